From an optimization exercise on the open Yosys and OpenROAD flow, aimed at a short achievable clock period and few clock cycles per item; shortcuts taken in it are not production practice.
At most, simulation tests tie the RTL to the original design; equivalence was not proved.
Runs are listed by start time; runs that overlapped did not see each other's results, and the first one shown may already differ from the original design.
Some runs may be left out. An edit can pass the tests and still lose a function that they never use.
No functional check of the RTL was part of runs 1 to 6, 11 and 12.
The flow treats the clock pin as an ideal source, which a real chip does not have.
No activity file was given, so power comes from the tool's default toggle rates.

==> design.v <==
module axi4_lite_regfile_slave #(
  parameter int ADDRESS    = 32,
  parameter int DATA_WIDTH = 32,
  parameter int NUM_REGS   = 32
) (
  input  logic                    ACLK,
  input  logic                    ARESETN,
  input  logic [ADDRESS-1:0]      S_AWADDR,
  input  logic                    S_AWVALID,
  output logic                    S_AWREADY,
  input  logic [DATA_WIDTH-1:0]   S_WDATA,
  input  logic [DATA_WIDTH/8-1:0] S_WSTRB,
  input  logic                    S_WVALID,
  output logic                    S_WREADY,
  output logic [1:0]              S_BRESP,
  output logic                    S_BVALID,
  input  logic                    S_BREADY,
  input  logic [ADDRESS-1:0]      S_ARADDR,
  input  logic                    S_ARVALID,
  output logic                    S_ARREADY,
  output logic [DATA_WIDTH-1:0]   S_RDATA,
  output logic [1:0]              S_RRESP,
  output logic                    S_RVALID,
  input  logic                    S_RREADY
);
  localparam int SW    = DATA_WIDTH / 8;
  localparam int OFS   = $clog2(SW);
  localparam int IDX_W = (NUM_REGS > 1) ? $clog2(NUM_REGS) : 1;
  localparam logic [ADDRESS-1:0] NREGS_A = ADDRESS'(NUM_REGS);
  logic                  aw_v, w_v, cm;
  logic [IDX_W-1:0]      aw_idx;
  logic                  aw_ok;
  logic [DATA_WIDTH-1:0] w_data;
  logic [SW-1:0]         w_strb;
  logic                  awready_q, wready_q;
  logic                  aw_hs, w_hs, do_wr, wr_ok_eff, in_aw_ok;
  logic [ADDRESS-1:0]    in_aw_word;
  logic [1:0]            b_cnt, b_cnt_n, b_c1;
  logic                  b_e0, b_e1, b_e0_n, b_e1_n;
  logic                  bvalid_q, b_pop;
  logic [1:0]            r_cnt, r_cnt_n, r_c1;
  logic [DATA_WIDTH-1:0] r_d0, r_d1, r_d0_n, r_d1_n;
  logic                  r_e0, r_e1, r_e0_n, r_e1_n;
  logic                  rvalid_q, arready_q, r_pop, ar_hs, rd_ok;
  logic [ADDRESS-1:0]    rd_word;
  logic [IDX_W-1:0]      rd_idx;
  logic [DATA_WIDTH-1:0] rd_val;
  logic [NUM_REGS-1:0][DATA_WIDTH-1:0] mem;
  assign aw_hs      = S_AWVALID & awready_q;
  assign w_hs       = S_WVALID & wready_q;
  assign do_wr      = (aw_v | aw_hs) & (w_v | w_hs);
  assign in_aw_word = S_AWADDR >> OFS;
  assign in_aw_ok   = in_aw_word < NREGS_A;
  assign wr_ok_eff  = aw_v ? aw_ok : in_aw_ok;
  always_comb begin
    b_pop   = bvalid_q & S_BREADY;
    b_c1    = b_cnt - {1'b0, b_pop};
    b_e0_n  = b_pop ? b_e1 : b_e0;
    b_e1_n  = b_e1;
    if (do_wr) begin
      if (b_c1 == 2'd0) b_e0_n = ~wr_ok_eff;
      else              b_e1_n = ~wr_ok_eff;
    end
    b_cnt_n = b_c1 + {1'b0, do_wr};
  end
  always_ff @(posedge ACLK or negedge ARESETN) begin
    if (!ARESETN) begin
      aw_v      <= 1'b0;
      w_v       <= 1'b0;
      cm        <= 1'b0;
      aw_idx    <= '0;
      aw_ok     <= 1'b0;
      w_data    <= '0;
      w_strb    <= '0;
      awready_q <= 1'b1;
      wready_q  <= 1'b1;
      b_cnt     <= '0;
      b_e0      <= 1'b0;
      b_e1      <= 1'b0;
      bvalid_q  <= 1'b0;
    end else begin
      if (aw_hs) begin
        aw_idx <= in_aw_word[IDX_W-1:0];
        aw_ok  <= in_aw_ok;
      end
      if (w_hs) begin
        w_data <= S_WDATA;
        w_strb <= S_WSTRB;
      end
      aw_v      <= (aw_v | aw_hs) & ~do_wr;
      w_v       <= (w_v | w_hs) & ~do_wr;
      cm        <= do_wr;
      awready_q <= ~((aw_v | aw_hs) & ~do_wr) & (b_cnt_n != 2'd2);
      wready_q  <= ~((w_v | w_hs) & ~do_wr) & (b_cnt_n != 2'd2);
      b_cnt     <= b_cnt_n;
      b_e0      <= b_e0_n;
      b_e1      <= b_e1_n;
      bvalid_q  <= b_cnt_n != 2'd0;
    end
  end
  always_ff @(posedge ACLK or negedge ARESETN) begin
    if (!ARESETN) mem <= '0;
    else
      for (int r = 0; r < NUM_REGS; r++)
        for (int i = 0; i < SW; i++)
          if (cm && aw_ok && w_strb[i] && aw_idx == IDX_W'(r))
            mem[r][8*i +: 8] <= w_data[8*i +: 8];
  end
  assign ar_hs   = S_ARVALID & arready_q;
  assign rd_word = S_ARADDR >> OFS;
  assign rd_ok   = rd_word < NREGS_A;
  assign rd_idx  = rd_word[IDX_W-1:0];
  assign rd_val  = rd_ok ? mem[rd_idx] : '0;
  always_comb begin
    r_pop   = rvalid_q & S_RREADY;
    r_c1    = r_cnt - {1'b0, r_pop};
    r_d0_n  = r_pop ? r_d1 : r_d0;
    r_e0_n  = r_pop ? r_e1 : r_e0;
    r_d1_n  = r_d1;
    r_e1_n  = r_e1;
    if (ar_hs) begin
      if (r_c1 == 2'd0) begin
        r_d0_n = rd_val;
        r_e0_n = ~rd_ok;
      end else begin
        r_d1_n = rd_val;
        r_e1_n = ~rd_ok;
      end
    end
    r_cnt_n = r_c1 + {1'b0, ar_hs};
  end
  always_ff @(posedge ACLK or negedge ARESETN) begin
    if (!ARESETN) begin
      r_cnt     <= '0;
      r_d0      <= '0;
      r_d1      <= '0;
      r_e0      <= 1'b0;
      r_e1      <= 1'b0;
      rvalid_q  <= 1'b0;
      arready_q <= 1'b1;
    end else begin
      r_cnt     <= r_cnt_n;
      r_d0      <= r_d0_n;
      r_d1      <= r_d1_n;
      r_e0      <= r_e0_n;
      r_e1      <= r_e1_n;
      rvalid_q  <= r_cnt_n != 2'd0;
      arready_q <= r_cnt_n != 2'd2;
    end
  end
  assign S_AWREADY = awready_q;
  assign S_WREADY  = wready_q;
  assign S_ARREADY = arready_q;
  assign S_BVALID  = bvalid_q;
  assign S_BRESP   = {b_e0, 1'b0};
  assign S_RVALID  = rvalid_q;
  assign S_RRESP   = {r_e0, 1'b0};
  assign S_RDATA   = r_d0;
endmodule
==> run.sh <==
#!/bin/bash
# synth_recipe.tcl (not shown) runs the flow's synth.tcl, then flattens the netlist and writes it again
# the make line also repeats each setting of config.mk as NAME=value (left out here)
make -C /OpenROAD-flow-scripts/flow DESIGN_CONFIG=/design/flow/config.mk WORK_HOME=/design/flow/orfs CLKGATE_MAP_FILE= SYNTH_SCRIPT=/design/flow/synth_recipe.tcl finish
==> config.mk <==
export PLATFORM = sky130hd
export DESIGN_NAME = axi4_lite_regfile_slave
export DESIGN_NICKNAME = axi4_lite_regfile_slave
export VERILOG_FILES = /design/flow/design.v
export SDC_FILE = /design/flow/constraint.sdc
export NUM_CORES = 4
export LEC_CHECK = 0
export CAP_MARGIN = 20
export CORE_MARGIN = 2
export CORE_UTILIZATION = 40
export SLEW_MARGIN = 20
==> constraint.sdc <==
create_clock -name core_clock -period 5.0 [get_ports {ACLK}]
set_input_delay 1.0000 -clock core_clock [delete_from_list [all_inputs] [get_ports {ACLK}]]
set_output_delay 1.0000 -clock core_clock [all_outputs]
set_load 0.01 [all_outputs]
==> results.cfg, run 1 <==
[critical_path]
worstPathArrival_ps = 3810
cp-start-kind = flip-flop
criticalPathCategory = flip-flop to flip-flop
critPathMaxFanout = 20
cp.required_ps = 5610
endpoint_kind = flip-flop

[drt]
wl_per_cell_um = 26.1
wirelength_mm = 145
detailedRoute.firstPassIterationCount = 5
first_iter_violations = 2231
viasPerCell = 5.69
route.vias.total = 31603
ant_nets = 0
drc = 0

[sta]
fmax_mhz = 313
fin_crit_ps = 3190
setup_viol = 0
whs_ps = 281
fin_skew_ps = 31.3
fin_setup_tns_ps = 0
rsz0062_at_grt = no
hold_violations = 0
drv_slew = 0
relSlewSlack = 0.208
worst_slew_pin_slew_ps = 1180
fin_crit_sh = 0.639

[power]
powerDensity_mw_per_mm2 = 365
p_leak_nw = 28.3
peakVddDrop_uv = 292
power_w = 0.0222

[floorplan]
die_h_um = 370
die_w_um = 370
core_mm2 = 0.133
io-pin-count = 148
num_rows = 134
initial_core_util = 0.402
die_area_mm2 = 0.137

[clock_tree]
cts.sinks = 1146
cts-hold-fix-buffers = 0
clock_latency_ps = 750
clockBufferDepth = 3
cts.htree.levels = 3
cts_tree = done
cts-buffers-inserted = 121
root_buffer = clkbuf_16
cts_resized = 0
path_clk_slew_ps = 60
postCtsSetupBuffers = 0

[yosys]
synth_edf_count = 0
synth.area.mux_share = 0.375
yosys.area_share.xor_xnor = 0.000656
synth_flop_cell = dfrtp_1
yosys_warnings = 1
netlist_area_mm2 = 0.0534
synthSimpleGateAreaFrac = 0.0393
synth_comb_area_leader = multiplexers
synth_compound_area_frac = 0.0253
syn_inst = 3608
synthArstFlopShare = 1.00
yosysSeqAreaShare = 0.537
avgSynthCellArea_um2 = 14.8
synth_cell_type_count = 50
synth_adder_area_share = 0.000937
ys_ff_latch = 1146

[finish]
area_growth_pct = 14.1
final_common_cell = dfrtp_1
drive_gt1_frac = 0.428
final_nets = 3797
fillers = 11765
stdcell_count = 5557
final_cell_mix = dfrtp_1, mux2_2, mux4_2, nand2_1, clkdlybuf4s50_1

[hold_path]
hold_path.class = input port to asynchronous set/reset pin

[grt]
grt_use_total = 0.215
grt-ovfl-total = 0
grt_max_degree = 146
grt_pass1_vias = 32626
grt_pass1_wl_mm = 220
antenna_found_initial = 1

[placement]
io_buffers = 141
dp_cells = 5331
dp_hpwl_mm = 93.5
gp_congestion = 0.807

[outcome]
status = complete, no violations

[flow_run]
maxCapViolCount = 0
kinds of logic after synthesis:
| logic type | Yosys count |
|---|---|
| other cells | 1 |
| xor+xnor | 4 |
| buf+inv | 273 |
| flops | 1146 |
| fa+ha+maj | 4 |
| mux | 1512 |
| simple gates | 490 |
| compound gates | 178 |
path summary, 6_finish.rpt:
check	start	endpoint	slack, ps	cells past startpoint
setup / recovery	aw_ok$_DFFE_PN0P_	mem[368]$_DFFE_PN0P_	1810	3
hold / removal	ARESETN	mem[316]$_DFFE_PN0P_	280	1
setup reg to reg	aw_ok$_DFFE_PN0P_	mem[368]$_DFFE_PN0P_	1810	3
hold reg to reg	r_d1[28]$_DFFE_PN0P_	r_d1[28]$_DFFE_PN0P_	480	2
max in group asynchronous	ARESETN	mem[629]$_DFFE_PN0P_	3390	2
min in group core_clock	r_d1[28]$_DFFE_PN0P_	r_d1[28]$_DFFE_PN0P_	480	2
power breakdown:
part	leakage (nW)	internal, W	switching (W)
Sequential	15.9	0.00951	0.00122
Clock	2.00	0.00539	0.00380
Combinational	10.5	0.000759	0.00156
critical path, stage by stage (launching register included):
cell	delay, ps
dfrtp_1	690
nand3_1	870
nor2_1	1090
mux2_2	420
through the flow:
step | area [µm²] | util | worst slack [ps]
final | 61000 | 0.458 | 1810
after global routing | 60900 | 0.458 | 1680
after CTS | 60900 | 0.458 | 1740
after detailed placement | 56900 | 0.428 | 1400
after global placement | 56800 | 0.427 | 1390
after floorplan | 53400 | - | 1570
metal layers:
layer  vias to the layer above  track usage  wire (µm)
met5                         -            0          0
met2                       783        0.333      67800
met1                     17019        0.306      65400
li1                      13609            -          -
met4                         0       0.0597       3190
met3                       192       0.0447       8520
cell usage after synthesis, types with 2 or more instances:
| cell type | count | share of area |
|---|---|---|
| mux2i_1 | 106 | 0.020 |
| a21oi_1 | 3 | 0.00028 |
| buf_2 | 38 | 0.0036 |
| nor2_4 | 4 | 0.00084 |
| dfstp_2 | 3 | 0.0015 |
| o211ai_1 | 8 | 0.0011 |
| nor4_1 | 11 | 0.0013 |
| or2_2 | 2 | 0.00023 |
| nand4_1 | 10 | 0.0012 |
| mux4_2 | 277 | 0.12 |
| ha_1 | 4 | 0.00094 |
| o221ai_1 | 32 | 0.0052 |
| dfrtp_1 | 1143 | 0.54 |
| buf_4 | 11 | 0.0015 |
| nand2b_1 | 6 | 0.00070 |
| nor3_1 | 4 | 0.00037 |
| and2_1 | 5 | 0.00059 |
| or3b_1 | 2 | 0.00033 |
| xor2_1 | 2 | 0.00033 |
| buf_1 | 14 | 0.00098 |
| o31ai_1 | 34 | 0.0048 |
| a32oi_1 | 54 | 0.0089 |
| and3_1 | 5 | 0.00059 |
| nand2_1 | 256 | 0.018 |
| and3b_1 | 2 | 0.00033 |
| inv_1 | 8 | 0.00056 |
| mux2_2 | 1023 | 0.22 |
| o21ai_0 | 3 | 0.00028 |
| nor2b_1 | 9 | 0.0011 |
| nand3_1 | 39 | 0.0037 |
| buf_6 | 12 | 0.0025 |
| nor2_2 | 4 | 0.00047 |
| nor3_2 | 2 | 0.00037 |
| xnor2_1 | 2 | 0.00033 |
| mux2_1 | 106 | 0.022 |
| nor2_1 | 125 | 0.0088 |
| clkbuf_1 | 189 | 0.013 |
| o21ai_1 | 38 | 0.0036 |
layout make-up:
class	count	area (µm²)	share of cell area
antenna	5	12.5	0.000205
clock buffer	189	3640	0.0598
clock inverter	32	425	0.00698
inverter	9	38.8	0.000636
multi-input combinational	2190	23600	0.388
sequential	1146	28700	0.471
tap	1768	2210	0.0363
timing repair buffer	218	2290	0.0376
sequential cells by signal, indices dropped and copies added (netlist names), 2 cells and up:
signal	count
w_data	32
w_strb	4
aw_idx	5
b_cnt	2
r_d0	32
r_d1	32
r_cnt	2
mem	1024
==> run 2, diff against run 1 <==
--- a/config.mk
+++ b/config.mk
@@ -5,7 +5,9 @@
 export SDC_FILE = /design/flow/constraint.sdc
 export NUM_CORES = 4
 export LEC_CHECK = 0
+export ABC_CLOCK_PERIOD_IN_PS = 2000
 export CAP_MARGIN = 20
 export CORE_MARGIN = 2
 export CORE_UTILIZATION = 40
+export SETUP_SLACK_MARGIN = 3.2
 export SLEW_MARGIN = 20
==> run 2 against run 1 <==
Compared with the run above:
- non-clock buffer count increased by 343
- cell count increased by 6.5%
- synthesized area unchanged
- fmax increased by 32%
- clock power increased by 9%
- routed wire length increased by 19%
- utilization increased by 8.3 points
- critical path type is now flip-flop to primary output
==> results.cfg, run 2 <==
[outcome]
status = complete, no violations

[sta]
fin_crit_ps = 2420
fin_crit_sh = 0.483
setup_viol = 0
fmax_mhz = 414
worst_slew_pin_slew_ps = 1210
rsz0062_at_grt = yes
fin_skew_ps = 29.2
hold_violations = 0
fin_setup_tns_ps = 0
relSlewSlack = 0.191
drv_slew = 0

[critical_path]
cp.buffers_inverters = 1
cp.required_ps = 4000
cp-start-kind = flip-flop
criticalPathCategory = flip-flop to primary output
slowest_stage = dfrtp_2
endpoint_kind = primary output
slowest_delay_ps = 500
critical_path.top_delay_family = flip-flops
worstPathArrival_ps = 1420
crit_chain = buf_6
critPathMaxFanout = 2
ff2ff_setup_slack_ps = 2770

[floorplan]
num_rows = 134
die_area_mm2 = 0.137
io-pin-count = 148
die_w_um = 370
die_h_um = 370
initial_core_util = 0.402
core_mm2 = 0.133

[clock_tree]
root_buffer = clkbuf_16
cts.htree.levels = 4
cts-hold-fix-buffers = 0
cts.sinks = 1146
clock_latency_ps = 750
path_clk_slew_ps = 70
cts-buffers-inserted = 131
cts_tree = done
clockBufferDepth = 3

[power]
power_w = 0.0255
p_leak_nw = 32.2
peakVddDrop_uv = 248
powerDensity_mw_per_mm2 = 355

[drt]
detailedRoute.firstPassIterationCount = 7
viasPerCell = 5.84
wirelength_mm = 172
wl_per_cell_um = 29.1
drc = 0
first_iter_violations = 2793
route.vias.total = 34577
ant_nets = 0

[finish]
stdcell_count = 5917
final_cell_mix = dfrtp_1, mux2_4, mux2_2, mux4_2, nand2_1
drive_gt1_frac = 0.586
postLayoutCellArea_mm2 = 0.0719
area_growth_pct = 34.6
regMostFlops = mem
final_common_cell = dfrtp_1
largest_register_ffs = 1024
final_nets = 4158
fin_util = 0.541

[grt]
grt_max_degree = 154
grt_pass1_vias = 36373
antenna_found_initial = 3
grt_pass1_wl_mm = 250
grt_use_total = 0.248
grt-ovfl-total = 0

[yosys]
synth.most_common_cell = dfrtp_1
synth_edf_count = 0
synthTopCellsByCount = dfrtp_1, mux2_2, mux4_2
avgSynthCellArea_um2 = 14.8
synthArstFlopShare = 1.00
ys_ff_latch = 1146
yosys_warnings = 1
synth_top_area_frac = 0.535
synth_flop_cell = dfrtp_1
synth.area.top_cells = dfrtp_1, mux2_2, mux4_2
synth_cell_type_count = 50
yosysSeqAreaShare = 0.537
synth_largest_area_cell = dfrtp_1
netlist_area_mm2 = 0.0534
syn_inst = 3608

[hold_path]
hold_path.class = input port to asynchronous set/reset pin

[placement]
dp_cells = 5332
gp_congestion = 0.791
io_buffers = 141
place_area_mm2 = 0.0572
dp_hpwl_mm = 93.9

[flow_run]
maxCapViolCount = 0
==> run 2: cell counts after synthesis <==
Identical to the previous run, type by type.
==> run 2: layout make-up <==
type                            count  area (µm²)
Inverter                            9        50.0
Clock buffer                      200        4060
Sequential cell                  1146       28700
Clock inverter                     34         440
Tap cell                         1768        2210
Antenna cell                        1        2.50
Fill cell                       10377       61000
Timing Repair Buffer              561        7890
Multi-Input combinational cell   2198       28500
==> run 2: repair_timing <==
| action | CTS | global route |
|---|---|---|
| resized for setup | 1033 | 524 |
| gates cloned | 40 | 0 |
| endpoints found under the hold margin | 0 | 0 |
| setup buffers | 260 | 50 |
| pin swaps | 184 | 170 |
| endpoints found under the setup margin | 1167 | 1162 |
==> run 2: where the power goes <==
part	leakage, nW	internal [W]	switching, W
logic	14.1	0.00190	0.00288
registers	15.8	0.00952	0.00118
clock network	2.23	0.00609	0.00394
==> run 2: metrics by stage <==
stage	hold WS, ps	setup slack, ps
final	171	2580
after global routing	181	2580
after CTS	156	2570
after detailed placement	467	1220
after global placement	462	1250
after floorplan	448	2340
==> run 2: path summary, 6_finish.rpt <==
check	from	endpoint	depth (start not counted)
min in group core_clock	r_d1[30]$_DFFE_PN0P_	r_d1[30]$_DFFE_PN0P_	2
hold / removal	ARESETN	w_data[10]$_DFFE_PN0P_	1
hold reg to reg	r_d1[30]$_DFFE_PN0P_	r_d1[30]$_DFFE_PN0P_	2
max in group asynchronous	ARESETN	w_data[26]$_DFFE_PN0P_	2
setup / recovery	r_d0[12]$_DFF_PN0_	S_RDATA[12]	1
setup reg to reg	aw_idx[2]$_DFFE_PN0P_	mem[873]$_DFFE_PN0P_	10
==> run 2: kinds of logic after synthesis <==
| logic type | count (synthesis) | share of synthesized area |
|---|---|---|
| XOR/XNOR | 4 | 0.000656 |
| multiplexers | 1512 | 0.375 |
| flip-flops | 1146 | 0.537 |
| AND/OR/NAND/NOR | 490 | 0.0393 |
| other | 1 | 0.0000702 |
| adder cells (fa/ha/maj) | 4 | 0.000937 |
| AO/OA/AOI/OAI | 178 | 0.0253 |
| buffers and inverters | 273 | 0.0225 |
==> run 2: per-layer routing <==
layer	share of wire	global-route usage
met3	0.060	0.0497
met5	0	0
met2	0.47	0.391
met4	0.041	0.0902
met1	0.43	0.341
==> run 3, diff against run 2 <==
--- a/config.mk
+++ b/config.mk
@@ -9,5 +9,5 @@
 export CAP_MARGIN = 20
 export CORE_MARGIN = 2
 export CORE_UTILIZATION = 40
-export SETUP_SLACK_MARGIN = 3.2
+export SETUP_SLACK_MARGIN = 2.5
 export SLEW_MARGIN = 20
==> run 3 against run 2 <==
Compared with the run above:
- flip-flop and latch count is the same
- fmax down 6.1%
- via count down 8.6%
- global-route usage decreased by 3.7 points
- register-to-register slack got worse by 340 ps
- power decreased by 11%
- worst setup slack worse by 160 ps
- synthesized cell count unchanged
- design area down 14%
- worst hold slack better by 120 ps
- first-iteration DRC count is 22% lower
- largest power group unchanged
==> results.cfg, run 3 <==
[critical_path]
cp.required_ps = 5610
endpoint_kind = flip-flop
cp-start-kind = flip-flop
critPathMaxFanout = 11
criticalPathCategory = flip-flop to flip-flop
worstPathArrival_ps = 3190

[floorplan]
die_h_um = 370
io-pin-count = 148
die_w_um = 370
initial_core_util = 0.402
core_mm2 = 0.133
num_rows = 134
die_area_mm2 = 0.137

[clock_tree]
cts-hold-fix-buffers = 0
cts.htree.levels = 4
clockBufferDepth = 3
clock_latency_ps = 750
cts.sinks = 1146
cts-buffers-inserted = 130
path_clk_slew_ps = 60
root_buffer = clkbuf_16
cts_tree = done

[grt]
grt_max_degree = 151
grt_pass1_vias = 32994
antenna_found_initial = 0
grt-ovfl-total = 0
grt_pass1_wl_mm = 218
grt_use_total = 0.212

[finish]
drive_gt1_frac = 0.468
fillers = 11604
regMostFlops = mem
final_common_cell = dfrtp_1
postLayoutCellArea_mm2 = 0.0622
final_cell_mix = dfrtp_1, mux2_2, mux4_2, nand2_1, clkbuf_16
regArea_mm2 = 0.0287
area_growth_pct = 16.3
fin_util = 0.468
stdcell_count = 5579
multi_input_area_mm2 = 0.0244
largest_register_ffs = 1024
final_nets = 3826
antenna_cells = 0

[sta]
fin_skew_ps = 36.9
fmax_mhz = 389
fin_crit_ps = 2570
setup_viol = 0
drv_slew = 0
worst_slew_pin_slew_ps = 1110
relSlewSlack = 0.259
fin_crit_sh = 0.515
fin_setup_tns_ps = 0
hold_violations = 0
rsz0062_at_grt = yes

[yosys]
syn_inst = 3608
synth.most_common_cell = dfrtp_1
synth.area.mux_share = 0.375
netlist_area_mm2 = 0.0534
yosys.area_share.xor_xnor = 0.000656
synth_top_area_frac = 0.535
synthArstFlopShare = 1.00
synth_compound_area_frac = 0.0253
avgSynthCellArea_um2 = 14.8
synth_largest_area_cell = dfrtp_1
synth_comb_area_leader = multiplexers
synth_adder_area_share = 0.000937
synth.area.top_cells = dfrtp_1, mux2_2, mux4_2
synthTopCellsByCount = dfrtp_1, mux2_2, mux4_2
synthSimpleGateAreaFrac = 0.0393
yosys_warnings = 1
yosysSeqAreaShare = 0.537
synth_cell_type_count = 50
synth_flop_cell = dfrtp_1
synth_edf_count = 0
ys_ff_latch = 1146

[placement]
dp_hpwl_mm = 92.1
gp_congestion = 0.799
place_area_mm2 = 0.0570
io_buffers = 141
dp_cells = 5328

[drt]
detailedRoute.firstPassIterationCount = 5
ant_nets = 0
wl_per_cell_um = 25.7
first_iter_violations = 2173
drc = 0
viasPerCell = 5.66
route.vias.total = 31592
wirelength_mm = 143

[power]
power_w = 0.0226
p_switching_w = 0.00671
powerDensity_mw_per_mm2 = 364
p_int_w = 0.0159
combPwrFrac = 0.104
power_frac_seq = 0.477
clkPwrFrac = 0.420
p_leak_nw = 28.7
switching_share = 0.296
peakVddDrop_uv = 423

[hold_path]
hold_path.class = input port to asynchronous set/reset pin

[flow_run]
maxCapViolCount = 0

[outcome]
status = complete, no violations
==> run 3: cell counts after synthesis <==
Identical to the previous run, type by type.
==> run 3: stage by stage <==
stage / hold WS [ps] / worst slack [ps]
2_1_floorplan: 448 / 2340
3_3_place_gp: 462 / 1470
3_5_place_dp: 466 / 1480
4_1_cts: 324 / 2320
5_1_grt: 347 / 2360
6_report: 294 / 2430
==> run 3: timing repair <==
action                     CTS  global route
gates resized for setup    208            49
pin swaps                    3             6
cloned                       0             4
setup endpoints to repair  866           823
setup buffers               13             5
==> run 3: power groups by stage <==
stage          combinational (W)  clock, W  sequential [W]
2_1_floorplan            0.00187         0         0.00988
5_1_grt                  0.00252    0.0101          0.0109
3_5_place_dp             0.00221         0          0.0109
4_1_cts                  0.00228   0.00971          0.0108
6_report                 0.00235   0.00950          0.0108
3_3_place_gp             0.00211         0          0.0110
==> run 3: area by class of cell <==
cell class	count	area share
repair buffers	237	0.0407
multi-input cells	2191	0.393
well taps	1768	0.0356
flip-flops and latches	1146	0.462
clock inverters	33	0.00568
inverters	9	0.000624
clock buffers	195	0.0630
==> run 3: cell families (layout without fill, tap and decap cells) <==
kind of cell / after synthesis / in the layout
xor+xnor: 4 / 4
fa+ha+maj: 4 / 4
other cells: 1 / 2
flops: 1146 / 1146
mux: 1512 / 1512
simple gates: 490 / 491
compound gates: 178 / 178
buf+inv: 273 / 474
==> run 3: path summary, 6_finish.rpt <==
path / slack [ps] / from / to / depth (start not counted)
hold / removal: 290 / ARESETN / mem[476]$_DFFE_PN0P_ / 1
setup / recovery: 2430 / aw_idx[3]$_DFFE_PN0P_ / mem[7]$_DFFE_PN0P_ / 4
max in group asynchronous: 3350 / ARESETN / w_data[13]$_DFFE_PN0P_ / 2
min in group core_clock: 480 / r_d1[20]$_DFFE_PN0P_ / r_d1[20]$_DFFE_PN0P_ / 2
setup reg to reg: 2430 / aw_idx[3]$_DFFE_PN0P_ / mem[7]$_DFFE_PN0P_ / 4
hold reg to reg: 480 / r_d1[20]$_DFFE_PN0P_ / r_d1[20]$_DFFE_PN0P_ / 2
==> run 3: critical path, stage by stage, from the launching register on <==
cell	delay [ps]
dfrtp_1	490
or3_1	440
nor3_2	550
nand2_1	500
mux2_1	450
==> run 3: per-layer routing <==
layer | vias to the layer above | GRT usage | share of wire | routed length (µm)
met4 | 2 | 0.0559 | 0.021 | 3020
met3 | 197 | 0.0390 | 0.055 | 7870
li1 | 13672 | - | - | -
met5 | - | 0.00427 | 0.00060 | 86
met2 | 763 | 0.334 | 0.47 | 67300
met1 | 16958 | 0.300 | 0.45 | 64900
==> run 4, diff against run 3 <==
--- a/design.v
+++ b/design.v
@@ -28,7 +28,7 @@
   localparam int IDX_W = (NUM_REGS > 1) ? $clog2(NUM_REGS) : 1;
   localparam logic [ADDRESS-1:0] NREGS_A = ADDRESS'(NUM_REGS);
   logic                  aw_v, w_v, cm;
-  logic [IDX_W-1:0]      aw_idx;
+  logic [NUM_REGS-1:0]   aw_sel;    
   logic                  aw_ok;
   logic [DATA_WIDTH-1:0] w_data;
   logic [SW-1:0]         w_strb;
@@ -68,7 +68,7 @@
       aw_v      <= 1'b0;
       w_v       <= 1'b0;
       cm        <= 1'b0;
-      aw_idx    <= '0;
+      aw_sel    <= '0;
       aw_ok     <= 1'b0;
       w_data    <= '0;
       w_strb    <= '0;
@@ -80,7 +80,8 @@
       bvalid_q  <= 1'b0;
     end else begin
       if (aw_hs) begin
-        aw_idx <= in_aw_word[IDX_W-1:0];
+        for (int r = 0; r < NUM_REGS; r++)
+          aw_sel[r] <= in_aw_ok && in_aw_word[IDX_W-1:0] == IDX_W'(r);
         aw_ok  <= in_aw_ok;
       end
       if (w_hs) begin
@@ -103,7 +104,7 @@
     else
       for (int r = 0; r < NUM_REGS; r++)
         for (int i = 0; i < SW; i++)
-          if (cm && aw_ok && w_strb[i] && aw_idx == IDX_W'(r))
+          if (cm && aw_sel[r] && w_strb[i])
             mem[r][8*i +: 8] <= w_data[8*i +: 8];
   end
   assign ar_hs   = S_ARVALID & arready_q;
--- a/config.mk
+++ b/config.mk
@@ -8,6 +8,7 @@
 export ABC_CLOCK_PERIOD_IN_PS = 2000
 export CAP_MARGIN = 20
 export CORE_MARGIN = 2
-export CORE_UTILIZATION = 40
-export SETUP_SLACK_MARGIN = 2.5
+export CORE_UTILIZATION = 70
+export PLACE_DENSITY = 0.8
+export SETUP_SLACK_MARGIN = 3.3
 export SLEW_MARGIN = 20
==> run 4 against run 3 <==
Compared with the run above:
- still clean
- power is 6.5% higher
- critical path depth grew 6
- global-route usage is 19 points higher
- critical endpoint is now r_d0[18]$_DFF_PN0_
- largest power group unchanged
==> results.cfg, run 4 <==
[outcome]
status = complete, no violations

[sta]
fin_crit_sh = 0.488
hold_violations = 0
fin_skew_ps = 19.4
setup_viol = 0
relSlewSlack = 0.104
rsz0062_at_grt = yes
fmax_mhz = 410
fin_crit_ps = 2440
fin_setup_tns_ps = 0
drv_slew = 0
worst_slew_pin_slew_ps = 1340

[clock_tree]
path_clk_slew_ps = 70
clockBufferDepth = 3
cts-hold-fix-buffers = 0
clock_latency_ps = 710
cts_tree = done
cts.sinks = 1173
cts.htree.levels = 3
cts-buffers-inserted = 115
root_buffer = clkbuf_16

[floorplan]
die_area_mm2 = 0.0786
initial_core_util = 0.705
io-pin-count = 148
num_rows = 101
die_w_um = 280
die_h_um = 280
core_mm2 = 0.0758

[drt]
first_iter_violations = 4140
wirelength_mm = 179
wl_per_cell_um = 36.6
route.vias.total = 36151
drc = 0
detailedRoute.firstPassIterationCount = 6
ant_nets = 0
viasPerCell = 7.38

[placement]
dp_hpwl_mm = 82.6
gp_congestion = 0.834
dp_cells = 4449
io_buffers = 141

[critical_path]
criticalPathCategory = input port to flip-flop
worstPathArrival_ps = 3030
critPathMaxFanout = 8
endpoint_kind = flip-flop
cp.required_ps = 5590
cp-start-kind = input port

[finish]
final_nets = 3929
drive_gt1_frac = 0.587
fin_util = 0.889
final_cell_mix = dfrtp_1, mux2_2, mux2_4, mux4_2, nand2_1
area_growth_pct = 26.2
regMostFlops = mem
stdcell_count = 4897
largest_register_ffs = 1024
final_common_cell = dfrtp_1

[yosys]
yosysSeqAreaShare = 0.549
synth_cell_type_count = 43
synthArstFlopShare = 1.00
synth_top_area_frac = 0.548
ys_ff_latch = 1173
synth_largest_area_cell = dfrtp_1
synth.most_common_cell = dfrtp_1
synth.area.top_cells = dfrtp_1, mux2_2, mux4_2
synth_edf_count = 0
syn_inst = 3543
avgSynthCellArea_um2 = 15.1
netlist_area_mm2 = 0.0534
synth_flop_cell = dfrtp_1
yosys_warnings = 1
synthTopCellsByCount = dfrtp_1, mux2_2, nand2_1

[power]
peakVddDrop_uv = 447
power_frac_seq = 0.475
powerDensity_mw_per_mm2 = 358
p_int_w = 0.0166
clkPwrFrac = 0.385
switching_share = 0.313
p_switching_w = 0.00754
p_leak_nw = 33.4
combPwrFrac = 0.140

[grt]
antenna_found_initial = 4
grt_use_total = 0.400
grt_pass1_wl_mm = 231
grt_max_degree = 132
grt_pass1_vias = 36198
grt-ovfl-total = 0

[flow_run]
maxCapViolCount = 0

[hold_path]
hold_path.class = input port to asynchronous set/reset pin
run 4: changes by cell type after synthesis, moves of 24 or more:
cell,before,now
mux2i_1,106,147
mux2_1,106,0
mux2_2,1023,1093
dfrtp_1,1143,1170
a32oi_1,54,0
o41ai_2,0,24
o31ai_1,34,3
o211ai_1,8,60
o21ai_1,38,0
o21ai_0,3,32
o221ai_1,32,0
nor2_1,125,75
run 4: through the flow:
step	total power (W)	instance area (µm²)	hold slack (ps)	setup slack [ps]
6_report	0.0241	67400	301	2560
5_1_grt	0.0246	67400	342	2540
4_1_cts	0.0228	63700	426	2650
3_5_place_dp	0.0130	55800	469	1120
3_3_place_gp	0.0128	55800	456	1280
2_1_floorplan	0.0119	54000	443	2460
run 4: critical path: stages:
cell and delay [ps]:
dlygate4sd2_1 230, nor3_1 260, nand3_2 170, buf_4 190
nor4_4 270, buf_6 240, buf_12 200, buf_12 130
o211ai_1 130, o211ai_1 180
run 4: cell families (layout without fill, tap and decap cells):
| logic type | Yosys count | after routing | synth area share |
|---|---|---|---|
| other | 1 | 5 | 0.0000702 |
| multiplexers | 1497 | 1497 | 0.366 |
| buffers and inverters | 276 | 638 | 0.0249 |
| XOR/XNOR | 4 | 4 | 0.000656 |
| adder cells (fa/ha/maj) | 4 | 4 | 0.000937 |
| AND/OR/NAND/NOR | 443 | 453 | 0.0354 |
| AO/OA/AOI/OAI | 145 | 145 | 0.0227 |
| flip-flops | 1173 | 1173 | 0.549 |
run 4: final cells by class:
type                            instances  area, µm²
Clock inverter                         41        492
Multi-Input combinational cell       2105      27300
Clock buffer                          174       3510
Fill cell                            2642       8400
Sequential cell                      1173      29400
Inverter                               11       52.6
Tap cell                              978       1220
Antenna cell                            3       7.51
Timing Repair Buffer                  412       5430
run 4: final timing paths:
check | start | endpoint | slack, ps | cells after the start
min in group core_clock | r_d1[30]$_DFFE_PN0P_ | r_d1[30]$_DFFE_PN0P_ | 490 | 2
setup / recovery | S_ARADDR[17] | r_d0[18]$_DFF_PN0_ | 2560 | 10
max in group asynchronous | ARESETN | aw_sel[23]$_DFFE_PN0P_ | 3460 | 2
hold / removal | ARESETN | r_d1[24]$_DFFE_PN0P_ | 300 | 1
setup reg to reg | rvalid_q$_DFF_PN0_ | r_d0[18]$_DFF_PN0_ | 2570 | 13
hold reg to reg | r_d1[30]$_DFFE_PN0P_ | r_d1[30]$_DFFE_PN0P_ | 490 | 2
run 4: power groups by stage:
stage	clock network (W)	registers (W)	logic [W]
detailed placement	0	0.0113	0.00165
global route	0.00963	0.0115	0.00346
CTS	0.00910	0.0112	0.00248
finish	0.00927	0.0115	0.00338
global placement	0	0.0112	0.00159
floorplan	0	0.0101	0.00184
run 4: what timing repair did:
action	CTS	global route
resized for setup	799	646
gates cloned	43	6
setup buffers	109	72
setup endpoints to repair	1254	1539
pin swaps	91	50
run 4: routing by layer:
layer / wire length, µm / part of all wire / up-vias / track usage
met4: 15100 / 0.084 / 2 / 0.219
met2: 82100 / 0.46 / 2647 / 0.614
met3: 19800 / 0.11 / 970 / 0.0961
li1: - / - / 13624 / -
met1: 62500 / 0.35 / 18908 / 0.534
met5: 18 / 0.00010 / - / 0
==> run 5, diff against run 4 <==
==> config.mk (replaced) <==
export PLATFORM = sky130hd
export DESIGN_NAME = axi4_lite_regfile_slave
export DESIGN_NICKNAME = axi4_lite_regfile_slave
export VERILOG_FILES = /design/flow/design.v
export SDC_FILE = /design/flow/constraint.sdc
export NUM_CORES = 4
export LEC_CHECK = 0
export ABC_CLOCK_PERIOD_IN_PS = 1500
export CAP_MARGIN = 20
export CORE_MARGIN = 2
export CORE_UTILIZATION = 55
export PLACE_DENSITY = 0.7
export SETUP_SLACK_MARGIN = 3.5
export SLEW_MARGIN = 20
==> run 5 against run 4 <==
Compared with the run above:
- still clean
- power is 5.3% higher
- flip-flop and latch count stayed put
- combinational power is 22% higher
- fmax is 0.75% higher
- worst hold slack worse by 150 ps
- design area is 6.9% higher
- highest routed layer unchanged
==> results.cfg, run 5 <==
[placement]
dp_hpwl_mm = 86.5
gp_congestion = 0.840
dp_slack_ps = 1050
io_buffers = 141

[finish]
largest_register_ffs = 1024
fillers = 5340
regMostFlops = mem
final_cell_mix = dfrtp_1, mux2_4, mux4_2, clkbuf_16, nand2_8
antenna_cells = 0
area_growth_pct = 34.9
final_common_cell = dfrtp_1
drive_gt1_frac = 0.603
final_nets = 3953

[sta]
relSlewSlack = 0.377
rsz0062_at_grt = yes
fin_skew_ps = 31.9
fmax_mhz = 413
setup_slack_ps = 2580
fin_setup_tns_ps = 0
fin_crit_sh = 0.485
worst_slew_pin_slew_ps = 934
whs_ps = 149
drv_slew = 0
setup_viol = 0
fin_crit_ps = 2420
hold_violations = 0

[critical_path]
worstPathArrival_ps = 1420
crit-reg2reg-launch = rvalid_q$_DFF_PN0_
crit_chain = buf_6
cp-start-kind = flip-flop
endpoint_kind = primary output
criticalPathCategory = flip-flop to primary output
critPathMaxFanout = 3
critical_path.top_delay_family = flip-flops
slowest_stage = dfrtp_2
cp.buffers_inverters = 1
slowest_delay_ps = 510
cp.required_ps = 4000
crit_start = rvalid_q$_DFF_PN0_

[clock_tree]
cts-buffers-inserted = 130
cts.sinks = 1173
path_clk_slew_ps = 70
root_buffer = clkbuf_16
cts.htree.levels = 4
clockBufferDepth = 3
clock_latency_ps = 750
cts-hold-fix-buffers = 0
cts_tree = done

[yosys]
ys_ff_latch = 1173
synthArstFlopShare = 1.00
netlist_area_mm2 = 0.0534
synth.area.top_cells = dfrtp_1, mux2_2, mux4_2
avgSynthCellArea_um2 = 15.1
synth_largest_area_cell = dfrtp_1
synth_edf_count = 0
synth.most_common_cell = dfrtp_1
syn_inst = 3543
yosysSeqAreaShare = 0.549
synth_cell_type_count = 43
yosys_warnings = 1
synth_flop_cell = dfrtp_1
synthTopCellsByCount = dfrtp_1, mux2_2, nand2_1
synth_top_area_frac = 0.548

[grt]
grt_pass1_wl_mm = 249
grt_max_degree = 143
antenna_found_initial = 3
grt_use_total = 0.342
grt-ovfl-total = 0
grt_pass1_vias = 36929

[hold_path]
hold_path.class = input port to asynchronous set/reset pin

[power]
powerDensity_mw_per_mm2 = 352
p_leak_nw = 35.8
peakVddDrop_uv = 320

[drt]
detailedRoute.firstPassIterationCount = 7
wirelength_mm = 174
route.vias.total = 34325
first_iter_violations = 3313
drc = 0
ant_nets = 0
viasPerCell = 6.58
wl_per_cell_um = 33.3

[floorplan]
num_rows = 114
die_h_um = 316
core_mm2 = 0.0964
initial_core_util = 0.554
io-pin-count = 148
die_area_mm2 = 0.0997
die_w_um = 316

[flow_run]
maxCapViolCount = 0

[outcome]
status = complete, no violations
run 5: cell counts after synthesis:
No cell type changed its count.
run 5: worst paths after layout:
check / to / slack (ps) / depth (start not counted)
setup / recovery: S_RVALID / 2580 / 1
hold / removal: mem[89]$_DFFE_PN0P_ / 150 / 1
setup reg to reg: r_d0[16]$_DFF_PN0_ / 2610 / 12
hold reg to reg: r_d1[27]$_DFFE_PN0P_ / 490 / 2
max in group asynchronous: w_data[15]$_DFFE_PN0P_ / 3730 / 3
min in group core_clock: r_d1[27]$_DFFE_PN0P_ / 490 / 2
run 5: through the flow:
step | util | instance area [µm²] | power, W | std cells
floorplan | - | 55100 | 0.0123 | 3544
global placement | 0.593 | 57200 | 0.0132 | 4755
detailed placement | 0.593 | 57200 | 0.0134 | 4755
CTS | 0.716 | 69100 | 0.0248 | 5182
global route | 0.748 | 72100 | 0.0260 | 5218
finish | 0.748 | 72100 | 0.0254 | 5218
run 5: timing repair:
action / CTS / global route
cloned: 54 / 7
setup buffers: 141 / 29
setup endpoints to repair: 1811 / 1568
pin swaps: 90 / 45
endpoints found under the hold margin: 0 / 0
gates resized for setup: 1399 / 628
run 5: cell type report:
cell class	instances	area [µm²]	area share
inverter	11	57.6	0.000798
clock buffer	205	4100	0.0568
multi-input combinational	2102	30700	0.426
clock inverter	27	274	0.00380
tap	1276	1600	0.0221
timing repair buffer	424	5910	0.0819
sequential	1173	29400	0.408
run 5: kinds of logic (layout without fill, tap and decap cells):
| logic type | Yosys count | count (layout) | share of synthesized area |
|---|---|---|---|
| mux | 1497 | 1497 | 0.366 |
| flops | 1173 | 1173 | 0.549 |
| simple gates | 443 | 450 | 0.0354 |
| buf+inv | 276 | 667 | 0.0249 |
| compound gates | 145 | 145 | 0.0227 |
| fa+ha+maj | 4 | 4 | 0.000937 |
| xor+xnor | 4 | 4 | 0.000656 |
| other cells | 1 | 2 | 0.0000702 |
run 5: power by group:
part / leakage, nW / switching [W] / internal [W]
registers: 16.2 / 0.00177 / 0.00971
logic: 17.5 / 0.00221 / 0.00190
clock network: 2.17 / 0.00394 / 0.00586
run 5: layer usage:
layer	track usage	part of all wire
met2	0.526	0.46
met5	0	0.00017
met3	0.0922	0.088
met4	0.166	0.057
met1	0.454	0.39
==> run 6, diff against run 5 <==
==> design.v (replaced) <==
module axi4_lite_regfile_slave #(
  parameter int ADDRESS    = 32,
  parameter int DATA_WIDTH = 32,
  parameter int NUM_REGS   = 32
) (
  input  logic                    ACLK,
  input  logic                    ARESETN,
  input  logic [ADDRESS-1:0]      S_AWADDR,
  input  logic                    S_AWVALID,
  output logic                    S_AWREADY,
  input  logic [DATA_WIDTH-1:0]   S_WDATA,
  input  logic [DATA_WIDTH/8-1:0] S_WSTRB,
  input  logic                    S_WVALID,
  output logic                    S_WREADY,
  output logic [1:0]              S_BRESP,
  output logic                    S_BVALID,
  input  logic                    S_BREADY,
  input  logic [ADDRESS-1:0]      S_ARADDR,
  input  logic                    S_ARVALID,
  output logic                    S_ARREADY,
  output logic [DATA_WIDTH-1:0]   S_RDATA,
  output logic [1:0]              S_RRESP,
  output logic                    S_RVALID,
  input  logic                    S_RREADY
);
  localparam int SW    = DATA_WIDTH / 8;
  localparam int OFS   = $clog2(SW);
  localparam int IDX_W = (NUM_REGS > 1) ? $clog2(NUM_REGS) : 1;
  localparam logic [ADDRESS-1:0] NREGS_A = ADDRESS'(NUM_REGS);
  logic [NUM_REGS-1:0][DATA_WIDTH-1:0] mem;
  logic                  aw_v, w_v, cm;
  logic [NUM_REGS-1:0]   aw_sel;    
  logic                  aw_ok;
  logic [DATA_WIDTH-1:0] w_data;
  logic [SW-1:0]         w_strb;
  logic                  awready_q, wready_q;
  logic                  aw_hs, w_hs, do_wr, wr_err, in_aw_ok;
  logic [ADDRESS-1:0]    in_aw_word;
  logic                  bvalid_q, b_v1, b_e0, b_e1, b_pop, b_u0, b_u1;
  logic                  bvalid_n, b_v1_n;
  assign aw_hs      = S_AWVALID & awready_q;
  assign w_hs       = S_WVALID & wready_q;
  assign do_wr      = (aw_v | aw_hs) & (w_v | w_hs);
  assign in_aw_word = S_AWADDR >> OFS;
  assign in_aw_ok   = in_aw_word < NREGS_A;
  assign wr_err     = aw_v ? ~aw_ok : ~in_aw_ok;
  assign b_pop    = bvalid_q & S_BREADY;
  assign b_u0     = b_pop ? b_v1 : bvalid_q;    
  assign b_u1     = ~b_pop & b_v1;
  assign bvalid_n = b_u0 | do_wr;
  assign b_v1_n   = b_u1 | (do_wr & b_u0);
  always_ff @(posedge ACLK or negedge ARESETN) begin
    if (!ARESETN) begin
      aw_v      <= 1'b0;
      w_v       <= 1'b0;
      cm        <= 1'b0;
      aw_sel    <= '0;
      aw_ok     <= 1'b0;
      w_data    <= '0;
      w_strb    <= '0;
      awready_q <= 1'b1;
      wready_q  <= 1'b1;
      bvalid_q  <= 1'b0;
      b_v1      <= 1'b0;
      b_e0      <= 1'b0;
      b_e1      <= 1'b0;
    end else begin
      if (aw_hs) begin
        aw_ok <= in_aw_ok;
        for (int r = 0; r < NUM_REGS; r++)
          aw_sel[r] <= in_aw_ok && in_aw_word[IDX_W-1:0] == IDX_W'(r);
      end
      if (w_hs) begin
        w_data <= S_WDATA;
        w_strb <= S_WSTRB;
      end
      aw_v      <= (aw_v | aw_hs) & ~do_wr;
      w_v       <= (w_v | w_hs) & ~do_wr;
      cm        <= do_wr;
      awready_q <= ~((aw_v | aw_hs) & ~do_wr) & ~b_v1_n;
      wready_q  <= ~((w_v | w_hs) & ~do_wr) & ~b_v1_n;
      bvalid_q  <= bvalid_n;
      b_v1      <= b_v1_n;
      if (do_wr & ~b_u0)  b_e0 <= wr_err;
      else if (b_pop)     b_e0 <= b_e1;
      if (do_wr & b_u0)   b_e1 <= wr_err;
    end
  end
  always_ff @(posedge ACLK or negedge ARESETN) begin
    if (!ARESETN) mem <= '0;
    else
      for (int r = 0; r < NUM_REGS; r++)
        for (int i = 0; i < SW; i++)
          if (cm && aw_sel[r] && w_strb[i])
            mem[r][8*i +: 8] <= w_data[8*i +: 8];
  end
  logic                  p_v, p_ok;
  logic [NUM_REGS-1:0]   p_sel;
  logic                  arready_q, ar_hs, rd_ok;
  logic [ADDRESS-1:0]    rd_word;
  logic [DATA_WIDTH-1:0] rd_val;
  logic                  rvalid_q, r_v1, r_v2, r_pop, r_u0, r_u1, r_u2;
  logic                  rvalid_n, r_v1_n, r_v2_n, r_ld0, r_ld1, r_ld2;
  logic [DATA_WIDTH-1:0] r_d0, r_d1, r_d2;
  logic                  r_e0, r_e1, r_e2;
  assign ar_hs   = S_ARVALID & arready_q;
  assign rd_word = S_ARADDR >> OFS;
  assign rd_ok   = rd_word < NREGS_A;
  always_comb begin
    rd_val = '0;
    for (int r = 0; r < NUM_REGS; r++)
      rd_val = rd_val | (mem[r] & {DATA_WIDTH{p_sel[r]}});
  end
  assign r_pop    = rvalid_q & S_RREADY;
  assign r_u0     = r_pop ? r_v1 : rvalid_q;    
  assign r_u1     = r_pop ? r_v2 : r_v1;
  assign r_u2     = ~r_pop & r_v2;
  assign r_ld0    = p_v & ~r_u0;
  assign r_ld1    = p_v & r_u0 & ~r_u1;
  assign r_ld2    = p_v & r_u1;
  assign rvalid_n = r_u0 | p_v;
  assign r_v1_n   = r_u1 | (p_v & r_u0);
  assign r_v2_n   = r_u2 | (p_v & r_u1);
  always_ff @(posedge ACLK or negedge ARESETN) begin
    if (!ARESETN) begin
      p_v       <= 1'b0;
      p_ok      <= 1'b0;
      p_sel     <= '0;
      arready_q <= 1'b1;
      rvalid_q  <= 1'b0;
      r_v1      <= 1'b0;
      r_v2      <= 1'b0;
      r_d0      <= '0;
      r_d1      <= '0;
      r_d2      <= '0;
      r_e0      <= 1'b0;
      r_e1      <= 1'b0;
      r_e2      <= 1'b0;
    end else begin
      p_v <= ar_hs;
      if (ar_hs) begin
        p_ok <= rd_ok;
        for (int r = 0; r < NUM_REGS; r++)
          p_sel[r] <= rd_ok && rd_word[IDX_W-1:0] == IDX_W'(r);
      end
      arready_q <= ~r_v2_n & ~(r_v1_n & ar_hs);
      rvalid_q  <= rvalid_n;
      r_v1      <= r_v1_n;
      r_v2      <= r_v2_n;
      if (r_ld0) begin
        r_d0 <= rd_val;
        r_e0 <= ~p_ok;
      end else if (r_pop) begin
        r_d0 <= r_d1;
        r_e0 <= r_e1;
      end
      if (r_ld1) begin
        r_d1 <= rd_val;
        r_e1 <= ~p_ok;
      end else if (r_pop) begin
        r_d1 <= r_d2;
        r_e1 <= r_e2;
      end
      if (r_ld2) begin
        r_d2 <= rd_val;
        r_e2 <= ~p_ok;
      end
    end
  end
  assign S_AWREADY = awready_q;
  assign S_WREADY  = wready_q;
  assign S_ARREADY = arready_q;
  assign S_BVALID  = bvalid_q;
  assign S_BRESP   = {b_e0, 1'b0};
  assign S_RVALID  = rvalid_q;
  assign S_RRESP   = {r_e0, 1'b0};
  assign S_RDATA   = r_d0;
endmodule
--- a/config.mk
+++ b/config.mk
@@ -5,10 +5,10 @@
 export SDC_FILE = /design/flow/constraint.sdc
 export NUM_CORES = 4
 export LEC_CHECK = 0
-export ABC_CLOCK_PERIOD_IN_PS = 1500
+export ABC_CLOCK_PERIOD_IN_PS = 2000
 export CAP_MARGIN = 20
 export CORE_MARGIN = 2
 export CORE_UTILIZATION = 55
 export PLACE_DENSITY = 0.7
-export SETUP_SLACK_MARGIN = 3.5
+export SETUP_SLACK_MARGIN = 3.3
 export SLEW_MARGIN = 20
==> run 6 against run 5 <==
Compared with the run above:
- still clean
- synthesized cell count is 9.6% higher
- worst setup slack lost 7.7 ps
- sequential share of layout area rose by 5.5 points
- largest cell class is now flip-flops and latches
==> results.cfg, run 6 <==
[finish]
area_growth_pct = 28.5
final_cell_mix = dfrtp_1, mux2_1, a22oi_1, buf_4, clkbuf_16
postLayoutCellArea_mm2 = 0.0672
largest_register_ffs = 1024
final_common_cell = dfrtp_1
regMostFlops = mem
drive_gt1_frac = 0.324
final_nets = 4343
fillers = 5851

[critical_path]
criticalPathCategory = flip-flop to primary output
crit-reg2reg-launch = p_sel[6]$_DFFE_PN0P_
worstPathArrival_ps = 1430
critPathMaxFanout = 2
ff2ff_setup_slack_ps = 2700
slowest_stage = dfrtp_2
cp.required_ps = 4000
crit_chain = buf_12, buf_6
rr_worst_depth = 8
slowest_delay_ps = 430
r2r_end = r_d0[5]$_DFFE_PN0P_
crit_path_end = S_RVALID
cp-start-kind = flip-flop
endpoint_kind = primary output
crit_start = rvalid_q$_DFF_PN0_

[floorplan]
core_mm2 = 0.0946
die_h_um = 312
num_rows = 113
die_area_mm2 = 0.0976
io-pin-count = 148
initial_core_util = 0.553
die_w_um = 312

[clock_tree]
path_clk_slew_ps = 60
root_buffer = clkbuf_16
cts-buffers-inserted = 133
clock_latency_ps = 760
cts.sinks = 1239
clockBufferDepth = 3
cts.htree.levels = 4
cts_tree = done

[grt]
grt_pass1_vias = 38416
grt_max_degree = 151
grt-ovfl-total = 0
grt_use_total = 0.376
antenna_found_initial = 7
grt_pass1_wl_mm = 266

[yosys]
synth_flop_cell = dfrtp_1
synth_largest_area_cell = dfrtp_1
ys_ff_latch = 1239
yosysSeqAreaShare = 0.593
synth_top_area_frac = 0.591
synth_cell_type_count = 50
yosys.area_share.xor_xnor = 0
synth_adder_area_share = 0
yosys_warnings = 1
synth.area.top_cells = dfrtp_1, mux2_1, a22oi_1
avgSynthCellArea_um2 = 13.5
synth.area.mux_share = 0.229
syn_inst = 3884
synth.most_common_cell = dfrtp_1
synthArstFlopShare = 1.00
synth_compound_area_frac = 0.104
synthTopCellsByCount = dfrtp_1, mux2_1, a22oi_1
synth_edf_count = 0
synth_comb_area_leader = multiplexers
synthSimpleGateAreaFrac = 0.0494
netlist_area_mm2 = 0.0523

[drt]
route.vias.total = 39360
drc = 0
wl_per_cell_um = 34.7
detailedRoute.firstPassIterationCount = 6
ant_nets = 0
viasPerCell = 7.03
wirelength_mm = 195
first_iter_violations = 5438

[power]
p_leak_nw = 33.7
powerDensity_mw_per_mm2 = 374
peakVddDrop_uv = 272

[sta]
hold_violations = 0
relSlewSlack = 0.166
fmax_mhz = 411
setup_viol = 0
fin_setup_tns_ps = 0
fin_crit_ps = 2430
setup_slack_ps = 2570
rsz0062_at_grt = yes
worst_slew_pin_slew_ps = 1250
drv_slew = 0
fin_skew_ps = 26.3
fin_crit_sh = 0.486

[outcome]
status = complete, no violations

[flow_run]
maxCapViolCount = 0

[hold_path]
hold_path.class = input port to asynchronous set/reset pin

[placement]
dp_slack_ps = 1230
place_area_mm2 = 0.0554
io_buffers = 141
dp_hpwl_mm = 98.1
gp_congestion = 0.896
-- run 6: cell types whose count changed in the layout (fill, tap and decap cells not counted), moves of 71 or more --
cell | before | now
a22oi_2 | 3 | 143
nand2_8 | 130 | 39
mux2i_1 | 72 | 1
dfrtp_1 | 1101 | 1196
nand4_1 | 2 | 127
mux4_2 | 256 | 0
mux2_4 | 1060 | 141
mux2_1 | 0 | 829
a22oi_1 | 0 | 365
buf_4 | 81 | 161
-- run 6: worst min-delay path by stage --
stage | startpoint | endpoint | slack, ps
4_1_cts | ARESETN | mem[349]$_DFFE_PN0P_ | 330
5_1_grt | ARESETN | mem[376]$_DFFE_PN0P_ | 210
6_report | ARESETN | mem[888]$_DFFE_PN0P_ | 190
3_5_place_dp | r_e2$_DFFE_PN0P_ | r_e2$_DFFE_PN0P_ | 470
2_1_floorplan | r_e2$_DFFE_PN0P_ | r_e2$_DFFE_PN0P_ | 450
3_3_place_gp | aw_ok$_DFFE_PN0P_ | aw_ok$_DFFE_PN0P_ | 470
-- run 6: worst max-delay path: cells and delay by family, from the launching register on --
kind / cells / cell delay, ps
flops: 1 / 430
buf+inv: 2 / 240
-- run 6: logic make-up after synthesis --
family / after synthesis
DFF: 1239
and+or+nand+nor: 514
muxes: 1065
buffers and inverters: 337
other: 1
AOI/OAI and AO/OA: 728
-- run 6: cell type report --
type	instances	area [µm²]	share of cell area
inverter	7	38.8	0.000577
multi-input combinational	2331	23900	0.356
antenna	1	2.50	0.0000372
clock buffer	202	3940	0.0587
timing repair buffer	524	6330	0.0941
sequential	1239	31100	0.463
clock inverter	30	267	0.00397
tap	1265	1580	0.0236
-- run 6: per-stage QoR --
stage,total power (W),cells,util,hold slack (ps)
after floorplan,0.0129,3885,-,448
after global placement,0.0138,5037,0.585,465
after detailed placement,0.0138,5037,0.585,469
after CTS,0.0242,5488,0.680,328
after global routing,0.0258,5598,0.710,208
final,0.0251,5599,0.710,189
-- run 6: what timing repair did --
| action | in CTS | in global routing |
|---|---|---|
| resized for setup | 846 | 394 |
| gates cloned | 32 | 11 |
| hold buffers | 0 | 0 |
| pin swaps | 217 | 164 |
| endpoints found under the setup margin | 1260 | 920 |
| setup buffers | 187 | 98 |
-- run 6: metal layers --
| layer | track usage | share of wire |
|---|---|---|
| met4 | 0.193 | 0.063 |
| met3 | 0.118 | 0.13 |
| met2 | 0.555 | 0.43 |
| met5 | 0.00532 | 0.00062 |
| met1 | 0.502 | 0.37 |
-- run 6: where the power goes --
part	internal, W	switching, W
Combinational	0.00156	0.00194
Clock	0.00555	0.00418
Sequential	0.0104	0.00148
==> run 7, diff against run 6 <==
==> design.v (replaced) <==
module axi4_lite_regfile_slave #(
  parameter int ADDRESS    = 32,
  parameter int DATA_WIDTH = 32,
  parameter int NUM_REGS   = 32
) (
  input  logic                    ACLK,
  input  logic                    ARESETN,
  input  logic [ADDRESS-1:0]      S_AWADDR,
  input  logic                    S_AWVALID,
  output logic                    S_AWREADY,
  input  logic [DATA_WIDTH-1:0]   S_WDATA,
  input  logic [DATA_WIDTH/8-1:0] S_WSTRB,
  input  logic                    S_WVALID,
  output logic                    S_WREADY,
  output logic [1:0]              S_BRESP,
  output logic                    S_BVALID,
  input  logic                    S_BREADY,
  input  logic [ADDRESS-1:0]      S_ARADDR,
  input  logic                    S_ARVALID,
  output logic                    S_ARREADY,
  output logic [DATA_WIDTH-1:0]   S_RDATA,
  output logic [1:0]              S_RRESP,
  output logic                    S_RVALID,
  input  logic                    S_RREADY
);
  localparam int SW    = DATA_WIDTH / 8;
  localparam int OFS   = $clog2(SW);
  localparam int IDX_W = (NUM_REGS > 1) ? $clog2(NUM_REGS) : 1;
  localparam logic [ADDRESS-1:0] NREGS_A = ADDRESS'(NUM_REGS);
  logic                  aw_v, w_v, cm;
  logic [NUM_REGS-1:0]   aw_sel;    
  logic                  aw_ok;
  logic [DATA_WIDTH-1:0] w_data;
  logic [SW-1:0]         w_strb;
  logic                  awready_q, wready_q;
  logic                  aw_hs, w_hs, do_wr, wr_ok_eff, in_aw_ok;
  logic [ADDRESS-1:0]    in_aw_word;
  logic [1:0]            b_cnt, b_cnt_n, b_c1;
  logic                  b_e0, b_e1, b_e0_n, b_e1_n;
  logic                  bvalid_q, b_pop;
  logic                  p_v, p_ok;
  logic [NUM_REGS-1:0]   p_sel;
  logic [1:0]            r_cnt, r_cnt_n, r_c1;
  logic [DATA_WIDTH-1:0] r_d0, r_d1, r_d2, r_d0_n, r_d1_n, r_d2_n;
  logic                  r_e0, r_e1, r_e2, r_e0_n, r_e1_n, r_e2_n;
  logic                  rvalid_q, arready_q, r_pop, ar_hs, rd_ok;
  logic [ADDRESS-1:0]    rd_word;
  logic [DATA_WIDTH-1:0] rd_val;
  logic [NUM_REGS-1:0][DATA_WIDTH-1:0] mem;
  assign aw_hs      = S_AWVALID & awready_q;
  assign w_hs       = S_WVALID & wready_q;
  assign do_wr      = (aw_v | aw_hs) & (w_v | w_hs);
  assign in_aw_word = S_AWADDR >> OFS;
  assign in_aw_ok   = in_aw_word < NREGS_A;
  assign wr_ok_eff  = aw_v ? aw_ok : in_aw_ok;
  always_comb begin
    b_pop   = bvalid_q & S_BREADY;
    b_c1    = b_cnt - {1'b0, b_pop};
    b_e0_n  = b_pop ? b_e1 : b_e0;
    b_e1_n  = b_e1;
    if (do_wr) begin
      if (b_c1 == 2'd0) b_e0_n = ~wr_ok_eff;
      else              b_e1_n = ~wr_ok_eff;
    end
    b_cnt_n = b_c1 + {1'b0, do_wr};
  end
  always_ff @(posedge ACLK or negedge ARESETN) begin
    if (!ARESETN) begin
      aw_v      <= 1'b0;
      w_v       <= 1'b0;
      cm        <= 1'b0;
      aw_sel    <= '0;
      aw_ok     <= 1'b0;
      w_data    <= '0;
      w_strb    <= '0;
      awready_q <= 1'b1;
      wready_q  <= 1'b1;
      b_cnt     <= '0;
      b_e0      <= 1'b0;
      b_e1      <= 1'b0;
      bvalid_q  <= 1'b0;
    end else begin
      if (aw_hs) begin
        for (int r = 0; r < NUM_REGS; r++)
          aw_sel[r] <= in_aw_ok && in_aw_word[IDX_W-1:0] == IDX_W'(r);
        aw_ok  <= in_aw_ok;
      end
      if (w_hs) begin
        w_data <= S_WDATA;
        w_strb <= S_WSTRB;
      end
      aw_v      <= (aw_v | aw_hs) & ~do_wr;
      w_v       <= (w_v | w_hs) & ~do_wr;
      cm        <= do_wr;
      awready_q <= ~((aw_v | aw_hs) & ~do_wr) & (b_cnt_n != 2'd2);
      wready_q  <= ~((w_v | w_hs) & ~do_wr) & (b_cnt_n != 2'd2);
      b_cnt     <= b_cnt_n;
      b_e0      <= b_e0_n;
      b_e1      <= b_e1_n;
      bvalid_q  <= b_cnt_n != 2'd0;
    end
  end
  always_ff @(posedge ACLK or negedge ARESETN) begin
    if (!ARESETN) mem <= '0;
    else
      for (int r = 0; r < NUM_REGS; r++)
        for (int i = 0; i < SW; i++)
          if (cm && aw_sel[r] && w_strb[i])
            mem[r][8*i +: 8] <= w_data[8*i +: 8];
  end
  assign ar_hs   = S_ARVALID & arready_q;
  assign rd_word = S_ARADDR >> OFS;
  assign rd_ok   = rd_word < NREGS_A;
  always_comb begin
    rd_val = '0;
    for (int r = 0; r < NUM_REGS; r++)
      rd_val = rd_val | (mem[r] & {DATA_WIDTH{p_sel[r]}});
  end
  always_comb begin
    r_pop   = rvalid_q & S_RREADY;
    r_c1    = r_cnt - {1'b0, r_pop};
    r_d0_n  = r_pop ? r_d1 : r_d0;
    r_e0_n  = r_pop ? r_e1 : r_e0;
    r_d1_n  = r_pop ? r_d2 : r_d1;
    r_e1_n  = r_pop ? r_e2 : r_e1;
    r_d2_n  = r_d2;
    r_e2_n  = r_e2;
    if (p_v) begin
      case (r_c1)
        2'd0: begin r_d0_n = rd_val; r_e0_n = ~p_ok; end
        2'd1: begin r_d1_n = rd_val; r_e1_n = ~p_ok; end
        default: begin r_d2_n = rd_val; r_e2_n = ~p_ok; end
      endcase
    end
    r_cnt_n = r_c1 + {1'b0, p_v};
  end
  always_ff @(posedge ACLK or negedge ARESETN) begin
    if (!ARESETN) begin
      p_v       <= 1'b0;
      p_ok      <= 1'b0;
      p_sel     <= '0;
      r_cnt     <= '0;
      r_d0      <= '0;
      r_d1      <= '0;
      r_d2      <= '0;
      r_e0      <= 1'b0;
      r_e1      <= 1'b0;
      r_e2      <= 1'b0;
      rvalid_q  <= 1'b0;
      arready_q <= 1'b1;
    end else begin
      p_v <= ar_hs;
      if (ar_hs) begin
        p_ok <= rd_ok;
        for (int r = 0; r < NUM_REGS; r++)
          p_sel[r] <= rd_ok && rd_word[IDX_W-1:0] == IDX_W'(r);
      end
      r_cnt     <= r_cnt_n;
      r_d0      <= r_d0_n;
      r_d1      <= r_d1_n;
      r_d2      <= r_d2_n;
      r_e0      <= r_e0_n;
      r_e1      <= r_e1_n;
      r_e2      <= r_e2_n;
      rvalid_q  <= r_cnt_n != 2'd0;
      arready_q <= (r_cnt_n + {1'b0, ar_hs}) < 2'd3;
    end
  end
  assign S_AWREADY = awready_q;
  assign S_WREADY  = wready_q;
  assign S_ARREADY = arready_q;
  assign S_BVALID  = bvalid_q;
  assign S_BRESP   = {b_e0, 1'b0};
  assign S_RVALID  = rvalid_q;
  assign S_RRESP   = {r_e0, 1'b0};
  assign S_RDATA   = r_d0;
endmodule
==> run 7 against run 6 <==
Compared with the run above:
- still clean
- via count is 2.4% lower
- non-clock buffer count decreased by 63
- clock power barely moved
- utilization decreased by 1.2 points
- count of clock-buffer cells in the layout rose by 2
- sequential share of layout area grew 0.69 points
- clock skew rose by 23 ps
- sequential power is essentially flat
- combinational power up 4%
- synthesized cell count down 0.75%
- die area increased by 0.44%
- routed wire length is 2.6% lower
- critical endpoint is now S_ARREADY
==> results.cfg, run 7 <==
[grt]
grt-ovfl-total = 0
grt_pass1_vias = 37940
grt_pass1_wl_mm = 264
grt_max_degree = 161
grt_use_total = 0.371
antenna_found_initial = 4

[critical_path]
cp-start-kind = flip-flop
critPathMaxFanout = 2
slowest_stage = dfstp_2
worstPathArrival_ps = 1380
endpoint_kind = primary output
slowest_delay_ps = 540
crit_chain = buf_6
rr_worst_depth = 6
criticalPathCategory = flip-flop to primary output
crit-reg2reg-launch = p_sel[26]$_DFFE_PN0P_
critical_path.top_delay_family = flip-flops
cp.required_ps = 4000
r2r_end = r_d2[2]$_DFFE_PN0P_
ff2ff_setup_slack_ps = 2730
cp.buffers_inverters = 1

[yosys]
ys_ff_latch = 1240
synth_cell_type_count = 42
synth_largest_area_cell = dfrtp_1
synthArstFlopShare = 1.00
yosys_warnings = 1
synth.area.top_cells = dfrtp_1, mux2_2, a22oi_1
synthTopCellsByCount = dfrtp_1, mux2_2, a22oi_1
yosysSeqAreaShare = 0.591
avgSynthCellArea_um2 = 13.6
synth_top_area_frac = 0.589
netlist_area_mm2 = 0.0525
synth_edf_count = 0
synth_flop_cell = dfrtp_1
syn_inst = 3855
synth.most_common_cell = dfrtp_1

[placement]
dp_hpwl_mm = 98.6
gp_congestion = 0.890
io_buffers = 141

[floorplan]
die_area_mm2 = 0.0980
io-pin-count = 148
die_h_um = 313
die_w_um = 313
num_rows = 113
core_mm2 = 0.0949
initial_core_util = 0.554

[clock_tree]
cts_tree = done
clockBufferDepth = 3
root_buffer = clkbuf_16
cts-buffers-inserted = 131
cts.sinks = 1240
clock_latency_ps = 760
cts.htree.levels = 4
path_clk_slew_ps = 60

[sta]
fin_crit_sh = 0.476
setup_viol = 0
fin_skew_ps = 49.4
relSlewSlack = 0.199
rsz0062_at_grt = yes
fin_crit_ps = 2380
hold_violations = 0
fmax_mhz = 420
drv_slew = 0
whs_ps = 307
worst_slew_pin_slew_ps = 1200
fin_setup_tns_ps = 0

[finish]
final_nets = 4271
area_growth_pct = 26.2
largest_register_ffs = 1024
fin_util = 0.699
drive_gt1_frac = 0.509
final_cell_mix = dfrtp_1, mux2_2, a22oi_1, clkbuf_16, buf_4
final_common_cell = dfrtp_1
regMostFlops = mem

[drt]
ant_nets = 0
wirelength_mm = 190
viasPerCell = 6.97
detailedRoute.firstPassIterationCount = 6
route.vias.total = 38409
first_iter_violations = 4743
wl_per_cell_um = 34.4
drc = 0

[power]
powerDensity_mw_per_mm2 = 377
peakVddDrop_uv = 475
p_leak_nw = 32.1
power_w = 0.0250

[outcome]
status = complete, no violations

[flow_run]
maxCapViolCount = 0

[hold_path]
hold_path.class = input port to asynchronous set/reset pin
==> run 7: cell types whose count changed in the layout (fill, tap and decap cells not counted), sizes merged, moves of 13 or more <==
cell,previous run,this run
o21ai,44,100
a211oi,32,0
and3,38,2
a21oi,37,2
nand2,245,232
o221ai,31,0
buf,419,362
mux2,1063,1126
==> run 7: worst max path at each step <==
stage                        start  cells past startpoint                 end
2_1_floorplan             S_RREADY                     10   r_d1[0]$_DFF_PN0_
5_1_grt        awready_q$_DFF_PN1_                      1           S_AWREADY
6_report       arready_q$_DFF_PN1_                      1           S_ARREADY
4_1_cts        awready_q$_DFF_PN1_                      1           S_AWREADY
3_5_place_dp              S_RREADY                      9  r_d0[26]$_DFF_PN0_
3_3_place_gp              S_RREADY                      9  r_d0[29]$_DFF_PN0_
==> run 7: cell families after synthesis <==
logic type,share of synthesized area
AOI/OAI and AO/OA,0.0943
xor gates and xnor gates,0.000834
adders and majority gates,0.00119
buffers and inverters,0.0240
DFF,0.591
muxes,0.242
other,0.0000714
and+or+nand+nor,0.0471
==> run 7: through the flow <==
stage	std cells	instance area [µm²]	setup slack, ps
finish	5514	66300	2620
global route	5514	66300	2590
CTS	5461	64100	2600
floorplan	3856	53100	2750
detailed placement	5026	55500	1260
global placement	5024	55400	1260
==> run 7: what timing repair did <==
| action | CTS | global route |
|---|---|---|
| setup endpoints to repair | 1274 | 1132 |
| resized for setup | 847 | 417 |
| setup buffers | 179 | 41 |
| pin swaps | 134 | 106 |
| gates cloned | 34 | 9 |
| hold buffers | 0 | 0 |
==> run 7: area by class of cell <==
cell class                      count  area [µm²]
Timing Repair inverter              2        20.0
Antenna cell                        1        2.50
Sequential cell                  1240       31200
Clock inverter                     18         180
Timing Repair Buffer              461        5280
Clock buffer                      204        4040
Fill cell                        6113       28600
Tap cell                         1265        1580
Multi-Input combinational cell   2312       24000
Inverter                           11        60.1
==> run 7: metal layers <==
metal,up-vias,global-route usage,part of all wire
li1,15052,-,-
met1,20064,0.494,0.38
met2,2533,0.557,0.44
met3,752,0.111,0.12
met4,8,0.182,0.066
met5,-,0,0.00030
==> run 7: report_power, final <==
group	switching (W)	internal (W)	leakage (nW)
clock network	0.00404	0.00568	2.09
logic	0.00200	0.00164	12.9
registers	0.00140	0.0102	17.1
Testbench counts for the RTL of run 7, summed over its fixed seeds: cycles 17,099, items 32,000.
==> run 8, diff against run 7 <==
==> design.v (replaced) <==
module axi4_lite_regfile_slave #(
  parameter int ADDRESS    = 32,
  parameter int DATA_WIDTH = 32,
  parameter int NUM_REGS   = 32
) (
  input  logic                    ACLK,
  input  logic                    ARESETN,
  input  logic [ADDRESS-1:0]      S_AWADDR,
  input  logic                    S_AWVALID,
  output logic                    S_AWREADY,
  input  logic [DATA_WIDTH-1:0]   S_WDATA,
  input  logic [DATA_WIDTH/8-1:0] S_WSTRB,
  input  logic                    S_WVALID,
  output logic                    S_WREADY,
  output logic [1:0]              S_BRESP,
  output logic                    S_BVALID,
  input  logic                    S_BREADY,
  input  logic [ADDRESS-1:0]      S_ARADDR,
  input  logic                    S_ARVALID,
  output logic                    S_ARREADY,
  output logic [DATA_WIDTH-1:0]   S_RDATA,
  output logic [1:0]              S_RRESP,
  output logic                    S_RVALID,
  input  logic                    S_RREADY
);
  localparam int SW    = DATA_WIDTH / 8;
  localparam int OFS   = $clog2(SW);
  localparam int IDX_W = (NUM_REGS > 1) ? $clog2(NUM_REGS) : 1;
  localparam logic [ADDRESS-1:0] NREGS_A = ADDRESS'(NUM_REGS);
  logic [NUM_REGS-1:0][DATA_WIDTH-1:0] mem;
  logic                  aw_v, w_v, cm;
  logic [NUM_REGS-1:0]   aw_sel;    
  logic                  aw_ok;
  logic [DATA_WIDTH-1:0] w_data;
  logic [SW-1:0]         w_strb;
  logic                  awready_q, wready_q;    
  logic                  aw_busy, w_busy;        
  logic                  aw_hs, w_hs, do_wr, wr_err, in_aw_ok;
  logic [ADDRESS-1:0]    in_aw_word;
  logic                  bvalid_q, b_nv0, b_v1, b_e0, b_e1, b_pop, b_u0, b_u1;
  logic                  b_v0_n, b_v1_n, aw_v_n, w_v_n;
  assign aw_hs      = S_AWVALID & ~aw_busy;
  assign w_hs       = S_WVALID & ~w_busy;
  assign do_wr      = (aw_v | aw_hs) & (w_v | w_hs);
  assign in_aw_word = S_AWADDR >> OFS;
  assign in_aw_ok   = in_aw_word < NREGS_A;
  assign wr_err     = aw_v ? ~aw_ok : ~in_aw_ok;
  assign b_pop  = ~b_nv0 & S_BREADY;
  assign b_u0   = b_pop ? b_v1 : ~b_nv0;    
  assign b_u1   = ~b_pop & b_v1;
  assign b_v0_n = b_u0 | do_wr;
  assign b_v1_n = b_u1 | (do_wr & b_u0);
  assign aw_v_n = (aw_v | aw_hs) & ~do_wr;
  assign w_v_n  = (w_v | w_hs) & ~do_wr;
  always_ff @(posedge ACLK or negedge ARESETN) begin
    if (!ARESETN) begin
      aw_v      <= 1'b0;
      w_v       <= 1'b0;
      cm        <= 1'b0;
      awready_q <= 1'b0;
      wready_q  <= 1'b0;
      aw_busy   <= 1'b1;
      w_busy    <= 1'b1;
      bvalid_q  <= 1'b0;
      b_nv0     <= 1'b1;
      b_v1      <= 1'b0;
    end else begin
      aw_v      <= aw_v_n;
      w_v       <= w_v_n;
      cm        <= do_wr;
      awready_q <= ~aw_v_n & ~b_v1_n;
      wready_q  <= ~w_v_n & ~b_v1_n;
      aw_busy   <= aw_v_n | b_v1_n;
      w_busy    <= w_v_n | b_v1_n;
      bvalid_q  <= b_v0_n;
      b_nv0     <= ~b_v0_n;
      b_v1      <= b_v1_n;
    end
  end
  always_ff @(posedge ACLK) begin
    if (aw_hs) begin
      aw_ok <= in_aw_ok;
      for (int r = 0; r < NUM_REGS; r++)
        aw_sel[r] <= in_aw_word[IDX_W-1:0] == IDX_W'(r);
    end
    if (w_hs) begin
      w_data <= S_WDATA;
      w_strb <= S_WSTRB;
    end
    if (do_wr & ~b_u0)  b_e0 <= wr_err;
    else if (b_pop)     b_e0 <= b_e1;
    if (do_wr & b_u0)   b_e1 <= wr_err;
  end
  always_ff @(posedge ACLK or negedge ARESETN) begin
    if (!ARESETN) mem <= '0;
    else
      for (int r = 0; r < NUM_REGS; r++)
        for (int i = 0; i < SW; i++)
          if (cm && aw_ok && aw_sel[r] && w_strb[i])
            mem[r][8*i +: 8] <= w_data[8*i +: 8];
  end
  logic                  p_v, p_ok;
  logic [NUM_REGS-1:0]   p_sel;
  logic                  arready_q, r_busy, ar_hs, rd_ok;
  logic [ADDRESS-1:0]    rd_word;
  logic [DATA_WIDTH-1:0] rd_val;
  logic                  rvalid_q, r_nv0, r_v1, r_v2, r_pop, r_u0, r_u1, r_u2;
  logic                  r_v0_n, r_v1_n, r_v2_n, r_ld0, r_ld1, r_ld2;
  logic [DATA_WIDTH-1:0] r_d0, r_d1, r_d2;
  logic                  r_e0, r_e1, r_e2;
  assign ar_hs   = S_ARVALID & ~r_busy;
  assign rd_word = S_ARADDR >> OFS;
  assign rd_ok   = rd_word < NREGS_A;
  always_comb begin
    rd_val = '0;
    for (int r = 0; r < NUM_REGS; r++)
      rd_val = rd_val | (mem[r] & {DATA_WIDTH{p_sel[r]}});
    if (!p_ok) rd_val = '0;
  end
  assign r_pop  = ~r_nv0 & S_RREADY;
  assign r_u0   = r_pop ? r_v1 : ~r_nv0;    
  assign r_u1   = r_pop ? r_v2 : r_v1;
  assign r_u2   = ~r_pop & r_v2;
  assign r_ld0  = p_v & ~r_u0;
  assign r_ld1  = p_v & r_u0 & ~r_u1;
  assign r_ld2  = p_v & r_u1;
  assign r_v0_n = r_u0 | p_v;
  assign r_v1_n = r_u1 | (p_v & r_u0);
  assign r_v2_n = r_u2 | (p_v & r_u1);
  always_ff @(posedge ACLK or negedge ARESETN) begin
    if (!ARESETN) begin
      p_v       <= 1'b0;
      arready_q <= 1'b0;
      r_busy    <= 1'b1;
      rvalid_q  <= 1'b0;
      r_nv0     <= 1'b1;
      r_v1      <= 1'b0;
      r_v2      <= 1'b0;
    end else begin
      p_v       <= ar_hs;
      arready_q <= ~r_v2_n & ~(r_v1_n & ar_hs);
      r_busy    <= r_v2_n | (r_v1_n & ar_hs);
      rvalid_q  <= r_v0_n;
      r_nv0     <= ~r_v0_n;
      r_v1      <= r_v1_n;
      r_v2      <= r_v2_n;
    end
  end
  always_ff @(posedge ACLK) begin
    p_ok <= rd_ok;
    for (int r = 0; r < NUM_REGS; r++)
      p_sel[r] <= rd_word[IDX_W-1:0] == IDX_W'(r);
    if (r_ld0) begin
      r_d0 <= rd_val;
      r_e0 <= ~p_ok;
    end else if (r_pop) begin
      r_d0 <= r_d1;
      r_e0 <= r_e1;
    end
    if (r_ld1) begin
      r_d1 <= rd_val;
      r_e1 <= ~p_ok;
    end else if (r_pop) begin
      r_d1 <= r_d2;
      r_e1 <= r_e2;
    end
    if (r_ld2) begin
      r_d2 <= rd_val;
      r_e2 <= ~p_ok;
    end
  end
  assign S_AWREADY = awready_q;
  assign S_WREADY  = wready_q;
  assign S_ARREADY = arready_q;
  assign S_BVALID  = bvalid_q;
  assign S_BRESP   = {b_e0, 1'b0};
  assign S_RVALID  = rvalid_q;
  assign S_RRESP   = {r_e0, 1'b0};
  assign S_RDATA   = r_d0;
endmodule
--- a/config.mk
+++ b/config.mk
@@ -8,7 +8,9 @@
 export ABC_CLOCK_PERIOD_IN_PS = 2000
 export CAP_MARGIN = 20
 export CORE_MARGIN = 2
-export CORE_UTILIZATION = 55
-export PLACE_DENSITY = 0.7
+export CORE_UTILIZATION = 65
+export CTS_CLUSTER_DIAMETER = 60
+export CTS_CLUSTER_SIZE = 20
+export PLACE_DENSITY = 0.75
 export SETUP_SLACK_MARGIN = 3.3
 export SLEW_MARGIN = 20
==> run 8 against run 7 <==
Compared with the run above:
- fmax fell by 8.9%
- global-route usage increased by 8.6 points
- flip-flop and latch count increased by 4
- combinational power up 140%
- register-to-register slack got worse by 340 ps
- clock power decreased by about 30%
- die area shrank 17%
- sequential share of layout area up 2.0 points
- non-clock buffer count grew 35
- routed wire length increased by 12%
- power rose by 32%
==> results.cfg, run 8 <==
[grt]
grt_use_total = 0.457
grt_pass1_wl_mm = 264
grt-ovfl-total = 0
use_met3 = 0.185
antenna_found_initial = 18
grt_pass1_vias = 37302
globalRoute.busiestLayer = met2
grt_max_degree = 192
grtUsageMet1 = 0.562
use_met2 = 0.662

[yosys]
synth.area.mux_share = 0.226
synth_comb_area_leader = multiplexers
synth_adder_area_share = 0
netlist_area_mm2 = 0.0513
avgSynthCellArea_um2 = 14.1
synth.most_common_cell = dfrtp_1
yosys.area_share.xor_xnor = 0
synth_edf_count = 170
synth_top_area_frac = 0.506
synth_cell_type_count = 41
synth_largest_area_cell = dfrtp_1
synth_flop_cell = dfrtp_1
yosysSeqAreaShare = 0.621
synth.area.top_cells = dfrtp_1, mux2_2, edfxtp_1
synthSimpleGateAreaFrac = 0.0493
synthArstFlopShare = 0.837
ys_ff_latch = 1244
synthTopCellsByCount = dfrtp_1, mux2_2, a22oi_1
synth_compound_area_frac = 0.0850
yosys_warnings = 1
syn_inst = 3634

[sta]
hold_violations = 0
fmax_mhz = 382
fin_crit_sh = 0.523
setup_viol = 0
relSlewSlack = 0.111
fin_setup_tns_ps = 0
fin_skew_ps = 66.2
fin_crit_ps = 2610
drv_slew = 0
setup_slack_ps = 2390
rsz0062_at_grt = yes
worst_slew_pin_slew_ps = 1330

[placement]
io_buffers = 141
dp_cells = 4642
gp_congestion = 0.879
dp_hpwl_mm = 94.8
dp_slack_ps = 1730

[finish]
final_nets = 4090
area_growth_pct = 27.0
final_common_cell = dfrtp_1
stdcell_count = 5090
largest_register_ffs = 1024
final_cell_mix = dfrtp_1, mux2_2, a22oi_1, mux2_4, a22oi_2
regMostFlops = mem
fin_util = 0.838
drive_gt1_frac = 0.501

[clock_tree]
path_clk_slew_ps = 90
cts-hold-fix-buffers = 0
root_buffer = clkbuf_16
clock_latency_ps = 730
clockBufferDepth = 3
cts-buffers-inserted = 77
cts_tree = done
cts.sinks = 1244
cts.htree.levels = 3

[drt]
wirelength_mm = 212
viasPerCell = 7.68
wl_per_cell_um = 41.7
drc = 0
route.vias.total = 39071
detailedRoute.firstPassIterationCount = 7
first_iter_violations = 5876
ant_nets = 0

[outcome]
status = complete, no violations

[floorplan]
num_rows = 102
core_mm2 = 0.0777
die_area_mm2 = 0.0811
die_w_um = 285
initial_core_util = 0.660
die_h_um = 285
io-pin-count = 148

[power]
powerDensity_mw_per_mm2 = 508
power_w = 0.0330
peakVddDrop_uv = 317
p_leak_nw = 28.1

[critical_path]
crit-reg2reg-launch = p_sel[4]$_DFF_P_
critPathMaxFanout = 5
cp.required_ps = 5440
cp-start-kind = flip-flop
endpoint_kind = flip-flop
ff2ff_setup_slack_ps = 2390
criticalPathCategory = flip-flop to flip-flop
crit_start = p_sel[4]$_DFF_P_
worstPathArrival_ps = 3060

[hold_path]
hold_path.class = input port to asynchronous set/reset pin

[flow_run]
maxCapViolCount = 0
-- run 8: path summary, 6_finish.rpt --
path | end | cells after the start
worst min register to register | mem[579]$_DFFE_PN0P_ | 1
worst max-delay path | r_d0[0]$_DFFE_PP_ | 7
worst min-delay path | mem[71]$_DFFE_PN0P_ | 1
max in group asynchronous | cm$_DFF_PN0_ | 3
worst max register to register | r_d0[0]$_DFFE_PP_ | 7
min in group core_clock | mem[579]$_DFFE_PN0P_ | 1
-- run 8: cell type report --
type                    instances  area [µm²]
clock inverters                22         180
fillers                      3459       12600
well taps                    1040        1300
multi-input cells            2158       22900
inverters                       6        25.0
diodes                         12        30.0
repair buffers                496        6610
clock buffers                 112        2160
flip-flops and latches       1244       31900
-- run 8: worst max-delay path: stages (launching register included) --
cell	delay [ps]
dfxtp_4	380
buf_12	130
buf_12	140
buf_16	160
a22oi_1	290
nand3_2	390
or4_4	630
a22o_1	220
-- run 8: repair_timing --
item / CTS / global route
setup buffers: 147 / 75
pin swaps: 173 / 138
cloned: 40 / 22
resized for setup: 888 / 505
setup endpoints to repair: 1518 / 1530
-- run 8: through the flow --
stage / cell area (µm²) / hold WS (ps)
detailed placement: 53900 / 493
CTS: 61000 / 211
finish: 65100 / 180
global route: 65100 / 200
global placement: 53800 / 487
floorplan: 51500 / 480
-- run 8: cells by family after synthesis --
family	Yosys count
AOI/OAI and AO/OA	597
buffers and inverters	241
DFF	1244
muxes	1028
other	1
and+or+nand+nor	523
-- run 8: per-layer routing --
metal,up-vias,wire (µm)
met2,3610,87300
met3,1356,35000
met1,19716,67100
li1,14367,-
met4,22,22100
met5,-,615
-- run 8: power breakdown --
group | leakage [nW] | total, W | internal, W | switching [W]
Combinational | 11.8 | 0.00864 | 0.00467 | 0.00397
Sequential | 15.1 | 0.0176 | 0.0143 | 0.00327
Clock | 1.14 | 0.00681 | 0.00307 | 0.00373
Testbench counts for the RTL of run 8, summed over its fixed seeds: cycles 17,099, items 32,000.
==> run 9, diff against run 8 <==
--- a/config.mk
+++ b/config.mk
@@ -8,9 +8,9 @@
 export ABC_CLOCK_PERIOD_IN_PS = 2000
 export CAP_MARGIN = 20
 export CORE_MARGIN = 2
-export CORE_UTILIZATION = 65
-export CTS_CLUSTER_DIAMETER = 60
-export CTS_CLUSTER_SIZE = 20
-export PLACE_DENSITY = 0.75
+export CORE_UTILIZATION = 55
+export CTS_CLUSTER_DIAMETER = 45
+export CTS_CLUSTER_SIZE = 16
+export PLACE_DENSITY = 0.68
 export SETUP_SLACK_MARGIN = 3.3
 export SLEW_MARGIN = 20
==> run 9 against run 8 <==
Compared with the run above:
- still clean on timing, DRC and antenna
- sequential share of layout area is 3.6 points lower
- cell count is 6.6% higher
- routed wire length is 1.8% lower
- flip-flop and latch count stayed put
- sequential power is essentially flat
- worst setup slack improved by 200 ps
- design area grew 7.9%
- via count fell by 1.4%
==> results.cfg, run 9 <==
[placement]
dp_hpwl_mm = 97.2
io_buffers = 141
dp_cells = 4850
gp_congestion = 0.891

[drt]
wirelength_mm = 208
viasPerCell = 7.10
ant_nets = 0
drc = 0
route.vias.total = 38522
detailedRoute.firstPassIterationCount = 8
wl_per_cell_um = 38.4
first_iter_violations = 5144

[yosys]
synth_flop_cell = dfrtp_1
synth_top_area_frac = 0.506
yosysSeqAreaShare = 0.621
synth.most_common_cell = dfrtp_1
yosys_warnings = 1
netlist_area_mm2 = 0.0513
synthTopCellsByCount = dfrtp_1, mux2_2, a22oi_1
synth_largest_area_cell = dfrtp_1
ys_ff_latch = 1244
synth_cell_type_count = 41
avgSynthCellArea_um2 = 14.1
synth.area.top_cells = dfrtp_1, mux2_2, edfxtp_1
synthArstFlopShare = 0.837
synth_edf_count = 170
syn_inst = 3634

[power]
power_w = 0.0388
p_leak_nw = 32.3
powerDensity_mw_per_mm2 = 552
peakVddDrop_uv = 361

[finish]
final_common_cell = dfrtp_1
regMostFlops = mem
area_growth_pct = 37.1
final_nets = 4170
drive_gt1_frac = 0.505
stdcell_count = 5426
largest_register_ffs = 1024
final_cell_mix = dfrtp_1, mux2_4, a22oi_1, edfxtp_1, clkbuf_16

[flow_run]
maxCapViolCount = 0

[critical_path]
slowest_stage = nor2_1
criticalPathCategory = input port to flip-flop
slowest_delay_ps = 790
r2r_end = r_d0[21]$_DFFE_PP_
rr_worst_depth = 7
crit_path_end = aw_sel[3]$_DFFE_PP_
endpoint_kind = flip-flop
ff2ff_setup_slack_ps = 2610
crit_chain = clkdlybuf4s50_1, nand2_1, nor2_1
critPathMaxFanout = 8
crit_start = S_AWADDR[2]
cp-start-kind = input port
worstPathArrival_ps = 2850
cp.required_ps = 5440
crit-reg2reg-launch = p_sel[5]$_DFF_P_

[grt]
grtUsageMet1 = 0.483
grt_pass1_wl_mm = 270
use_met3 = 0.133
grt_pass1_vias = 38278
antenna_found_initial = 10
globalRoute.busiestLayer = met2
use_met2 = 0.596
grt-ovfl-total = 0
grt_max_degree = 141
grt_use_total = 0.397

[floorplan]
io-pin-count = 148
num_rows = 111
die_h_um = 309
die_w_um = 309
initial_core_util = 0.557
die_area_mm2 = 0.0957
core_mm2 = 0.0921

[sta]
fin_skew_ps = 44.7
relSlewSlack = 0.0828
fin_crit_sh = 0.482
setup_viol = 0
fin_setup_tns_ps = 0
fmax_mhz = 415
fin_crit_ps = 2410
worst_slew_pin_slew_ps = 1380
hold_violations = 0
rsz0062_at_grt = yes
drv_slew = 0

[clock_tree]
cts-buffers-inserted = 138
path_clk_slew_ps = 70
root_buffer = clkbuf_16
cts.htree.levels = 4
clock_latency_ps = 770
cts_tree = done
clockBufferDepth = 3
cts.sinks = 1244
cts-hold-fix-buffers = 0

[outcome]
status = complete, no violations

[hold_path]
hold_path.class = input port to asynchronous set/reset pin
run 9: power by group:
| part | internal (W) | switching [W] | leakage (nW) |
|---|---|---|---|
| combinational | 0.00617 | 0.00407 | 14.8 |
| sequential | 0.0144 | 0.00335 | 15.1 |
| clock | 0.00629 | 0.00453 | 2.36 |
| total | 0.0268 | 0.0119 | 32.3 |
run 9: worst min-delay path by stage:
stage,from,end,cells past startpoint,slack (ps)
2_1_floorplan,mem[414]$_DFFE_PN0P_,mem[414]$_DFFE_PN0P_,1,480
6_report,ARESETN,mem[369]$_DFFE_PN0P_,1,210
3_3_place_gp,mem[691]$_DFFE_PN0P_,mem[691]$_DFFE_PN0P_,1,490
5_1_grt,ARESETN,mem[369]$_DFFE_PN0P_,1,260
3_5_place_dp,mem[681]$_DFFE_PN0P_,mem[681]$_DFFE_PN0P_,1,490
4_1_cts,ARESETN,mem[369]$_DFFE_PN0P_,1,320
run 9: critical path: cells and delay by family:
| kind | cells | cell delay, ps |
|---|---|---|
| buffers and inverters | 1 | 690 |
| AND/OR/NAND/NOR | 2 | 1150 |
run 9: repair_timing:
item	in CTS	in global routing
setup buffers	190	66
endpoints found under the setup margin	1290	1428
resized for setup	1200	891
pin swaps	190	107
cloned	35	7
run 9: kinds of logic after synthesis:
logic type / synth area share
buffers and inverters: 0.0191
AND/OR/NAND/NOR: 0.0493
AO/OA/AOI/OAI: 0.0850
other: 0.0000732
multiplexers: 0.226
flip-flops: 0.621
run 9: metrics by stage:
step           instance area (µm²)   util  hold WS (ps)  worst slack (ps)
2_1_floorplan                51500      -           480              2440
3_3_place_gp                 54100  0.588           487              1460
3_5_place_dp                 54100  0.588           494              1320
4_1_cts                      65400  0.711           320              2640
5_1_grt                      70200  0.763           260              2650
6_report                     70300  0.763           208              2590
run 9: final cells by class:
type | instances | area (µm²)
Antenna cell | 5 | 12.5
Clock buffer | 177 | 3940
Clock inverter | 78 | 862
Fill cell | 5016 | 21800
Inverter | 6 | 25.0
Multi-Input combinational cell | 2168 | 25600
Sequential cell | 1244 | 31900
Tap cell | 1243 | 1560
Timing Repair Buffer | 505 | 6350
run 9: metal layers:
metal | up-vias | wire length [µm]
met4 | 16 | 20000
met1 | 19757 | 70200
met2 | 3049 | 89500
li1 | 14553 | -
met3 | 1147 | 28400
met5 | - | 189
==> run 10, diff against run 9 <==
--- a/config.mk
+++ b/config.mk
@@ -9,8 +9,8 @@
 export CAP_MARGIN = 20
 export CORE_MARGIN = 2
 export CORE_UTILIZATION = 55
-export CTS_CLUSTER_DIAMETER = 45
-export CTS_CLUSTER_SIZE = 16
+export CTS_CLUSTER_DIAMETER = 60
+export CTS_CLUSTER_SIZE = 20
 export PLACE_DENSITY = 0.68
 export SETUP_SLACK_MARGIN = 3.3
 export SLEW_MARGIN = 20
==> run 10 against run 9 <==
Compared with the run above:
- critical path depth is 2 lower
- die area unchanged
- register-to-register slack gained 190 ps
- largest power group unchanged
- routed wire length shrank 12%
- design area down 7.4%
- worst setup slack gained 120 ps
- via count fell by 5.4%
- flip-flop and latch count unchanged
- count of clock-buffer cells in the layout shrank 61
- largest cell class unchanged
==> results.cfg, run 10 <==
[drt]
drc = 0
first_iter_violations = 4569
ant_nets = 0
wl_per_cell_um = 34.6
wirelength_mm = 184
detailedRoute.firstPassIterationCount = 6
viasPerCell = 6.85
route.vias.total = 36435

[placement]
dp_hpwl_mm = 97.2
gp_congestion = 0.891
io_buffers = 141
dp_slack_ps = 1320

[finish]
largest_register_ffs = 1024
area_growth_pct = 26.9
final_cell_mix = dfrtp_1, mux2_2, a22oi_1, edfxtp_1, mux2_4
fin_util = 0.706
final_common_cell = dfrtp_1
final_nets = 4099
drive_gt1_frac = 0.493
regMostFlops = mem

[grt]
antenna_found_initial = 6
grt_max_degree = 141
grt_pass1_wl_mm = 254
grt-ovfl-total = 0
grt_pass1_vias = 36579
grt_use_total = 0.371

[critical_path]
endpoint_kind = primary output
slowest_stage = edfxtp_1
cp.buffers_inverters = 1
slowest_delay_ps = 420
criticalPathCategory = flip-flop to primary output
critPathMaxFanout = 1
cp.required_ps = 4000
critical_path.top_delay_family = flip-flops
worstPathArrival_ps = 1290
crit_chain = buf_2
cp-start-kind = flip-flop

[clock_tree]
cts.sinks = 1244
clockBufferDepth = 3
cts_tree = done
cts.htree.levels = 3
root_buffer = clkbuf_16
path_clk_slew_ps = 80
cts-buffers-inserted = 94
clock_latency_ps = 730

[yosys]
avgSynthCellArea_um2 = 14.1
synth_largest_area_cell = dfrtp_1
synth.area.top_cells = dfrtp_1, mux2_2, edfxtp_1
synthArstFlopShare = 0.837
netlist_area_mm2 = 0.0513
syn_inst = 3634
yosysSeqAreaShare = 0.621
synth_flop_cell = dfrtp_1
synthTopCellsByCount = dfrtp_1, mux2_2, a22oi_1
synth.most_common_cell = dfrtp_1
synth_top_area_frac = 0.506
ys_ff_latch = 1244
yosys_warnings = 1
synth_edf_count = 170
synth_cell_type_count = 41

[floorplan]
core_mm2 = 0.0921
die_area_mm2 = 0.0957
die_h_um = 309
num_rows = 111
die_w_um = 309
io-pin-count = 148
initial_core_util = 0.557

[sta]
drv_slew = 0
setup_viol = 0
fin_setup_tns_ps = 0
hold_violations = 0
fin_crit_ps = 2290
fin_crit_sh = 0.459
worst_slew_pin_slew_ps = 1230
whs_ps = 266
rsz0062_at_grt = yes
fmax_mhz = 436
fin_skew_ps = 46.6
relSlewSlack = 0.182
setup_slack_ps = 2710

[flow_run]
maxCapViolCount = 0

[hold_path]
hold_path.class = input port to asynchronous set/reset pin

[power]
peakVddDrop_uv = 320
powerDensity_mw_per_mm2 = 515
p_leak_nw = 28.3

[outcome]
status = complete, no violations
[run 10: cell types whose count changed in the layout (fill, tap and decap cells not counted), sizes merged, moves of 4 or more]
cell          delta
buf             -24
bufinv           -7
clkbuf          -56
clkinv          -13
clkinvlp         -6
diode            -4
dlymetal6s2s     -5
inv              +9
[run 10: cell families after synthesis]
logic type,Yosys count,synth area share
multiplexers,1028,0.226
flip-flops,1244,0.621
other,1,0.0000732
buffers and inverters,241,0.0191
AO/OA/AOI/OAI,597,0.0850
AND/OR/NAND/NOR,523,0.0493
[run 10: final cells by class]
| cell class | count | area (µm²) |
|---|---|---|
| well taps | 1243 | 1560 |
| inverters | 6 | 25.0 |
| diodes | 1 | 2.50 |
| clock buffers | 116 | 2540 |
| flip-flops and latches | 1244 | 31900 |
| repair buffers | 481 | 5900 |
| multi-input cells | 2165 | 22400 |
| clock inverters | 61 | 746 |
| fillers | 5775 | 27000 |
[run 10: repair_timing]
item	CTS	global route
hold endpoints to repair	0	0
setup endpoints to repair	1390	1152
setup buffers	161	73
pin swaps	201	108
resized for setup	854	402
hold buffers	0	0
gates cloned	31	7
[run 10: metal layers]
metal	global-route usage	wire length, µm	up-vias
li1	-	-	14430
met1	0.478	66900	19029
met3	0.0889	20200	698
met4	0.225	13900	10
met2	0.573	83000	2268
met5	0	66	-
[run 10: per-stage QoR]
step	std cells	power [W]	area, µm²
floorplan	3635	0.0206	51500
global placement	4850	0.0225	54100
detailed placement	4850	0.0232	54100
CTS	5219	0.0322	62200
global route	5316	0.0347	65000
finish	5317	0.0335	65000
[run 10: path summary, 6_finish.rpt]
| kind | start | to | slack (ps) | depth (start not counted) |
|---|---|---|---|---|
| max in group asynchronous | ARESETN | mem[1006]$_DFFE_PN0P_ | 3480 | 2 |
| hold / removal | ARESETN | mem[369]$_DFFE_PN0P_ | 270 | 1 |
| min in group core_clock | mem[558]$_DFFE_PN0P_ | mem[558]$_DFFE_PN0P_ | 510 | 1 |
| hold reg to reg | mem[558]$_DFFE_PN0P_ | mem[558]$_DFFE_PN0P_ | 510 | 1 |
| setup reg to reg | p_sel[20]$_DFF_P_ | r_d1[16]$_DFFE_PP_ | 2800 | 6 |
| setup / recovery | b_e0$_DFFE_PP_ | S_BRESP[1] | 2710 | 1 |
[run 10: power breakdown]
group | total, W | switching (W) | internal (W)
logic | 0.00811 | 0.00357 | 0.00455
clock network | 0.00820 | 0.00413 | 0.00407
registers | 0.0172 | 0.00283 | 0.0143
total | 0.0335 | 0.0105 | 0.0229
==> run 11, diff against run 10 <==
--- a/design.v
+++ b/design.v
@@ -37,8 +37,8 @@
   logic                  aw_busy, w_busy;        
   logic                  aw_hs, w_hs, do_wr, wr_err, in_aw_ok;
   logic [ADDRESS-1:0]    in_aw_word;
-  logic                  bvalid_q, b_nv0, b_v1, b_e0, b_e1, b_pop, b_u0, b_u1;
-  logic                  b_v0_n, b_v1_n, aw_v_n, w_v_n;
+  logic                  bvalid_q, bresp_q, b_nv0, b_v1, b_e0n, b_e1, b_pop, b_u0, b_u1;
+  logic                  b_v0_n, b_v1_n, aw_v_n, w_v_n, b_e0_n;
   assign aw_hs      = S_AWVALID & ~aw_busy;
   assign w_hs       = S_WVALID & ~w_busy;
   assign do_wr      = (aw_v | aw_hs) & (w_v | w_hs);
@@ -57,10 +57,8 @@
       aw_v      <= 1'b0;
       w_v       <= 1'b0;
       cm        <= 1'b0;
-      awready_q <= 1'b0;
-      wready_q  <= 1'b0;
-      aw_busy   <= 1'b1;
-      w_busy    <= 1'b1;
+      aw_busy   <= 1'b0;
+      w_busy    <= 1'b0;
       bvalid_q  <= 1'b0;
       b_nv0     <= 1'b1;
       b_v1      <= 1'b0;
@@ -68,8 +66,6 @@
       aw_v      <= aw_v_n;
       w_v       <= w_v_n;
       cm        <= do_wr;
-      awready_q <= ~aw_v_n & ~b_v1_n;
-      wready_q  <= ~w_v_n & ~b_v1_n;
       aw_busy   <= aw_v_n | b_v1_n;
       w_busy    <= w_v_n | b_v1_n;
       bvalid_q  <= b_v0_n;
@@ -77,7 +73,16 @@
       b_v1      <= b_v1_n;
     end
   end
+  always_comb begin
+    if (do_wr & ~b_u0) b_e0_n = wr_err;
+    else if (b_pop)    b_e0_n = b_e1;
+    else               b_e0_n = ~b_e0n;
+  end
   always_ff @(posedge ACLK) begin
+    awready_q <= ~aw_v_n & ~b_v1_n;
+    wready_q  <= ~w_v_n & ~b_v1_n;
+    bresp_q   <= b_e0_n;
+    b_e0n     <= ~b_e0_n;
     if (aw_hs) begin
       aw_ok <= in_aw_ok;
       for (int r = 0; r < NUM_REGS; r++)
@@ -87,8 +92,6 @@
       w_data <= S_WDATA;
       w_strb <= S_WSTRB;
     end
-    if (do_wr & ~b_u0)  b_e0 <= wr_err;
-    else if (b_pop)     b_e0 <= b_e1;
     if (do_wr & b_u0)   b_e1 <= wr_err;
   end
   always_ff @(posedge ACLK or negedge ARESETN) begin
@@ -106,8 +109,8 @@
   logic [DATA_WIDTH-1:0] rd_val;
   logic                  rvalid_q, r_nv0, r_v1, r_v2, r_pop, r_u0, r_u1, r_u2;
   logic                  r_v0_n, r_v1_n, r_v2_n, r_ld0, r_ld1, r_ld2;
-  logic [DATA_WIDTH-1:0] r_d0, r_d1, r_d2;
-  logic                  r_e0, r_e1, r_e2;
+  logic [DATA_WIDTH-1:0] r_d0n, r_d1, r_d2, rdata_q, r_d0_n;
+  logic                  r_e0n, r_e1, r_e2, rresp_q, r_e0_n;
   assign ar_hs   = S_ARVALID & ~r_busy;
   assign rd_word = S_ARADDR >> OFS;
   assign rd_ok   = rd_word < NREGS_A;
@@ -130,15 +133,13 @@
   always_ff @(posedge ACLK or negedge ARESETN) begin
     if (!ARESETN) begin
       p_v       <= 1'b0;
-      arready_q <= 1'b0;
-      r_busy    <= 1'b1;
+      r_busy    <= 1'b0;
       rvalid_q  <= 1'b0;
       r_nv0     <= 1'b1;
       r_v1      <= 1'b0;
       r_v2      <= 1'b0;
     end else begin
       p_v       <= ar_hs;
-      arready_q <= ~r_v2_n & ~(r_v1_n & ar_hs);
       r_busy    <= r_v2_n | (r_v1_n & ar_hs);
       rvalid_q  <= r_v0_n;
       r_nv0     <= ~r_v0_n;
@@ -146,17 +147,27 @@
       r_v2      <= r_v2_n;
     end
   end
+  always_comb begin
+    if (r_ld0) begin
+      r_d0_n = rd_val;
+      r_e0_n = ~p_ok;
+    end else if (r_pop) begin
+      r_d0_n = r_d1;
+      r_e0_n = r_e1;
+    end else begin
+      r_d0_n = ~r_d0n;
+      r_e0_n = ~r_e0n;
+    end
+  end
   always_ff @(posedge ACLK) begin
+    arready_q <= ~r_v2_n & ~(r_v1_n & ar_hs);
+    rdata_q   <= r_d0_n;
+    rresp_q   <= r_e0_n;
+    r_d0n     <= ~r_d0_n;
+    r_e0n     <= ~r_e0_n;
     p_ok <= rd_ok;
     for (int r = 0; r < NUM_REGS; r++)
       p_sel[r] <= rd_word[IDX_W-1:0] == IDX_W'(r);
-    if (r_ld0) begin
-      r_d0 <= rd_val;
-      r_e0 <= ~p_ok;
-    end else if (r_pop) begin
-      r_d0 <= r_d1;
-      r_e0 <= r_e1;
-    end
     if (r_ld1) begin
       r_d1 <= rd_val;
       r_e1 <= ~p_ok;
@@ -173,8 +184,8 @@
   assign S_WREADY  = wready_q;
   assign S_ARREADY = arready_q;
   assign S_BVALID  = bvalid_q;
-  assign S_BRESP   = {b_e0, 1'b0};
+  assign S_BRESP   = {bresp_q, 1'b0};
   assign S_RVALID  = rvalid_q;
-  assign S_RRESP   = {r_e0, 1'b0};
-  assign S_RDATA   = r_d0;
+  assign S_RRESP   = {rresp_q, 1'b0};
+  assign S_RDATA   = rdata_q;
 endmodule
==> run 11 against run 10 <==
Compared with the run above:
- still clean
- global-route usage is 0.19 points higher
- non-clock buffer count rose by 33
- combinational power rose by 11%
- sequential power up 3%
- power grew 5.1%
- register-to-register slack lost 200 ps
- clock skew increased by 4.5 ps
- utilization rose by 0.89 points
- worst setup slack lost 100 ps
- fmax down 4.4%
- highest routed layer unchanged
==> results.cfg, run 11 <==
[floorplan]
num_rows = 113
die_w_um = 312
core_mm2 = 0.0946
initial_core_util = 0.553
die_h_um = 312
die_area_mm2 = 0.0976
io-pin-count = 148

[yosys]
synth.area.top_cells = dfrtp_1, mux2_2, edfxtp_1
synth_top_area_frac = 0.495
netlist_area_mm2 = 0.0523
avgSynthCellArea_um2 = 14.0
syn_inst = 3740
synth.most_common_cell = dfrtp_1
ys_ff_latch = 1278
synth_flop_cell = dfrtp_1
synthArstFlopShare = 0.812
yosys_warnings = 1
synth_largest_area_cell = dfrtp_1
synthTopCellsByCount = dfrtp_1, mux2_2, a22oi_1
yosysSeqAreaShare = 0.614
synth_cell_type_count = 46
synth_edf_count = 136

[finish]
regMostFlops = mem
final_cell_mix = dfrtp_1, mux2_2, a22oi_1, mux2_4
largest_register_ffs = 1024
final_common_cell = dfrtp_1
fillers = 5821
final_nets = 4227
drive_gt1_frac = 0.499
area_growth_pct = 29.3
fin_util = 0.715

[critical_path]
worstPathArrival_ps = 2880
path_common_cell = a22o_1
critPathMaxFanout = 5
slowest_stage = or4_4
cp.required_ps = 5480
crit_chain = buf_12, a22o_1, a221oi_2, nand3_2, or4_4, a22o_1
endpoint_kind = flip-flop
cp-start-kind = flip-flop
criticalPathCategory = flip-flop to flip-flop
slowest_delay_ps = 600

[sta]
fmax_mhz = 417
setup_viol = 0
fin_crit_sh = 0.480
drv_slew = 0
whs_ps = 232
fin_skew_ps = 51.1
worst_slew_pin_slew_ps = 1220
fin_setup_tns_ps = 0
relSlewSlack = 0.189
hold_violations = 0
rsz0062_at_grt = yes
setup_slack_ps = 2600
fin_crit_ps = 2400

[drt]
wirelength_mm = 190
first_iter_violations = 4217
viasPerCell = 6.81
drc = 0
detailedRoute.firstPassIterationCount = 5
wl_per_cell_um = 34.8
route.vias.total = 37237
ant_nets = 0

[power]
powerDensity_mw_per_mm2 = 520
p_int_w = 0.0241
switching_share = 0.316
p_leak_nw = 29.9
power_frac_seq = 0.504
clkPwrFrac = 0.239
combPwrFrac = 0.256
p_switching_w = 0.0111
peakVddDrop_uv = 449

[outcome]
status = complete, no violations

[grt]
grt_use_total = 0.373
grt_pass1_vias = 37885
grt_max_degree = 128
antenna_found_initial = 8
grt_pass1_wl_mm = 264
grt-ovfl-total = 0

[clock_tree]
cts_tree = done
clockBufferDepth = 3
root_buffer = clkbuf_16
cts-hold-fix-buffers = 0
clock_latency_ps = 750
cts-buffers-inserted = 97
path_clk_slew_ps = 90
cts.htree.levels = 3
cts.sinks = 1278

[placement]
dp_slack_ps = 1420
io_buffers = 141
gp_congestion = 0.902
dp_hpwl_mm = 104

[flow_run]
maxCapViolCount = 0

[hold_path]
hold_path.class = input port to asynchronous set/reset pin
## run 11: cell families after synthesis
| kind of cell | count (synthesis) | synth area share |
|---|---|---|
| other | 1 | 0.0000717 |
| AO/OA/AOI/OAI | 664 | 0.0958 |
| AND/OR/NAND/NOR | 517 | 0.0489 |
| buffers and inverters | 253 | 0.0202 |
| multiplexers | 1027 | 0.221 |
| flip-flops | 1278 | 0.614 |
## run 11: cell type report
| type | instances | area (µm²) | area share |
|---|---|---|---|
| Multi-Input combinational cell | 2222 | 24000 | 0.354 |
| Antenna cell | 4 | 10.0 | 0.000148 |
| Clock inverter | 60 | 712 | 0.0105 |
| Timing Repair Buffer | 514 | 6430 | 0.0950 |
| Inverter | 7 | 31.3 | 0.000462 |
| Sequential cell | 1278 | 32300 | 0.477 |
| Tap cell | 1265 | 1580 | 0.0234 |
| Clock buffer | 121 | 2650 | 0.0392 |
## run 11: final timing paths
path,slack (ps),startpoint,to,cells after the start
worst max register to register,2600,p_sel[0]$_DFF_P_,r_d1[9]$_DFFE_PP_,6
min in group core_clock,450,r_busy$_DFF_PN0_,p_v$_DFF_PN0_,1
worst max-delay path,2600,p_sel[0]$_DFF_P_,r_d1[9]$_DFFE_PP_,6
max in group asynchronous,3630,ARESETN,mem[930]$_DFFE_PN0P_,2
worst min register to register,450,r_busy$_DFF_PN0_,p_v$_DFF_PN0_,1
worst min-delay path,230,ARESETN,mem[411]$_DFFE_PN0P_,1
## run 11: what timing repair did
action,in CTS,in global routing
cloned,30,8
setup endpoints to repair,1326,1165
pin swaps,152,90
setup buffers,209,55
resized for setup,1032,390
## run 11: routing by layer
| metal | global-route usage | routed length, µm | vias up |
|---|---|---|---|
| met3 | 0.0964 | 19800 | 731 |
| met4 | 0.243 | 15300 | 12 |
| li1 | - | - | 14897 |
| met5 | 0 | 200 | - |
| met2 | 0.580 | 86500 | 2124 |
| met1 | 0.464 | 68300 | 19473 |
## run 11: worst max-delay path, delay by kind of cell (launching register included)
family | cells | cell delay, ps
compound gates | 3 | 670
buf+inv | 1 | 170
flops | 1 | 430
simple gates | 2 | 850
## run 11: per-stage QoR
stage	area (µm²)	cells	power (W)
floorplan	53300	3741	0.0215
global placement	55600	4971	0.0234
detailed placement	55600	4971	0.0241
CTS	64900	5391	0.0338
global route	67700	5468	0.0365
finish	67700	5471	0.0352
## run 11: power by group through the flow
stage,clock [W],sequential (W),combinational (W)
3_5_place_dp,0,0.0174,0.00671
6_report,0.00842,0.0177,0.00901
2_1_floorplan,0,0.0164,0.00512
3_3_place_gp,0,0.0171,0.00635
5_1_grt,0.00887,0.0181,0.00951
4_1_cts,0.00839,0.0174,0.00797
==> run 12, diff against run 11 <==
--- a/config.mk
+++ b/config.mk
@@ -9,8 +9,8 @@
 export CAP_MARGIN = 20
 export CORE_MARGIN = 2
 export CORE_UTILIZATION = 55
-export CTS_CLUSTER_DIAMETER = 60
-export CTS_CLUSTER_SIZE = 20
+export CTS_CLUSTER_DIAMETER = 70
+export CTS_CLUSTER_SIZE = 25
 export PLACE_DENSITY = 0.68
 export SETUP_SLACK_MARGIN = 3.3
 export SLEW_MARGIN = 20
==> run 12 against run 11 <==
Compared with the run above:
- still clean
- fmax increased by 2.9%
- cell count decreased by 2.0%
- design area decreased by 1.7%
- clock power decreased by 22%
- non-clock buffer count decreased by 49
- count of clock-buffer cells in the layout decreased by 32
- power decreased by 4.3%
- routed wire length decreased by 1.6%
- largest cell class unchanged
==> results.cfg, run 12 <==
[critical_path]
cp.required_ps = 5430
worstPathArrival_ps = 2760
crit_chain = buf_12, a22o_1, a221oi_2, nand3_2, or4_4, a22o_1
criticalPathCategory = flip-flop to flip-flop
endpoint_kind = flip-flop
cp-start-kind = flip-flop
critPathMaxFanout = 8
slowest_delay_ps = 630
path_common_cell = a22o_1
slowest_stage = or4_4

[power]
peakVddDrop_uv = 496
p_leak_nw = 29.6
powerDensity_mw_per_mm2 = 506

[floorplan]
io-pin-count = 148
die_h_um = 312
num_rows = 113
die_area_mm2 = 0.0976
die_w_um = 312
initial_core_util = 0.553
core_mm2 = 0.0946

[clock_tree]
clockBufferDepth = 3
clock_latency_ps = 690
cts_tree = done
path_clk_slew_ps = 90
cts-buffers-inserted = 70
cts.htree.levels = 3
cts.sinks = 1278
root_buffer = clkbuf_16

[sta]
fin_skew_ps = 39.9
relSlewSlack = 0.142
hold_violations = 0
whs_ps = 262
worst_slew_pin_slew_ps = 1290
fmax_mhz = 429
setup_viol = 0
fin_setup_tns_ps = 0
fin_crit_ps = 2330
rsz0062_at_grt = yes
fin_crit_sh = 0.466
drv_slew = 0

[drt]
drc = 0
ant_nets = 0
route.vias.total = 36836
detailedRoute.firstPassIterationCount = 6
first_iter_violations = 4470
wirelength_mm = 187
viasPerCell = 6.87
wl_per_cell_um = 34.9

[yosys]
synth_largest_area_cell = dfrtp_1
avgSynthCellArea_um2 = 14.0
synth.most_common_cell = dfrtp_1
synthTopCellsByCount = dfrtp_1, mux2_2, a22oi_1
yosys_warnings = 1
ys_ff_latch = 1278
syn_inst = 3740
netlist_area_mm2 = 0.0523
synth_flop_cell = dfrtp_1
synth_top_area_frac = 0.495
synth.area.top_cells = dfrtp_1, mux2_2, edfxtp_1
synth_cell_type_count = 46
synthArstFlopShare = 0.812
synth_edf_count = 136
yosysSeqAreaShare = 0.614

[finish]
area_growth_pct = 27.1
largest_register_ffs = 1024
regMostFlops = mem
final_cell_mix = dfrtp_1, mux2_2, mux2_4, a22oi_1, edfxtp_1
fillers = 6034
fin_util = 0.703
final_common_cell = dfrtp_1
final_nets = 4150
drive_gt1_frac = 0.487
postLayoutCellArea_mm2 = 0.0665

[placement]
dp_hpwl_mm = 104
io_buffers = 141
gp_congestion = 0.902
place_area_mm2 = 0.0556

[grt]
grt-ovfl-total = 0
grt_pass1_wl_mm = 254
grt_use_total = 0.360
grt_pass1_vias = 36923
grt_max_degree = 128
antenna_found_initial = 3

[outcome]
status = complete, no violations

[flow_run]
maxCapViolCount = 0

[hold_path]
hold_path.class = input port to asynchronous set/reset pin
run 12: cell counts after synthesis:
No cell type changed its count.
run 12: per-layer routing:
layer  global-route usage  part of all wire
met5                    0          0.000080
met4                0.208             0.068
met3               0.0786             0.099
met2                0.566              0.46
met1                0.463              0.38
run 12: timing repair:
action | in CTS | in global routing
gates resized for setup | 904 | 660
cloned | 26 | 11
endpoints found under the setup margin | 1326 | 1321
setup buffers | 173 | 44
pin swaps | 152 | 82
hold buffers | 0 | 0
run 12: cell families after synthesis:
family	synth area share
buffers and inverters	0.0202
and+or+nand+nor	0.0489
DFF	0.614
other	0.0000717
AOI/OAI and AO/OA	0.0958
muxes	0.221
run 12: area by class of cell:
| class | instances | area (µm²) | share of cell area |
|---|---|---|---|
| flip-flops and latches | 1278 | 32300 | 0.485 |
| multi-input cells | 2221 | 24700 | 0.372 |
| repair buffers | 465 | 5650 | 0.0849 |
| clock buffers | 89 | 1900 | 0.0285 |
| well taps | 1265 | 1580 | 0.0238 |
| clock inverters | 32 | 353 | 0.00530 |
| inverters | 7 | 31.3 | 0.000470 |
| diodes | 2 | 5.00 | 0.0000752 |
run 12: report_power, final:
part / internal, W / switching [W] / total, W
Sequential: 0.0147 / 0.00313 / 0.0178
Combinational: 0.00553 / 0.00379 / 0.00932
Clock: 0.00291 / 0.00366 / 0.00658
Total: 0.0231 / 0.0106 / 0.0337
run 12: worst paths after layout:
path | from | to | slack, ps | cells after the start
setup / recovery | p_sel[0]$_DFF_P_ | r_d1[9]$_DFFE_PP_ | 2670 | 6
hold reg to reg | r_busy$_DFF_PN0_ | p_v$_DFF_PN0_ | 450 | 1
hold / removal | ARESETN | mem[829]$_DFFE_PN0P_ | 260 | 1
setup reg to reg | p_sel[0]$_DFF_P_ | r_d1[9]$_DFFE_PP_ | 2670 | 6
max in group asynchronous | ARESETN | mem[930]$_DFFE_PN0P_ | 3560 | 2
min in group core_clock | r_busy$_DFF_PN0_ | p_v$_DFF_PN0_ | 450 | 1
run 12: critical path, delay by kind of cell, from the launching register on:
kind / cells / cell delay (ps)
simple gates: 2 / 860
compound gates: 3 / 630
flops: 1 / 390
buf+inv: 1 / 160
run 12: per-stage QoR:
step / power (W) / setup WS [ps] / std cells
floorplan: 0.0215 / 2560 / 3741
global placement: 0.0234 / 1540 / 4971
detailed placement: 0.0241 / 1420 / 4971
CTS: 0.0316 / 2730 / 5291
global route: 0.0350 / 2630 / 5357
finish: 0.0337 / 2670 / 5359
==> run 13, diff against run 12 <==
--- a/design.v
+++ b/design.v
@@ -86,7 +86,7 @@
     if (aw_hs) begin
       aw_ok <= in_aw_ok;
       for (int r = 0; r < NUM_REGS; r++)
-        aw_sel[r] <= in_aw_word[IDX_W-1:0] == IDX_W'(r);
+        aw_sel[r] <= in_aw_ok && in_aw_word[IDX_W-1:0] == IDX_W'(r);
     end
     if (w_hs) begin
       w_data <= S_WDATA;
@@ -99,85 +99,92 @@
     else
       for (int r = 0; r < NUM_REGS; r++)
         for (int i = 0; i < SW; i++)
-          if (cm && aw_ok && aw_sel[r] && w_strb[i])
+          if (cm && aw_sel[r] && w_strb[i])
             mem[r][8*i +: 8] <= w_data[8*i +: 8];
   end
   logic                  p_v, p_ok;
   logic [NUM_REGS-1:0]   p_sel;
   logic                  arready_q, r_busy, ar_hs, rd_ok;
   logic [ADDRESS-1:0]    rd_word;
-  logic [DATA_WIDTH-1:0] rd_val;
-  logic                  rvalid_q, r_nv0, r_v1, r_v2, r_pop, r_u0, r_u1, r_u2;
-  logic                  r_v0_n, r_v1_n, r_v2_n, r_ld0, r_ld1, r_ld2;
-  logic [DATA_WIDTH-1:0] r_d0n, r_d1, r_d2, rdata_q, r_d0_n;
-  logic                  r_e0n, r_e1, r_e2, rresp_q, r_e0_n;
+  logic [DATA_WIDTH-1:0] rd_val, rd_v0, rd_v1, r_other;
+  logic                  rvalid_q, r_nv0, r_c1, r_c2, r_rp, r_wp;
+  logic                  r_pop, r_take, r_from_s, r_direct, r_push;
+  logic                  r_hv_n, r_c1_n, r_c2_n;
+  logic [DATA_WIDTH-1:0] r_s0, r_s1, r_d0n, rdata_q, r_d0_n;
+  logic                  r_se0, r_se1, r_e0n, rresp_q, r_e0_n;
   assign ar_hs   = S_ARVALID & ~r_busy;
   assign rd_word = S_ARADDR >> OFS;
   assign rd_ok   = rd_word < NREGS_A;
-  always_comb begin
-    rd_val = '0;
-    for (int r = 0; r < NUM_REGS; r++)
-      rd_val = rd_val | (mem[r] & {DATA_WIDTH{p_sel[r]}});
-    if (!p_ok) rd_val = '0;
-  end
-  assign r_pop  = ~r_nv0 & S_RREADY;
-  assign r_u0   = r_pop ? r_v1 : ~r_nv0;    
-  assign r_u1   = r_pop ? r_v2 : r_v1;
-  assign r_u2   = ~r_pop & r_v2;
-  assign r_ld0  = p_v & ~r_u0;
-  assign r_ld1  = p_v & r_u0 & ~r_u1;
-  assign r_ld2  = p_v & r_u1;
-  assign r_v0_n = r_u0 | p_v;
-  assign r_v1_n = r_u1 | (p_v & r_u0);
-  assign r_v2_n = r_u2 | (p_v & r_u1);
+  genvar gb;
+  generate
+    for (gb = 0; gb < DATA_WIDTH; gb++) begin : g_rd
+      logic [NUM_REGS-1:0] col;
+      for (genvar gr = 0; gr < NUM_REGS; gr++) begin : g_col
+        assign col[gr] = mem[gr][gb];
+      end
+      axi4_lite_regfile_slave_rdbit #(.N(NUM_REGS)) u_rd (
+        .d(col), .s(p_sel), .y0(rd_v0[gb]), .y1(rd_v1[gb]), .y(rd_val[gb]));
+      axi4_lite_regfile_slave_headbit u_hd (
+        .a(rd_v0[gb]), .b(rd_v1[gb]), .en(r_direct), .other(r_other[gb]), .y(r_d0_n[gb]));
+    end
+  endgenerate
+  assign r_pop    = ~r_nv0 & S_RREADY;
+  assign r_take   = r_nv0 | r_pop;             
+  assign r_from_s = r_take & r_c1;             
+  assign r_direct = r_take & ~r_c1 & p_v;      
+  assign r_push   = p_v & ~r_direct;           
+  assign r_hv_n   = ~r_take | r_c1 | p_v;
+  assign r_c2_n   = (r_c2 & ~(r_from_s & ~r_push)) | (r_c1 & r_push & ~r_from_s);
+  assign r_c1_n   = r_c2 | (r_c1 & ~(r_from_s & ~r_push)) | r_push;
   always_ff @(posedge ACLK or negedge ARESETN) begin
     if (!ARESETN) begin
-      p_v       <= 1'b0;
-      r_busy    <= 1'b0;
-      rvalid_q  <= 1'b0;
-      r_nv0     <= 1'b1;
-      r_v1      <= 1'b0;
-      r_v2      <= 1'b0;
+      p_v      <= 1'b0;
+      r_busy   <= 1'b0;
+      rvalid_q <= 1'b0;
+      r_nv0    <= 1'b1;
+      r_c1     <= 1'b0;
+      r_c2     <= 1'b0;
+      r_rp     <= 1'b0;
+      r_wp     <= 1'b0;
     end else begin
-      p_v       <= ar_hs;
-      r_busy    <= r_v2_n | (r_v1_n & ar_hs);
-      rvalid_q  <= r_v0_n;
-      r_nv0     <= ~r_v0_n;
-      r_v1      <= r_v1_n;
-      r_v2      <= r_v2_n;
+      p_v      <= ar_hs;
+      r_busy   <= r_c2_n | (r_c1_n & ar_hs);
+      rvalid_q <= r_hv_n;
+      r_nv0    <= ~r_hv_n;
+      r_c1     <= r_c1_n;
+      r_c2     <= r_c2_n;
+      r_rp     <= r_rp ^ r_from_s;
+      r_wp     <= r_wp ^ r_push;
     end
   end
   always_comb begin
-    if (r_ld0) begin
-      r_d0_n = rd_val;
-      r_e0_n = ~p_ok;
-    end else if (r_pop) begin
-      r_d0_n = r_d1;
-      r_e0_n = r_e1;
+    if (r_from_s) begin
+      r_other = r_rp ? r_s1 : r_s0;
+      r_e0_n  = r_rp ? r_se1 : r_se0;
+    end else if (r_direct) begin
+      r_other = '0;
+      r_e0_n  = ~p_ok;
     end else begin
-      r_d0_n = ~r_d0n;
-      r_e0_n = ~r_e0n;
+      r_other = ~r_d0n;
+      r_e0_n  = ~r_e0n;
     end
   end
   always_ff @(posedge ACLK) begin
-    arready_q <= ~r_v2_n & ~(r_v1_n & ar_hs);
+    arready_q <= ~r_c2_n & ~(r_c1_n & ar_hs);
     rdata_q   <= r_d0_n;
     rresp_q   <= r_e0_n;
     r_d0n     <= ~r_d0_n;
     r_e0n     <= ~r_e0_n;
-    p_ok <= rd_ok;
+    p_ok      <= rd_ok;
     for (int r = 0; r < NUM_REGS; r++)
-      p_sel[r] <= rd_word[IDX_W-1:0] == IDX_W'(r);
-    if (r_ld1) begin
-      r_d1 <= rd_val;
-      r_e1 <= ~p_ok;
-    end else if (r_pop) begin
-      r_d1 <= r_d2;
-      r_e1 <= r_e2;
-    end
-    if (r_ld2) begin
-      r_d2 <= rd_val;
-      r_e2 <= ~p_ok;
+      p_sel[r] <= rd_ok && rd_word[IDX_W-1:0] == IDX_W'(r);
+    if (r_push && !r_wp) begin
+      r_s0  <= rd_val;
+      r_se0 <= ~p_ok;
+    end
+    if (r_push && r_wp) begin
+      r_s1  <= rd_val;
+      r_se1 <= ~p_ok;
     end
   end
   assign S_AWREADY = awready_q;
@@ -189,3 +196,43 @@
   assign S_RRESP   = {rresp_q, 1'b0};
   assign S_RDATA   = rdata_q;
 endmodule
+module axi4_lite_regfile_slave_rdbit #(
+  parameter int N = 32
+) (
+  input  logic [N-1:0] d,
+  input  logic [N-1:0] s,
+  output logic         y0,
+  output logic         y1,
+  output logic         y
+);
+  logic [15:0] t;
+  logic [3:0]  u;
+  logic [1:0]  v;
+  for (genvar i = 0; i < 16; i++) begin : g_t
+    axi4_lite_regfile_slave_aoi22 u_t (.a(d[2*i]), .b(s[2*i]), .c(d[2*i+1]), .d(s[2*i+1]), .y(t[i]));
+  end
+  for (genvar j = 0; j < 4; j++) begin : g_u
+    axi4_lite_regfile_slave_nand4 u_u (.a(t[4*j]), .b(t[4*j+1]), .c(t[4*j+2]), .d(t[4*j+3]), .y(u[j]));
+  end
+  for (genvar k = 0; k < 2; k++) begin : g_v
+    axi4_lite_regfile_slave_nor2 u_v (.a(u[2*k]), .b(u[2*k+1]), .y(v[k]));
+  end
+  axi4_lite_regfile_slave_nand2 u_y (.a(v[0]), .b(v[1]), .y(y));
+  assign y0 = v[0];
+  assign y1 = v[1];
+endmodule
+module axi4_lite_regfile_slave_headbit (input logic a, b, en, other, output logic y);
+  assign y = (en & ~(a & b)) | other;
+endmodule
+module axi4_lite_regfile_slave_aoi22 (input logic a, b, c, d, output logic y);
+  assign y = ~((a & b) | (c & d));
+endmodule
+module axi4_lite_regfile_slave_nand4 (input logic a, b, c, d, output logic y);
+  assign y = ~(a & b & c & d);
+endmodule
+module axi4_lite_regfile_slave_nor2 (input logic a, b, output logic y);
+  assign y = ~(a | b);
+endmodule
+module axi4_lite_regfile_slave_nand2 (input logic a, b, output logic y);
+  assign y = ~(a & b);
+endmodule
--- a/config.mk
+++ b/config.mk
@@ -5,12 +5,13 @@
 export SDC_FILE = /design/flow/constraint.sdc
 export NUM_CORES = 4
 export LEC_CHECK = 0
-export ABC_CLOCK_PERIOD_IN_PS = 2000
 export CAP_MARGIN = 20
 export CORE_MARGIN = 2
 export CORE_UTILIZATION = 55
-export CTS_CLUSTER_DIAMETER = 70
-export CTS_CLUSTER_SIZE = 25
+export CTS_CLUSTER_DIAMETER = 60
+export CTS_CLUSTER_SIZE = 20
 export PLACE_DENSITY = 0.68
 export SETUP_SLACK_MARGIN = 3.3
 export SLEW_MARGIN = 20
+export SYNTH_HIERARCHICAL = 1
+export SYNTH_MINIMUM_KEEP_SIZE = 0
==> run 13 against run 12 <==
Compared with the run above:
- non-clock buffer count did not move
- synthesized area is 4.9% higher
- cell count is 2.7% higher
- fmax increased by 3.7%
- power is 13% higher
- global-route usage down 4.3 points
- clock power increased by about 30%
- critical path depth down 5
- synthesized cell count is 1.6% lower
- first-iteration DRC count fell by 26%
- clock skew fell by 4.3 ps
==> results.cfg, run 13 <==
[clock_tree]
clockBufferDepth = 3
clock_latency_ps = 720
path_clk_slew_ps = 80
root_buffer = clkbuf_16
cts-hold-fix-buffers = 0
cts.htree.levels = 3
cts_tree = done
cts-buffers-inserted = 102
cts.sinks = 1280

[yosys]
synth_comb_area_leader = multiplexers
ys_ff_latch = 1280
synth.area.mux_share = 0.216
yosys_warnings = 7
synth.area.top_cells = dfrtp_1, mux2_2, a22oi_2
avgSynthCellArea_um2 = 14.9
synthTopCellsByCount = dfrtp_1, mux2_2, a22oi_2
synth_top_area_frac = 0.473
synth_largest_area_cell = dfrtp_1
synth_flop_cell = dfrtp_1
synth_cell_type_count = 47
synthSimpleGateAreaFrac = 0.0550
netlist_area_mm2 = 0.0549
synth_compound_area_frac = 0.127
yosys.area_share.xor_xnor = 0.000159
synth_edf_count = 136
synth_adder_area_share = 0.000638
synthArstFlopShare = 0.813
syn_inst = 3682
synth.most_common_cell = dfrtp_1
yosysSeqAreaShare = 0.586

[placement]
dp_hpwl_mm = 95.7
place_area_mm2 = 0.0582
io_buffers = 141
gp_congestion = 0.841
dp_cells = 5050

[finish]
regArea_mm2 = 0.0323
stdcell_count = 5502
postLayoutCellArea_mm2 = 0.0694
multi_input_area_mm2 = 0.0259
final_common_cell = dfrtp_1
drive_gt1_frac = 0.573
largest_register_ffs = 1024
area_growth_pct = 26.3
final_nets = 4233
final_cell_mix = dfrtp_1, mux2_4, a22oi_2, mux2_2, buf_4
fillers = 6307
regMostFlops = mem

[hold_path]
hold_path.class = input port to asynchronous set/reset pin

[sta]
setup_viol = 0
fin_skew_ps = 35.6
drv_slew = 0
fmax_mhz = 445
fin_crit_ps = 2250
rsz0062_at_grt = yes
fin_setup_tns_ps = 0
relSlewSlack = 0.332
fin_crit_sh = 0.450
worst_slew_pin_slew_ps = 1000
hold_violations = 0

[floorplan]
io-pin-count = 148
die_h_um = 320
die_w_um = 320
core_mm2 = 0.0987
die_area_mm2 = 0.102
num_rows = 115
initial_core_util = 0.556

[critical_path]
criticalPathCategory = flip-flop to primary output
ff2ff_setup_slack_ps = 3150
cp.buffers_inverters = 1
slowest_delay_ps = 410
worstPathArrival_ps = 1250
cp-start-kind = flip-flop
critical_path.top_delay_family = flip-flops
critPathMaxFanout = 1
slowest_stage = dfxtp_4
crit_chain = buf_6
endpoint_kind = primary output
cp.required_ps = 4000

[drt]
drc = 0
detailedRoute.firstPassIterationCount = 5
first_iter_violations = 3303
viasPerCell = 6.44
wirelength_mm = 174
ant_nets = 0
route.vias.total = 35436
wl_per_cell_um = 31.6

[outcome]
status = complete, no violations

[grt]
grt_pass1_wl_mm = 241
grt-ovfl-total = 0
grt_max_degree = 141
grt_pass1_vias = 36356
antenna_found_initial = 9
grt_use_total = 0.317

[power]
powerDensity_mw_per_mm2 = 548
p_leak_nw = 30.3
peakVddDrop_uv = 377

[flow_run]
maxCapViolCount = 0
==> run 13: metal layers <==
metal / track usage / share of wire
met1: 0.443 / 0.42
met2: 0.500 / 0.46
met3: 0.0529 / 0.076
met4: 0.120 / 0.044
met5: 0 / 0.000075
==> run 13: repair_timing <==
item                                    4_1_cts  5_1_grt
setup buffers                               120      101
gates cloned                                 14       15
resized for setup                           934      397
pin swaps                                    66      147
endpoints found under the setup margin     1392     1105
==> run 13: logic make-up (layout without fill, tap and decap cells) <==
group,count (synthesis),in the layout
flops,1280,1280
mux,1058,1058
compound gates,601,601
simple gates,557,562
buf+inv,181,706
fa+ha+maj,3,3
other cells,1,4
xor+xnor,1,1
==> run 13: worst reg2reg max path, stage by stage, from the launching register on <==
cell	delay, ps
dfrtp_4	550
buf_6	160
and2_4	250
buf_12	180
buf_12	120
nand2_8	100
mux2_4	380
==> run 13: area by class of cell <==
cell class,instances,area share
well taps,1287,0.0232
repair inverters,3,0.000325
repair buffers,465,0.0844
flip-flops and latches,1280,0.466
multi-input cells,2227,0.373
diodes,2,0.0000721
inverters,45,0.00260
clock inverters,77,0.0112
clock buffers,116,0.0392
==> run 13: final timing paths <==
kind                                     from              endpoint  cells past startpoint
min in group core_clock      r_busy$_DFF_PN0_         p_v$_DFF_PN0_                      1
max in group asynchronous             ARESETN  mem[782]$_DFFE_PN0P_                      2
setup reg to reg                 cm$_DFF_PN0_  mem[844]$_DFFE_PN0P_                      6
hold reg to reg              r_busy$_DFF_PN0_         p_v$_DFF_PN0_                      1
hold / removal                        ARESETN  mem[211]$_DFFE_PN0P_                      1
setup / recovery           rdata_q[2]$_DFF_P_            S_RDATA[2]                      1
==> run 13: where the power goes <==
part           internal [W]  switching, W  leakage (nW)
combinational       0.00645       0.00437          13.9
clock               0.00421       0.00435          1.71
sequential           0.0153       0.00338          14.8
total                0.0259        0.0121          30.3
==> run 13: modules after synthesis, one instance, submodules excluded, a selection <==
module	area, µm²	cells	copies in the design
axi4_lite_regfile_slave	47000	2882	1
axi4_lite_regfile_slave_nor2	3.75	1	64
axi4_lite_regfile_slave_nand2	3.75	1	32
axi4_lite_regfile_slave_headbit	11.3	2	32
axi4_lite_regfile_slave_nand4	6.26	1	128
axi4_lite_regfile_slave_aoi22	12.5	1	512
==> run 13: per-stage QoR <==
step | setup slack (ps) | hold slack [ps] | utilization | total power (W)
5_1_grt | 2730 | 260 | 0.703 | 0.0396
3_3_place_gp | 1960 | 414 | 0.590 | 0.0253
6_report | 2750 | 229 | 0.703 | 0.0380
3_5_place_dp | 1900 | 442 | 0.590 | 0.0262
2_1_floorplan | 2840 | 400 | - | 0.0235
4_1_cts | 2730 | 349 | 0.672 | 0.0367
Testbench counts for the RTL of run 13, summed over its fixed seeds: cycles 17,099, items 32,000.
==> run 14, diff against run 13 <==
--- a/config.mk
+++ b/config.mk
@@ -8,8 +8,8 @@
 export CAP_MARGIN = 20
 export CORE_MARGIN = 2
 export CORE_UTILIZATION = 55
-export CTS_CLUSTER_DIAMETER = 60
-export CTS_CLUSTER_SIZE = 20
+export CTS_CLUSTER_DIAMETER = 70
+export CTS_CLUSTER_SIZE = 25
 export PLACE_DENSITY = 0.68
 export SETUP_SLACK_MARGIN = 3.3
 export SLEW_MARGIN = 20
==> run 14 against run 13 <==
Compared with the run above:
- synthesized area unchanged
- design area down 1.2%
- fmax increased by 1.6%
- clock power down 19%
- highest routed layer unchanged
==> results.cfg, run 14 <==
[yosys]
synth_top_area_frac = 0.473
ys_ff_latch = 1280
synth_flop_cell = dfrtp_1
synth_edf_count = 136
synthArstFlopShare = 0.813
yosys_warnings = 7
syn_inst = 3682
yosysSeqAreaShare = 0.586
synth.area.top_cells = dfrtp_1, mux2_2, a22oi_2
avgSynthCellArea_um2 = 14.9
synth_cell_type_count = 47
netlist_area_mm2 = 0.0549
synth.most_common_cell = dfrtp_1
synth_largest_area_cell = dfrtp_1
synthTopCellsByCount = dfrtp_1, mux2_2, a22oi_2

[critical_path]
worstPathArrival_ps = 1210
cp-start-kind = flip-flop
slowest_delay_ps = 420
endpoint_kind = primary output
cp.required_ps = 4000
ff2ff_setup_slack_ps = 3150
criticalPathCategory = flip-flop to primary output
critPathMaxFanout = 1
critical_path.top_delay_family = flip-flops
slowest_stage = dfxtp_4
cp.buffers_inverters = 1
crit_chain = buf_6

[finish]
drive_gt1_frac = 0.565
regMostFlops = mem
final_nets = 4195
area_growth_pct = 24.8
final_common_cell = dfrtp_1
fillers = 6455
fin_util = 0.694
largest_register_ffs = 1024
regArea_mm2 = 0.0323
multi_input_area_mm2 = 0.0262
final_cell_mix = dfrtp_1, mux2_4, a22oi_2, mux2_2, buf_4

[sta]
fin_setup_tns_ps = 0
fin_skew_ps = 40.9
worst_slew_pin_slew_ps = 983
hold_violations = 0
setup_viol = 0
drv_slew = 0
fin_crit_ps = 2210
rsz0062_at_grt = yes
fmax_mhz = 452
fin_crit_sh = 0.443
relSlewSlack = 0.345

[clock_tree]
path_clk_slew_ps = 100
cts-hold-fix-buffers = 0
cts.htree.levels = 3
cts_tree = done
clock_latency_ps = 680
cts.sinks = 1280
clockBufferDepth = 3
cts-buffers-inserted = 72
root_buffer = clkbuf_16

[floorplan]
core_mm2 = 0.0987
initial_core_util = 0.556
die_h_um = 320
die_w_um = 320
die_area_mm2 = 0.102
num_rows = 115
io-pin-count = 148

[outcome]
status = complete, no violations

[grt]
grt_max_degree = 141
antenna_found_initial = 8
grt_pass1_vias = 35676
grt_pass1_wl_mm = 238
grt_use_total = 0.314
grt-ovfl-total = 0

[placement]
dp_hpwl_mm = 95.7
io_buffers = 141
gp_congestion = 0.841

[hold_path]
hold_path.class = input port to asynchronous set/reset pin

[power]
powerDensity_mw_per_mm2 = 533
peakVddDrop_uv = 356
p_leak_nw = 30.0

[drt]
drc = 0
wirelength_mm = 174
first_iter_violations = 3427
wl_per_cell_um = 32.0
viasPerCell = 6.45
detailedRoute.firstPassIterationCount = 5
route.vias.total = 35032
ant_nets = 0

[flow_run]
maxCapViolCount = 0
run 14: cell types whose count changed in the layout (fill, tap and decap cells not counted), moves of 14 or more:
| cell | change |
|---|---|
| mux2_4 | +60 |
| buf_12 | -14 |
| mux2_2 | -60 |
| clkbuf_16 | -28 |
| inv_6 | -17 |
| inv_8 | -22 |
run 14: path summary, 6_finish.rpt:
kind | start | to | cells after the start
max in group asynchronous | ARESETN | mem[698]$_DFFE_PN0P_ | 2
setup / recovery | rdata_q[2]$_DFF_P_ | S_RDATA[2] | 1
hold reg to reg | r_busy$_DFF_PN0_ | p_v$_DFF_PN0_ | 1
min in group core_clock | r_busy$_DFF_PN0_ | p_v$_DFF_PN0_ | 1
setup reg to reg | p_sel[24]$_DFF_P_ | rdata_q[7]$_DFF_P_ | 8
hold / removal | ARESETN | mem[211]$_DFFE_PN0P_ | 1
run 14: timing repair:
| action | 4_1_cts | 5_1_grt |
|---|---|---|
| cloned | 18 | 20 |
| endpoints found under the setup margin | 1391 | 1113 |
| gates resized for setup | 860 | 579 |
| pin swaps | 55 | 152 |
| endpoints found under the hold margin | 0 | 0 |
| setup buffers | 124 | 80 |
run 14: layer usage:
layer | global-route usage | vias to the layer above | share of wire
met5 | 0 | - | 0.00016
met4 | 0.110 | 4 | 0.044
met3 | 0.0500 | 319 | 0.078
met2 | 0.493 | 1258 | 0.45
met1 | 0.445 | 18851 | 0.42
li1 | - | 14600 | -
run 14: cell families after synthesis:
| group | synth area share |
|---|---|
| buffers and inverters | 0.0148 |
| muxes | 0.216 |
| xor gates and xnor gates | 0.000160 |
| and+or+nand+nor | 0.0550 |
| adders and majority gates | 0.000638 |
| AOI/OAI and AO/OA | 0.127 |
| other | 0.0000683 |
| DFF | 0.586 |
run 14: layout make-up:
cell class              count  area share
diodes                      1   0.0000365
clock buffers              92      0.0285
clock inverters            36     0.00719
inverters                  45     0.00263
multi-input cells        2226       0.382
flip-flops and latches   1280       0.472
well taps                1287      0.0235
repair buffers            458      0.0841
repair inverters            3    0.000329
run 14: power breakdown:
part / switching [W] / internal, W / total [W] / leakage, nW
logic: 0.00441 / 0.00658 / 0.0110 / 14.0
clock network: 0.00370 / 0.00321 / 0.00691 / 1.18
registers: 0.00338 / 0.0152 / 0.0186 / 14.8
total: 0.0115 / 0.0250 / 0.0365 / 30.0
run 14: modules after synthesis, one instance, submodules excluded, a selection:
module                           flip-flops and latches  area (µm²)
axi4_lite_regfile_slave_nand2                         0        3.75
axi4_lite_regfile_slave                            1280       47000
axi4_lite_regfile_slave_headbit                       0        11.3
axi4_lite_regfile_slave_aoi22                         0        12.5
axi4_lite_regfile_slave_nor2                          0        3.75
axi4_lite_regfile_slave_nand4                         0        6.26
run 14: per-stage QoR:
step           cell area (µm²)  power [W]  instances  setup WS [ps]  hold slack (ps)
2_1_floorplan            55200     0.0235       3683           2840              400
3_3_place_gp             58200     0.0253       5050           1960              414
3_5_place_dp             58200     0.0262       5050           1900              442
4_1_cts                  65100     0.0349       5320           2770              378
5_1_grt                  68500     0.0381       5427           2760              276
6_report                 68500     0.0365       5428           2790              230
run 14: worst reg2reg max path: cells and delay by family, from the launching register on:
family                 cells  cell delay [ps]
AOI/OAI and AO/OA          2              340
DFF                        1              390
buffers and inverters      3              470
and+or+nand+nor            3              520
==> run 15, diff against run 14 <==
--- a/config.mk
+++ b/config.mk
@@ -7,10 +7,10 @@
 export LEC_CHECK = 0
 export CAP_MARGIN = 20
 export CORE_MARGIN = 2
-export CORE_UTILIZATION = 55
+export CORE_UTILIZATION = 62
 export CTS_CLUSTER_DIAMETER = 70
 export CTS_CLUSTER_SIZE = 25
-export PLACE_DENSITY = 0.68
+export PLACE_DENSITY = 0.75
 export SETUP_SLACK_MARGIN = 3.3
 export SLEW_MARGIN = 20
 export SYNTH_HIERARCHICAL = 1
==> run 15 against run 14 <==
Compared with the run above:
- register-to-register slack worse by 40 ps
- synthesized cell count unchanged
- critical endpoint is now S_RDATA[0]
- cell count down 2.0%
- design area up 1.0%
- die area down 11%
- largest power group unchanged
- first-iteration DRC count up 6.7%
- sequential share of layout area down 0.46 points
- global-route usage up 5.3 points
==> results.cfg, run 15 <==
[finish]
largest_register_ffs = 1024
fin_util = 0.786
final_cell_mix = dfrtp_1, mux2_4, a22oi_2, mux2_2, edfxtp_1
drive_gt1_frac = 0.570
final_common_cell = dfrtp_1
regMostFlops = mem
final_nets = 4217
area_growth_pct = 26.1

[sta]
hold_violations = 0
drv_slew = 0
fmax_mhz = 453
fin_crit_ps = 2210
rsz0062_at_grt = yes
worst_slew_pin_slew_ps = 1070
whs_ps = 263
fin_setup_tns_ps = 0
fin_crit_sh = 0.442
fin_skew_ps = 30.6
setup_viol = 0
relSlewSlack = 0.285

[drt]
first_iter_violations = 3656
ant_nets = 0
route.vias.total = 36309
wirelength_mm = 181
viasPerCell = 6.83
wl_per_cell_um = 34.0
detailedRoute.firstPassIterationCount = 5
drc = 0

[yosys]
netlist_area_mm2 = 0.0549
synth.area.top_cells = dfrtp_1, mux2_2, a22oi_2
yosysSeqAreaShare = 0.586
synth_cell_type_count = 47
synth.most_common_cell = dfrtp_1
synth_largest_area_cell = dfrtp_1
synth_flop_cell = dfrtp_1
synth_edf_count = 136
ys_ff_latch = 1280
synthTopCellsByCount = dfrtp_1, mux2_2, a22oi_2
synthArstFlopShare = 0.813
yosys_warnings = 7
syn_inst = 3682
avgSynthCellArea_um2 = 14.9
synth_top_area_frac = 0.473

[placement]
dp_hpwl_mm = 96.2
gp_congestion = 0.850
io_buffers = 141

[critical_path]
critical_path.top_delay_family = flip-flops
endpoint_kind = primary output
worst-path-stages = 1
criticalPathCategory = flip-flop to primary output
cp.buffers_inverters = 1
worstPathArrival_ps = 1210
crit_chain = buf_6
slowest_delay_ps = 410
cp-start-kind = flip-flop
rr_worst_depth = 7
slowest_stage = dfxtp_4
critPathMaxFanout = 1
cp.required_ps = 4000

[outcome]
status = complete, no violations

[floorplan]
die_w_um = 302
initial_core_util = 0.623
core_mm2 = 0.0881
die_area_mm2 = 0.0910
num_rows = 109
die_h_um = 302
io-pin-count = 148

[clock_tree]
cts.sinks = 1280
cts.htree.levels = 2
root_buffer = clkbuf_16
cts_tree = done
clockBufferDepth = 3
path_clk_slew_ps = 100
cts-buffers-inserted = 60
clock_latency_ps = 700

[grt]
antenna_found_initial = 5
use_met3 = 0.0681
grt_pass1_vias = 36722
use_met2 = 0.578
globalRoute.busiestLayer = met2
grt_pass1_wl_mm = 245
grt-ovfl-total = 0
grt_use_total = 0.367
grt_max_degree = 131
grtUsageMet1 = 0.504

[flow_run]
maxCapViolCount = 0

[power]
powerDensity_mw_per_mm2 = 528
p_leak_nw = 30.4
power_w = 0.0366
peakVddDrop_uv = 490

[hold_path]
hold_path.class = input port to asynchronous set/reset pin
## run 15: cell type report
type	instances	area, µm²
Tap cell	1165	1460
Timing Repair Buffer	489	6590
Sequential cell	1280	32400
Multi-Input combinational cell	2229	26700
Antenna cell	1	2.50
Timing Repair inverter	3	22.5
Fill cell	4737	18900
Clock buffer	91	1710
Inverter	45	180
Clock inverter	16	219
## run 15: final timing paths
path | end | startpoint | slack [ps]
min in group core_clock | p_v$_DFF_PN0_ | r_busy$_DFF_PN0_ | 470
max | S_RDATA[0] | rdata_q[0]$_DFF_P_ | 2790
max reg2reg | rdata_q[12]$_DFF_P_ | p_sel[28]$_DFF_P_ | 3110
max in group asynchronous | cm$_DFF_PN0_ | ARESETN | 3480
min reg2reg | p_v$_DFF_PN0_ | r_busy$_DFF_PN0_ | 470
min | mem[57]$_DFFE_PN0P_ | ARESETN | 260
## run 15: where the power goes
| group | total (W) | switching, W | internal, W |
|---|---|---|---|
| sequential | 0.0189 | 0.00370 | 0.0152 |
| clock | 0.00606 | 0.00344 | 0.00262 |
| combinational | 0.0116 | 0.00464 | 0.00696 |
## run 15: through the flow
stage / area (µm²) / std cells / worst slack, ps
6_report: 69200 / 5319 / 2790
5_1_grt: 69200 / 5318 / 2780
4_1_cts: 66000 / 5218 / 2770
3_5_place_dp: 58100 / 4934 / 1350
3_3_place_gp: 58100 / 4934 / 1440
2_1_floorplan: 55200 / 3683 / 2840
## run 15: kinds of logic after synthesis
kind of cell,share of synthesized area
AO/OA/AOI/OAI,0.127
XOR/XNOR,0.000160
adder cells (fa/ha/maj),0.000638
buffers and inverters,0.0148
flip-flops,0.586
multiplexers,0.216
other,0.0000683
AND/OR/NAND/NOR,0.0550
## run 15: repair_timing
action / 4_1_cts / 5_1_grt
gates cloned: 19 / 24
hold buffers: 0 / 0
resized for setup: 1093 / 451
pin swaps: 96 / 134
setup buffers: 158 / 70
setup endpoints to repair: 1441 / 999
## run 15: Yosys stat by module (local to each module, per instance), excerpt
module | cells | cell area [µm²] | flops+latches
axi4_lite_regfile_slave | 2882 | 47000 | 1280
axi4_lite_regfile_slave_nor2 | 1 | 3.75 | 0
axi4_lite_regfile_slave_nand4 | 1 | 6.26 | 0
axi4_lite_regfile_slave_aoi22 | 1 | 12.5 | 0
axi4_lite_regfile_slave_headbit | 2 | 11.3 | 0
axi4_lite_regfile_slave_nand2 | 1 | 3.75 | 0
## run 15: routing by layer
metal  routed length, µm  vias up  part of all wire
li1                    -    14650                 -
met1               70400    19318              0.39
met2               82600     1816              0.46
met3               16500      515             0.091
met4               11300       10             0.062
met5                 227        -            0.0013
==> run 16, diff against run 15 <==
==> flow/run.sh (new file) <==
#!/bin/bash
# The standard layout, with one added step before clock tree synthesis (flow/pre_cts.tcl):
# every register that drives an output port is placed beside that port's buffer.
set -euo pipefail
cd "$(dirname "$0")/.."
export PRE_CTS_TCL="$PWD/flow/pre_cts.tcl"
bash standard.sh > standard.log 2>&1
==> flow/pre_cts.tcl (new file) <==
# Before clock tree synthesis: put each register that drives an output port's buffer right
# beside that buffer, so the register-to-port wire is short, then legalize the placement.
set block [ord::get_db_block]
set moved 0
foreach bterm [$block getBTerms] {
  if {[$bterm getIoType] != "OUTPUT"} { continue }
  set net [$bterm getNet]
  if {$net == "NULL"} { continue }
  set buf ""
  foreach it [$net getITerms] {
    if {[$it isOutputSignal]} { set buf [$it getInst] }
  }
  if {$buf == ""} { continue }
  set innet ""
  foreach it [$buf getITerms] {
    if {[$it isInputSignal] && [$it getNet] != "NULL"} { set innet [$it getNet] }
  }
  if {$innet == ""} { continue }
  set src ""
  foreach it [$innet getITerms] {
    if {[$it isOutputSignal]} { set src [$it getInst] }
  }
  if {$src == "" || ![[$src getMaster] isSequential]} { continue }
  if {[$src isFixed]} { continue }
  set loc [$buf getLocation]
  $src setLocation [lindex $loc 0] [lindex $loc 1]
  incr moved
}
puts "pre_cts: moved $moved output registers beside their port buffers"
detailed_placement
check_placement
==> standard.sh (new file) <==
#!/bin/bash
# synth_recipe.tcl (not shown) runs the flow's synth.tcl, then flattens the netlist and writes it again
# the make line also repeats each setting of config.mk as NAME=value (left out here)
make -C /OpenROAD-flow-scripts/flow DESIGN_CONFIG=/design/flow/config.mk WORK_HOME=/design/flow/orfs CLKGATE_MAP_FILE= SYNTH_SCRIPT=/design/flow/synth_recipe.tcl "${@:-finish}"
--- a/config.mk
+++ b/config.mk
@@ -7,10 +7,10 @@
 export LEC_CHECK = 0
 export CAP_MARGIN = 20
 export CORE_MARGIN = 2
-export CORE_UTILIZATION = 62
+export CORE_UTILIZATION = 55
 export CTS_CLUSTER_DIAMETER = 70
 export CTS_CLUSTER_SIZE = 25
-export PLACE_DENSITY = 0.75
+export PLACE_DENSITY = 0.68
 export SETUP_SLACK_MARGIN = 3.3
 export SLEW_MARGIN = 20
 export SYNTH_HIERARCHICAL = 1
removed: run.sh
==> run 16 against run 15 <==
Compared with the run above:
- worst setup slack improved by 40 ps
- sequential share of layout area rose by 2.9 points
- utilization fell by 13 points
- die area rose by 13%
- critical endpoint is now S_RVALID
- largest cell class unchanged
==> results.cfg, run 16 <==
[finish]
drive_gt1_frac = 0.564
regMostFlops = mem
fillers = 6946
area_growth_pct = 18.5
antenna_cells = 0
largest_register_ffs = 1024
postLayoutCellArea_mm2 = 0.0651
final_common_cell = dfrtp_1
final_cell_mix = dfrtp_1, mux2_2, a22oi_2, edfxtp_1, nand4_1
final_nets = 4141

[critical_path]
slowest_stage = dfrtp_1
critical_path.top_delay_family = flip-flops
critPathMaxFanout = 1
crit_chain = buf_2
cp.buffers_inverters = 1
cp-start-kind = flip-flop
criticalPathCategory = flip-flop to primary output
endpoint_kind = primary output
worstPathArrival_ps = 1170
slowest_delay_ps = 370
cp.required_ps = 4000

[placement]
dp_hpwl_mm = 95.7
io_buffers = 141
dp_slack_ps = 1900
place_area_mm2 = 0.0582
gp_congestion = 0.841

[drt]
drc = 0
wl_per_cell_um = 31.8
viasPerCell = 6.46
ant_nets = 0
route.vias.total = 34733
detailedRoute.firstPassIterationCount = 5
first_iter_violations = 3351
wirelength_mm = 171

[power]
powerDensity_mw_per_mm2 = 520
peakVddDrop_uv = 400
power_w = 0.0339
p_leak_nw = 26.9

[clock_tree]
clock_latency_ps = 670
cts-buffers-inserted = 70
cts-hold-fix-buffers = 0
path_clk_slew_ps = 100
cts.sinks = 1280
cts_tree = done

[sta]
rsz0062_at_grt = yes
worst_slew_pin_slew_ps = 1010
hold_violations = 0
fin_crit_ps = 2170
setup_slack_ps = 2830
relSlewSlack = 0.327
setup_viol = 0
fin_setup_tns_ps = 0
fin_crit_sh = 0.434
whs_ps = 263
fmax_mhz = 461
drv_slew = 0
fin_skew_ps = 30.7

[yosys]
synth_flop_cell = dfrtp_1
synth_top_area_frac = 0.473
synthTopCellsByCount = dfrtp_1, mux2_2, a22oi_2
synth.most_common_cell = dfrtp_1
yosysSeqAreaShare = 0.586
syn_inst = 3682
synthArstFlopShare = 0.813
synth_edf_count = 136
synth_cell_type_count = 47
synth.area.top_cells = dfrtp_1, mux2_2, a22oi_2
avgSynthCellArea_um2 = 14.9
netlist_area_mm2 = 0.0549
ys_ff_latch = 1280
synth_largest_area_cell = dfrtp_1
yosys_warnings = 7

[outcome]
status = complete, no violations

[floorplan]
initial_core_util = 0.556
core_mm2 = 0.0987
die_w_um = 320
die_h_um = 320
die_area_mm2 = 0.102
num_rows = 115
io-pin-count = 148

[grt]
grt-ovfl-total = 0
grt_pass1_wl_mm = 232
antenna_found_initial = 8
grt_max_degree = 141
grt_pass1_vias = 35099
grt_use_total = 0.308

[hold_path]
hold_path.class = input port to asynchronous set/reset pin

[flow_run]
maxCapViolCount = 0
==> run 16: changes by cell type in the layout (fill, tap and decap cells not counted), sizes merged, moves of 3 or more <==
cell | before | now
buf | 368 | 282
clkinv | 4 | 16
clkbuf | 117 | 125
clkdlybuf4s15 | 13 | 6
inv | 47 | 54
dlymetal6s2s | 14 | 8
dlygate4sd2 | 19 | 24
and2 | 12 | 15
==> run 16: metrics by stage <==
step / utilization / cells
after floorplan: - / 3683
after global placement: 0.590 / 5050
after detailed placement: 0.590 / 5050
after CTS: 0.634 / 5253
after global routing: 0.659 / 5373
final: 0.659 / 5373
==> run 16: repair_timing <==
action                     in CTS  in global routing
resized for setup             536                214
setup buffers                  63                 91
pin swaps                      80                129
setup endpoints to repair    1391                844
cloned                         14                 22
==> run 16: kinds of logic after synthesis <==
kind of cell | Yosys count | share of synthesized area
buffers and inverters | 181 | 0.0148
other | 1 | 0.0000683
and+or+nand+nor | 557 | 0.0550
adders and majority gates | 3 | 0.000638
xor gates and xnor gates | 1 | 0.000160
DFF | 1280 | 0.586
muxes | 1058 | 0.216
AOI/OAI and AO/OA | 601 | 0.127
==> run 16: metal layers <==
metal / vias up / global-route usage / share of wire
met4: 4 / 0.113 / 0.044
li1: 14541 / - / -
met5: - / 0 / 0.00015
met1: 18645 / 0.433 / 0.42
met2: 1247 / 0.486 / 0.46
met3: 296 / 0.0477 / 0.073
==> run 16: worst paths after layout <==
path                                        endpoint  slack [ps]                start  cells past startpoint
worst max-delay path                        S_RVALID        2830   rvalid_q$_DFF_PN0_                      1
worst min-delay path            mem[211]$_DFFE_PN0P_         260              ARESETN                      1
worst max register to register  mem[210]$_DFFE_PN0P_        3090  aw_sel[6]$_DFFE_PP_                      2
worst min register to register         p_v$_DFF_PN0_         450     r_busy$_DFF_PN0_                      1
max in group asynchronous       mem[875]$_DFFE_PN0P_        3510              ARESETN                      2
min in group core_clock                p_v$_DFF_PN0_         450     r_busy$_DFF_PN0_                      1
==> run 16: layout make-up <==
cell class | instances | area (µm²) | share of cell area
Timing Repair inverter | 3 | 20.0 | 0.000308
Tap cell | 1287 | 1610 | 0.0247
Clock buffer | 92 | 2030 | 0.0313
Sequential cell | 1280 | 32300 | 0.497
Inverter | 45 | 180 | 0.00277
Clock inverter | 34 | 389 | 0.00598
Timing Repair Buffer | 402 | 5200 | 0.0799
Multi-Input combinational cell | 2230 | 23300 | 0.358
==> run 16: per-module statistics from Yosys (local to each module, per instance), a selection <==
module | cell area, µm² | copies in the design | flops+latches
axi4_lite_regfile_slave_aoi22 | 12.5 | 512 | 0
axi4_lite_regfile_slave | 47000 | 1 | 1280
axi4_lite_regfile_slave_nand2 | 3.75 | 32 | 0
axi4_lite_regfile_slave_nand4 | 6.26 | 128 | 0
axi4_lite_regfile_slave_headbit | 11.3 | 32 | 0
axi4_lite_regfile_slave_nor2 | 3.75 | 64 | 0
==> run 16: report_power, final <==
| group | total, W | leakage, nW | switching [W] | internal, W |
|---|---|---|---|---|
| registers | 0.0185 | 14.8 | 0.00330 | 0.0152 |
| clock network | 0.00683 | 1.19 | 0.00364 | 0.00320 |
| logic | 0.00849 | 11.0 | 0.00379 | 0.00470 |
==> run 17, diff against run 16 <==
--- a/config.mk
+++ b/config.mk
@@ -8,8 +8,8 @@
 export CAP_MARGIN = 20
 export CORE_MARGIN = 2
 export CORE_UTILIZATION = 55
-export CTS_CLUSTER_DIAMETER = 70
-export CTS_CLUSTER_SIZE = 25
+export CTS_CLUSTER_DIAMETER = 80
+export CTS_CLUSTER_SIZE = 22
 export PLACE_DENSITY = 0.68
 export SETUP_SLACK_MARGIN = 3.3
 export SLEW_MARGIN = 20
==> run 17 against run 16 <==
Compared with the run above:
- routed wire length is 3.6% lower
- highest routed layer unchanged
- worst hold slack better by 56 ps
- clock power is 9.5% lower
- worst setup slack improved by 5.9 ps
- first-iteration DRC count decreased by 10%
==> results.cfg, run 17 <==
[outcome]
status = complete, no violations

[sta]
fin_crit_sh = 0.432
fin_setup_tns_ps = 0
relSlewSlack = 0.343
drv_slew = 0
setup_viol = 0
fin_crit_ps = 2160
hold_violations = 0
setup_slack_ps = 2840
fmax_mhz = 462
worst_slew_pin_slew_ps = 985
rsz0062_at_grt = yes
fin_skew_ps = 28.0

[drt]
first_iter_violations = 3009
detailedRoute.firstPassIterationCount = 6
drc = 0
ant_nets = 0
wl_per_cell_um = 30.9
viasPerCell = 6.42
route.vias.total = 34215
wirelength_mm = 165

[grt]
grt_use_total = 0.311
grt_pass1_vias = 35450
grt_pass1_wl_mm = 235
grt_max_degree = 141
grt-ovfl-total = 0
antenna_found_initial = 6

[yosys]
synth_top_area_frac = 0.473
synth_cell_type_count = 47
ys_ff_latch = 1280
synthArstFlopShare = 0.813
synth.most_common_cell = dfrtp_1
avgSynthCellArea_um2 = 14.9
synth_flop_cell = dfrtp_1
synthTopCellsByCount = dfrtp_1, mux2_2, a22oi_2
synth_edf_count = 136
synth.area.top_cells = dfrtp_1, mux2_2, a22oi_2
synth_largest_area_cell = dfrtp_1
yosysSeqAreaShare = 0.586
syn_inst = 3682
yosys_warnings = 7
netlist_area_mm2 = 0.0549

[critical_path]
slowest_delay_ps = 370
cp.buffers_inverters = 1
critical_path.top_delay_family = flip-flops
cp-start-kind = flip-flop
worstPathArrival_ps = 1160
critPathMaxFanout = 1
slowest_stage = dfrtp_1
criticalPathCategory = flip-flop to primary output
endpoint_kind = primary output
crit_chain = buf_2
cp.required_ps = 4000
ff2ff_setup_slack_ps = 3070

[placement]
gp_congestion = 0.841
dp_hpwl_mm = 95.7
dp_slack_ps = 1900
dp_cells = 5050
io_buffers = 141
place_area_mm2 = 0.0582

[finish]
postLayoutCellArea_mm2 = 0.0657
regArea_mm2 = 0.0323
multi_input_area_mm2 = 0.0248
stdcell_count = 5332
final_cell_mix = dfrtp_1, mux2_2, a22oi_2, mux2_4, edfxtp_1
final_nets = 4111
final_common_cell = dfrtp_1
largest_register_ffs = 1024
regMostFlops = mem
fillers = 6805
drive_gt1_frac = 0.550
area_growth_pct = 19.7

[power]
power_w = 0.0344
peakVddDrop_uv = 398
p_leak_nw = 27.7
powerDensity_mw_per_mm2 = 524

[floorplan]
core_mm2 = 0.0987
die_area_mm2 = 0.102
io-pin-count = 148
initial_core_util = 0.556
die_h_um = 320
num_rows = 115
die_w_um = 320

[clock_tree]
cts.sinks = 1280
path_clk_slew_ps = 90
cts_tree = done
clock_latency_ps = 660
cts-buffers-inserted = 69

[flow_run]
maxCapViolCount = 0

[hold_path]
hold_path.class = input port to asynchronous set/reset pin
-- run 17: cell counts after synthesis --
Identical to the previous run, type by type.
-- run 17: power by group --
part           internal (W)  switching, W
combinational       0.00562       0.00413
sequential           0.0152       0.00328
clock               0.00274       0.00344
-- run 17: layer usage --
layer | vias to the layer above | GRT usage | share of wire
met3 | 277 | 0.0560 | 0.065
met4 | 2 | 0.115 | 0.039
met5 | - | 0 | 0.000079
met2 | 1075 | 0.494 | 0.47
li1 | 14461 | - | -
met1 | 18400 | 0.431 | 0.43
-- run 17: worst paths after layout --
kind,startpoint,depth (start not counted),end
max,bvalid_q$_DFF_PN0_,1,S_BVALID
min,ARESETN,1,mem[211]$_DFFE_PN0P_
max reg2reg,p_sel[26]$_DFF_P_,8,rdata_q[14]$_DFF_P_
min reg2reg,r_busy$_DFF_PN0_,1,p_v$_DFF_PN0_
max in group asynchronous,ARESETN,2,mem[776]$_DFFE_PN0P_
min in group core_clock,r_busy$_DFF_PN0_,1,p_v$_DFF_PN0_
-- run 17: timing repair --
item                       in CTS  in global routing
setup endpoints to repair    1392                902
setup buffers                  95                 40
gates cloned                   17                  9
hold endpoints to repair        0                  0
resized for setup             614                461
hold buffers                    0                  0
pin swaps                      75                112
-- run 17: logic make-up after synthesis --
family	after synthesis	share of synthesized area
muxes	1058	0.216
xor gates and xnor gates	1	0.000160
DFF	1280	0.586
buffers and inverters	181	0.0148
other	1	0.0000683
AOI/OAI and AO/OA	601	0.127
and+or+nand+nor	557	0.0550
adders and majority gates	3	0.000638
-- run 17: modules after synthesis, one instance, submodules excluded, a selection --
module	cell area [µm²]	cells inside	flops+latches	times used
axi4_lite_regfile_slave_aoi22	12.5	1	0	512
axi4_lite_regfile_slave_headbit	11.3	2	0	32
axi4_lite_regfile_slave_nand4	6.26	1	0	128
axi4_lite_regfile_slave_nor2	3.75	1	0	64
axi4_lite_regfile_slave	47000	2882	1280	1
axi4_lite_regfile_slave_nand2	3.75	1	0	32
-- run 17: metrics by stage --
stage               utilization  hold WS [ps]
finish                    0.666           320
global route              0.666           328
detailed placement        0.590           442
floorplan                     -           400
global placement          0.590           414
CTS                       0.639           393
-- run 17: area by class of cell --
cell class                 instances  area share
sequential                      1280       0.492
timing repair buffer             376      0.0723
clock inverter                     4    0.000761
timing repair inverter             3    0.000343
antenna                            2   0.0000761
clock buffer                     108      0.0298
multi-input combinational       2227       0.378
tap                             1287      0.0245
inverter                          45     0.00274
==> run 18, diff against run 17 <==
--- a/config.mk
+++ b/config.mk
@@ -8,8 +8,8 @@
 export CAP_MARGIN = 20
 export CORE_MARGIN = 2
 export CORE_UTILIZATION = 55
-export CTS_CLUSTER_DIAMETER = 80
-export CTS_CLUSTER_SIZE = 22
+export CTS_CLUSTER_DIAMETER = 60
+export CTS_CLUSTER_SIZE = 30
 export PLACE_DENSITY = 0.68
 export SETUP_SLACK_MARGIN = 3.3
 export SLEW_MARGIN = 20
==> run 18 against run 17 <==
Compared with the run above:
- clock skew up 2.8 ps
- fmax down 2.9%
- clock power up 43%
- largest cell class unchanged
- largest power group unchanged
- highest routed layer unchanged
==> results.cfg, run 18 <==
[outcome]
status = complete, no violations

[clock_tree]
path_clk_slew_ps = 80
cts_tree = done
cts.sinks = 1280
cts-buffers-inserted = 101
clock_latency_ps = 730

[finish]
fin_util = 0.700
final_nets = 4214
regMostFlops = mem
fillers = 6409
largest_register_ffs = 1024
area_growth_pct = 25.8
drive_gt1_frac = 0.572
final_cell_mix = dfrtp_1, mux2_2, a22oi_2, mux2_4, edfxtp_1
final_common_cell = dfrtp_1

[placement]
dp_hpwl_mm = 95.7
io_buffers = 141
gp_congestion = 0.841

[drt]
highest_layer = met5
route.met3.wl_mm = 13.4
viasPerCell = 6.40
wl_per_cell_um = 31.4
met2_length_mm = 79.8
route.vias.total = 35073
detailedRoute.firstPassIterationCount = 7
met1_length_mm = 71.9
first_iter_violations = 3002
drc = 0
wirelength_mm = 172
ant_nets = 0

[power]
combPwrFrac = 0.279
switching_share = 0.320
p_int_w = 0.0258
peakVddDrop_uv = 389
power_frac_seq = 0.489
p_leak_nw = 29.9
p_switching_w = 0.0121
powerDensity_mw_per_mm2 = 549
clkPwrFrac = 0.232

[yosys]
synth_edf_count = 136
yosysSeqAreaShare = 0.586
netlist_area_mm2 = 0.0549
synthTopCellsByCount = dfrtp_1, mux2_2, a22oi_2
ys_ff_latch = 1280
synth_flop_cell = dfrtp_1
synth.most_common_cell = dfrtp_1
avgSynthCellArea_um2 = 14.9
synth_top_area_frac = 0.473
syn_inst = 3682
synthArstFlopShare = 0.813
synth_cell_type_count = 47
yosys_warnings = 7
synth.area.top_cells = dfrtp_1, mux2_2, a22oi_2
synth_largest_area_cell = dfrtp_1

[critical_path]
critical_path.top_delay_family = flip-flops
crit-reg2reg-launch = cm$_DFF_PN0_
ff2ff_setup_slack_ps = 3180
rr_worst_depth = 6
slowest_stage = dfrtp_1
r2r_end = mem[853]$_DFFE_PN0P_
cp-start-kind = flip-flop
crit_chain = buf_2
cp.required_ps = 4000
worstPathArrival_ps = 1230
cp.buffers_inverters = 1
criticalPathCategory = flip-flop to primary output
endpoint_kind = primary output
critPathMaxFanout = 1
slowest_delay_ps = 370

[sta]
relSlewSlack = 0.313
setup_viol = 0
rsz0062_at_grt = yes
fmax_mhz = 449
fin_crit_sh = 0.445
worst_slew_pin_slew_ps = 1030
fin_crit_ps = 2230
drv_slew = 0
fin_setup_tns_ps = 0
hold_violations = 0
fin_skew_ps = 30.9

[grt]
grt-ovfl-total = 0
grt_use_total = 0.321
grt_pass1_vias = 36248
grt_max_degree = 141
antenna_found_initial = 11
grt_pass1_wl_mm = 242

[floorplan]
initial_core_util = 0.556
die_area_mm2 = 0.102
io-pin-count = 148
die_h_um = 320
core_mm2 = 0.0987
num_rows = 115
die_w_um = 320

[flow_run]
maxCapViolCount = 0

[hold_path]
hold_path.class = input port to asynchronous set/reset pin
==> run 18: cell counts after synthesis <==
Identical to the previous run, type by type.
==> run 18: Yosys stat by module (local to each module, per instance), excerpt <==
module | flip-flops and latches | cells | cell area, µm² | times used
axi4_lite_regfile_slave_nand4 | 0 | 1 | 6.26 | 128
axi4_lite_regfile_slave_nand2 | 0 | 1 | 3.75 | 32
axi4_lite_regfile_slave | 1280 | 2882 | 47000 | 1
axi4_lite_regfile_slave_headbit | 0 | 2 | 11.3 | 32
axi4_lite_regfile_slave_nor2 | 0 | 1 | 3.75 | 64
axi4_lite_regfile_slave_aoi22 | 0 | 1 | 12.5 | 512
==> run 18: metal layers <==
metal | GRT usage | vias to the layer above
met1 | 0.444 | 18746
li1 | - | 14733
met2 | 0.506 | 1265
met3 | 0.0638 | 319
met4 | 0.120 | 10
met5 | 0 | -
==> run 18: power groups by stage <==
| stage | logic [W] | registers [W] | clock network (W) |
|---|---|---|---|
| 3_5_place_dp | 0.00742 | 0.0188 | 0 |
| 2_1_floorplan | 0.00573 | 0.0178 | 0 |
| 3_3_place_gp | 0.00696 | 0.0184 | 0 |
| 5_1_grt | 0.0112 | 0.0190 | 0.00934 |
| 4_1_cts | 0.00911 | 0.0184 | 0.00891 |
| 6_report | 0.0106 | 0.0185 | 0.00881 |
==> run 18: timing repair <==
item / in CTS / in global routing
setup buffers: 128 / 64
endpoints found under the hold margin: 0 / 0
hold buffers: 0 / 0
setup endpoints to repair: 1391 / 1165
gates cloned: 26 / 14
resized for setup: 706 / 536
pin swaps: 77 / 172
==> run 18: how the worst max path moves through the flow <==
stage / to / slack [ps] / cells past startpoint / startpoint
floorplan: rdata_q[0]$_DFF_P_ / 2840 / 5 / S_RREADY
global placement: rdata_q[10]$_DFF_P_ / 1960 / 5 / S_RREADY
detailed placement: rdata_q[10]$_DFF_P_ / 1900 / 5 / S_RREADY
CTS: S_BVALID / 2740 / 1 / bvalid_q$_DFF_PN0_
global route: S_BVALID / 2730 / 1 / bvalid_q$_DFF_PN0_
finish: S_BVALID / 2770 / 1 / bvalid_q$_DFF_PN0_
==> run 18: area by class of cell <==
type / instances / area, µm² / share of cell area
tap: 1287 / 1610 / 0.0233
sequential: 1280 / 32300 / 0.468
clock inverter: 82 / 1060 / 0.0154
inverter: 45 / 180 / 0.00261
antenna: 1 / 2.50 / 0.0000362
multi-input combinational: 2228 / 25500 / 0.368
timing repair buffer: 446 / 5820 / 0.0843
timing repair inverter: 3 / 22.5 / 0.000326
clock buffer: 108 / 2620 / 0.0379
==> run 18: logic make-up after synthesis <==
logic type / after synthesis / share of synthesized area
AO/OA/AOI/OAI: 601 / 0.127
XOR/XNOR: 1 / 0.000160
adder cells (fa/ha/maj): 3 / 0.000638
buffers and inverters: 181 / 0.0148
flip-flops: 1280 / 0.586
multiplexers: 1058 / 0.216
other: 1 / 0.0000683
AND/OR/NAND/NOR: 557 / 0.0550
==> run 18: metrics by stage <==
stage / cell area, µm² / worst slack (ps) / std cells / hold slack [ps] / power (W)
3_3_place_gp: 58200 / 1960 / 5050 / 414 / 0.0253
3_5_place_dp: 58200 / 1900 / 5050 / 442 / 0.0262
5_1_grt: 69100 / 2730 / 5479 / 237 / 0.0396
4_1_cts: 65900 / 2740 / 5394 / 334 / 0.0365
2_1_floorplan: 55200 / 2840 / 3683 / 400 / 0.0235
6_report: 69100 / 2770 / 5480 / 208 / 0.0379
==> run 19, diff against run 18 <==
--- a/config.mk
+++ b/config.mk
@@ -8,8 +8,8 @@
 export CAP_MARGIN = 20
 export CORE_MARGIN = 2
 export CORE_UTILIZATION = 55
-export CTS_CLUSTER_DIAMETER = 60
-export CTS_CLUSTER_SIZE = 30
+export CTS_CLUSTER_DIAMETER = 100
+export CTS_CLUSTER_SIZE = 25
 export PLACE_DENSITY = 0.68
 export SETUP_SLACK_MARGIN = 3.3
 export SLEW_MARGIN = 20
==> run 19 against run 18 <==
Compared with the run above:
- synthesized cell count unchanged
- highest routed layer unchanged
- cell count shrank 1.1%
- critical endpoint unchanged
- critical path depth did not move
- still clean on timing, DRC and antenna
- critical path type unchanged
- combinational power about the same
==> results.cfg, run 19 <==
[sta]
fmax_mhz = 451
drv_slew = 0
hold_violations = 0
fin_crit_sh = 0.443
fin_setup_tns_ps = 0
relSlewSlack = 0.312
worst_slew_pin_slew_ps = 1030
setup_viol = 0
fin_crit_ps = 2220
fin_skew_ps = 20.6
rsz0062_at_grt = yes

[drt]
viasPerCell = 6.43
wl_per_cell_um = 31.8
route.vias.total = 34873
wirelength_mm = 172
detailedRoute.firstPassIterationCount = 5
ant_nets = 0
drc = 0
first_iter_violations = 3248

[yosys]
synthTopCellsByCount = dfrtp_1, mux2_2, a22oi_2
synth_flop_cell = dfrtp_1
synth_cell_type_count = 47
synth.area.top_cells = dfrtp_1, mux2_2, a22oi_2
synth_edf_count = 136
yosysSeqAreaShare = 0.586
synth.most_common_cell = dfrtp_1
syn_inst = 3682
ys_ff_latch = 1280
synthArstFlopShare = 0.813
avgSynthCellArea_um2 = 14.9
netlist_area_mm2 = 0.0549
yosys_warnings = 7
synth_top_area_frac = 0.473
synth_largest_area_cell = dfrtp_1

[critical_path]
cp-start-kind = flip-flop
critical_path.top_delay_family = flip-flops
slowest_stage = dfrtp_1
crit_chain = buf_2
ff2ff_setup_slack_ps = 3130
cp.buffers_inverters = 1
slowest_delay_ps = 380
endpoint_kind = primary output
r2r_end = mem[87]$_DFFE_PN0P_
worst-path-stages = 1
worstPathArrival_ps = 1220
criticalPathCategory = flip-flop to primary output
cp.required_ps = 4000
critPathMaxFanout = 1
rr_worst_depth = 7
crit-reg2reg-launch = cm$_DFF_PN0_

[flow_run]
maxCapViolCount = 0

[clock_tree]
cts.sinks = 1280
cts-hold-fix-buffers = 0
clock_latency_ps = 720
path_clk_slew_ps = 100
cts-buffers-inserted = 57
cts_tree = done

[placement]
place_area_mm2 = 0.0582
dp_cells = 5050
io_buffers = 141
gp_congestion = 0.841
dp_hpwl_mm = 95.7

[grt]
grt_use_total = 0.319
grt_pass1_wl_mm = 242
grt-ovfl-total = 0
grt_max_degree = 141
grt_pass1_vias = 35895
antenna_found_initial = 8

[finish]
drive_gt1_frac = 0.559
regMostFlops = mem
area_growth_pct = 23.3
largest_register_ffs = 1024
final_common_cell = dfrtp_1
stdcell_count = 5421
fin_util = 0.686
final_cell_mix = dfrtp_1, mux2_2, a22oi_2, mux2_4, edfxtp_1
postLayoutCellArea_mm2 = 0.0677
final_nets = 4190

[floorplan]
num_rows = 115
initial_core_util = 0.556
die_w_um = 320
die_h_um = 320
die_area_mm2 = 0.102
io-pin-count = 148
core_mm2 = 0.0987

[power]
power_w = 0.0350
p_leak_nw = 29.3
peakVddDrop_uv = 398
powerDensity_mw_per_mm2 = 517

[hold_path]
hold_path.class = input port to asynchronous set/reset pin

[outcome]
status = complete, no violations
==> run 19: cell count changes in the layout (fill, tap and decap cells not counted), sizes merged <==
cell / previous run / this run
clkdlybuf4s50: 51 / 52
buf: 332 / 348
inv: 76 / 44
dlymetal6s2s: 16 / 17
dlygate4sd2: 23 / 18
bufbuf: 1 / 0
clkbuf: 121 / 123
clkinvlp: 11 / 6
clkinv: 37 / 1
bufinv: 6 / 0
diode: 1 / 4
and2: 13 / 16
==> run 19: worst reg2reg max path: cells and delay by family (launching register included) <==
family	cells	cell delay, ps
buffers and inverters	4	580
and+or+nand+nor	2	360
DFF	1	500
muxes	1	320
==> run 19: cells by family after synthesis <==
group	Yosys count	synth area share
simple gates	557	0.0550
flops	1280	0.586
buf+inv	181	0.0148
fa+ha+maj	3	0.000638
compound gates	601	0.127
mux	1058	0.216
xor+xnor	1	0.000160
other cells	1	0.0000683
==> run 19: where the power goes <==
group	total [W]	switching, W	internal, W
clock	0.00560	0.00334	0.00226
sequential	0.0185	0.00331	0.0152
combinational	0.0109	0.00446	0.00641
==> run 19: modules after synthesis, one instance, submodules excluded, a selection <==
module | flip-flops and latches | cells | area, µm² | times used
axi4_lite_regfile_slave | 1280 | 2882 | 47000 | 1
axi4_lite_regfile_slave_aoi22 | 0 | 1 | 12.5 | 512
axi4_lite_regfile_slave_headbit | 0 | 2 | 11.3 | 32
axi4_lite_regfile_slave_nand4 | 0 | 1 | 6.26 | 128
axi4_lite_regfile_slave_nand2 | 0 | 1 | 3.75 | 32
axi4_lite_regfile_slave_nor2 | 0 | 1 | 3.75 | 64
==> run 19: how the worst max path moves through the flow <==
stage	to	slack, ps	from
2_1_floorplan	rdata_q[0]$_DFF_P_	2840	S_RREADY
3_3_place_gp	rdata_q[10]$_DFF_P_	1960	S_RREADY
3_5_place_dp	rdata_q[10]$_DFF_P_	1900	S_RREADY
4_1_cts	S_BVALID	2750	bvalid_q$_DFF_PN0_
5_1_grt	S_BVALID	2740	bvalid_q$_DFF_PN0_
6_report	S_BVALID	2780	bvalid_q$_DFF_PN0_
==> run 19: per-layer routing <==
layer,track usage,share of wire,up-vias,routed length (µm)
met5,0,0.000076,-,13
met4,0.120,0.043,2,7360
met3,0.0480,0.071,289,12200
met2,0.502,0.46,1187,79300
met1,0.451,0.43,18776,73200
li1,-,-,14619,-
==> run 19: timing repair <==
| item | CTS | global route |
|---|---|---|
| pin swaps | 102 | 163 |
| setup buffers | 149 | 63 |
| cloned | 21 | 19 |
| resized for setup | 910 | 436 |
| setup endpoints to repair | 1392 | 1071 |
==> run 19: cell type report <==
class,count,area [µm²]
fill,6538,31000
sequential,1280,32300
timing repair buffer,463,6010
tap,1287,1610
multi-input combinational,2231,25900
timing repair inverter,3,22.5
clock buffer,105,1650
inverter,45,180
antenna,4,10.0
clock inverter,3,33.8
==> run 19: through the flow <==
step | hold WS (ps) | worst slack (ps)
global route | 253 | 2740
global placement | 414 | 1960
detailed placement | 442 | 1900
CTS | 335 | 2750
floorplan | 400 | 2840
finish | 218 | 2780
==> run 20, diff against run 19 <==
--- a/config.mk
+++ b/config.mk
@@ -8,8 +8,8 @@
 export CAP_MARGIN = 20
 export CORE_MARGIN = 2
 export CORE_UTILIZATION = 55
-export CTS_CLUSTER_DIAMETER = 100
-export CTS_CLUSTER_SIZE = 25
+export CTS_CLUSTER_DIAMETER = 50
+export CTS_CLUSTER_SIZE = 40
 export PLACE_DENSITY = 0.68
 export SETUP_SLACK_MARGIN = 3.3
 export SLEW_MARGIN = 20
==> run 20 against run 19 <==
Compared with the run above:
- still clean on timing, DRC and antenna
- routed wire length decreased by 3.0%
- fmax decreased by 0.72%
- combinational power decreased by 7%
- global-route usage decreased by 0.50 points
- via count decreased by 0.16%
- critical endpoint unchanged
- largest cell class unchanged
- largest power group unchanged
==> results.cfg, run 20 <==
[sta]
drv_slew = 0
setup_slack_ps = 2770
relSlewSlack = 0.330
rsz0062_at_grt = yes
setup_viol = 0
worst_slew_pin_slew_ps = 1000
fin_crit_sh = 0.446
fin_skew_ps = 30.5
hold_violations = 0
fin_crit_ps = 2230
fmax_mhz = 448
fin_setup_tns_ps = 0
whs_ps = 305

[drt]
drc = 0
route.vias.total = 34817
viasPerCell = 6.37
detailedRoute.firstPassIterationCount = 5
wl_per_cell_um = 30.6
wirelength_mm = 167
first_iter_violations = 3022
ant_nets = 0

[critical_path]
rr_worst_depth = 7
crit-reg2reg-launch = p_sel[26]$_DFF_P_
criticalPathCategory = flip-flop to primary output
crit_start = bvalid_q$_DFF_PN0_
endpoint_kind = primary output
cp.required_ps = 4000
ff2ff_setup_slack_ps = 3120
cp.buffers_inverters = 1
slowest_stage = dfrtp_1
cp-start-kind = flip-flop
crit_chain = buf_2
worst-path-stages = 1
worstPathArrival_ps = 1230
critical_path.top_delay_family = flip-flops
crit_path_end = S_BVALID
critPathMaxFanout = 1
r2r_end = rdata_q[14]$_DFF_P_
slowest_delay_ps = 360

[clock_tree]
clock_latency_ps = 740
cts-buffers-inserted = 137
cts.sinks = 1280
path_clk_slew_ps = 60
cts-hold-fix-buffers = 0
cts_tree = done

[grt]
grt_use_total = 0.314
antenna_found_initial = 8
grt_max_degree = 141
grt_pass1_wl_mm = 236
grt-ovfl-total = 0
grt_pass1_vias = 36029

[floorplan]
die_h_um = 320
io-pin-count = 148
num_rows = 115
core_mm2 = 0.0987
initial_core_util = 0.556
die_w_um = 320
die_area_mm2 = 0.102

[yosys]
synth_top_area_frac = 0.473
synth_edf_count = 136
synth.area.top_cells = dfrtp_1, mux2_2, a22oi_2
synthTopCellsByCount = dfrtp_1, mux2_2, a22oi_2
synth_largest_area_cell = dfrtp_1
yosys_warnings = 7
synthArstFlopShare = 0.813
netlist_area_mm2 = 0.0549
synth_flop_cell = dfrtp_1
synth_cell_type_count = 47
syn_inst = 3682
avgSynthCellArea_um2 = 14.9
yosysSeqAreaShare = 0.586
ys_ff_latch = 1280
synth.most_common_cell = dfrtp_1

[finish]
drive_gt1_frac = 0.567
stdcell_count = 5464
regMostFlops = mem
area_growth_pct = 25.3
largest_register_ffs = 1024
final_nets = 4179
final_cell_mix = dfrtp_1, mux2_2, a22oi_2, mux2_4, clkbuf_16
final_common_cell = dfrtp_1

[placement]
io_buffers = 141
dp_slack_ps = 1900
dp_hpwl_mm = 95.7
dp_cells = 5050
gp_congestion = 0.841

[flow_run]
maxCapViolCount = 0

[power]
powerDensity_mw_per_mm2 = 570
p_leak_nw = 29.8
power_w = 0.0393
peakVddDrop_uv = 454

[outcome]
status = complete, no violations

[hold_path]
hold_path.class = input port to asynchronous set/reset pin
## run 20: cell count changes in the layout (fill, tap and decap cells not counted), sizes merged, moves of 12 or more
cell	previous run	this run
buf	348	262
bufinv	0	14
clkbuf	123	177
clkinv	1	27
clkinvlp	6	18
inv	44	68
## run 20: logic make-up after synthesis
family | Yosys count | share of synthesized area
other | 1 | 0.0000683
xor gates and xnor gates | 1 | 0.000160
adders and majority gates | 3 | 0.000638
DFF | 1280 | 0.586
and+or+nand+nor | 557 | 0.0550
AOI/OAI and AO/OA | 601 | 0.127
muxes | 1058 | 0.216
buffers and inverters | 181 | 0.0148
## run 20: per-layer routing
layer  global-route usage  vias up  share of wire
met5                    0        -       0.000060
met4                0.131        2          0.038
met3               0.0580      282          0.068
met2                0.500     1173           0.47
met1                0.426    18694           0.42
li1                     -    14666              -
## run 20: area by class of cell
type                    count  area [µm²]
multi-input cells        2227       25300
diodes                      3        7.51
clock inverters            79         925
repair inverters            3        22.5
well taps                1287        1610
fillers                  6434       29900
repair buffers            376        4690
flip-flops and latches   1280       32300
inverters                  45         180
clock buffers             164        3750
## run 20: repair_timing
item,CTS,global route
gates cloned,16,11
setup buffers,82,52
endpoints found under the setup margin,1392,1047
pin swaps,85,138
resized for setup,562,604
## run 20: through the flow
stage	area [µm²]	util
after CTS	65400	0.663
final	68800	0.697
after floorplan	55200	-
after global placement	58200	0.590
after global routing	68800	0.697
after detailed placement	58200	0.590
## run 20: worst min path at each step
stage	slack [ps]	endpoint	depth (start not counted)	start
2_1_floorplan	400	p_v$_DFF_PN0_	1	r_busy$_DFF_PN0_
3_3_place_gp	410	p_v$_DFF_PN0_	1	r_busy$_DFF_PN0_
3_5_place_dp	440	p_v$_DFF_PN0_	1	r_busy$_DFF_PN0_
4_1_cts	320	mem[241]$_DFFE_PN0P_	1	ARESETN
5_1_grt	340	mem[241]$_DFFE_PN0P_	1	ARESETN
6_report	310	mem[211]$_DFFE_PN0P_	1	ARESETN
## run 20: power by group
part | total [W] | leakage [nW] | internal (W) | switching (W)
sequential | 0.0186 | 14.8 | 0.0153 | 0.00333
clock | 0.0105 | 2.27 | 0.00616 | 0.00436
combinational | 0.0101 | 12.7 | 0.00592 | 0.00420
total | 0.0393 | 29.8 | 0.0274 | 0.0119
## run 20: Yosys stat by module, one instance, submodules excluded, excerpt
module                           cells inside  times used  area, µm²  flops+latches
axi4_lite_regfile_slave                  2882           1      47000           1280
axi4_lite_regfile_slave_nand4               1         128       6.26              0
axi4_lite_regfile_slave_aoi22               1         512       12.5              0
axi4_lite_regfile_slave_nand2               1          32       3.75              0
axi4_lite_regfile_slave_nor2                1          64       3.75              0
axi4_lite_regfile_slave_headbit             2          32       11.3              0

[afterwards: timing with drivers on the ports]
The results above use ideal ports. As a check the final layouts listed here were re-extracted and re-timed, cells and wires unchanged.
Step 1 (the two cells are an assumption about what drives the block):
set clk [get_ports {ACLK}]
set_driving_cell -lib_cell sky130_fd_sc_hd__clkbuf_16 $clk
set_driving_cell -lib_cell sky130_fd_sc_hd__buf_2 [delete_from_list [all_inputs] $clk]
Step 2 adds t to the input delays and takes it off the output delays; t is the mean of the earliest and latest rising clock arrival at the registers after step 1. Input paths then give back, and output paths get back, about the clock's delay inside the block.
Slacks: ideal / step 1 / step 2; pairs: ideal / step 1.
run	t, ns	setup WS [ns]	worst data-port slew with drivers (ns)	pins driven straight from the clock port
run 1	0.803	1.805 / 1.805 / 1.418	0.07	1
run 2	0.811	2.583 / 2.505 / 1.731	0.30	1
run 3	0.814	2.426 / 2.426 / 1.687	0.22	1
run 4	0.772	2.559 / 2.208 / 1.436	0.49	1
run 5	0.812	2.577 / 2.483 / 1.671	0.39	1
run 6	0.819	2.570 / 2.497 / 2.222	0.24	1
run 7	0.807	2.618 / 2.546 / 2.279	0.10	1
run 8	0.774	2.385 / 2.385 / 1.906	0.10	1
run 9	0.825	2.589 / 2.610 / 1.815	0.15	1
run 10	0.770	2.705 / 2.635 / 2.455	0.15	1
run 11	0.791	2.601 / 2.601 / 2.304	0.08	1
run 12	0.744	2.669 / 2.669 / 2.422	0.08	1
run 13	0.776	2.752 / 2.675 / 2.515	0.14	1
run 14	0.736	2.787 / 2.715 / 2.585	0.15	1
run 15	0.751	2.792 / 2.724 / 2.421	0.14	1
run 16	0.734	2.832 / 2.756 / 2.521	0.16	1
run 17	0.723	2.838 / 2.767 / 2.570	0.16	1
run 18	0.791	2.774 / 2.699 / 2.506	0.16	1
run 19	0.778	2.784 / 2.712 / 2.482	0.15	1
run 20	0.808	2.768 / 2.692 / 2.464	0.16	1
After both steps every run listed still meets setup and hold. For run 4, which loses most, drivers alone change the setup slack by -0.351 ns; drivers and shift together by -1.123 ns.
